Context: an optimization exercise on an open-source flow, tuned for small area, a short achievable clock period and few clock cycles. The choices shown serve that exercise and are no tape-out recipe.
RTL that was checked went through simulation tests only; none was proved equivalent to the original.
The runs stand in the order in which they began. Some may have run side by side, so a run need not build on the results above it, and the first need not be the original design.
The series may have gaps, and a smaller design here may also do less where the tests do not look.
The RTL of runs 2, 3, 5, 6, 8, 10, 11, 17 and 18 was laid out without a check of its function.
Power and IR drop assume default switching activity.

==> flow/design.v <==
`default_nettype none
package dwconv_pkg;
  typedef logic signed [8-1:0] act_t;
  typedef logic [8*9*8-1:0] window_t;
  typedef logic signed [32-1:0] acc_t;
  typedef logic [8-1:0] out_act_t;
  typedef logic [8*8-1:0] out_word_t;
  typedef enum logic {
    in_idle,
    in_ack_hi
  } in_state_e;
  typedef enum logic [1:0] {
    out_idle,
    out_req_hi,
    out_wait_low
  } out_state_e;
endpackage
`default_nettype wire
`timescale 1ns/10ps
`default_nettype none
module dwconv_ctrl (
  input  logic clk,
  input  logic rstn,
  input  logic in_req,
  input  logic out_ack,
  input  logic fifo_empty,
  output logic in_ack,
  output logic out_req,
  output logic capture,
  output logic fifo_push,
  output logic fifo_pop
);
  localparam int CW = $clog2(4 + 1);
  dwconv_pkg::in_state_e  in_state;
  dwconv_pkg::out_state_e out_state;
  logic [CW-1:0] credit_cnt;
  logic          credit_ok;
  logic [5-1:0] pipe_v;
  assign credit_ok = (credit_cnt < CW'(4));
  assign capture = (in_state == dwconv_pkg::in_idle) && in_req && credit_ok;
  assign in_ack = (in_state == dwconv_pkg::in_ack_hi);
  always_ff @(posedge clk) begin
    if (!rstn) begin
      in_state <= dwconv_pkg::in_idle;
    end else begin
      case (in_state)
        dwconv_pkg::in_idle: begin
          if (capture) begin
            in_state <= dwconv_pkg::in_ack_hi;
          end
        end
        dwconv_pkg::in_ack_hi: begin
          if (!in_req) begin
            in_state <= dwconv_pkg::in_idle;
          end
        end
        default: in_state <= dwconv_pkg::in_idle;
      endcase
    end
  end
  always_ff @(posedge clk) begin
    if (!rstn) begin
      pipe_v <= '0;
    end else begin
      pipe_v <= {pipe_v[5-2:0], capture};
    end
  end
  assign fifo_push = pipe_v[5-1];
  assign fifo_pop = (out_state == dwconv_pkg::out_req_hi) && out_ack;
  assign out_req = (out_state == dwconv_pkg::out_req_hi);
  always_ff @(posedge clk) begin
    if (!rstn) begin
      out_state <= dwconv_pkg::out_idle;
    end else begin
      case (out_state)
        dwconv_pkg::out_idle: begin
          if (!fifo_empty && !out_ack) begin
            out_state <= dwconv_pkg::out_req_hi;
          end
        end
        dwconv_pkg::out_req_hi: begin
          if (out_ack) begin
            out_state <= dwconv_pkg::out_wait_low;
          end
        end
        dwconv_pkg::out_wait_low: begin
          if (!out_ack) begin
            out_state <= dwconv_pkg::out_idle;
          end
        end
        default: out_state <= dwconv_pkg::out_idle;
      endcase
    end
  end
  always_ff @(posedge clk) begin
    if (!rstn) begin
      credit_cnt <= '0;
    end else begin
      case ({capture, fifo_pop})
        2'b10:   credit_cnt <= credit_cnt + CW'(1);
        2'b01:   credit_cnt <= credit_cnt - CW'(1);
        default: credit_cnt <= credit_cnt;
      endcase
    end
  end
endmodule
`default_nettype wire
`timescale 1ns/10ps
`default_nettype none
module channel_mac #(
  parameter int ch_index = 0
) (
  input  logic                             clk,
  input  logic                             rstn,
  input  logic                             capture,
  input  logic [9*8-1:0]    window,
  output dwconv_pkg::acc_t                 sum
);
  localparam logic [8*9*8-1:0] KERNEL = {
    8'h18, 8'h22, 8'h04, 8'hf4, 8'hf3, 8'hfa, 8'he2, 8'he1, 8'h06,
    8'hd5, 8'he3, 8'h02, 8'h0d, 8'h1b, 8'hff, 8'h32, 8'h1f, 8'hdd,
    8'hfb, 8'hdc, 8'hec, 8'hfb, 8'h2d, 8'h09, 8'hdb, 8'h42, 8'h04,
    8'hfb, 8'hfc, 8'hfa, 8'h07, 8'hf8, 8'h08, 8'h13, 8'h01, 8'h02,
    8'h0b, 8'h08, 8'h04, 8'he1, 8'hfa, 8'h10, 8'hdd, 8'h03, 8'h1f,
    8'hfd, 8'h0e, 8'h11, 8'hf9, 8'hfe, 8'h03, 8'hf8, 8'hf7, 8'hfb,
    8'hfb, 8'h07, 8'hfa, 8'h04, 8'hb6, 8'hf8, 8'h00, 8'h45, 8'h0d,
    8'h13, 8'h17, 8'h13, 8'hf8, 8'hfb, 8'h0a, 8'hed, 8'hcd, 8'hed
  };
  logic [9*8-1:0] win_q;
  dwconv_pkg::act_t pix  [9];
  dwconv_pkg::acc_t prod [9];
  dwconv_pkg::acc_t kw   [9];
  dwconv_pkg::acc_t s0 [5];
  dwconv_pkg::acc_t s1 [3];
  dwconv_pkg::acc_t s2 [2];
  dwconv_pkg::acc_t s3;
  always_ff @(posedge clk) begin
    if (!rstn) begin
      win_q <= '0;
    end else if (capture) begin
      win_q <= window;
    end
  end
  always_comb begin
    for (int t = 0; t < 9; t++) begin
      pix[t]  = win_q[t*8 +: 8];
      kw[t]   = $signed(KERNEL[(ch_index*9+t)*8 +: 8]);
      prod[t] = pix[t] * kw[t];
    end
  end
  always_ff @(posedge clk) begin
    for (int k = 0; k < 4; k++) begin
      s0[k] <= prod[2*k] + prod[2*k+1];
    end
    s0[4] <= prod[8];
    s1[0] <= s0[0] + s0[1];
    s1[1] <= s0[2] + s0[3];
    s1[2] <= s0[4];
    s2[0] <= s1[0] + s1[1];
    s2[1] <= s1[2];
    s3 <= s2[0] + s2[1];
  end
  assign sum = s3;
endmodule
`default_nettype wire
`timescale 1ns/10ps
`default_nettype none
module requant_relu (
  input  dwconv_pkg::acc_t [8-1:0] sums,
  output dwconv_pkg::out_word_t               word
);
  localparam logic [8*8-1:0] BIAS = {8'h22, 8'h0e, 8'h1b, 8'hea, 8'h2e, 8'hf9, 8'h13, 8'h29};
  localparam logic signed [32-1:0] RELU_CAP = 96;
  function automatic dwconv_pkg::out_act_t relu6(input dwconv_pkg::acc_t s);
    dwconv_pkg::acc_t shifted;
    dwconv_pkg::out_act_t res;
    shifted = s >>> 4;
    if (s < 0) begin
      res = '0;
    end else if (shifted > RELU_CAP) begin
      res = RELU_CAP[8-1:0];
    end else begin
      res = shifted[8-1:0];
    end
    relu6 = res;
  endfunction
  dwconv_pkg::acc_t biased [8];
  dwconv_pkg::acc_t bias_c [8];
  always_comb begin
    for (int c = 0; c < 8; c++) begin
      bias_c[c] = $signed(BIAS[c*8 +: 8]);
      biased[c] = sums[c] + bias_c[c];
      word[c*8 +: 8] = relu6(biased[c]);
    end
  end
endmodule
`default_nettype wire
`timescale 1ns/10ps
`default_nettype none
module result_fifo (
  input  logic                  clk,
  input  logic                  rstn,
  input  logic                  push,
  input  logic                  pop,
  input  dwconv_pkg::out_word_t din,
  output dwconv_pkg::out_word_t dout,
  output logic                  empty
);
  localparam int AW = $clog2(4);
  dwconv_pkg::out_word_t mem [4];
  logic [AW:0] wr_ptr;
  logic [AW:0] rd_ptr;
  assign empty = (wr_ptr == rd_ptr);
  assign dout  = mem[rd_ptr[AW-1:0]];
  always_ff @(posedge clk) begin
    if (push) begin
      mem[wr_ptr[AW-1:0]] <= din;
    end
  end
  always_ff @(posedge clk) begin
    if (!rstn) begin
      wr_ptr <= '0;
    end else if (push) begin
      wr_ptr <= wr_ptr + 1'b1;
    end
  end
  always_ff @(posedge clk) begin
    if (!rstn) begin
      rd_ptr <= '0;
    end else if (pop && !empty) begin
      rd_ptr <= rd_ptr + 1'b1;
    end
  end
endmodule
`default_nettype wire
`timescale 1ns/10ps
`default_nettype none
module dwconv_top (
  input  logic                  clk,
  input  logic                  rstn,
  input  logic                  in_req,
  input  dwconv_pkg::window_t   in_data,
  output logic                  in_ack,
  output logic                  out_req,
  output dwconv_pkg::out_word_t out_data,
  input  logic                  out_ack
);
  localparam int WIN_W = 9 * 8;
  logic capture;
  logic fifo_push;
  logic fifo_pop;
  logic fifo_empty;
  dwconv_pkg::acc_t [8-1:0] sums;
  dwconv_pkg::out_word_t               result_word;
  dwconv_ctrl u_ctrl (
    .clk        (clk),
    .rstn       (rstn),
    .in_req     (in_req),
    .out_ack    (out_ack),
    .fifo_empty (fifo_empty),
    .in_ack     (in_ack),
    .out_req    (out_req),
    .capture    (capture),
    .fifo_push  (fifo_push),
    .fifo_pop   (fifo_pop)
  );
  for (genvar i = 0; i < 8; i++) begin : g_ch
    channel_mac #(
      .ch_index (i)
    ) u_mac (
      .clk     (clk),
      .rstn    (rstn),
      .capture (capture),
      .window  (in_data[i*WIN_W +: WIN_W]),
      .sum     (sums[i])
    );
  end
  requant_relu u_requant (
    .sums (sums),
    .word (result_word)
  );
  result_fifo u_fifo (
    .clk   (clk),
    .rstn  (rstn),
    .push  (fifo_push),
    .pop   (fifo_pop),
    .din   (result_word),
    .dout  (out_data),
    .empty (fifo_empty)
  );
endmodule
`default_nettype wire
==> flow/run.sh <==
#!/bin/bash
# synth_recipe.tcl (not shown) runs the flow's synth.tcl, then flattens the netlist and writes it again
# the make line also repeats each setting of config.mk as NAME=value (left out here)
make -C /OpenROAD-flow-scripts/flow DESIGN_CONFIG=/design/flow/config.mk WORK_HOME=/design/flow/orfs CLKGATE_MAP_FILE= SYNTH_SCRIPT=/design/flow/synth_recipe.tcl finish
==> flow/config.mk <==
export PLATFORM = sky130hd
export DESIGN_NAME = dwconv_top
export DESIGN_NICKNAME = dwconv_top
export VERILOG_FILES = /design/flow/design.v
export SDC_FILE = /design/flow/constraint.sdc
export NUM_CORES = 4
export LEC_CHECK = 0
export CAP_MARGIN = 20
export CORE_MARGIN = 2
export CORE_UTILIZATION = 40
export SLEW_MARGIN = 20
==> flow/constraint.sdc <==
create_clock -name core_clock -period 6.0 [get_ports {clk}]
set_input_delay 1.2000 -clock core_clock [delete_from_list [all_inputs] [get_ports {clk}]]
set_output_delay 1.2000 -clock core_clock [all_outputs]
set_load 0.01 [all_outputs]
==> metrics.cfg, run 1 <==
[floorplan]
core-area_um2=459000
start_util_pct=40.1
rows=249
fp.dieH_um=682
ios=646
die_area_um2=465000
die_x_um=682

[placed_design]
portBuffers=637
gp_congestion=0.867
dp_slack_ns=0.297
dp_hpwl_um=335000

[hold_path]
hp-class=flip-flop to flip-flop
hold_depth=0

[setup_path]
cp-start-kind=flip-flop
crit_arrival_ns=6.51
ff2ff_path_depth=19
worstPathRequired_ns=6.84
crit_path_end_kind=flip-flop
worst-path-max-fanout=9
worstSetupPathType=flip-flop to flip-flop

[global_route]
grt.overflow.total=0
grt_pass1_wl_um=672000
grt_max_degree=199
grt_antenna_before_repair=61
track_usage_pct=17.7
grt_pass1_vias=129000

[power]
combPwrFrac_pct=51.0
swShare_pct=39.3
p_int_mw=67.7
power_density_nw_per_um2=531
p_sw_mw=43.9
power_frac_clock_pct=20.4
irDropWorstVdd_v=0.000288
p_leak_nw=97.0
pwr-share-seq_pct=28.6

[clocking]
cts_hold_buffers=0
cts_buffers=355
cts_tree=built
root_buffer=clkbuf_16
h-tree-depth=5
clk_latency_ns=0.97
clk_pin_slew_ns=0.06
clk_path_buf_depth=4
numClockSinks=3030

[synthesis]
synth_top_flop_cell=dfxtp_1
muxShareOfSynthArea_pct=1.07
synthSimpleGateAreaFrac_pct=10.3
synth_area_per_cell_um2=9.50
synth_area_um2=184000
yosysWarningCount=61
async_flop_share_pct=0
synth_cells=19400
yosysSeqAreaShare_pct=34.4
synthAdderAreaFrac_pct=24.3
synth_top_area_share_pct=30.2
synth_compound_area_share_pct=16.6
synth_seq_cells=3030
synth.distinct_cells=93
synth_edf_count=256
synth_top_area_cell=dfxtp_1
synthTopCellsByArea=dfxtp_1 (30%), ha_1 (19%), xnor2_1 (6.3%)
synth_comb_area_leader=adder cells
synthXorXnorAreaFrac_pct=8.32

[sta]
setup_viol=0
tightest_slew_ns=1.18
slew_headroom_pct=21.6
period_minus_slack_ns=5.67
finClkSkew_ns=0.107
min_period_over_period_pct=94.5
timing.final.max_slew_violations=0
final.setup.worst_slack_ns=0.330
hold_viol=0
setup_tns_ns=0
rsz0062_at_grt=no
timing.fmax_mhz=176

[finish]
fillerInstances=43800
area_growth_pct=14.2
layout-drive-gt1-share_pct=4.38
nNetsFinal=24000

[drt]
drtAntennaViolNets=0
drt_iter0_markers=5335
wl_per_cell_um=15.8
dr.pass1.iters=6
viasPerCell=4.92
routed_wirelength_um=421000
route.vias.total=131000
drc=0

[outcome]
status=no timing/DRC/antenna violations

[run]
drv_cap=0

==> critical path: stages, from the launching register on <==
cell     delay [ns]
dfxtp_1        0.54
fa_1           0.48
inv_1          0.08
fa_1           0.43
fa_1           0.54
inv_1          0.04
ha_1           0.33
a21oi_1        0.14
o21ai_0        0.13
a21o_1         0.20
a21o_1         0.19
a21o_1         0.18
a21o_1         0.19
xor2_1         0.21
ha_1           0.24
or3_1          0.12
o21ai_0        0.07
a21oi_1        0.73
a31o_2         0.28
fa_1           0.41
==> layout by cell type (no fill, tap or decap), types with 316 or more instances in the layout <==
| cell | netlist | routed |
|---|---|---|
| xor2_1 | 427 | 427 |
| o21ai_0 | 690 | 690 |
| inv_1 | 2125 | 2124 |
| dfxtp_1 | 2774 | 2772 |
| xnor2_1 | 1316 | 1315 |
| o21bai_1 | 341 | 341 |
| nor3_1 | 316 | 316 |
| clkbuf_16 | 0 | 367 |
| a21oi_1 | 1225 | 1222 |
| a21boi_0 | 659 | 658 |
| clkdlybuf4s50_1 | 0 | 636 |
| ha_1 | 2726 | 2726 |
| fa_1 | 528 | 528 |
| a21o_1 | 617 | 617 |
| nor2_1 | 866 | 866 |
| nand2_1 | 1672 | 1672 |
==> power groups by stage <==
stage | Sequential, mW | Clock (mW) | Combinational [mW]
6_report | 31.9 | 22.7 | 56.9
5_1_grt | 32.6 | 24.2 | 64.7
4_1_cts | 32.0 | 23.4 | 57.2
3_5_place_dp | 32.4 | 0 | 56.7
3_3_place_gp | 32.4 | 0 | 56.0
2_1_floorplan | 30.6 | 0 | 45.6
==> logic make-up after synthesis <==
logic type	Yosys count
DFF	3030
muxes	114
xor gates and xnor gates	1745
and+or+nand+nor	4135
adders and majority gates	3254
other	1
AOI/OAI and AO/OA	4628
buffers and inverters	2463
==> metrics by stage <==
| stage | utilization, % | hold slack, ns | cell area [um2] | power [mW] | instances |
|---|---|---|---|---|---|
| 4_1_cts | 45.8 | 0.281 | 210000 | 113 | 26600 |
| 3_3_place_gp | 43.0 | 0.310 | 198000 | 88.4 | 25900 |
| 6_report | 45.8 | 0.277 | 210000 | 112 | 26600 |
| 5_1_grt | 45.8 | 0.303 | 210000 | 121 | 26600 |
| 2_1_floorplan | - | 0.310 | 184000 | 76.2 | 19400 |
| 3_5_place_dp | 43.0 | 0.312 | 198000 | 89.2 | 25900 |
==> routing by layer <==
metal	global-route usage [%]	share of wire, %	vias up
li1	-	-	68200
met1	22.3	45	60500
met2	31.4	48	1509
met4	6.17	3.7	14
met5	0	0.020	-
met3	1.94	3.1	670
==> cell usage after synthesis (all sizes together), types with 71 or more instances <==
cell / number
and3: 129
o21bai: 341
o31ai: 160
nand2: 1672
a31oi: 122
nand3: 248
ha: 2726
o21ai: 695
nor3: 316
o21a: 191
fa: 528
nor2b: 229
nor2: 866
a211oi: 107
nand2b: 212
inv: 2125
xnor2: 1316
a21boi: 661
and2: 71
nand4: 80
dfxtp: 2774
xor2: 427
or3: 100
a21oi: 1225
edfxtp: 256
a21o: 617
a211o: 75
clkbuf: 304
==> area by class of cell <==
cell class | instances | area, um2 | area share [%]
Antenna cell | 23 | 57.6 | 0.0274
Clock buffer | 465 | 10000 | 4.77
Sequential cell | 3030 | 63200 | 30.1
Clock inverter | 186 | 2450 | 1.16
Multi-Input combinational cell | 13900 | 112000 | 53.2
Timing Repair Buffer | 702 | 6970 | 3.32
Inverter | 2127 | 7990 | 3.80
Tap cell | 6149 | 7690 | 3.66
==> flip-flops by register name, indices dropped and copies added, names as in the netlist, named ones only <==
| register | cells |
|---|---|
| u_fifo.wr_ptr | 3 |
| u_fifo.rd_ptr | 3 |
| g_ch.u_mac.win_q | 568 |
| g_ch.u_mac.s1 | 612 |
| u_ctrl.credit_cnt | 3 |
| u_ctrl.in_state | 1 |
| g_ch.u_mac.s0 | 968 |
| u_ctrl.out_state | 2 |
| g_ch.u_mac.s2 | 355 |
| u_ctrl.pipe_v | 5 |
| g_ch.u_mac.s3 | 252 |
| u_fifo.mem | 256 |
==> repair_timing <==
action	in CTS	in global routing
setup buffers	0	1
resized for setup	0	8
endpoints found under the setup margin	0	12
==> worst paths after layout <==
check                                                          from                               to  slack [ns]
worst min register to register       g_ch[5].u_mac.s1[2][1]$_DFF_P_   g_ch[5].u_mac.s2[1][1]$_DFF_P_        0.28
worst min-delay path                 g_ch[5].u_mac.s1[2][1]$_DFF_P_   g_ch[5].u_mac.s2[1][1]$_DFF_P_        0.28
worst max register to register  g_ch[3].u_mac.win_q[5]$_SDFFE_PN0P_  g_ch[3].u_mac.s0[0][14]$_DFF_P_        0.33
worst max-delay path            g_ch[3].u_mac.win_q[5]$_SDFFE_PN0P_  g_ch[3].u_mac.s0[0][14]$_DFF_P_        0.33
Testbench counts, summed over its fixed seeds: cycles 16,024.
==> run 2: too many edits to list; what changed since run 1 <==
flow/design.v: 292 -> 5987 lines; modules unchanged: 0
  dwconv_ctrl: edited, 86 -> 51 lines
  channel_mac0: new, 907 lines, shown in part
  channel_mac1: new, 688 lines, not shown
  channel_mac2: new, 620 lines, not shown
  channel_mac3: new, 669 lines, not shown
  channel_mac4: new, 577 lines, not shown
  channel_mac5: new, 797 lines, not shown
  channel_mac6: new, 889 lines, not shown
  channel_mac7: new, 697 lines, not shown
  requant_relu: edited, 29 -> 17 lines
  result_fifo: edited, 35 -> 16 lines
  dwconv_top: edited, 54 -> 39 lines
  removed: channel_mac
  code outside the modules changed too, not shown
==> module dwconv_ctrl as of run 2 <==
module dwconv_ctrl (
  input  logic clk,
  input  logic rstn,
  input  logic in_req,
  input  logic out_ack,
  output logic in_ack,
  output logic out_req,
  output logic capture,
  output logic load
);
  localparam int L = 1;
  logic ack_q;
  logic req_q;
  logic busy;
  logic pend;
  logic pop;
  logic have;
  assign in_ack  = ack_q;
  assign out_req = req_q;
  assign pop = req_q && out_ack;
  assign capture = in_req && !ack_q && (!busy || pop);
  generate
    if (L == 0) begin : g_l0
      assign load = capture;
    end else begin : g_lv
      logic [L-1:0] v;
      always_ff @(posedge clk) begin
        if (!rstn) begin
          v <= '0;
        end else begin
          v <= (L == 1) ? capture : {v[L-2:0], capture};
        end
      end
      assign load = v[L-1];
    end
  endgenerate
  assign have = load || pend;
  always_ff @(posedge clk) begin
    if (!rstn) begin
      ack_q <= 1'b0;
      busy  <= 1'b0;
      req_q <= 1'b0;
      pend  <= 1'b0;
    end else begin
      ack_q <= capture || (ack_q && in_req);
      busy  <= capture || (busy && !pop);
      req_q <= req_q ? !out_ack : (have && !out_ack);
      pend  <= have && (req_q || out_ack);
    end
  end
endmodule
==> module channel_mac0 as of run 2, first 133 of 907 lines <==
module channel_mac0 (
  input  logic        clk,
  input  logic [71:0] win,
  output logic [6:0]  q
);
  logic n1;
  logic n2;
  logic n3;
  logic n4;
  logic n5;
  logic n6;
  logic n7;
  logic n8;
  logic n9;
  logic n10;
  logic n11;
  logic n12;
  logic n13;
  logic n14;
  logic n15;
  logic n16;
  logic n17;
  logic n18;
  logic n19;
  logic n20;
  logic n21;
  logic n22;
  logic n23;
  logic n24;
  logic n25;
  logic n26;
  logic n27;
  logic n28;
  logic n29;
  logic n30;
  logic n31;
  logic n32;
  logic n33;
  logic n34;
  logic n35;
  logic n36;
  logic n37;
  logic n38;
  logic n39;
  logic n40;
  logic n41;
  logic n42;
  logic n43;
  logic n44;
  logic n45;
  logic n46;
  logic n47;
  logic n48;
  logic n49;
  logic n50;
  logic n51;
  logic n52;
  logic n53;
  logic n54;
  logic n55;
  logic n56;
  logic n57;
  logic n58;
  logic n59;
  logic n60;
  logic n61;
  logic n62;
  logic n63;
  logic n64;
  logic n65;
  logic n66;
  logic n67;
  logic n68;
  logic n69;
  logic n70;
  logic n71;
  logic n72;
  logic n73;
  logic n74;
  logic n75;
  logic n76;
  logic n77;
  logic n78;
  logic n79;
  logic n80;
  logic n81;
  logic n82;
  logic n83;
  logic n84;
  logic n85;
  logic n86;
  logic n87;
  logic n88;
  logic n89;
  logic n90;
  logic n91;
  logic n92;
  logic n93;
  logic n94;
  logic n95;
  logic n96;
  logic n97;
  logic n98;
  logic n99;
  logic n100;
  logic n101;
  logic n102;
  logic n103;
  logic n104;
  logic n105;
  logic n106;
  logic n107;
  logic n108;
  logic n109;
  logic n110;
  logic n111;
  logic n112;
  logic n113;
  logic n114;
  logic n115;
  logic n116;
  logic n117;
  logic n118;
  logic n119;
  logic n120;
  logic n121;
  logic n122;
  logic n123;
  logic n124;
  logic n125;
  logic n126;
  logic n127;
  logic n128;
==> module requant_relu as of run 2 <==
module requant_relu #(
  parameter int W = 16
) (
  input  logic signed [W-1:0] s,
  output logic [6:0]          q
);
  localparam logic signed [W-1:0] SAT = (96 + 1) << 4;
  always_comb begin
    if (s[W-1]) begin
      q = '0;
    end else if (s >= SAT) begin
      q = 7'(96);
    end else begin
      q = s[10:4];
    end
  end
endmodule
==> module result_fifo as of run 2 <==
module result_fifo (
  input  logic                  clk,
  input  logic                  load,
  input  logic [55:0]           din,
  output dwconv_pkg::out_word_t dout
);
  logic [55:0] q;
  always_ff @(posedge clk) begin
    if (load) begin
      q <= din;
    end
  end
  for (genvar c = 0; c < 8; c++) begin : g_c
    assign dout[c*8 +: 8] = {1'b0, q[c*7 +: 7]};
  end
endmodule
==> module dwconv_top as of run 2 <==
module dwconv_top (
  input  logic                  clk,
  input  logic                  rstn,
  input  logic                  in_req,
  input  dwconv_pkg::window_t   in_data,
  output logic                  in_ack,
  output logic                  out_req,
  output dwconv_pkg::out_word_t out_data,
  input  logic                  out_ack
);
  localparam int WIN_W = 9 * 8;
  logic        capture;
  logic        load;
  logic [55:0] res;
  dwconv_ctrl u_ctrl (
    .clk     (clk),
    .rstn    (rstn),
    .in_req  (in_req),
    .out_ack (out_ack),
    .in_ack  (in_ack),
    .out_req (out_req),
    .capture (capture),
    .load    (load)
  );
  channel_mac0 u_mac0 (.clk(clk), .win(in_data[0*WIN_W +: WIN_W]), .q(res[0*7 +: 7]));
  channel_mac1 u_mac1 (.clk(clk), .win(in_data[1*WIN_W +: WIN_W]), .q(res[1*7 +: 7]));
  channel_mac2 u_mac2 (.clk(clk), .win(in_data[2*WIN_W +: WIN_W]), .q(res[2*7 +: 7]));
  channel_mac3 u_mac3 (.clk(clk), .win(in_data[3*WIN_W +: WIN_W]), .q(res[3*7 +: 7]));
  channel_mac4 u_mac4 (.clk(clk), .win(in_data[4*WIN_W +: WIN_W]), .q(res[4*7 +: 7]));
  channel_mac5 u_mac5 (.clk(clk), .win(in_data[5*WIN_W +: WIN_W]), .q(res[5*7 +: 7]));
  channel_mac6 u_mac6 (.clk(clk), .win(in_data[6*WIN_W +: WIN_W]), .q(res[6*7 +: 7]));
  channel_mac7 u_mac7 (.clk(clk), .win(in_data[7*WIN_W +: WIN_W]), .q(res[7*7 +: 7]));
  result_fifo u_out (
    .clk  (clk),
    .load (load),
    .din  (res),
    .dout (out_data)
  );
endmodule
==> run 2 against run 1 <==
Compared with the run above: combinational power decreased by 56%; sequential power shrank 84%; sequential share of layout area fell by 10 points; synthesized cell count down 81%; register-to-register slack better by 1.3 ns; clock power fell by 84%; cell count down 78%; global-route usage rose by 2.4 points; non-clock buffer count fell by 73; critical endpoint is now u_out.q[2]$_SDFFCE_PP0P_; flip-flop and latch count fell by 2545; largest cell class unchanged; count of clock-buffer cells in the layout shrank 390.
==> metrics.cfg, run 2 <==
[sta]
slew_headroom_pct=35.9  ; +14 points
hold_viol=0  ; unchanged
timing.final.max_slew_violations=0  ; unchanged
timing.fmax_mhz=229  ; +30%
holdWs_ns=0.446  ; +0.169 ns
tightest_slew_ns=0.961  ; -0.215 ns
setup_viol=0  ; unchanged
min_period_over_period_pct=72.9  ; -22 points
setup_tns_ns=0  ; unchanged
rsz0062_at_grt=no
finClkSkew_ns=0.0303  ; -0.0765 ns
period_minus_slack_ns=4.37  ; -1.30 ns

[setup_path]
worst-path-max-fanout=5  ; -4
worstSetupPathType=flip-flop to flip-flop
crit_path_end_kind=flip-flop
max_stage_delay_ns=0.59  ; -0.14 ns
crit_path_top_delay_cell=o311ai_0
cp-start-kind=flip-flop
worstPathRequired_ns=6.46  ; -0.38 ns
critPathTopFamily=compound AO/OA/AOI/OAI gates
crit_buf_inv=2  ; unchanged
crit_arrival_ns=4.83  ; -1.68 ns
path_cells=inv_1 > fa_1 > fa_1 > inv_1 > ha_1 > a211o_1 > and3b_4 > o311ai_0 > o21ai_0 > or3_1 > a211oi_2 > nor4b_2

[finish]
top_register=u_out.q
largest_reg_flops=56  ; -94%
final_cell_mix=inv_1 (1,445), fa_1 (966), clkdlybuf4s50_1 (629)
nNetsFinal=6254  ; -74%
area_growth_pct=23.6
fillerInstances=9684  ; -78%
final_core_util_pct=49.8  ; +4.0 points
final_common_cell=inv_1
layout-drive-gt1-share_pct=2.84  ; -1.5 points

[drt]
viasPerCell=4.42  ; -10%
drc=0  ; unchanged
drt_iter0_markers=873  ; -84%
route.vias.total=26100  ; -80%
routed_wirelength_um=106000  ; -75%
drtAntennaViolNets=0  ; unchanged
dr.pass1.iters=4  ; -2
wl_per_cell_um=17.9  ; +13%

[floorplan]
start_util_pct=40.3  ; +0.17 points
rows=119  ; -52%
core-area_um2=105000  ; -77%
fp.dieH_um=329  ; -52%
die_x_um=329  ; -52%
ios=646  ; unchanged
die_area_um2=108000  ; -77%

[power]
p_leak_nw=25.6  ; -74%
power_density_nw_per_um2=639  ; +20%
irDropWorstVdd_v=0.000563  ; +95%

[global_route]
grt_max_degree=59  ; -70%
track_usage_pct=20.2  ; +2.4 points
grt_antenna_before_repair=19  ; -69%
grt_pass1_wl_um=163000  ; -76%
grt_pass1_vias=29300  ; -77%
grt.overflow.total=0  ; unchanged

[clocking]
numClockSinks=485  ; -84%
cts_hold_buffers=0  ; unchanged
clk_latency_ns=0.65  ; -0.32 ns
post_cts_resized=0  ; unchanged
clk_path_buf_depth=3  ; -1
cts_tree=built
cts_buffers=59  ; -83%
root_buffer=clkbuf_16
h-tree-depth=2  ; -3
cts_setup_buffers=0  ; unchanged
clk_pin_slew_ns=0.06  ; about the same

[synthesis]
synth_seq_cells=485  ; -84%
synth_area_per_cell_um2=11.2  ; +18%
async_flop_share_pct=0  ; unchanged
synth_edf_count=56  ; -78%
yosysWarningCount=13  ; -79%
yosysSeqAreaShare_pct=24.3  ; -10 points
synth_top_area_cell=fa_1
synth_area_um2=42300  ; -77%
synth_top_flop_cell=dfxtp_1
synth_cells=3776  ; -81%
synth_top_area_share_pct=45.8  ; +16 points
synthTopCellsByArea=fa_1 (46%), dfxtp_1 (20%), inv_1 (13%)
synth_common_cells=inv_1 (1,445), fa_1 (966), dfxtp_1 (429)
synth.most_common_cell=inv_1
synth.distinct_cells=75  ; -19%

[run]
drv_cap=0  ; unchanged

[placed_design]
gp_congestion=0.953  ; +9.9%
dp_hpwl_um=96500  ; -71%
portBuffers=629  ; -1.3%

[hold_path]
hp-class=flip-flop to flip-flop

[outcome]
status=no timing/DRC/antenna violations

[run 2: changes by cell type in the layout (fill, tap and decap cells not counted), sizes merged, moves of 656 or more]
cell	before	now
nand2	1672	38
dfxtp	2774	429
xnor2	1316	32
nor2	866	56
a21oi	1225	69
a21boi	661	5
ha	2726	255
inv	2153	1453
[run 2: power breakdown]
group	leakage [nW]	internal [mW]	switching, mW
clock	0.987	2.11	1.49
combinational	20.4	10.5	14.3
sequential	4.17	4.60	0.358
total	25.6	17.2	16.1
[run 2: path summary, 6_finish.rpt]
| path | start | endpoint | slack, ns | cells past startpoint |
|---|---|---|---|---|
| min reg2reg | u_ctrl.ack_q$_SDFF_PN0_ | u_ctrl.g_lv.v$_SDFF_PN0_ | 0.45 | 1 |
| max reg2reg | u_mac0.n313_q$_DFF_P_ | u_out.q[2]$_SDFFCE_PP0P_ | 1.63 | 12 |
| min | u_ctrl.ack_q$_SDFF_PN0_ | u_ctrl.g_lv.v$_SDFF_PN0_ | 0.45 | 1 |
| max | u_mac0.n313_q$_DFF_P_ | u_out.q[2]$_SDFFCE_PP0P_ | 1.63 | 12 |
[run 2: final cells by class]
cell class	count	area (um2)	area share, %
sequential	485	10300	19.7
timing repair buffer	629	6300	12.1
multi-input combinational	1833	26500	50.7
clock inverter	35	314	0.601
antenna	13	32.5	0.0623
tap	1391	1740	3.33
clock buffer	75	1670	3.20
inverter	1445	5420	10.4
[run 2: layer usage]
metal	GRT usage, %	up-vias	wire, um
li1	-	12200	-
met1	23.9	13300	41700
met2	36.8	485	56100
met3	3.68	156	4790
met4	6.61	10	3380
met5	0	-	71
[run 2: cell families after synthesis]
| logic type | share of synthesized area (%) |
|---|---|
| XOR/XNOR | 1.68 |
| multiplexers | 0.169 |
| AO/OA/AOI/OAI | 4.32 |
| adder cells (fa/ha/maj) | 53.3 |
| flip-flops | 24.3 |
| buffers and inverters | 13.1 |
| AND/OR/NAND/NOR | 3.12 |
| other | 0.00887 |
[run 2: worst register-to-register path, delay by kind of cell (launching register included)]
| family | cells | cell delay (ns) |
|---|---|---|
| AO/OA/AOI/OAI | 4 | 1.58 |
| adder cells (fa/ha/maj) | 3 | 1.28 |
| AND/OR/NAND/NOR | 3 | 0.93 |
| flip-flops | 1 | 0.30 |
| buffers and inverters | 2 | 0.09 |
[run 2: stage by stage]
stage	instances	cell area [um2]	worst slack (ns)	power (mW)
2_1_floorplan	3783	42300	2.00	24.0
3_3_place_gp	5783	50200	1.18	29.5
3_5_place_dp	5783	50200	1.19	29.9
4_1_cts	5893	52200	1.66	33.8
5_1_grt	5903	52200	1.36	37.5
6_report	5906	52200	1.63	33.4
## Run 3: large edit since run 2, in outline
flow/design.v: 5987 -> 5408 lines; modules unchanged: 4
  channel_mac0: edited, 907 -> 829 lines, not shown
  channel_mac1: edited, 688 -> 613 lines, not shown
  channel_mac2: edited, 620 -> 554 lines, not shown
  channel_mac3: edited, 669 -> 597 lines, not shown
  channel_mac4: edited, 577 -> 511 lines, not shown
  channel_mac5: edited, 797 -> 722 lines, not shown
  channel_mac6: edited, 889 -> 814 lines, shown in part
  channel_mac7: edited, 697 -> 625 lines, not shown
==> module channel_mac6, changes in run 3, first 108 of 337 lines <==
@@ -389,84 +389,34 @@
   logic n384;
-  logic n385;
-  logic n386;
-  logic n387;
-  logic n388;
-  logic n389;
-  logic n390;
-  logic n391;
-  logic n392;
-  logic n393;
-  logic n394;
-  logic n395;
-  logic n396;
-  logic n397;
-  logic n398;
-  logic n399;
-  logic n400;
-  logic n401;
-  logic n402;
-  logic n403;
-  logic n404;
-  logic n405;
-  logic n406;
-  logic n407;
-  logic n408;
-  logic n409;
-  logic n293_q;
-  logic n294_q;
-  logic n295_q;
-  logic n296_q;
-  logic n297_q;
-  logic n298_q;
-  logic n299_q;
-  logic n300_q;
-  logic n301_q;
-  logic n302_q;
-  logic n303_q;
-  logic n304_q;
-  logic n305_q;
-  logic n306_q;
-  logic n307_q;
-  logic n308_q;
-  logic n309_q;
-  logic n310_q;
-  logic n311_q;
-  logic n312_q;
-  logic n313_q;
-  logic n314_q;
-  logic n315_q;
-  logic n316_q;
-  logic n317_q;
-  logic n318_q;
-  logic n319_q;
-  logic n320_q;
-  logic n321_q;
-  logic n322_q;
-  logic n323_q;
-  logic n324_q;
-  logic n325_q;
-  logic n326_q;
-  logic n327_q;
-  logic n328_q;
-  logic n329_q;
-  logic n330_q;
-  logic n331_q;
-  logic n332_q;
-  logic n333_q;
-  logic n334_q;
-  logic n335_q;
-  logic n336_q;
-  logic n337_q;
-  logic n338_q;
-  logic n339_q;
-  logic n340_q;
-  logic n341_q;
-  logic n342_q;
-  logic n343_q;
-  logic n344_q;
-  logic n345_q;
-  logic n346_q;
-  logic n347_q;
-  logic n348_q;
-  logic n349_q;
+  logic n353_q;
+  logic n354_q;
+  logic n355_q;
+  logic n356_q;
+  logic n357_q;
+  logic n358_q;
+  logic n359_q;
+  logic n360_q;
+  logic n361_q;
+  logic n362_q;
+  logic n363_q;
+  logic n364_q;
+  logic n365_q;
+  logic n366_q;
+  logic n367_q;
+  logic n368_q;
+  logic n369_q;
+  logic n370_q;
+  logic n371_q;
+  logic n372_q;
+  logic n373_q;
+  logic n374_q;
+  logic n375_q;
+  logic n376_q;
==> run 3 against run 2 <==
Compared with the run above: routed wire length down 9.4%; synthesized area down 8.5%; fmax fell by 18%; core utilization about the same; design area fell by 8.4%; non-clock buffer count grew 16; setup slack got worse by 0.96 ns; die area down 8.4%; largest power group unchanged.
==> metrics.cfg, run 3 <==
[global_route]
use_met1_pct=24.4  ; +0.49 points
grt_pass1_vias=28600  ; -2.5%
grt_antenna_before_repair=31  ; +12
grt_max_degree=59  ; unchanged
grt_pass1_wl_um=152000  ; -6.4%
globalRouteMet3Util_pct=4.82  ; +1.1 points
top_usage_layer=met2
track_usage_pct=20.3  ; +0.13 points
grt.overflow.total=0  ; unchanged
met2_usage_pct=35.8  ; -1.1 points

[drt]
viasPerCell=4.47  ; +1.1%
routed_wirelength_um=96100  ; -9.4%
wl_per_cell_um=17.1  ; -4.5%
drt_iter0_markers=850  ; -2.6%
drtAntennaViolNets=0  ; unchanged
route.vias.total=25100  ; -4.0%
dr.pass1.iters=5  ; +1
drc=0  ; unchanged

[setup_path]
worst-path-max-fanout=3  ; -2
worstPathRequired_ns=6.41  ; -0.05 ns
crit_arrival_ns=5.74  ; +0.91 ns
crit_path_end_kind=flip-flop
worstSetupPathType=input port to flip-flop
crit-reg2reg-capture=u_out.q[44]$_SDFFCE_PP0P_
max_stage_delay_ns=0.60  ; about the same
reg2reg_slack_ns=2.45  ; +0.82 ns
path_common_cell=fa_1
path_cells=clkdlybuf4s50_1 > inv_1 > fa_1 > inv_1 > fa_1 > fa_1 > inv_1 > fa_1 > fa_1 > inv_1 > fa_1 > inv_1 > fa_1
cp-start-kind=input port
crit_path_top_delay_cell=clkdlybuf4s50_1
ff2ff_path_depth=11  ; -1
r2r-start=u_mac6.n354_q$_DFF_P_

[floorplan]
rows=114  ; -4.2%
die_x_um=315  ; -4.3%
ios=646  ; unchanged
start_util_pct=40.2  ; -0.11 points
fp.dieH_um=315  ; -4.3%
core-area_um2=96300  ; -8.3%
die_area_um2=99200  ; -8.4%

[synthesis]
yosysWarningCount=13  ; unchanged
synth_cells=3623  ; -4.1%
synth_top_flop_cell=dfxtp_1
synth_top_area_share_pct=50.0  ; +4.3 points
synth_comb_area_leader=adder cells
muxShareOfSynthArea_pct=0.304  ; +0.14 points
async_flop_share_pct=0  ; unchanged
synth_area_per_cell_um2=10.7  ; -4.7%
synthAdderAreaFrac_pct=58.3  ; +5.0 points
synth_area_um2=38700  ; -8.5%
synth_compound_area_share_pct=5.07  ; +0.75 points
synth_edf_count=56  ; unchanged
synth_common_cells=inv_1 (1,452), fa_1 (966), ha_1 (255)
synthXorXnorAreaFrac_pct=1.52  ; -0.16 points
synthTopCellsByArea=fa_1 (50%), inv_1 (14%), dfxtp_1 (12%)
synth_seq_cells=296  ; -39%
synthSimpleGateAreaFrac_pct=3.63  ; +0.51 points
synth_top_area_cell=fa_1
synth.most_common_cell=inv_1
synth.distinct_cells=80  ; +6.7%
yosysSeqAreaShare_pct=16.8  ; -7.5 points

[sta]
tightest_slew_ns=0.925  ; -0.0365 ns
timing.fmax_mhz=188  ; -18%
timing.final.max_slew_violations=0  ; unchanged
setup_viol=0  ; unchanged
period_minus_slack_ns=5.33  ; +0.959 ns
setup_tns_ns=0  ; unchanged
finClkSkew_ns=0.0218  ; -0.00850 ns
hold_viol=0  ; unchanged
min_period_over_period_pct=88.9  ; +16 points
slew_headroom_pct=38.4  ; +2.4 points
rsz0062_at_grt=no

[clocking]
cts_hold_buffers=0  ; unchanged
numClockSinks=296  ; -39%
clk_pin_slew_ns=0.06  ; about the same
cts_buffers=38  ; -36%
post_cts_resized=0  ; unchanged
cts_setup_buffers=0  ; unchanged
root_buffer=clkbuf_16
h-tree-depth=2  ; unchanged
cts_tree=built
clk_path_buf_depth=3  ; unchanged
clk_latency_ns=0.55  ; -0.10 ns

[run]
drv_cap=0  ; unchanged

[hold_path]
hold_path_end=u_ctrl.g_lv.v$_SDFF_PN0_
hold_depth=1  ; unchanged
min-delay-start=u_ctrl.ack_q$_SDFF_PN0_
hp-class=flip-flop to flip-flop

[finish]
layout-drive-gt1-share_pct=2.48  ; -0.37 points
largest_reg_flops=56  ; unchanged
nNetsFinal=6092  ; -2.6%
fillerInstances=8915  ; -7.9%
top_register=u_out.q
final_cell_mix=inv_1 (1,452), fa_1 (966), clkdlybuf4s50_1 (629)
final_cells=5606  ; -5.1%
final_common_cell=inv_1
area_growth_pct=23.8

[placed_design]
place_inst=5527  ; -4.4%
dp_hpwl_um=89100  ; -7.6%
gp_congestion=0.949  ; -0.38%
portBuffers=629  ; unchanged

[power]
irDropWorstVdd_v=0.000266  ; -53%
power_density_nw_per_um2=447  ; -30%
p_leak_nw=23.8  ; -7.1%

[outcome]
status=no timing/DRC/antenna violations

run 3: metrics by stage:
step                      instance area (um2)  total power [mW]  utilization (%)  hold slack, ns  setup slack (ns)
final                                   47900              21.4             49.7           0.466             0.668
after global placement                  46600              19.1             48.4           0.437             0.119
after CTS                               47800              21.9             49.7           0.457             0.688
after detailed placement                46600              19.5             48.4           0.446            0.0866
after global routing                    47900              24.7             49.7           0.496             0.578
after floorplan                         38700              15.4                -           0.487             0.857
run 3: cells by family (layout without fill, tap and decap cells):
| logic type | after synthesis | in the layout |
|---|---|---|
| AOI/OAI and AO/OA | 288 | 288 |
| xor gates and xnor gates | 67 | 67 |
| adders and majority gates | 1221 | 1221 |
| buffers and inverters | 1476 | 2166 |
| DFF | 296 | 296 |
| muxes | 11 | 11 |
| other | 1 | 18 |
| and+or+nand+nor | 263 | 263 |
run 3: cell type report:
| class | instances | area (um2) | share of cell area (%) |
|---|---|---|---|
| diodes | 10 | 25.0 | 0.0523 |
| clock buffers | 55 | 1140 | 2.38 |
| clock inverters | 14 | 119 | 0.248 |
| inverters | 1452 | 5450 | 11.4 |
| multi-input cells | 1858 | 26600 | 55.6 |
| flip-flops and latches | 296 | 6490 | 13.6 |
| well taps | 1276 | 1600 | 3.34 |
| repair buffers | 645 | 6420 | 13.4 |
run 3: per-layer routing:
layer | up-vias | share of wire [%]
li1 | 11700 | -
met1 | 12600 | 39
met2 | 522 | 51
met3 | 174 | 6.1
met4 | 34 | 3.5
met5 | - | 0.23
run 3: where the power goes:
group | internal (mW) | switching, mW
logic | 6.72 | 8.96
registers | 3.20 | 0.250
clock network | 1.37 | 0.891
total | 11.3 | 10.1
run 3: critical path, delay by kind of cell:
family / cells / cell delay [ns]
fa+ha+maj: 7 / 3.59
buf+inv: 6 / 0.94
run 3: how the worst max path moves through the flow:
stage / cells past startpoint / slack (ns) / from / endpoint
3_3_place_gp: 13 / 0.12 / in_data[12] / u_mac0.n372_q$_DFF_P_
2_1_floorplan: 12 / 0.86 / in_data[8] / u_mac0.n372_q$_DFF_P_
3_5_place_dp: 13 / 0.09 / in_data[12] / u_mac0.n372_q$_DFF_P_
6_report: 13 / 0.67 / in_data[12] / u_mac0.n372_q$_DFF_P_
5_1_grt: 13 / 0.58 / in_data[12] / u_mac0.n372_q$_DFF_P_
4_1_cts: 13 / 0.69 / in_data[12] / u_mac0.n372_q$_DFF_P_
==> run 4: too many edits to list; what changed since run 3 <==
flow/design.v: 5408 -> 7205 lines; modules unchanged: 3
  dwconv_ctrl: edited, 51 -> 51 lines
  channel_mac0: edited, 829 -> 1063 lines, not shown
  channel_mac1: edited, 613 -> 832 lines, not shown
  channel_mac2: edited, 554 -> 764 lines, not shown
  channel_mac3: edited, 597 -> 828 lines, not shown
  channel_mac4: edited, 511 -> 712 lines, not shown
  channel_mac5: edited, 722 -> 956 lines, shown in part
  channel_mac6: edited, 814 -> 1060 lines, not shown
  channel_mac7: edited, 625 -> 847 lines, not shown
==> module dwconv_ctrl, changes in run 4 <==
@@ -10,3 +10,3 @@
 );
-  localparam int L = 1;
+  localparam int L = 2;
   logic ack_q;
==> module channel_mac5, changes in run 4, first 114 of 604 lines <==
@@ -343,34 +343,190 @@
   logic n338;
-  logic n307_q;
-  logic n308_q;
-  logic n309_q;
-  logic n310_q;
-  logic n311_q;
-  logic n312_q;
-  logic n313_q;
-  logic n314_q;
-  logic n315_q;
-  logic n316_q;
-  logic n317_q;
-  logic n318_q;
-  logic n319_q;
-  logic n320_q;
-  logic n321_q;
-  logic n322_q;
-  logic n323_q;
-  logic n324_q;
-  logic n325_q;
-  logic n326_q;
-  logic n327_q;
-  logic n328_q;
-  logic n329_q;
-  logic n330_q;
-  logic n331_q;
-  logic n332_q;
-  logic n333_q;
-  logic n334_q;
-  logic n335_q;
-  logic n336_q;
-  logic n337_q;
-  logic n338_q;
+  logic n339;
+  logic n340;
+  logic n341;
+  logic n342;
+  logic n343;
+  logic n344;
+  logic n345;
+  logic n346;
+  logic n347;
+  logic n348;
+  logic n349;
+  logic n350;
+  logic n351;
+  logic n352;
+  logic n353;
+  logic n354;
+  logic n355;
+  logic n356;
+  logic n357;
+  logic n358;
+  logic n359;
+  logic n360;
+  logic n361;
+  logic n362;
+  logic n363;
+  logic n364;
+  logic n365;
+  logic n366;
+  logic n367;
+  logic n368;
+  logic n369;
+  logic n370;
+  logic n371;
+  logic n372;
+  logic n373;
+  logic n374;
+  logic n375;
+  logic n376;
+  logic n377;
+  logic n378;
+  logic n379;
+  logic n380;
+  logic n381;
+  logic n382;
+  logic n383;
+  logic n384;
+  logic n385;
+  logic n386;
+  logic n387;
+  logic n388;
+  logic n389;
+  logic n390;
+  logic n391;
+  logic n392;
+  logic n393;
+  logic n394;
+  logic n395;
+  logic n396;
+  logic n397;
+  logic n398;
+  logic n399;
+  logic n400;
+  logic n401;
+  logic n402;
+  logic n403;
+  logic n404;
+  logic n405;
+  logic n406;
+  logic n407;
+  logic n408;
+  logic n409;
+  logic n410;
+  logic n411;
+  logic n412;
+  logic n413;
+  logic n414;
+  logic n415;
+  logic n416;
+  logic n193_q;
+  logic n194_q;
==> run 4 against run 3 <==
Compared with the run above: clock power rose to 2.6 times the previous value; die area increased by 30%; sequential share of layout area rose by 16 points; highest routed layer unchanged; core utilization decreased by 0.21 points.
==> metrics.cfg, run 4 <==
[drt]
wl_per_cell_um=17.3  ; +0.69%
route.vias.total=28900  ; +15%
viasPerCell=4.30  ; -3.8%
drt_iter0_markers=1092  ; +28%
dr.pass1.iters=5  ; unchanged
drtAntennaViolNets=0  ; unchanged
drc=0  ; unchanged
routed_wirelength_um=116000  ; +21%

[finish]
fillerInstances=11300  ; +27%
layout-drive-gt1-share_pct=3.43  ; +0.95 points
final_common_cell=inv_1
final_cell_mix=inv_1 (1,516), fa_1 (966), dfxtp_1 (828)
nNetsFinal=6781  ; +11%
largest_reg_flops=56  ; unchanged
final_area_um2=62200  ; +30%
top_regs=u_out.q (56), u_ctrl.g_lv.v (2)
area_growth_pct=22.9
top_register=u_out.q

[setup_path]
worst-path-max-fanout=3  ; unchanged
r2r-start=u_mac0.n444_q$_DFF_P_
crit_path_end_kind=flip-flop
reg2reg_slack_ns=2.56  ; +0.11 ns
crit_arrival_ns=4.05  ; -1.69 ns
cp-start-kind=input port
crit-reg2reg-capture=u_out.q[0]$_SDFFCE_PP0P_
worstSetupPathType=input port to flip-flop
ff2ff_path_depth=9  ; -2
worstPathRequired_ns=6.56  ; +0.15 ns

[synthesis]
synth_area_per_cell_um2=11.9  ; +11%
synth_top_area_cell=fa_1
synthTopCellsByArea=fa_1 (38%), dfxtp_1 (33%), inv_1 (11%)
synth_area_um2=50600  ; +31%
synth_common_cells=inv_1 (1,516), fa_1 (966), dfxtp_1 (829)
synth.distinct_cells=76  ; -5.0%
synth_top_flop_cell=dfxtp_1
synth_seq_cells=885  ; +200%
synth_edf_count=56  ; unchanged
synth.most_common_cell=inv_1
async_flop_share_pct=0  ; unchanged
yosysWarningCount=13  ; unchanged
synth_cells=4261  ; +18%
yosysSeqAreaShare_pct=36.1  ; +19 points
synth_top_area_share_pct=38.2  ; -12 points

[placed_design]
placed_area_um2=58900  ; +26%
dp_hpwl_um=101000  ; +14%
gp_congestion=0.925  ; -2.6%
portBuffers=629  ; unchanged

[clocking]
cts_buffers=100  ; +160%
cts_tree=built
clk_pin_slew_ns=0.05  ; about the same
cts_hold_buffers=0  ; unchanged
numClockSinks=885  ; +200%
clk_path_buf_depth=3  ; unchanged
root_buffer=clkbuf_16
clk_latency_ns=0.70  ; +0.15 ns
cts_setup_buffers=0  ; unchanged
post_cts_resized=0  ; unchanged
h-tree-depth=3  ; +1

[global_route]
grt_antenna_before_repair=49  ; +58%
grt_max_degree=59  ; unchanged
grt_pass1_wl_um=181000  ; +19%
track_usage_pct=18.6  ; -1.7 points
grt.overflow.total=0  ; unchanged
grt_pass1_vias=32900  ; +15%

[power]
power_density_nw_per_um2=462  ; +3.5%
irDropWorstVdd_v=0.000248  ; -6.5%
total_power_mw=28.7  ; +34%
p_leak_nw=30.0  ; +26%

[floorplan]
rows=130  ; +14%
core-area_um2=126000  ; +30%
ios=646  ; unchanged
start_util_pct=40.3  ; +0.14 points
die_area_um2=129000  ; +30%
fp.dieH_um=360  ; +14%
die_x_um=360  ; +14%

[sta]
hold_viol=0  ; unchanged
rsz0062_at_grt=no
finClkSkew_ns=0.0217  ; -0.000105 ns
setup_tns_ns=0  ; unchanged
setup_viol=0  ; unchanged
timing.fmax_mhz=286  ; +52%
period_minus_slack_ns=3.50  ; -1.84 ns
timing.final.max_slew_violations=0  ; unchanged
slew_headroom_pct=32.8  ; -5.6 points
holdWs_ns=0.325  ; -0.141 ns
min_period_over_period_pct=58.3  ; -31 points
tightest_slew_ns=1.01  ; +0.0837 ns

[outcome]
status=no timing/DRC/antenna violations

[hold_path]
hp-class=flip-flop to flip-flop
min-delay-start=u_mac6.n244_q$_DFF_P_
hold_path_end=u_mac6.n436_q$_DFF_P_
hold_depth=0  ; -1

[run]
drv_cap=0  ; unchanged

run 4: where the power goes:
part           switching [mW]  internal (mW)
Clock                    2.46           3.47
Combinational            8.08           6.15
Sequential              0.596           7.98
run 4: worst max-delay path by stage:
stage / start / end / slack [ns] / cells after the start
after floorplan: in_data[6] / u_mac0.n293_q$_DFF_P_ / 2.57 / 6
after global placement: in_data[67] / u_mac0.n299_q$_DFF_P_ / 1.82 / 7
after detailed placement: in_data[9] / u_mac0.n287_q$_DFF_P_ / 1.81 / 7
after CTS: u_mac0.n455_q$_DFF_P_ / u_out.q[3]$_SDFFCE_PP0P_ / 2.41 / 9
after global routing: u_mac5.n386_q$_DFF_P_ / u_out.q[37]$_SDFFCE_PP0P_ / 2.27 / 10
final: in_data[67] / u_mac0.n299_q$_DFF_P_ / 2.50 / 7
run 4: layer usage:
| layer | track usage (%) | vias to the layer above | wire length, um |
|---|---|---|---|
| li1 | - | 13700 | - |
| met1 | 22.0 | 14400 | 46800 |
| met2 | 32.6 | 601 | 58800 |
| met3 | 4.37 | 205 | 6450 |
| met4 | 7.55 | 44 | 3700 |
| met5 | 0 | - | 274 |
run 4: cell families (layout without fill, tap and decap cells):
family / Yosys count / after routing / share of synthesized area, %
buffers and inverters: 1535 / 2318 / 11.4
adder cells (fa/ha/maj): 1221 / 1221 / 44.5
AND/OR/NAND/NOR: 250 / 250 / 2.59
multiplexers: 2 / 2 / 0.0396
other: 1 / 33 / 0.00741
XOR/XNOR: 76 / 76 / 1.32
AO/OA/AOI/OAI: 291 / 291 / 3.94
flip-flops: 885 / 885 / 36.1
run 4: cell type report:
| type | instances | area, um2 | share of cell area, % |
|---|---|---|---|
| Sequential cell | 885 | 18300 | 29.4 |
| Inverter | 1516 | 5690 | 9.15 |
| Clock buffer | 137 | 2830 | 4.56 |
| Timing Repair Buffer | 629 | 6300 | 10.1 |
| Multi-Input combinational cell | 1848 | 26600 | 42.7 |
| Tap cell | 1650 | 2060 | 3.32 |
| Antenna cell | 25 | 62.6 | 0.101 |
| Clock inverter | 36 | 374 | 0.602 |
run 4: critical path, cell delays in order:
cell,delay (ns)
clkdlybuf4s50_1,0.64
inv_1,0.11
fa_1,0.55
inv_1,0.06
fa_1,0.56
fa_1,0.46
fa_1,0.48
run 4: per-stage QoR:
stage | utilization (%) | instances | setup WS (ns)
floorplan | - | 4268 | 2.57
global placement | 46.9 | 6528 | 1.82
detailed placement | 46.9 | 6528 | 1.81
CTS | 49.4 | 6701 | 2.41
global route | 49.5 | 6723 | 2.27
finish | 49.5 | 6726 | 2.50
Testbench counts for the RTL of run 4, summed over its fixed seeds: cycles 12,800.
--- run 5: outline of the changes from run 4 ---
flow/design.v: 7205 -> 5457 lines; modules unchanged: 4
  channel_mac0: edited, 1063 -> 817 lines, shown in part
  channel_mac1: edited, 832 -> 640 lines, not shown
  channel_mac2: edited, 764 -> 558 lines, not shown
  channel_mac3: edited, 828 -> 594 lines, not shown
  channel_mac4: edited, 712 -> 521 lines, not shown
  channel_mac5: edited, 956 -> 723 lines, not shown
  channel_mac6: edited, 1060 -> 803 lines, not shown
  channel_mac7: edited, 847 -> 639 lines, not shown
  dw_fa: new, 10 lines
  dw_ha: new, 9 lines
==> module channel_mac0 as of run 5, first 133 of 817 lines <==
module channel_mac0 (
  input  logic        clk,
  input  logic [71:0] win,
  output logic [6:0]  q
);
  logic n1;
  logic n2;
  logic n3;
  logic n4;
  logic n5;
  logic n6;
  logic n7;
  logic n8;
  logic n9;
  logic n10;
  logic n11;
  logic n12;
  logic n13;
  logic n14;
  logic n15;
  logic n16;
  logic n17;
  logic n18;
  logic n19;
  logic n20;
  logic n21;
  logic n22;
  logic n23;
  logic n24;
  logic n25;
  logic n26;
  logic n27;
  logic n28;
  logic n29;
  logic n30;
  logic n31;
  logic n32;
  logic n33;
  logic n34;
  logic n35;
  logic n36;
  logic n37;
  logic n38;
  logic n39;
  logic n40;
  logic n41;
  logic n42;
  logic n43;
  logic n44;
  logic n45;
  logic n46;
  logic n47;
  logic n48;
  logic n49;
  logic n50;
  logic n51;
  logic n52;
  logic n53;
  logic n54;
  logic n55;
  logic n56;
  logic n57;
  logic n58;
  logic n59;
  logic n60;
  logic n61;
  logic n62;
  logic n63;
  logic n64;
  logic n65;
  logic n66;
  logic n67;
  logic n68;
  logic n69;
  logic n70;
  logic n71;
  logic n72;
  logic n73;
  logic n74;
  logic n75;
  logic n76;
  logic n77;
  logic n78;
  logic n79;
  logic n80;
  logic n81;
  logic n82;
  logic n83;
  logic n84;
  logic n85;
  logic n86;
  logic n87;
  logic n88;
  logic n89;
  logic n90;
  logic n91;
  logic n92;
  logic n93;
  logic n94;
  logic n95;
  logic n96;
  logic n97;
  logic n98;
  logic n99;
  logic n100;
  logic n101;
  logic n102;
  logic n103;
  logic n104;
  logic n105;
  logic n106;
  logic n107;
  logic n108;
  logic n109;
  logic n110;
  logic n111;
  logic n112;
  logic n113;
  logic n114;
  logic n115;
  logic n116;
  logic n117;
  logic n118;
  logic n119;
  logic n120;
  logic n121;
  logic n122;
  logic n123;
  logic n124;
  logic n125;
  logic n126;
  logic n127;
  logic n128;
==> module dw_fa as of run 5 <==
module dw_fa (
  input  logic a,
  input  logic b,
  input  logic c,
  output logic s,
  output logic co
);
  assign s  = a ^ b ^ c;
  assign co = (a & b) | (a & c) | (b & c);
endmodule
==> module dw_ha as of run 5 <==
module dw_ha (
  input  logic a,
  input  logic b,
  output logic s,
  output logic co
);
  assign s  = a ^ b;
  assign co = a & b;
endmodule
--- a/flow/config.mk
+++ b/flow/config.mk
@@ -11 +11,3 @@
 export SLEW_MARGIN = 20
+export SYNTH_HIERARCHICAL = 1
+export SYNTH_MINIMUM_KEEP_SIZE = 0
==> run 5 against run 4 <==
Compared with the run above: clock skew rose by 0.0064 ns; combinational power fell by 6%; clock power fell by 12%; synthesized area fell by 11%; setup slack improved by 0.11 ns; critical path type is now flip-flop to flip-flop; first-iteration DRC count fell by 8.0%; core utilization rose by 0.49 points; still clean on timing, DRC and antenna; routed wire length fell by 7.1%; cell count fell by 14%.
==> metrics.cfg, run 5 <==
[hold_path]
min-delay-start=u_mac4.n208_q$_DFF_P_
hp-class=flip-flop to flip-flop
hold_path_end=u_mac4.n267_q$_DFF_P_
hold_depth=0  ; unchanged

[power]
power_density_nw_per_um2=465  ; +0.65%
p_sw_mw=10.2  ; -8.3%
swShare_pct=39.2  ; +0.42 points
p_leak_nw=25.2  ; -16%
pwr-share-seq_pct=29.2  ; -0.7 points
total_power_mw=26.1  ; -9.3%
combPwrFrac_pct=50.8  ; +1.3 points
p_int_mw=15.9  ; -9.9%
power_frac_clock_pct=19.9  ; -0.7 points
irDropWorstVdd_v=0.000219  ; -12%

[sta]
timing.final.max_slew_violations=0  ; unchanged
tightest_slew_ns=0.965  ; -0.0436 ns
period_minus_slack_ns=3.39  ; -0.107 ns
hold_viol=0  ; unchanged
setup_tns_ns=0  ; unchanged
finClkSkew_ns=0.0281  ; +0.00638 ns
min_period_over_period_pct=56.5  ; -1.8 points
setup_viol=0  ; unchanged
timing.fmax_mhz=295  ; +3.2%
slew_headroom_pct=35.2  ; +2.4 points
rsz0062_at_grt=no

[finish]
top_register=u_out.q
final_cell_mix=fa_1 (960), inv_1 (932), dfxtp_1 (645)
final_common_cell=fa_1
top_regs=u_out.q (56), u_ctrl.g_lv.v (2)
area_growth_pct=24.5
nNetsFinal=5978  ; -12%
largest_reg_flops=56  ; unchanged
layout-drive-gt1-share_pct=5.53  ; +2.1 points

[global_route]
grt_pass1_vias=29300  ; -11%
track_usage_pct=19.4  ; +0.82 points
grt.overflow.total=0  ; unchanged
grt_antenna_before_repair=17  ; -65%
grt_pass1_wl_um=167000  ; -7.9%
grt_max_degree=59  ; unchanged

[run]
drv_cap=0  ; unchanged

[drt]
route.vias.total=25500  ; -12%
drtAntennaViolNets=0  ; unchanged
dr.pass1.iters=5  ; unchanged
drt_iter0_markers=1005  ; -8.0%
drc=0  ; unchanged
viasPerCell=4.42  ; +2.7%
wl_per_cell_um=18.7  ; +8.2%
routed_wirelength_um=108000  ; -7.1%

[synthesis]
synth_cells=3492  ; -18%
yosysWarningCount=19  ; +6
synth_area_per_cell_um2=12.9  ; +8.5%
synth_area_um2=45000  ; -11%

[clocking]
post_cts_resized=0  ; unchanged
clk_latency_ns=0.65  ; -0.05 ns
cts_buffers=81  ; -19%
clk_path_buf_depth=3  ; unchanged
cts_tree=built
cts_setup_buffers=0  ; unchanged
root_buffer=clkbuf_16
h-tree-depth=3  ; unchanged
clk_pin_slew_ns=0.06  ; about the same
numClockSinks=702  ; -21%
cts_hold_buffers=0  ; unchanged

[setup_path]
worstPathRequired_ns=6.33  ; -0.23 ns
reg2reg_slack_ns=2.61  ; +0.05 ns
crit_path_end_kind=flip-flop
cp-start-kind=flip-flop
crit-reg2reg-capture=u_out.q[37]$_DFFE_PP_
r2r-start=u_mac5.n352_q$_DFF_P_
worstSetupPathType=flip-flop to flip-flop
crit_arrival_ns=3.72  ; -0.33 ns
ff2ff_path_depth=9  ; unchanged
worst-path-max-fanout=5  ; +2

[placed_design]
portBuffers=629  ; unchanged
gp_congestion=0.941  ; +1.8%
dp_hpwl_um=96700  ; -4.4%

[floorplan]
rows=123  ; -5.4%
core-area_um2=112000  ; -11%
die_area_um2=115000  ; -11%
start_util_pct=40.2  ; -0.13 points
fp.dieH_um=339  ; -5.6%
die_x_um=339  ; -5.6%
ios=646  ; unchanged

[outcome]
status=no timing/DRC/antenna violations

## run 5: how the worst max path moves through the flow
stage	start	end	slack [ns]	cells after the start
detailed placement	in_data[395]	u_mac5.n254_q$_DFF_P_	1.95	6
finish	u_mac5.n352_q$_DFF_P_	u_out.q[37]$_DFFE_PP_	2.61	9
floorplan	in_data[9]	u_mac0.n326_q$_DFF_P_	2.78	5
global route	u_mac5.n352_q$_DFF_P_	u_out.q[36]$_DFFE_PP_	2.44	9
CTS	u_mac5.n352_q$_DFF_P_	u_out.q[37]$_DFFE_PP_	2.58	9
global placement	in_data[395]	u_mac5.n254_q$_DFF_P_	1.94	6
## run 5: metal layers
metal	GRT usage [%]	wire [um]	part of all wire, %
met5	0	31	0.029
met4	6.23	2640	2.4
met1	24.4	44500	41
met3	3.93	5760	5.3
met2	33.6	54900	51
## run 5: final cells by class
class,count,area [um2]
antenna,11,27.5
clock buffer,106,2330
clock inverter,43,539
fill,9920,56000
inverter,932,3500
multi-input combinational,1851,26800
sequential,702,14600
tap,1500,1880
timing repair buffer,630,6300
## run 5: per-stage QoR
step | cell area, um2 | setup WS [ns] | hold WS, ns | utilization (%) | std cells
after floorplan | 45000 | 2.78 | 0.310 | - | 3499
after global placement | 53100 | 1.94 | 0.310 | 47.4 | 5615
after detailed placement | 53100 | 1.95 | 0.312 | 47.4 | 5615
after CTS | 56000 | 2.58 | 0.319 | 50.0 | 5764
after global routing | 56000 | 2.44 | 0.323 | 50.0 | 5773
final | 56000 | 2.61 | 0.316 | 50.0 | 5775
## run 5: power by group through the flow
stage	clock, mW	sequential (mW)	combinational, mW
floorplan	0	7.57	9.74
global placement	0	7.71	13.2
detailed placement	0	7.76	13.5
CTS	5.37	7.66	13.5
global route	5.56	7.83	15.5
finish	5.20	7.62	13.3
## run 5: worst max-delay path, stage by stage (launching register included)
cell and delay [ns]:
dfxtp_1 0.35, inv_1 0.05, ha_1 0.28, a211oi_1 0.41, o211ai_2 0.17, a31oi_2 0.30
o21ai_0 0.15, xor2_1 0.20, or4_4 0.56, nor4b_2 0.62
==> run 6, diff against run 5 <==
==> flow/flow/run.sh (new file) <==
#!/bin/bash
# Standard layout (standard.sh, standard synthesis included), except
# that the input and output port buffers are plain sky130_fd_sc_hd__buf_1
# cells rather than the delay cell that buffer_ports picks by default.
# Every port still gets its own buffer; the resizer may still upsize them.
set -e
export BUFFER_PORTS_ARGS="-buffer_cell sky130_fd_sc_hd__buf_1"
bash standard.sh > standard.log 2>&1
==> flow/standard.sh (new file) <==
#!/bin/bash
# synth_recipe.tcl (not shown) runs the flow's synth.tcl, then flattens the netlist and writes it again
# the make line also repeats each setting of config.mk as NAME=value (left out here)
make -C /OpenROAD-flow-scripts/flow DESIGN_CONFIG=/design/flow/config.mk WORK_HOME=/design/flow/orfs CLKGATE_MAP_FILE= SYNTH_SCRIPT=/design/flow/synth_recipe.tcl "${@:-finish}"
--- a/flow/config.mk
+++ b/flow/config.mk
@@ -7,2 +7,3 @@
 export LEC_CHECK = 0
+export ABC_CLOCK_PERIOD_IN_PS = 2500
 export CAP_MARGIN = 20
removed: flow/run.sh
==> run 6 against run 5 <==
Compared with the run above: critical path type unchanged; sequential share of layout area rose by 2.0 points; worst hold slack improved by 0.0021 ns; cell count hardly changed; power fell by 1.0%; routed wire length down 2.0%; clock skew fell by 0.0022 ns; first-iteration DRC count is 6.8% lower; largest power group unchanged; still clean; design area decreased by 7.1%; die area stayed put; highest routed layer unchanged; critical endpoint unchanged; via count is 0.37% higher; critical path depth unchanged; sequential power is essentially flat.
==> metrics.cfg, run 6 <==
[outcome]
status=no timing/DRC/antenna violations

[setup_path]
crit_end=u_out.q[37]$_DFFE_PP_
crit_path_end_kind=flip-flop
cp-start-kind=flip-flop
worstPathRequired_ns=6.32  ; about the same
crit-reg2reg-capture=u_out.q[37]$_DFFE_PP_
reg2reg_slack_ns=2.52  ; -0.09 ns
r2r-start=u_mac5.n352_q$_DFF_P_
crit_arrival_ns=3.80  ; +0.08 ns
worst-path-max-fanout=5  ; unchanged
worstSetupPathType=flip-flop to flip-flop
startpoint=u_mac5.n352_q$_DFF_P_
ff2ff_path_depth=9  ; unchanged

[sta]
rsz0062_at_grt=no
setup_viol=0  ; unchanged
hold_viol=0  ; unchanged
min_period_over_period_pct=58.1  ; +1.6 points
period_minus_slack_ns=3.48  ; +0.0948 ns
finClkSkew_ns=0.0259  ; -0.00216 ns
timing.final.max_slew_violations=0  ; unchanged
setup_tns_ns=0  ; unchanged
timing.fmax_mhz=287  ; -2.7%
slew_headroom_pct=34.3  ; -0.91 points
tightest_slew_ns=0.985  ; +0.0205 ns

[synthesis]
synth_area_um2=45000  ; unchanged
synth_area_per_cell_um2=12.9  ; unchanged
yosysWarningCount=19  ; unchanged
synth_cells=3492  ; unchanged

[run]
drv_cap=0  ; unchanged

[power]
power_density_nw_per_um2=496  ; +6.6%
irDropWorstVdd_v=0.000231  ; +5.6%
p_leak_nw=23.4  ; -6.9%
total_power_mw=25.8  ; -1.0%

[clocking]
post_cts_resized=0  ; unchanged
root_buffer=clkbuf_16
cts_buffers=80  ; -1.2%
cts_setup_buffers=0  ; unchanged
cts_hold_buffers=0  ; unchanged
clk_pin_slew_ns=0.06  ; about the same
numClockSinks=702  ; unchanged
clk_path_buf_depth=3  ; unchanged
cts_tree=built
clk_latency_ns=0.64  ; about the same
h-tree-depth=3  ; unchanged

[finish]
largest_reg_flops=56  ; unchanged
final_area_um2=52000  ; -7.1%
layout-drive-gt1-share_pct=5.40  ; -0.14 points
final_cell_mix=fa_1 (960), inv_1 (932), dfxtp_1 (645)
final_cells=5773  ; -0.035%
final_core_util_pct=46.4  ; -3.6 points
final_common_cell=fa_1
top_register=u_out.q
nNetsFinal=5977  ; -0.017%
fillerInstances=10400  ; +4.9%
top_regs=u_out.q (56), u_ctrl.g_lv.v (2)
area_growth_pct=15.6

[placed_design]
place_inst=5615  ; unchanged
portBuffers=629  ; unchanged
gp_congestion=0.951  ; +1.1%
dp_hpwl_um=94100  ; -2.7%
placed_area_um2=49200  ; -7.4%

[floorplan]
fp.dieH_um=339  ; unchanged
rows=123  ; unchanged
core-area_um2=112000  ; unchanged
die_area_um2=115000  ; unchanged
ios=646  ; unchanged
start_util_pct=40.2  ; unchanged
die_x_um=339  ; unchanged

[drt]
drc=0  ; unchanged
drtAntennaViolNets=0  ; unchanged
drt_iter0_markers=937  ; -6.8%
wl_per_cell_um=18.3  ; -2.0%
dr.pass1.iters=4  ; -1
routed_wirelength_um=106000  ; -2.0%
viasPerCell=4.44  ; +0.41%
route.vias.total=25600  ; +0.37%

[global_route]
grt_pass1_vias=29100  ; -0.55%
grt_antenna_before_repair=16  ; -1
grt.overflow.total=0  ; unchanged
track_usage_pct=19.0  ; -0.42 points
grt_max_degree=59  ; unchanged
grt_pass1_wl_um=164000  ; -1.6%

[hold_path]
hp-class=flip-flop to flip-flop

## run 6: final cells by class
class	instances	area (um2)	share of cell area [%]
multi-input combinational	1851	26800	51.5
sequential	702	14600	28.1
inverter	932	3500	6.72
timing repair buffer	630	2370	4.55
clock buffer	102	2230	4.28
tap	1500	1880	3.61
clock inverter	46	598	1.15
antenna	10	25.0	0.0481
## run 6: report_power, final
| part | switching (mW) | internal [mW] |
|---|---|---|
| Combinational | 7.50 | 5.53 |
| Clock | 2.01 | 3.14 |
| Sequential | 0.713 | 6.91 |
## run 6: how the worst min path moves through the flow
| stage | from | endpoint | cells past startpoint |
|---|---|---|---|
| finish | u_mac5.n242_q$_DFF_P_ | u_mac5.n351_q$_DFF_P_ | 0 |
| global route | u_mac6.n280_q$_DFF_P_ | u_mac6.n406_q$_DFF_P_ | 0 |
| CTS | u_mac5.n242_q$_DFF_P_ | u_mac5.n351_q$_DFF_P_ | 0 |
| detailed placement | u_mac0.n288_q$_DFF_P_ | u_mac0.n420_q$_DFF_P_ | 0 |
| global placement | u_mac5.n243_q$_DFF_P_ | u_mac5.n352_q$_DFF_P_ | 0 |
| floorplan | u_mac0.n281_q$_DFF_P_ | u_mac0.n413_q$_DFF_P_ | 0 |
## run 6: metal layers
| layer | wire length [um] | share of wire (%) | global-route usage (%) |
|---|---|---|---|
| met4 | 2600 | 2.5 | 5.81 |
| met5 | 13 | 0.012 | 0 |
| met2 | 52700 | 50 | 32.4 |
| met3 | 5380 | 5.1 | 3.50 |
| met1 | 45000 | 43 | 24.7 |
## run 6: worst max-delay path: stages (launching register included)
cell,delay [ns]
dfxtp_1,0.36
inv_1,0.05
ha_1,0.28
a211oi_1,0.40
o211ai_2,0.17
a31oi_2,0.29
o21ai_0,0.14
xor2_1,0.19
or4_4,0.56
nor4b_2,0.71
## run 6: metrics by stage
step	setup WS [ns]	hold slack, ns
after floorplan	2.78	0.310
after global placement	2.27	0.311
after detailed placement	2.23	0.312
after CTS	2.54	0.317
after global routing	2.37	0.323
final	2.52	0.318
==> run 7, diff against run 6 <==
--- a/flow/design.v
+++ b/flow/design.v
@@ -5384,3 +5384,4 @@
 );
-  localparam logic signed [W-1:0] SAT = (96 + 1) << 4;
+  logic sat;
+  assign sat = (|s[W-2:11]) || (s[10] && s[9] && (|s[8:4]));
   always_comb begin
@@ -5388,3 +5389,3 @@
       q = '0;
-    end else if (s >= SAT) begin
+    end else if (sat) begin
       q = 7'(96);
--- a/flow/config.mk
+++ b/flow/config.mk
@@ -7,3 +7,2 @@
 export LEC_CHECK = 0
-export ABC_CLOCK_PERIOD_IN_PS = 2500
 export CAP_MARGIN = 20
@@ -11,2 +10,3 @@
 export CORE_UTILIZATION = 40
+export SETUP_SLACK_MARGIN = 3.2
 export SLEW_MARGIN = 20
==> run 7 against run 6 <==
Compared with the run above: combinational power grew 3%; clock power shrank 5.8%; sequential share of layout area shrank 0.43 points; register-to-register slack gained 0.74 ns; fmax grew 24%; first-iteration DRC count shrank 2.6%; non-clock buffer count grew 8; synthesized cell count grew 0.52%; synthesized area shrank 0.33%.
==> metrics.cfg, run 7 <==
[outcome]
status=no timing/DRC/antenna violations

[floorplan]
fp.dieH_um=339  ; -0.16%
die_area_um2=115000  ; -0.33%
core-area_um2=111000  ; -0.95%
die_x_um=339  ; -0.16%
start_util_pct=40.4  ; +0.25 points
rows=122  ; -0.81%
ios=646  ; unchanged

[placed_design]
portBuffers=629  ; unchanged
placed_area_um2=49700  ; +1.1%
gp_congestion=0.958  ; +0.75%
dp_hpwl_um=97400  ; +3.5%

[power]
irDropWorstVdd_v=0.000247  ; +6.9%
power_density_nw_per_um2=490  ; -1.1%
p_leak_nw=23.4  ; -0.13%
swShare_pct=40.1  ; +0.45 points
pwr-share-seq_pct=29.4  ; about the same
p_int_mw=15.5  ; -0.33%
p_sw_mw=10.4  ; +1.6%
power_frac_clock_pct=18.7  ; -1.2 points
combPwrFrac_pct=51.9  ; +1.4 points
total_power_mw=25.9  ; +0.42%

[sta]
period_minus_slack_ns=2.82  ; -0.666 ns
min_period_over_period_pct=47.0  ; -11 points
rsz0062_at_grt=yes
setup_tns_ns=0  ; unchanged
finClkSkew_ns=0.0221  ; -0.00384 ns
setup_viol=0  ; unchanged
hold_viol=0  ; unchanged
slew_headroom_pct=32.3  ; -2.0 points
timing.final.max_slew_violations=0  ; unchanged
timing.fmax_mhz=355  ; +24%
tightest_slew_ns=1.02  ; +0.0306 ns

[setup_path]
crit-reg2reg-capture=u_out.q[1]$_DFFE_PP_
worstSetupPathType=input port to flip-flop
ff2ff_path_depth=11  ; +2
crit_arrival_ns=3.33  ; -0.47 ns
reg2reg_slack_ns=3.26  ; +0.74 ns
cp-start-kind=input port
worst-path-max-fanout=3  ; -2
r2r-start=u_mac0.n414_q$_DFF_P_
worstPathRequired_ns=6.51  ; +0.19 ns
crit_path_end_kind=flip-flop
startpoint=in_data[435]

[finish]
area_growth_pct=17.8
final_common_cell=inv_1
final_cell_mix=inv_1 (911), fa_1 (721), dfxtp_1 (643)
top_register=u_out.q
fillerInstances=10100  ; -3.0%
final_core_util_pct=47.6  ; +1.2 points
nNetsFinal=6002  ; +0.42%
top_regs=u_out.q (56), u_ctrl.g_lv.v (2)
largest_reg_flops=56  ; unchanged
layout-drive-gt1-share_pct=14.3  ; +8.9 points
final_area_um2=52800  ; +1.6%

[drt]
drtAntennaViolNets=0  ; unchanged
wl_met2_um=53000  ; +0.55%
route.vias.total=25800  ; +0.88%
drc=0  ; unchanged
drt-met1-wl_um=45800  ; +1.7%
wl_met3_um=7890  ; +47%
routed_wirelength_um=109000  ; +3.4%
wl_per_cell_um=18.9  ; +3.3%
viasPerCell=4.47  ; +0.78%
drt_iter0_markers=913  ; -2.6%
top_layer_used=met5
dr.pass1.iters=4  ; unchanged

[clocking]
clk_pin_slew_ns=0.06  ; about the same
numClockSinks=702  ; unchanged
cts_tree=built
cts_buffers=79  ; -1.3%
h-tree-depth=3  ; unchanged
cts_hold_buffers=0  ; unchanged
clk_path_buf_depth=3  ; unchanged
root_buffer=clkbuf_16
clk_latency_ns=0.63  ; about the same

[global_route]
grt_pass1_vias=29500  ; +1.1%
grt_max_degree=59  ; unchanged
grt_antenna_before_repair=54  ; +38
grt_pass1_wl_um=168000  ; +2.4%
track_usage_pct=19.6  ; +0.58 points
grt.overflow.total=0  ; unchanged

[hold_path]
min-delay-start=u_mac4.n169_q$_DFF_P_
hold_depth=0  ; unchanged
hp-class=flip-flop to flip-flop
hold_path_end=u_mac4.n241_q$_DFF_P_

[run]
drv_cap=0  ; unchanged

[synthesis]
synth_area_um2=44800  ; -0.33%
synth_cells=3510  ; +0.52%
synth_area_per_cell_um2=12.8  ; -0.84%
yosysWarningCount=19  ; unchanged

-- run 7: cell type report --
cell class / count / area (um2) / share of cell area [%]
inverter: 950 / 3600 / 6.81
tap: 1488 / 1860 / 3.52
antenna: 7 / 17.5 / 0.0331
multi-input combinational: 1851 / 27600 / 52.2
clock inverter: 39 / 392 / 0.741
timing repair buffer: 638 / 2480 / 4.70
sequential: 702 / 14600 / 27.7
clock buffer: 104 / 2270 / 4.29
-- run 7: power by group through the flow --
stage	Combinational, mW	Clock, mW	Sequential [mW]
3_3_place_gp	12.9	0	7.70
5_1_grt	15.7	5.20	7.82
4_1_cts	13.3	5.01	7.66
2_1_floorplan	9.63	0	7.57
6_report	13.4	4.85	7.62
3_5_place_dp	13.1	0	7.75
-- run 7: metrics by stage --
step           hold WS, ns  instances  worst slack [ns]
6_report             0.319       5779              3.18
3_3_place_gp         0.310       5620              2.46
2_1_floorplan        0.310       3517              2.90
4_1_cts              0.320       5764              3.19
5_1_grt              0.326       5774              3.18
3_5_place_dp         0.312       5620              2.42
-- run 7: what timing repair did --
item / 4_1_cts / 5_1_grt
setup buffers: 1 / 8
gates resized for setup: 29 / 82
setup endpoints to repair: 47 / 65
endpoints found under the hold margin: 0 / 0
pin swaps: 10 / 35
-- run 7: metal layers --
metal,vias to the layer above,global-route usage (%)
met5,-,0
met2,639,32.8
met1,13000,24.8
met4,78,4.86
li1,11900,-
met3,209,5.96
-- run 7: worst max path at each step --
stage               cells after the start  slack [ns]               endpoint
floorplan                               7        2.90  u_mac5.n255_q$_DFF_P_
global placement                        6        2.46  u_mac2.n218_q$_DFF_P_
detailed placement                      6        2.42  u_mac2.n218_q$_DFF_P_
CTS                                    11        3.19   u_out.q[1]$_DFFE_PP_
global route                           12        3.18  u_out.q[45]$_DFFE_PP_
finish                                  6        3.18  u_mac6.n286_q$_DFF_P_
-- run 7: worst max-delay path, stage by stage --
cell,delay [ns]
buf_1,0.30
inv_1,0.10
ha_1,0.33
fa_1,0.44
fa_1,0.54
fa_2,0.42
Testbench counts for the RTL of run 7, summed over its fixed seeds: cycles 12,800.
==> run 8: too many edits to list; what changed since run 7 <==
flow/design.v: 5458 -> 5533 lines; modules unchanged: 6
  channel_mac0: edited, 817 -> 841 lines, shown in part
  channel_mac1: edited, 640 -> 633 lines, not shown
  channel_mac2: edited, 558 -> 567 lines, not shown
  channel_mac3: edited, 594 -> 611 lines, not shown
  channel_mac4: edited, 521 -> 523 lines, not shown
  channel_mac5: edited, 723 -> 729 lines, not shown
  channel_mac6: edited, 803 -> 811 lines, not shown
  channel_mac7: edited, 639 -> 655 lines, not shown
==> module channel_mac0 as of run 8, first 133 of 841 lines <==
module channel_mac0 (
  input  logic        clk,
  input  logic [71:0] win,
  output logic [6:0]  q
);
  logic n1;
  logic n2;
  logic n3;
  logic n4;
  logic n5;
  logic n6;
  logic n7;
  logic n8;
  logic n9;
  logic n10;
  logic n11;
  logic n12;
  logic n13;
  logic n14;
  logic n15;
  logic n16;
  logic n17;
  logic n18;
  logic n19;
  logic n20;
  logic n21;
  logic n22;
  logic n23;
  logic n24;
  logic n25;
  logic n26;
  logic n27;
  logic n28;
  logic n29;
  logic n30;
  logic n31;
  logic n32;
  logic n33;
  logic n34;
  logic n35;
  logic n36;
  logic n37;
  logic n38;
  logic n39;
  logic n40;
  logic n41;
  logic n42;
  logic n43;
  logic n44;
  logic n45;
  logic n46;
  logic n47;
  logic n48;
  logic n49;
  logic n50;
  logic n51;
  logic n52;
  logic n53;
  logic n54;
  logic n55;
  logic n56;
  logic n57;
  logic n58;
  logic n59;
  logic n60;
  logic n61;
  logic n62;
  logic n63;
  logic n64;
  logic n65;
  logic n66;
  logic n67;
  logic n68;
  logic n69;
  logic n70;
  logic n71;
  logic n72;
  logic n73;
  logic n74;
  logic n75;
  logic n76;
  logic n77;
  logic n78;
  logic n79;
  logic n80;
  logic n81;
  logic n82;
  logic n83;
  logic n84;
  logic n85;
  logic n86;
  logic n87;
  logic n88;
  logic n89;
  logic n90;
  logic n91;
  logic n92;
  logic n93;
  logic n94;
  logic n95;
  logic n96;
  logic n97;
  logic n98;
  logic n99;
  logic n100;
  logic n101;
  logic n102;
  logic n103;
  logic n104;
  logic n105;
  logic n106;
  logic n107;
  logic n108;
  logic n109;
  logic n110;
  logic n111;
  logic n112;
  logic n113;
  logic n114;
  logic n115;
  logic n116;
  logic n117;
  logic n118;
  logic n119;
  logic n120;
  logic n121;
  logic n122;
  logic n123;
  logic n124;
  logic n125;
  logic n126;
  logic n127;
  logic n128;
--- a/flow/config.mk
+++ b/flow/config.mk
@@ -9,3 +9,5 @@
 export CORE_MARGIN = 2
-export CORE_UTILIZATION = 40
+export CORE_UTILIZATION = 60
+export CTS_CLUSTER_DIAMETER = 80
+export CTS_CLUSTER_SIZE = 30
 export SETUP_SLACK_MARGIN = 3.2
==> run 8 against run 7 <==
Compared with the run above: fmax about the same; clock skew down 0.0024 ns; clock power down 38%; core utilization up 20 points; count of clock-buffer cells in the layout down 61; first-iteration DRC count up 13%; critical path depth up 3; die area down 37%; sequential power down 1%; routed wire length down 13%; synthesized cell count down 20%; synthesized area down 6.3%; critical endpoint is now u_out.q[4]$_DFFE_PP_; largest power group unchanged.
==> metrics.cfg, run 8 <==
[finish]
final_cell_mix=fa_1 (966), dfxtp_1 (630), buf_1 (629)
final_common_cell=fa_1
final_area_um2=47200  ; -11%
fillerInstances=5162  ; -49%
area_growth_pct=12.3
final_cells=4481  ; -22%
largest_reg_flops=56  ; unchanged
top_regs=u_out.q (56), u_ctrl.g_lv.v (2)
layout-drive-gt1-share_pct=6.38  ; -8.0 points
nNetsFinal=5268  ; -12%
top_register=u_out.q

[drt]
wl_met2_um=47900  ; -9.6%
drt-met1-wl_um=35600  ; -22%
route.vias.total=22800  ; -12%
drtAntennaViolNets=0  ; unchanged
dr.pass1.iters=5  ; +1
top_layer_used=met5
wl_met3_um=8500  ; +7.7%
drc=0  ; unchanged
viasPerCell=5.08  ; +14%
routed_wirelength_um=95500  ; -13%
wl_per_cell_um=21.3  ; +13%
drt_iter0_markers=1036  ; +13%

[sta]
tightest_slew_ns=0.882  ; -0.134 ns
finClkSkew_ns=0.0197  ; -0.00237 ns
hold_viol=0  ; unchanged
min_period_over_period_pct=47.0  ; about the same
timing.fmax_mhz=355  ; about the same
slew_headroom_pct=41.2  ; +8.9 points
setup_viol=0  ; unchanged
setup_tns_ns=0  ; unchanged
rsz0062_at_grt=yes
period_minus_slack_ns=2.82  ; +0.00195 ns
timing.final.max_slew_violations=0  ; unchanged

[floorplan]
core-area_um2=69700  ; -37%
ios=646  ; unchanged
die_area_um2=72200  ; -37%
fp.dieH_um=269  ; -21%
die_x_um=269  ; -21%
rows=97  ; -20%
start_util_pct=60.3  ; +20 points

[global_route]
grt_antenna_before_repair=54  ; unchanged
grt_pass1_wl_um=145000  ; -14%
track_usage_pct=27.6  ; +8.0 points
grt_max_degree=59  ; unchanged
grt_pass1_vias=26400  ; -10%
grt.overflow.total=0  ; unchanged

[setup_path]
crit_path_end_kind=flip-flop
crit_arrival_ns=3.26  ; -0.07 ns
worst-path-max-fanout=5  ; +2
worstPathRequired_ns=6.44  ; -0.07 ns
worstSetupPathType=flip-flop to flip-flop
cp-start-kind=flip-flop

[clocking]
h-tree-depth=2  ; -1
clk_path_buf_depth=3  ; unchanged
cts_hold_buffers=0  ; unchanged
numClockSinks=692  ; -1.4%
clk_pin_slew_ns=0.11  ; +0.05 ns
cts_buffers=37  ; -53%
root_buffer=clkbuf_16
cts_tree=built
clk_latency_ns=0.59  ; -0.04 ns

[power]
combPwrFrac_pct=54.5  ; +2.6 points
p_leak_nw=19.6  ; -16%
irDropWorstVdd_v=0.000318  ; +28%
p_sw_mw=9.50  ; -8.5%
pwr-share-seq_pct=32.5  ; +3.1 points
total_power_mw=23.2  ; -11%
swShare_pct=41.0  ; +0.92 points
p_int_mw=13.7  ; -12%
power_density_nw_per_um2=491  ; +0.13%
power_frac_clock_pct=13.0  ; -5.7 points

[hold_path]
hp-class=flip-flop to flip-flop

[synthesis]
synth_area_per_cell_um2=14.9  ; +17%
yosysWarningCount=19  ; unchanged
synth_area_um2=42000  ; -6.3%
synth_cells=2815  ; -20%

[outcome]
status=no timing/DRC/antenna violations

[run]
drv_cap=0  ; unchanged

[placed_design]
gp_congestion=0.969  ; +1.1%
place_inst=4378  ; -22%
portBuffers=629  ; unchanged
placed_area_um2=45600  ; -8.3%
dp_hpwl_um=85700  ; -12%

==> run 8: path summary, 6_finish.rpt <==
| path | depth (start not counted) | startpoint | slack [ns] | endpoint |
|---|---|---|---|---|
| worst min register to register | 0 | u_mac3.s1_n233$_DFF_P_ | 0.34 | u_mac3.cs_n320$_DFF_P_ |
| worst min-delay path | 0 | u_mac3.s1_n233$_DFF_P_ | 0.34 | u_mac3.cs_n320$_DFF_P_ |
| worst max register to register | 9 | u_mac0.cs_n435$_DFF_P_ | 3.18 | u_out.q[4]$_DFFE_PP_ |
| worst max-delay path | 9 | u_mac0.cs_n435$_DFF_P_ | 3.18 | u_out.q[4]$_DFFE_PP_ |
==> run 8: final cells by class <==
cell class                      count  area, um2  share of cell area (%)
Clock inverter                     24        328                   0.695
Timing Repair Buffer              637       2420                    5.13
Tap cell                          940       1180                    2.49
Multi-Input combinational cell   1659      26100                    55.2
Sequential cell                   692      14400                    30.6
Clock buffer                       43        991                    2.10
Antenna cell                       28       70.1                   0.148
Inverter                          458       1720                    3.64
==> run 8: per-stage QoR <==
| step | hold WS (ns) | util, % | setup WS, ns |
|---|---|---|---|
| 6_report | 0.337 | 67.7 | 3.18 |
| 5_1_grt | 0.345 | 67.7 | 3.08 |
| 4_1_cts | 0.340 | 67.4 | 3.20 |
| 3_5_place_dp | 0.315 | 65.4 | 2.70 |
| 3_3_place_gp | 0.313 | 65.4 | 2.71 |
| 2_1_floorplan | 0.310 | - | 3.10 |
==> run 8: metal layers <==
metal	up-vias	GRT usage (%)
met2	661	45.8
met5	-	0.473
li1	10100	-
met4	52	9.46
met1	11800	33.7
met3	200	9.68
==> run 8: critical path, cell delays in order (launching register included) <==
cell and delay (ns):
dfxtp_2 0.35, ha_4 0.16, fa_2 0.40, a211oi_4 0.32, or3_1 0.16, nand4_1 0.15, a21oi_2 0.19, xnor2_1 0.10
or4_4 0.62, nor3_2 0.21
==> run 8: repair_timing <==
| action | 4_1_cts | 5_1_grt |
|---|---|---|
| pin swaps | 12 | 16 |
| gates resized for setup | 9 | 29 |
| setup buffers | 1 | 7 |
| endpoints found under the setup margin | 23 | 35 |
==> run 8: power groups by stage <==
stage               Sequential (mW)  Clock [mW]  Combinational [mW]
detailed placement             7.65           0                12.5
global route                   7.73        3.26                14.7
finish                         7.53        3.02                12.6
global placement               7.59           0                12.0
floorplan                      7.48           0                8.90
CTS                            7.55        3.10                12.7
==> run 9, diff against run 8 <==
--- a/flow/design.v
+++ b/flow/design.v
@@ -5459,13 +5459,8 @@
 );
+  logic neg;
   logic sat;
+  assign neg = s[W-1];
   assign sat = (|s[W-2:11]) || (s[10] && s[9] && (|s[8:4]));
-  always_comb begin
-    if (s[W-1]) begin
-      q = '0;
-    end else if (sat) begin
-      q = 7'(96);
-    end else begin
-      q = s[10:4];
-    end
-  end
+  assign q[6:5] = {2{!neg}} & ({2{sat}} | s[10:9]);
+  assign q[4:0] = {5{!neg && !sat}} & s[8:4];
 endmodule
--- a/flow/config.mk
+++ b/flow/config.mk
@@ -9,3 +9,3 @@
 export CORE_MARGIN = 2
-export CORE_UTILIZATION = 60
+export CORE_UTILIZATION = 75
 export CTS_CLUSTER_DIAMETER = 80
==> run 9 against run 8 <==
Compared with the run above: setup slack worse by 0.40 ns; via count increased by 10%; worst hold slack improved by 0.0082 ns; power rose by 6.0%; die area decreased by 20%; largest power group unchanged; global-route usage grew 12 points; critical endpoint is now u_out.q[3]$_DFFE_PP_; clock power shrank 14%; design area down 0.77%; fmax down 12%; sequential share of layout area is 0.24 points higher.
==> metrics.cfg, run 9 <==
[drt]
drc=0  ; unchanged
wl_per_cell_um=26.7  ; +25%
drtAntennaViolNets=0  ; unchanged
routed_wirelength_um=115000  ; +20%
route.vias.total=25100  ; +10%
dr.pass1.iters=6  ; +1
drt_iter0_markers=1876  ; +81%
viasPerCell=5.86  ; +15%

[setup_path]
cp-start-kind=flip-flop
path_cells=inv_1 > ha_1 > and3_1 > a2111oi_4 > a21oi_2 > a21boi_1 > xnor2_1 > or4_4 > nor3_2
crit_buf_inv=1  ; +1
crit_arrival_ns=3.67  ; +0.41 ns
max_stage_delay_ns=0.57  ; -0.05 ns
critPathTopFamily=simple AND/OR/NAND/NOR gates
crit_path_end_kind=flip-flop
worst-path-max-fanout=5  ; unchanged
r2r-start=u_mac0.cs_n442$_DFF_P_
worstPathRequired_ns=6.46  ; +0.02 ns
startpoint=u_mac0.cs_n442$_DFF_P_
crit_path_top_delay_cell=or4_4
worstSetupPathType=flip-flop to flip-flop

[finish]
nNetsFinal=5266  ; -0.038%
final_core_util_pct=84.7  ; +17 points
seq_area_um2=14400  ; about the same
fillerInstances=2625  ; -49%
final_cell_mix=fa_1 (965), buf_1 (629), dfxtp_1 (629)
largest_reg_flops=56  ; unchanged
top_regs=u_out.q (56), u_ctrl.g_lv.v (2)
multi_input_area_um2=26200  ; +0.45%
layout-drive-gt1-share_pct=6.27  ; -0.10 points
final_area_um2=46800  ; -0.77%
final_common_cell=fa_1
area_growth_pct=11.4
top_register=u_out.q

[floorplan]
fp.dieH_um=241  ; -10%
die_area_um2=58000  ; -20%
core-area_um2=55300  ; -21%
die_x_um=241  ; -10%
start_util_pct=76.0  ; +16 points
rows=86  ; -11%
ios=646  ; unchanged

[global_route]
grt_max_degree=59  ; unchanged
track_usage_pct=39.8  ; +12 points
grt_antenna_before_repair=51  ; -5.6%
grt_pass1_wl_um=165000  ; +13%
grt_pass1_vias=29400  ; +11%
grt.overflow.total=0  ; unchanged

[clocking]
clk_path_buf_depth=3  ; unchanged
cts_tree=built
clk_latency_ns=0.64  ; +0.05 ns
root_buffer=clkbuf_16
h-tree-depth=1  ; -1
numClockSinks=692  ; unchanged
clk_pin_slew_ns=0.11  ; about the same
cts_buffers=30  ; -19%

[synthesis]
synth_area_um2=42000  ; unchanged
synth_cells=2815  ; unchanged
synth_area_per_cell_um2=14.9  ; unchanged
yosysWarningCount=16  ; -3

[power]
irDropWorstVdd_v=0.000390  ; +23%
p_leak_nw=19.6  ; -0.37%
power_density_nw_per_um2=525  ; +6.9%

[placed_design]
dp_hpwl_um=91800  ; +7.2%
portBuffers=629  ; unchanged
gp_congestion=0.947  ; -2.3%
placed_area_um2=45400  ; -0.53%

[sta]
setup_tns_ns=0  ; unchanged
hold_viol=0  ; unchanged
setup_viol=0  ; unchanged
finClkSkew_ns=0.0269  ; +0.00713 ns
min_period_over_period_pct=53.6  ; +6.6 points
timing.fmax_mhz=311  ; -12%
slew_headroom_pct=38.8  ; -2.4 points
period_minus_slack_ns=3.22  ; +0.396 ns
rsz0062_at_grt=yes
timing.final.max_slew_violations=0  ; unchanged
tightest_slew_ns=0.918  ; +0.0356 ns

[run]
drv_cap=0  ; unchanged

[hold_path]
min-delay-start=u_mac6.s1_n326$_DFF_P_
hp-class=flip-flop to flip-flop

[outcome]
status=no timing/DRC/antenna violations

==> run 9: per-stage QoR <==
stage	power [mW]	instances	hold WS, ns	setup WS, ns
floorplan	16.4	2822	0.310	3.10
global placement	19.2	4186	0.313	2.72
detailed placement	20.6	4186	0.314	2.68
CTS	23.6	4248	0.339	3.15
global route	26.4	4283	0.356	2.83
finish	24.6	4294	0.345	2.78
==> run 9: power breakdown <==
part	switching (mW)	internal [mW]	leakage (nW)	total [mW]
Sequential	0.933	6.73	5.81	7.67
Combinational	8.28	6.03	13.3	14.3
Clock	1.53	1.07	0.503	2.60
Total	10.7	13.8	19.6	24.6
==> run 9: worst paths after layout <==
| kind | end | slack (ns) | cells after the start |
|---|---|---|---|
| setup / recovery | u_out.q[3]$_DFFE_PP_ | 2.78 | 9 |
| hold / removal | u_mac6.cs_n437$_DFF_P_ | 0.35 | 0 |
| setup reg to reg | u_out.q[3]$_DFFE_PP_ | 2.78 | 9 |
| hold reg to reg | u_mac6.cs_n437$_DFF_P_ | 0.35 | 0 |
==> run 9: routing by layer <==
layer,vias up,part of all wire [%],routed length [um],global-route usage (%)
met1,12900,32,36200,44.8
met4,32,8.3,9550,23.7
met2,1568,50,57800,67.9
li1,10100,-,-,-
met3,624,9.5,10900,11.7
met5,-,0.18,209,0
==> run 9: layout make-up <==
cell class,count,area share (%)
Antenna cell,40,0.214
Clock buffer,42,1.88
Clock inverter,13,0.275
Inverter,458,3.67
Multi-Input combinational cell,1659,55.9
Sequential cell,692,30.8
Tap cell,748,2.00
Timing Repair Buffer,642,5.25
==> run 9: what timing repair did <==
action | 4_1_cts | 5_1_grt
endpoints found under the setup margin | 24 | 38
gates resized for setup | 17 | 37
setup buffers | 7 | 6
hold buffers | 0 | 0
pin swaps | 16 | 18
Testbench counts for the RTL of run 9, summed over its fixed seeds: cycles 12,800.
==> run 10, diff against run 9 <==
--- a/flow/design.v
+++ b/flow/design.v
@@ -899,4 +899,8 @@
   assign ry = {cs_n456, cs_n455, cs_n453, cs_n451, cs_n449, cs_n447, cs_n445, cs_n443, cs_n441, ~cs_n439, cs_n437, cs_n435, 1'b0, 1'b0, 1'b0, 1'b0};
-  assign s = rx + ry;
-  requant_relu #(.W(16)) u_rq (.s(s), .q(q));
+  logic [7:0] lo;
+  logic [4:0] h0, h1;
+  assign lo = {1'b0, rx[10:4]} + {1'b0, ry[10:4]};
+  assign h0 = rx[15:11] + ry[15:11];
+  assign h1 = rx[15:11] + ry[15:11] + 5'd1;
+  requant_relu_cs #(.WH(5)) u_rq (.lo(lo), .h0(h0), .h1(h1), .q(q));
 endmodule
@@ -1532,4 +1536,8 @@
   assign ry = {1'b0, ~cs_n333, ~cs_n331, cs_n329, cs_n327, cs_n325, ~cs_n323, cs_n321, cs_n319, ~cs_n317, cs_n315, cs_n313, 1'b0, 1'b0, 1'b0, 1'b0};
-  assign s = rx + ry;
-  requant_relu #(.W(16)) u_rq (.s(s), .q(q));
+  logic [7:0] lo;
+  logic [4:0] h0, h1;
+  assign lo = {1'b0, rx[10:4]} + {1'b0, ry[10:4]};
+  assign h0 = rx[15:11] + ry[15:11];
+  assign h1 = rx[15:11] + ry[15:11] + 5'd1;
+  requant_relu_cs #(.WH(5)) u_rq (.lo(lo), .h0(h0), .h1(h1), .q(q));
 endmodule
@@ -2099,4 +2107,8 @@
   assign ry = {1'b0, cs_n300, cs_n298, cs_n296, cs_n294, ~cs_n292, cs_n290, cs_n288, cs_n286, cs_n284, cs_n282, 1'b0, 1'b0, 1'b0, 1'b0};
-  assign s = rx + ry;
-  requant_relu #(.W(15)) u_rq (.s(s), .q(q));
+  logic [7:0] lo;
+  logic [3:0] h0, h1;
+  assign lo = {1'b0, rx[10:4]} + {1'b0, ry[10:4]};
+  assign h0 = rx[14:11] + ry[14:11];
+  assign h1 = rx[14:11] + ry[14:11] + 4'd1;
+  requant_relu_cs #(.WH(4)) u_rq (.lo(lo), .h0(h0), .h1(h1), .q(q));
 endmodule
@@ -2710,4 +2722,8 @@
   assign ry = {1'b0, ~cs_n321, ~cs_n319, cs_n317, cs_n315, cs_n313, cs_n311, ~cs_n309, cs_n307, ~cs_n305, cs_n303, cs_n301, 1'b0, 1'b0, 1'b0, 1'b0};
-  assign s = rx + ry;
-  requant_relu #(.W(16)) u_rq (.s(s), .q(q));
+  logic [7:0] lo;
+  logic [4:0] h0, h1;
+  assign lo = {1'b0, rx[10:4]} + {1'b0, ry[10:4]};
+  assign h0 = rx[15:11] + ry[15:11];
+  assign h1 = rx[15:11] + ry[15:11] + 5'd1;
+  requant_relu_cs #(.WH(5)) u_rq (.lo(lo), .h0(h0), .h1(h1), .q(q));
 endmodule
@@ -3233,4 +3249,8 @@
   assign ry = {cs_n272, cs_n270, cs_n268, cs_n266, cs_n264, ~cs_n262, ~cs_n260, ~cs_n258, cs_n256, ~cs_n254, 1'b0, 1'b0, 1'b0, 1'b0};
-  assign s = rx + ry;
-  requant_relu #(.W(14)) u_rq (.s(s), .q(q));
+  logic [7:0] lo;
+  logic [2:0] h0, h1;
+  assign lo = {1'b0, rx[10:4]} + {1'b0, ry[10:4]};
+  assign h0 = rx[13:11] + ry[13:11];
+  assign h1 = rx[13:11] + ry[13:11] + 3'd1;
+  requant_relu_cs #(.WH(3)) u_rq (.lo(lo), .h0(h0), .h1(h1), .q(q));
 endmodule
@@ -3962,4 +3982,8 @@
   assign ry = {cs_n390, cs_n388, cs_n386, cs_n384, cs_n382, ~cs_n380, cs_n378, ~cs_n376, cs_n374, cs_n372, cs_n370, cs_n368, 1'b0, 1'b0, 1'b0, 1'b0};
-  assign s = rx + ry;
-  requant_relu #(.W(16)) u_rq (.s(s), .q(q));
+  logic [7:0] lo;
+  logic [4:0] h0, h1;
+  assign lo = {1'b0, rx[10:4]} + {1'b0, ry[10:4]};
+  assign h0 = rx[15:11] + ry[15:11];
+  assign h1 = rx[15:11] + ry[15:11] + 5'd1;
+  requant_relu_cs #(.WH(5)) u_rq (.lo(lo), .h0(h0), .h1(h1), .q(q));
 endmodule
@@ -4773,4 +4797,8 @@
   assign ry = {cs_n438, cs_n436, cs_n434, cs_n432, cs_n430, cs_n428, ~cs_n426, cs_n424, cs_n422, ~cs_n420, cs_n418, ~cs_n416, 1'b0, 1'b0, 1'b0, 1'b0};
-  assign s = rx + ry;
-  requant_relu #(.W(16)) u_rq (.s(s), .q(q));
+  logic [7:0] lo;
+  logic [4:0] h0, h1;
+  assign lo = {1'b0, rx[10:4]} + {1'b0, ry[10:4]};
+  assign h0 = rx[15:11] + ry[15:11];
+  assign h1 = rx[15:11] + ry[15:11] + 5'd1;
+  requant_relu_cs #(.WH(5)) u_rq (.lo(lo), .h0(h0), .h1(h1), .q(q));
 endmodule
@@ -5428,4 +5456,8 @@
   assign ry = {cs_n348, cs_n347, cs_n345, cs_n343, cs_n341, cs_n339, cs_n337, cs_n335, ~cs_n333, ~cs_n331, cs_n329, cs_n327, 1'b0, 1'b0, 1'b0, 1'b0};
-  assign s = rx + ry;
-  requant_relu #(.W(16)) u_rq (.s(s), .q(q));
+  logic [7:0] lo;
+  logic [4:0] h0, h1;
+  assign lo = {1'b0, rx[10:4]} + {1'b0, ry[10:4]};
+  assign h0 = rx[15:11] + ry[15:11];
+  assign h1 = rx[15:11] + ry[15:11] + 5'd1;
+  requant_relu_cs #(.WH(5)) u_rq (.lo(lo), .h0(h0), .h1(h1), .q(q));
 endmodule
@@ -5466,2 +5498,21 @@
 endmodule
+`default_nettype wire
+`default_nettype none
+module requant_relu_cs #(
+  parameter int WH = 5
+) (
+  input  logic [7:0]    lo,
+  input  logic [WH-1:0] h0,
+  input  logic [WH-1:0] h1,
+  output logic [6:0]    q
+);
+  logic neg;
+  logic hi;
+  logic sat;
+  assign neg = lo[7] ? h1[WH-1] : h0[WH-1];
+  assign hi  = lo[7] ? (|h1[WH-2:0]) : (|h0[WH-2:0]);
+  assign sat = hi || (lo[6] && lo[5] && (|lo[4:0]));
+  assign q[6:5] = {2{!neg}} & ({2{sat}} | lo[6:5]);
+  assign q[4:0] = {5{!neg && !sat}} & lo[4:0];
+endmodule
 `default_nettype wire
--- a/flow/config.mk
+++ b/flow/config.mk
@@ -9,3 +9,3 @@
 export CORE_MARGIN = 2
-export CORE_UTILIZATION = 75
+export CORE_UTILIZATION = 60
 export CTS_CLUSTER_DIAMETER = 80
==> run 10 against run 9 <==
Compared with the run above: die area rose by 24%; clock skew fell by 0.0037 ns; sequential share of layout area fell by 0.13 points; register-to-register slack improved by 0.53 ns; critical path type is now input port to flip-flop; largest power group unchanged.
==> metrics.cfg, run 10 <==
[placed_design]
dp_hpwl_um=81800  ; -11%
dp_slack_ns=2.67  ; -0.0110 ns
portBuffers=629  ; unchanged
gp_congestion=0.966  ; +2.0%

[hold_path]
hp-class=flip-flop to flip-flop
hold_depth=0  ; unchanged
min-delay-start=u_mac5.s1_n284$_DFF_P_
hold_path_end=u_mac5.cs_n389$_DFF_P_

[setup_path]
ff2ff_path_depth=6  ; -3
reg2reg_slack_ns=3.31  ; +0.53 ns
cp-start-kind=input port
crit-reg2reg-capture=u_mac0.cs_n447$_DFF_P_
worstSetupPathType=input port to flip-flop
crit_path_top_delay_cell=fa_1
worstPathRequired_ns=6.48  ; +0.02 ns
crit_arrival_ns=3.20  ; -0.47 ns
worst-path-max-fanout=3  ; -2
critPathTopFamily=adder cells
crit_path_end_kind=flip-flop
r2r-start=u_mac0.s1_n301$_DFF_P_
crit_buf_inv=2  ; +1
max_stage_delay_ns=0.59  ; +0.02 ns
path_cells=buf_1 > fa_1 > fa_1 > inv_1 > fa_1
path_common_cell=fa_1

[clocking]
clk_path_buf_depth=3  ; unchanged
clk_pin_slew_ns=0.10  ; about the same
root_buffer=clkbuf_16
cts_buffers=38  ; +27%
clk_latency_ns=0.60  ; -0.04 ns
h-tree-depth=2  ; +1
numClockSinks=692  ; unchanged
cts_tree=built

[sta]
period_minus_slack_ns=2.73  ; -0.489 ns
timing.fmax_mhz=367  ; +18%
setup_viol=0  ; unchanged
holdWs_ns=0.336  ; -0.00990 ns
hold_viol=0  ; unchanged
timing.final.max_slew_violations=0  ; unchanged
finClkSkew_ns=0.0231  ; -0.00374 ns
setup_tns_ns=0  ; unchanged
tightest_slew_ns=0.935  ; +0.0178 ns
rsz0062_at_grt=no
final.setup.worst_slack_ns=3.27  ; +0.489 ns
min_period_over_period_pct=45.4  ; -8.2 points
slew_headroom_pct=37.6  ; -1.2 points

[finish]
layout-drive-gt1-share_pct=4.22  ; -2.1 points
top_register=u_out.q
area_growth_pct=12.0
nNetsFinal=5230  ; -0.68%
final_core_util_pct=68.2  ; -16 points
top_regs=u_out.q (56), u_ctrl.g_lv.v (2)
fillerInstances=5066  ; +93%
largest_reg_flops=56  ; unchanged
final_cell_mix=fa_1 (978), dfxtp_1 (635), buf_1 (629)
multi_input_area_um2=26000  ; -0.69%
final_common_cell=fa_1
seq_area_um2=14400  ; about the same

[floorplan]
die_x_um=269  ; +12%
core-area_um2=68900  ; +25%
fp.dieH_um=269  ; +12%
start_util_pct=60.9  ; -15 points
die_area_um2=72100  ; +24%
rows=96  ; +12%
ios=646  ; unchanged

[power]
irDropWorstVdd_v=0.000338  ; -13%
p_leak_nw=19.6  ; about the same
total_power_mw=23.0  ; -6.4%
power_density_nw_per_um2=489  ; -6.7%

[global_route]
grt_pass1_vias=26500  ; -9.8%
grt_pass1_wl_um=143000  ; -13%
grt_antenna_before_repair=8  ; -84%
grt.overflow.total=0  ; unchanged
grt_max_degree=59  ; unchanged
track_usage_pct=26.9  ; -13 points

[drt]
drtAntennaViolNets=0  ; unchanged
drc=0  ; unchanged
wl_per_cell_um=20.8  ; -22%
dr.pass1.iters=5  ; -1
route.vias.total=22200  ; -12%
drt_iter0_markers=877  ; -53%
routed_wirelength_um=91500  ; -20%
viasPerCell=5.05  ; -14%

[synthesis]
synth_cells=2763  ; -1.8%
yosysWarningCount=16  ; unchanged
synth_area_per_cell_um2=15.2  ; +1.7%
synth_area_um2=42000  ; -0.15%

[outcome]
status=no timing/DRC/antenna violations

[run]
drv_cap=0  ; unchanged

## run 10: timing repair
item / CTS / global route
endpoints found under the setup margin: 2 / 18
setup buffers: 0 / 1
resized for setup: 2 / 6
hold buffers: 0 / 0
pin swaps: 0 / 2
## run 10: per-stage QoR
stage          cells  instance area (um2)
2_1_floorplan   2770                42100
3_3_place_gp    4322                45500
3_5_place_dp    4322                45500
4_1_cts         4389                46900
5_1_grt         4398                47000
6_report        4400                47000
## run 10: layer usage
metal  vias up  track usage (%)  wire (um)
li1       9820                -          -
met1     11600             33.5      34200
met2       608             47.4      48700
met3       163             5.58       5610
met4         0             8.75       3030
met5         -                0          0
## run 10: cell type report
cell class / instances / area share, %
sequential: 692 / 30.7
clock inverter: 23 / 0.822
tap: 931 / 2.48
antenna: 10 / 0.0532
multi-input combinational: 1633 / 55.3
clock buffer: 44 / 2.14
inverter: 437 / 3.49
timing repair buffer: 630 / 5.04
## run 10: worst max-delay path by stage
stage | startpoint | endpoint | cells after the start
final | in_data[432] | u_mac6.s1_n279$_DFF_P_ | 5
after global routing | u_mac4.cs_n260$_DFF_P_ | u_out.q[31]$_DFFE_PP_ | 8
after CTS | u_mac3.cs_n314$_DFF_P_ | u_out.q[22]$_DFFE_PP_ | 9
after detailed placement | in_data[465] | u_mac6.s1_n264$_DFF_P_ | 6
after global placement | in_data[432] | u_mac6.s1_n279$_DFF_P_ | 5
after floorplan | in_data[130] | u_mac1.s1_n200$_DFF_P_ | 5
## run 10: report_power, final
part           total [mW]  internal [mW]  switching (mW)
registers            7.56           6.75           0.808
clock network        3.11           1.38            1.73
logic                12.3           5.57            6.77
total                23.0           13.7            9.30
## run 10: worst reg2reg max path: stages (launching register included)
cell	delay [ns]
dfxtp_1	0.33
fa_1	0.49
fa_1	0.40
fa_1	0.49
inv_1	0.05
fa_1	0.38
fa_1	0.44
==> run 11, diff against run 10 <==
--- a/flow/design.v
+++ b/flow/design.v
@@ -66,2 +66,4 @@
 );
+  logic signed [9:0] wg0;
+  assign wg0 = $signed(win[55:48]) + $signed(win[71:64]) - $signed(win[7:0]) - $signed(win[23:16]);
   logic n1;
@@ -368,528 +370,279 @@
   logic n302;
-  logic n303;
-  logic n304;
-  logic n305;
-  logic n306;
-  logic n307;
-  logic n308;
-  logic n309;
-  logic n310;
-  logic n311;
-  logic n312;
-  logic n313;
-  logic n314;
-  logic n315;
-  logic n316;
-  logic n317;
-  logic n318;
-  logic n319;
-  logic n320;
-  logic n321;
-  logic n322;
-  logic n323;
-  logic n324;
-  logic n325;
-  logic n326;
-  logic n327;
-  logic n328;
-  logic n329;
-  logic n330;
-  logic n331;
-  logic n332;
-  logic n333;
-  logic n334;
-  logic n335;
-  logic n336;
-  logic n337;
-  logic n338;
-  logic n339;
-  logic n340;
-  logic n341;
-  logic n342;
-  logic n343;
-  logic n344;
-  logic n345;
-  logic n346;
-  logic n347;
-  logic n348;
-  logic n349;
-  logic n350;
-  logic n351;
-  logic n352;
-  logic n353;
-  logic n354;
-  logic n355;
-  logic n356;
-  logic n357;
-  logic n358;
-  logic n359;
-  logic n360;
-  logic n361;
-  logic n362;
-  logic n363;
-  logic n364;
-  logic n365;
-  logic n366;
-  logic n367;
-  logic n368;
-  logic n369;
-  logic n370;
-  logic n371;
-  logic n372;
-  logic n373;
-  logic n374;
-  logic n375;
-  logic n376;
-  logic n377;
-  logic n378;
-  logic n379;
-  logic n380;
-  logic n381;
-  logic n382;
-  logic n383;
-  logic n384;
-  logic n385;
-  logic n386;
-  logic n387;
-  logic n388;
-  logic n389;
-  logic n390;
-  logic n391;
-  logic n392;
-  logic n393;
-  logic n394;
-  logic n395;
-  logic n396;
-  logic n397;
-  logic n398;
-  logic n399;
-  logic n400;
-  logic n401;
-  logic n402;
-  logic n403;
-  logic n404;
-  logic n405;
-  logic n406;
-  logic n407;
-  logic n408;
-  logic n409;
-  logic n410;
-  logic n411;
-  logic n412;
-  logic n413;
-  logic n414;
-  logic n415;
-  logic n416;
-  logic n417;
-  logic n418;
-  logic n419;
-  logic n420;
-  logic n421;
-  logic n422;
-  logic n423;
-  logic n424;
-  logic n425;
-  logic n426;
-  logic n427;
-  logic n428;
-  logic n429;
-  logic n430;
-  logic n431;
-  logic n432;
-  logic n433;
-  logic n434;
-  logic n435;
-  logic n436;
-  logic n437;
-  logic n438;
-  logic n439;
-  logic n440;
-  logic n441;
-  logic n442;
-  logic n443;
-  logic n444;
-  logic n445;
-  logic n446;
-  logic n447;
-  logic n448;
-  logic n449;
-  logic n450;
-  logic n451;
-  logic n452;
-  logic n453;
-  logic n454;
-  logic n455;
-  logic n456;
-  logic s1_n263;
-  logic s1_n264;
-  logic s1_n265;
-  logic s1_n266;
-  logic s1_n267;
-  logic s1_n268;
-  logic s1_n269;
-  logic s1_n270;
-  logic s1_n271;
-  logic s1_n272;
-  logic s1_n273;
-  logic s1_n274;
-  logic s1_n275;
-  logic s1_n276;
-  logic s1_n277;
-  logic s1_n278;
-  logic s1_n279;
-  logic s1_n280;
-  logic s1_n281;
-  logic s1_n282;
-  logic s1_n283;
-  logic s1_n284;
-  logic s1_n285;
-  logic s1_n286;
-  logic s1_n287;
-  logic s1_n288;
-  logic s1_n289;
-  logic s1_n290;
-  logic s1_n291;
-  logic s1_n292;
-  logic s1_n293;
-  logic s1_n294;
-  logic s1_n295;
-  logic s1_n296;
-  logic s1_n297;
-  logic s1_n298;
-  logic s1_n299;
-  logic s1_n300;
-  logic s1_n301;
-  logic s1_n302;
-  logic s1_n303;
-  logic s1_n304;
-  logic s1_n305;
-  logic s1_n306;
-  logic s1_n307;
-  logic s1_n308;
-  logic s1_n309;
-  logic s1_n310;
-  logic s1_n311;
-  logic s1_n312;
-  logic s1_n313;
-  logic s1_n314;
-  logic s1_n315;
-  logic s1_n316;
-  logic s1_n317;
-  logic s1_n318;
-  logic s1_n319;
-  logic s1_n320;
-  logic s1_n321;
-  logic s1_n322;
-  logic s1_n323;
-  logic s1_n324;
-  logic s1_n325;
-  logic s1_n326;
-  logic s1_n327;
-  logic s1_n328;
-  logic s1_n329;
-  logic s1_n330;
-  logic s1_n331;
-  logic cs_n434;
-  logic cs_n435;
-  logic cs_n436;
-  logic cs_n437;
-  logic cs_n438;
-  logic cs_n439;
-  logic cs_n440;
-  logic cs_n441;
-  logic cs_n442;
-  logic cs_n443;
-  logic cs_n444;
-  logic cs_n445;
-  logic cs_n446;
-  logic cs_n447;
-  logic cs_n448;
-  logic cs_n449;
-  logic cs_n450;
-  logic cs_n451;
-  logic cs_n452;
-  logic cs_n453;
-  logic cs_n454;
-  logic cs_n455;
-  logic cs_n456;
-  dw_fa u_n1 (.a(win[0]), .b(win[8]), .c(win[16]), .s(n1), .co(n2));
-  dw_fa u_n3 (.a(win[32]), .b(win[48]), .c(win[56]), .s(n3), .co(n4));
-  dw_ha u_n5 (.a(win[64]), .b(~n1), .s(n5), .co(n6));
-  dw_fa u_n7 (.a(win[1]), .b(win[9]), .c(win[17]), .s(n7), .co(n8));
-  dw_fa u_n9 (.a(win[33]), .b(win[49]), .c(win[57]), .s(n9), .co(n10));
-  dw_fa u_n11 (.a(win[24]), .b(n2), .c(n7), .s(n11), .co(n12));
-  dw_fa u_n13 (.a(win[65]), .b(n4), .c(n9), .s(n13), .co(n14));
-  dw_ha u_n15 (.a(~n6), .b(n11), .s(n15), .co(n16));
-  dw_fa u_n17 (.a(win[2]), .b(win[10]), .c(win[18]), .s(n17), .co(n18));
-  dw_fa u_n19 (.a(win[25]), .b(win[48]), .c(win[64]), .s(n19), .co(n20));
-  dw_fa u_n21 (.a(win[0]), .b(win[8]), .c(win[16]), .s(n21), .co(n22));
-  dw_fa u_n23 (.a(win[34]), .b(win[32]), .c(win[50]), .s(n23), .co(n24));
-  dw_ha u_n25 (.a(win[58]), .b(win[66]), .s(n25), .co(n26));
-  dw_fa u_n27 (.a(n8), .b(n17), .c(n19), .s(n27), .co(n28));
-  dw_fa u_n29 (.a(n25), .b(n10), .c(n21), .s(n29), .co(n30));
-  dw_fa u_n31 (.a(n23), .b(n14), .c(n29), .s(n31), .co(n32));
-  dw_fa u_n33 (.a(n12), .b(n27), .c(n16), .s(n33), .co(n34));
-  dw_fa u_n35 (.a(win[3]), .b(win[11]), .c(win[19]), .s(n35), .co(n36));
-  dw_fa u_n37 (.a(win[26]), .b(win[24]), .c(win[49]), .s(n37), .co(n38));
-  dw_fa u_n39 (.a(win[1]), .b(win[9]), .c(win[17]), .s(n39), .co(n40));
-  dw_fa u_n41 (.a(win[35]), .b(win[33]), .c(win[40]), .s(n41), .co(n42));
-  dw_fa u_n43 (.a(win[51]), .b(win[59]), .c(win[56]), .s(n43), .co(n44));
-  dw_ha u_n45 (.a(win[67]), .b(~win[65]), .s(n45), .co(n46));
-  dw_fa u_n47 (.a(n18), .b(n20), .c(n35), .s(n47), .co(n48));
-  dw_fa u_n49 (.a(n26), .b(n45), .c(n22), .s(n49), .co(n50));
-  dw_fa u_n51 (.a(n24), .b(n39), .c(n41), .s(n51), .co(n52));
-  dw_fa u_n53 (.a(n37), .b(n28), .c(n47), .s(n53), .co(n54));
-  dw_fa u_n55 (.a(n43), .b(n30), .c(n49), .s(n55), .co(n56));
-  dw_fa u_n57 (.a(win[4]), .b(win[12]), .c(win[8]), .s(n57), .co(n58));
-  dw_fa u_n59 (.a(win[20]), .b(win[27]), .c(win[25]), .s(n59), .co(n60));
-  dw_fa u_n61 (.a(win[50]), .b(win[48]), .c(win[66]), .s(n61), .co(n62));
-  dw_fa u_n63 (.a(win[2]), .b(win[0]), .c(win[10]), .s(n63), .co(n64));
-  dw_fa u_n65 (.a(win[18]), .b(win[16]), .c(win[36]), .s(n65), .co(n66));
-  dw_fa u_n67 (.a(win[34]), .b(win[41]), .c(win[52]), .s(n67), .co(n68));
-  dw_fa u_n69 (.a(win[60]), .b(win[57]), .c(win[68]), .s(n69), .co(n70));
-  dw_fa u_n71 (.a(win[64]), .b(n36), .c(n38), .s(n71), .co(n72));
-  dw_fa u_n73 (.a(n57), .b(n59), .c(n61), .s(n73), .co(n74));
-  dw_fa u_n75 (.a(n46), .b(n40), .c(n42), .s(n75), .co(n76));
-  dw_fa u_n77 (.a(n44), .b(n63), .c(n65), .s(n77), .co(n78));
-  dw_fa u_n79 (.a(n67), .b(n69), .c(n50), .s(n79), .co(n80));
-  dw_fa u_n81 (.a(n48), .b(n71), .c(n73), .s(n81), .co(n82));
-  dw_fa u_n83 (.a(n52), .b(n75), .c(n77), .s(n83), .co(n84));
-  dw_fa u_n85 (.a(win[5]), .b(win[13]), .c(win[9]), .s(n85), .co(n86));
-  dw_fa u_n87 (.a(win[21]), .b(win[28]), .c(win[26]), .s(n87), .co(n88));
-  dw_fa u_n89 (.a(win[51]), .b(win[49]), .c(win[56]), .s(n89), .co(n90));
-  dw_fa u_n91 (.a(win[3]), .b(win[1]), .c(win[11]), .s(n91), .co(n92));
-  dw_fa u_n93 (.a(win[19]), .b(win[17]), .c(win[37]), .s(n93), .co(n94));
-  dw_fa u_n95 (.a(win[35]), .b(win[42]), .c(win[53]), .s(n95), .co(n96));
-  dw_fa u_n97 (.a(win[61]), .b(win[58]), .c(win[69]), .s(n97), .co(n98));
-  assign n99 = ~(win[67] ^ win[65]);
-  assign n100 = win[67] | win[65];
-  dw_fa u_n101 (.a(n99), .b(n58), .c(n60), .s(n101), .co(n102));
-  dw_fa u_n103 (.a(n62), .b(n85), .c(n87), .s(n103), .co(n104));
-  dw_fa u_n105 (.a(n64), .b(n66), .c(n68), .s(n105), .co(n106));
-  dw_fa u_n107 (.a(n70), .b(n91), .c(n93), .s(n107), .co(n108));
-  dw_fa u_n109 (.a(~n89), .b(n95), .c(n97), .s(n109), .co(n110));
-  dw_fa u_n111 (.a(n72), .b(n74), .c(n101), .s(n111), .co(n112));
-  dw_fa u_n113 (.a(n76), .b(n78), .c(n105), .s(n113), .co(n114));
-  dw_fa u_n115 (.a(~n103), .b(n107), .c(n109), .s(n115), .co(n116));
-  dw_fa u_n117 (.a(win[6]), .b(win[14]), .c(win[10]), .s(n117), .co(n118));
-  dw_fa u_n119 (.a(win[22]), .b(win[29]), .c(win[27]), .s(n119), .co(n120));
-  dw_fa u_n121 (.a(win[52]), .b(win[50]), .c(win[57]), .s(n121), .co(n122));
-  dw_fa u_n123 (.a(win[4]), .b(win[2]), .c(win[12]), .s(n123), .co(n124));
-  dw_fa u_n125 (.a(win[8]), .b(win[20]), .c(win[18]), .s(n125), .co(n126));
-  dw_fa u_n127 (.a(win[38]), .b(win[36]), .c(win[43]), .s(n127), .co(n128));
-  dw_fa u_n129 (.a(win[54]), .b(win[62]), .c(win[59]), .s(n129), .co(n130));
-  dw_fa u_n131 (.a(~win[70]), .b(win[68]), .c(win[66]), .s(n131), .co(n132));
-  dw_fa u_n133 (.a(n100), .b(n86), .c(n88), .s(n133), .co(n134));
-  dw_fa u_n135 (.a(n90), .b(n117), .c(n119), .s(n135), .co(n136));
-  dw_fa u_n137 (.a(n92), .b(n94), .c(n96), .s(n137), .co(n138));
-  dw_fa u_n139 (.a(n98), .b(n123), .c(n125), .s(n139), .co(n140));
-  dw_fa u_n141 (.a(~n121), .b(n127), .c(n129), .s(n141), .co(n142));
-  dw_fa u_n143 (.a(n131), .b(n102), .c(n104), .s(n143), .co(n144));
-  dw_fa u_n145 (.a(n106), .b(n108), .c(n137), .s(n145), .co(n146));
-  dw_fa u_n147 (.a(n110), .b(n139), .c(n141), .s(n147), .co(n148));
-  dw_fa u_n149 (.a(win[11]), .b(win[30]), .c(win[28]), .s(n149), .co(n150));
-  dw_fa u_n151 (.a(win[39]), .b(win[55]), .c(win[53]), .s(n151), .co(n152));
-  dw_fa u_n153 (.a(win[51]), .b(win[63]), .c(win[58]), .s(n153), .co(n154));
-  dw_fa u_n155 (.a(win[71]), .b(win[69]), .c(win[67]), .s(n155), .co(n156));
-  dw_fa u_n157 (.a(win[7]), .b(win[5]), .c(win[3]), .s(n157), .co(n158));
-  dw_fa u_n159 (.a(win[15]), .b(win[13]), .c(win[9]), .s(n159), .co(n160));
-  dw_fa u_n161 (.a(win[23]), .b(win[21]), .c(win[19]), .s(n161), .co(n162));
-  dw_fa u_n163 (.a(win[37]), .b(win[44]), .c(win[60]), .s(n163), .co(n164));
-  dw_fa u_n165 (.a(n118), .b(n120), .c(n122), .s(n165), .co(n166));
-  dw_fa u_n167 (.a(n132), .b(n149), .c(n151), .s(n167), .co(n168));
-  dw_fa u_n169 (.a(n124), .b(n126), .c(n128), .s(n169), .co(n170));
-  dw_fa u_n171 (.a(n130), .b(n157), .c(n159), .s(n171), .co(n172));
-  dw_fa u_n173 (.a(n153), .b(n155), .c(~n161), .s(n173), .co(n174));
-  dw_fa u_n175 (.a(n134), .b(n136), .c(n165), .s(n175), .co(n176));
-  dw_fa u_n177 (.a(n163), .b(n138), .c(n140), .s(n177), .co(n178));
-  dw_fa u_n179 (.a(n169), .b(n142), .c(n171), .s(n179), .co(n180));
-  dw_fa u_n181 (.a(win[12]), .b(win[29]), .c(win[54]), .s(n181), .co(n182));
-  dw_fa u_n183 (.a(win[52]), .b(win[59]), .c(win[70]), .s(n183), .co(n184));
-  dw_fa u_n185 (.a(win[6]), .b(win[4]), .c(win[14]), .s(n185), .co(n186));
-  dw_fa u_n187 (.a(win[10]), .b(win[22]), .c(win[20]), .s(n187), .co(n188));
-  dw_fa u_n189 (.a(win[31]), .b(win[38]), .c(win[45]), .s(n189), .co(n190));
-  dw_fa u_n191 (.a(win[68]), .b(n150), .c(n152), .s(n191), .co(n192));
-  dw_fa u_n193 (.a(n154), .b(n156), .c(n181), .s(n193), .co(n194));
-  dw_fa u_n195 (.a(win[61]), .b(n158), .c(n160), .s(n195), .co(n196));
-  dw_fa u_n197 (.a(n162), .b(n164), .c(n185), .s(n197), .co(n198));
-  dw_fa u_n199 (.a(~n183), .b(n187), .c(n189), .s(n199), .co(n200));
-  dw_fa u_n201 (.a(n166), .b(n168), .c(n191), .s(n201), .co(n202));
-  dw_fa u_n203 (.a(n170), .b(n172), .c(n195), .s(n203), .co(n204));
-  dw_fa u_n205 (.a(n174), .b(n193), .c(~n197), .s(n205), .co(n206));
-  dw_fa u_n207 (.a(win[7]), .b(win[15]), .c(win[13]), .s(n207), .co(n208));
-  dw_fa u_n209 (.a(win[23]), .b(win[30]), .c(win[39]), .s(n209), .co(n210));
-  dw_fa u_n211 (.a(win[53]), .b(win[60]), .c(win[69]), .s(n211), .co(n212));
-  dw_fa u_n213 (.a(win[5]), .b(win[11]), .c(win[21]), .s(n213), .co(n214));
-  dw_fa u_n215 (.a(win[46]), .b(win[55]), .c(win[62]), .s(n215), .co(n216));
-  dw_fa u_n217 (.a(n182), .b(n184), .c(n207), .s(n217), .co(n218));
-  dw_fa u_n219 (.a(win[71]), .b(n186), .c(n188), .s(n219), .co(n220));
-  dw_fa u_n221 (.a(n190), .b(n213), .c(n215), .s(n221), .co(n222));
-  dw_fa u_n223 (.a(n209), .b(n211), .c(n192), .s(n223), .co(n224));
-  dw_fa u_n225 (.a(n196), .b(n198), .c(n219), .s(n225), .co(n226));
-  dw_fa u_n227 (.a(n194), .b(~n200), .c(n217), .s(n227), .co(n228));
-  dw_fa u_n229 (.a(win[14]), .b(win[47]), .c(win[54]), .s(n229), .co(n230));
-  dw_fa u_n231 (.a(win[63]), .b(win[61]), .c(win[70]), .s(n231), .co(n232));
-  dw_fa u_n233 (.a(win[6]), .b(win[12]), .c(win[22]), .s(n233), .co(n234));
-  dw_fa u_n235 (.a(n208), .b(n210), .c(n212), .s(n235), .co(n236));
-  dw_fa u_n237 (.a(win[31]), .b(n214), .c(n216), .s(n237), .co(n238));
-  assign n239 = ~(n229 ^ n231);
-  assign n240 = n229 | n231;
-  dw_fa u_n241 (.a(n239), .b(n218), .c(n235), .s(n241), .co(n242));
-  dw_fa u_n243 (.a(n233), .b(n220), .c(n222), .s(n243), .co(n244));
-  dw_fa u_n245 (.a(win[7]), .b(win[23]), .c(win[62]), .s(n245), .co(n246));
-  dw_fa u_n247 (.a(win[15]), .b(win[13]), .c(win[55]), .s(n247), .co(n248));
-  dw_fa u_n249 (.a(n230), .b(n232), .c(n245), .s(n249), .co(n250));
-  dw_fa u_n251 (.a(win[71]), .b(n234), .c(n247), .s(n251), .co(n252));
-  assign n253 = ~(n240 ^ n236);
-  assign n254 = n240 | n236;
-  dw_fa u_n255 (.a(n238), .b(~n249), .c(n251), .s(n255), .co(n256));
-  dw_fa u_n257 (.a(win[14]), .b(win[63]), .c(n248), .s(n257), .co(n258));
-  dw_fa u_n259 (.a(n246), .b(n250), .c(~n252), .s(n259), .co(n260));
-  dw_ha u_n261 (.a(win[15]), .b(~n258), .s(n261), .co(n262));
-  assign n332 = s1_n263 ^ s1_n264;
-  assign n333 = s1_n263 | s1_n264;
-  dw_fa u_n334 (.a(s1_n265), .b(~s1_n266), .c(n333), .s(n334), .co(n335));
-  dw_fa u_n336 (.a(s1_n267), .b(~s1_n268), .c(n335), .s(n336), .co(n337));
-  dw_fa u_n338 (.a(s1_n269), .b(s1_n270), .c(s1_n271), .s(n338), .co(n339));
-  dw_fa u_n340 (.a(s1_n272), .b(s1_n273), .c(~n338), .s(n340), .co(n341));
-  dw_ha u_n342 (.a(~n337), .b(n340), .s(n342), .co(n343));
-  dw_fa u_n344 (.a(s1_n274), .b(s1_n275), .c(s1_n278), .s(n344), .co(n345));
-  dw_fa u_n346 (.a(s1_n276), .b(s1_n277), .c(~n339), .s(n346), .co(n347));
-  dw_fa u_n348 (.a(~n344), .b(n341), .c(n346), .s(n348), .co(n349));
-  dw_fa u_n350 (.a(s1_n279), .b(s1_n281), .c(s1_n283), .s(n350), .co(n351));
-  dw_fa u_n352 (.a(s1_n280), .b(s1_n282), .c(~s1_n284), .s(n352), .co(n353));
-  dw_fa u_n354 (.a(n345), .b(n350), .c(~n352), .s(n354), .co(n355));
-  dw_ha u_n356 (.a(n347), .b(~n354), .s(n356), .co(n357));
-  dw_fa u_n358 (.a(s1_n285), .b(s1_n286), .c(s1_n287), .s(n358), .co(n359));
-  dw_fa u_n360 (.a(s1_n288), .b(s1_n290), .c(s1_n291), .s(n360), .co(n361));
-  dw_fa u_n362 (.a(s1_n289), .b(n353), .c(n358), .s(n362), .co(n363));
-  dw_fa u_n364 (.a(s1_n292), .b(n351), .c(n360), .s(n364), .co(n365));
-  dw_fa u_n366 (.a(~n362), .b(n364), .c(n355), .s(n366), .co(n367));
-  dw_fa u_n368 (.a(s1_n293), .b(s1_n294), .c(s1_n295), .s(n368), .co(n369));
-  dw_fa u_n370 (.a(s1_n296), .b(s1_n298), .c(s1_n299), .s(n370), .co(n371));
-  dw_fa u_n372 (.a(s1_n297), .b(n359), .c(n368), .s(n372), .co(n373));
-  dw_fa u_n374 (.a(s1_n300), .b(n361), .c(n370), .s(n374), .co(n375));
-  dw_fa u_n376 (.a(n363), .b(~n365), .c(n372), .s(n376), .co(n377));
-  assign n378 = n374 ^ n367;
-  assign n379 = n374 | n367;
-  dw_fa u_n380 (.a(s1_n302), .b(s1_n305), .c(s1_n307), .s(n380), .co(n381));
-  dw_fa u_n382 (.a(s1_n301), .b(s1_n303), .c(s1_n304), .s(n382), .co(n383));
-  dw_fa u_n384 (.a(s1_n306), .b(n371), .c(n382), .s(n384), .co(n385));
-  dw_fa u_n386 (.a(n369), .b(n380), .c(n373), .s(n386), .co(n387));
-  dw_fa u_n388 (.a(n375), .b(n384), .c(~n377), .s(n388), .co(n389));
-  dw_ha u_n390 (.a(n386), .b(~n379), .s(n390), .co(n391));
-  dw_fa u_n392 (.a(s1_n309), .b(s1_n311), .c(s1_n313), .s(n392), .co(n393));
-  dw_fa u_n394 (.a(s1_n308), .b(s1_n310), .c(s1_n312), .s(n394), .co(n395));
-  dw_fa u_n396 (.a(s1_n314), .b(n381), .c(n392), .s(n396), .co(n397));
-  dw_fa u_n398 (.a(n383), .b(n394), .c(n385), .s(n398), .co(n399));
-  dw_fa u_n400 (.a(n396), .b(n387), .c(~n398), .s(n400), .co(n401));
-  dw_ha u_n402 (.a(~n389), .b(n400), .s(n402), .co(n403));
-  dw_fa u_n404 (.a(s1_n316), .b(s1_n318), .c(s1_n320), .s(n404), .co(n405));
-  dw_fa u_n406 (.a(s1_n315), .b(s1_n317), .c(s1_n319), .s(n406), .co(n407));
-  dw_fa u_n408 (.a(n393), .b(~n395), .c(n404), .s(n408), .co(n409));
-  dw_fa u_n410 (.a(~n406), .b(n397), .c(n408), .s(n410), .co(n411));
-  dw_fa u_n412 (.a(~n399), .b(n410), .c(n401), .s(n412), .co(n413));
-  dw_fa u_n414 (.a(s1_n321), .b(s1_n322), .c(~s1_n323), .s(n414), .co(n415));
-  dw_fa u_n416 (.a(s1_n324), .b(~n405), .c(n407), .s(n416), .co(n417));
-  dw_fa u_n418 (.a(n414), .b(n409), .c(~n416), .s(n418), .co(n419));
-  dw_ha u_n420 (.a(n411), .b(n418), .s(n420), .co(n421));
-  dw_fa u_n422 (.a(s1_n325), .b(~s1_n326), .c(s1_n327), .s(n422), .co(n423));
-  dw_fa u_n424 (.a(s1_n328), .b(n415), .c(~n422), .s(n424), .co(n425));
-  dw_fa u_n426 (.a(~n417), .b(n424), .c(n419), .s(n426), .co(n427));
-  dw_fa u_n428 (.a(s1_n329), .b(s1_n330), .c(~n423), .s(n428), .co(n429));
-  dw_ha u_n430 (.a(n425), .b(n428), .s(n430), .co(n431));
-  dw_ha u_n432 (.a(s1_n331), .b(n429), .s(n432), .co(n433));
+  logic s1_n141;
+  logic s1_n142;
+  logic s1_n143;
+  logic s1_n144;
+  logic s1_n145;
+  logic s1_n146;
+  logic s1_n147;
+  logic s1_n148;
+  logic s1_n149;
+  logic s1_n150;
+  logic s1_n151;
+  logic s1_n152;
+  logic s1_n153;
+  logic s1_n154;
+  logic s1_n155;
+  logic s1_n156;
+  logic s1_n157;
+  logic s1_n158;
+  logic s1_n159;
+  logic s1_n160;
+  logic s1_n161;
+  logic s1_n162;
+  logic s1_n163;
+  logic s1_n164;
+  logic s1_n165;
+  logic s1_n166;
+  logic s1_n167;
+  logic s1_n168;
+  logic s1_n169;
+  logic s1_n170;
+  logic s1_n171;
+  logic s1_n172;
+  logic s1_n173;
+  logic s1_n174;
+  logic s1_n175;
+  logic s1_n176;
+  logic s1_n177;
+  logic s1_n178;
+  logic s1_n179;
+  logic s1_n180;
+  logic s1_n181;
+  logic s1_n182;
+  logic s1_n183;
+  logic s1_n184;
+  logic s1_n185;
+  logic s1_n186;
+  logic s1_n187;
+  logic s1_n188;
+  logic s1_n189;
+  logic s1_n190;
+  logic s1_n191;
+  logic s1_n192;
+  logic s1_n193;
+  logic s1_n194;
+  logic s1_n195;
+  logic s1_n196;
+  logic s1_n197;
+  logic s1_n198;
+  logic s1_n199;
+  logic s1_n200;
+  logic cs_n281;
+  logic cs_n282;
+  logic cs_n283;
+  logic cs_n284;
+  logic cs_n285;
+  logic cs_n286;
+  logic cs_n287;
+  logic cs_n288;
+  logic cs_n289;
+  logic cs_n290;
+  logic cs_n291;
+  logic cs_n292;
+  logic cs_n293;
+  logic cs_n294;
+  logic cs_n295;
+  logic cs_n296;
+  logic cs_n297;
+  logic cs_n298;
+  logic cs_n299;
+  logic cs_n300;
+  logic cs_n301;
+  logic cs_n302;
+  dw_fa u_n1 (.a(~win[8]), .b(win[32]), .c(win[56]), .s(n1), .co(n2));
+  dw_fa u_n3 (.a(win[9]), .b(win[24]), .c(~win[33]), .s(n3), .co(n4));
+  dw_fa u_n5 (.a(win[57]), .b(n2), .c(~n3), .s(n5), .co(n6));
+  dw_fa u_n7 (.a(win[8]), .b(win[34]), .c(win[32]), .s(n7), .co(n8));
+  assign n9 = ~(win[10] ^ win[25]);
+  assign n10 = win[10] | win[25];
+  dw_fa u_n11 (.a(~win[58]), .b(n9), .c(n4), .s(n11), .co(n12));
+  dw_fa u_n13 (.a(n7), .b(n6), .c(wg0[2]), .s(n13), .co(n14));
+  dw_ha u_n15 (.a(n11), .b(wg0[0]), .s(n15), .co(n16));
+  dw_fa u_n17 (.a(win[11]), .b(win[26]), .c(win[24]), .s(n17), .co(n18));
+  dw_fa u_n19 (.a(win[9]), .b(win[35]), .c(win[33]), .s(n19), .co(n20));
+  dw_fa u_n21 (.a(win[40]), .b(win[59]), .c(win[56]), .s(n21), .co(n22));
+  dw_fa u_n23 (.a(n8), .b(n19), .c(n21), .s(n23), .co(n24));
+  dw_fa u_n25 (.a(n10), .b(n17), .c(n12), .s(n25), .co(n26));
+  dw_fa u_n27 (.a(n23), .b(wg0[3]), .c(~wg0[1]), .s(n27), .co(n28));
+  dw_fa u_n29 (.a(win[12]), .b(win[8]), .c(win[27]), .s(n29), .co(n30));
+  dw_fa u_n31 (.a(win[10]), .b(win[36]), .c(win[34]), .s(n31), .co(n32));
+  dw_fa u_n33 (.a(win[41]), .b(win[60]), .c(win[57]), .s(n33), .co(n34));
+  dw_fa u_n35 (.a(win[25]), .b(n18), .c(n29), .s(n35), .co(n36));
+  dw_fa u_n37 (.a(n20), .b(n22), .c(n31), .s(n37), .co(n38));
+  dw_fa u_n39 (.a(n35), .b(wg0[2]), .c(wg0[0]), .s(n39), .co(n40));
+  dw_fa u_n41 (.a(n33), .b(n24), .c(n37), .s(n41), .co(n42));
+  dw_fa u_n43 (.a(win[13]), .b(win[9]), .c(win[28]), .s(n43), .co(n44));
+  dw_fa u_n45 (.a(win[11]), .b(win[37]), .c(win[35]), .s(n45), .co(n46));
+  dw_fa u_n47 (.a(win[42]), .b(win[61]), .c(win[58]), .s(n47), .co(n48));
+  dw_fa u_n49 (.a(win[26]), .b(win[56]), .c(n30), .s(n49), .co(n50));
+  dw_fa u_n51 (.a(n32), .b(n34), .c(n45), .s(n51), .co(n52));
+  dw_fa u_n53 (.a(n43), .b(n36), .c(n49), .s(n53), .co(n54));
+  dw_fa u_n55 (.a(n47), .b(n38), .c(n51), .s(n55), .co(n56));
+  dw_fa u_n57 (.a(~wg0[5]), .b(wg0[3]), .c(wg0[1]), .s(n57), .co(n58));
+  dw_fa u_n59 (.a(win[14]), .b(win[10]), .c(win[29]), .s(n59), .co(n60));
+  dw_fa u_n61 (.a(win[12]), .b(win[8]), .c(win[38]), .s(n61), .co(n62));
+  dw_fa u_n63 (.a(win[36]), .b(win[43]), .c(win[62]), .s(n63), .co(n64));
+  dw_fa u_n65 (.a(win[27]), .b(~win[59]), .c(win[57]), .s(n65), .co(n66));
+  dw_fa u_n67 (.a(n46), .b(n48), .c(n61), .s(n67), .co(n68));
+  dw_fa u_n69 (.a(n44), .b(n59), .c(n65), .s(n69), .co(n70));
+  dw_fa u_n71 (.a(n63), .b(n52), .c(n67), .s(n71), .co(n72));
+  dw_fa u_n73 (.a(n50), .b(n69), .c(wg0[4]), .s(n73), .co(n74));
+  dw_fa u_n75 (.a(win[11]), .b(win[30]), .c(win[28]), .s(n75), .co(n76));
+  dw_fa u_n77 (.a(win[39]), .b(win[63]), .c(win[58]), .s(n77), .co(n78));
+  dw_fa u_n79 (.a(win[15]), .b(win[13]), .c(win[9]), .s(n79), .co(n80));
+  dw_fa u_n81 (.a(win[37]), .b(win[44]), .c(win[60]), .s(n81), .co(n82));
+  dw_fa u_n83 (.a(n60), .b(n66), .c(n75), .s(n83), .co(n84));
+  dw_fa u_n85 (.a(n62), .b(n64), .c(n79), .s(n85), .co(n86));
+  dw_fa u_n87 (.a(n77), .b(n70), .c(n83), .s(n87), .co(n88));
+  dw_fa u_n89 (.a(n81), .b(n68), .c(n85), .s(n89), .co(n90));
+  dw_fa u_n91 (.a(~wg0[7]), .b(wg0[5]), .c(wg0[3]), .s(n91), .co(n92));
+  dw_fa u_n93 (.a(win[12]), .b(win[29]), .c(win[59]), .s(n93), .co(n94));
+  dw_fa u_n95 (.a(win[14]), .b(win[10]), .c(win[31]), .s(n95), .co(n96));
+  dw_fa u_n97 (.a(win[38]), .b(win[45]), .c(win[61]), .s(n97), .co(n98));
+  dw_fa u_n99 (.a(n76), .b(n78), .c(n93), .s(n99), .co(n100));
+  dw_fa u_n101 (.a(n80), .b(n82), .c(n95), .s(n101), .co(n102));
+  dw_fa u_n103 (.a(n97), .b(n86), .c(n101), .s(n103), .co(n104));
+  dw_fa u_n105 (.a(n84), .b(n99), .c(wg0[6]), .s(n105), .co(n106));
+  dw_fa u_n107 (.a(win[15]), .b(win[13]), .c(win[30]), .s(n107), .co(n108));
+  dw_fa u_n109 (.a(win[11]), .b(win[46]), .c(win[62]), .s(n109), .co(n110));
+  dw_fa u_n111 (.a(win[39]), .b(win[60]), .c(n94), .s(n111), .co(n112));
+  dw_fa u_n113 (.a(n96), .b(n98), .c(n109), .s(n113), .co(n114));
+  dw_fa u_n115 (.a(n107), .b(n100), .c(n111), .s(n115), .co(n116));
+  dw_fa u_n117 (.a(wg0[9]), .b(wg0[7]), .c(wg0[5]), .s(n117), .co(n118));
+  dw_fa u_n119 (.a(win[14]), .b(win[47]), .c(win[63]), .s(n119), .co(n120));
+  dw_ha u_n121 (.a(win[12]), .b(win[31]), .s(n121), .co(n122));
+  dw_fa u_n123 (.a(win[61]), .b(n108), .c(n119), .s(n123), .co(n124));
+  dw_fa u_n125 (.a(n121), .b(n110), .c(n114), .s(n125), .co(n126));
+  dw_fa u_n127 (.a(n112), .b(n123), .c(wg0[8]), .s(n127), .co(n128));
+  dw_ha u_n129 (.a(win[15]), .b(win[13]), .s(n129), .co(n130));
+  dw_fa u_n131 (.a(~win[62]), .b(n122), .c(n129), .s(n131), .co(n132));
+  dw_fa u_n133 (.a(n120), .b(~n131), .c(n124), .s(n133), .co(n134));
+  dw_fa u_n135 (.a(win[14]), .b(win[63]), .c(n130), .s(n135), .co(n136));
+  dw_fa u_n137 (.a(n132), .b(n135), .c(~wg0[8]), .s(n137), .co(n138));
+  dw_fa u_n139 (.a(~win[15]), .b(n136), .c(wg0[9]), .s(n139), .co(n140));
+  assign n201 = s1_n141 ^ s1_n142;
+  assign n202 = s1_n141 | s1_n142;
+  dw_fa u_n203 (.a(s1_n143), .b(s1_n144), .c(n202), .s(n203), .co(n204));
+  dw_fa u_n205 (.a(s1_n145), .b(~s1_n146), .c(n204), .s(n205), .co(n206));
+  dw_fa u_n207 (.a(s1_n147), .b(s1_n148), .c(~s1_n149), .s(n207), .co(n208));
+  dw_fa u_n209 (.a(s1_n150), .b(~n207), .c(n206), .s(n209), .co(n210));
+  dw_fa u_n211 (.a(s1_n151), .b(s1_n153), .c(s1_n154), .s(n211), .co(n212));
+  dw_fa u_n213 (.a(s1_n152), .b(s1_n155), .c(n208), .s(n213), .co(n214));
+  dw_ha u_n215 (.a(~n211), .b(n213), .s(n215), .co(n216));
+  dw_fa u_n217 (.a(s1_n157), .b(s1_n158), .c(s1_n160), .s(n217), .co(n218));
+  dw_fa u_n219 (.a(s1_n156), .b(s1_n159), .c(n212), .s(n219), .co(n220));
+  dw_fa u_n221 (.a(n217), .b(n214), .c(~n219), .s(n221), .co(n222));
+  dw_fa u_n223 (.a(s1_n162), .b(s1_n163), .c(s1_n166), .s(n223), .co(n224));
+  dw_fa u_n225 (.a(s1_n161), .b(s1_n164), .c(s1_n165), .s(n225), .co(n226));
+  dw_fa u_n227 (.a(s1_n167), .b(n218), .c(n223), .s(n227), .co(n228));
+  dw_fa u_n229 (.a(n225), .b(n220), .c(~n227), .s(n229), .co(n230));
+  dw_fa u_n231 (.a(s1_n169), .b(s1_n170), .c(s1_n172), .s(n231), .co(n232));
+  dw_fa u_n233 (.a(s1_n168), .b(s1_n171), .c(n226), .s(n233), .co(n234));
+  dw_fa u_n235 (.a(n224), .b(n231), .c(n228), .s(n235), .co(n236));
+  dw_ha u_n237 (.a(~n233), .b(n235), .s(n237), .co(n238));
+  dw_fa u_n239 (.a(s1_n174), .b(s1_n175), .c(s1_n178), .s(n239), .co(n240));
+  dw_fa u_n241 (.a(s1_n173), .b(s1_n176), .c(s1_n177), .s(n241), .co(n242));
+  dw_fa u_n243 (.a(s1_n179), .b(n232), .c(n239), .s(n243), .co(n244));
+  dw_fa u_n245 (.a(n241), .b(n234), .c(~n243), .s(n245), .co(n246));
+  dw_ha u_n247 (.a(n236), .b(~n245), .s(n247), .co(n248));
+  dw_fa u_n249 (.a(s1_n183), .b(s1_n184), .c(s1_n185), .s(n249), .co(n250));
+  dw_fa u_n251 (.a(s1_n180), .b(s1_n181), .c(s1_n182), .s(n251), .co(n252));
+  dw_fa u_n253 (.a(n240), .b(~n242), .c(n249), .s(n253), .co(n254));
+  dw_fa u_n255 (.a(~n251), .b(n244), .c(n253), .s(n255), .co(n256));
+  dw_ha u_n257 (.a(~n246), .b(n255), .s(n257), .co(n258));
+  dw_fa u_n259 (.a(s1_n186), .b(s1_n187), .c(s1_n189), .s(n259), .co(n260));
+  dw_fa u_n261 (.a(s1_n190), .b(n250), .c(n259), .s(n261), .co(n262));
+  dw_fa u_n263 (.a(s1_n188), .b(n252), .c(~n254), .s(n263), .co(n264));
+  dw_fa u_n265 (.a(n261), .b(n256), .c(~n263), .s(n265), .co(n266));
+  dw_fa u_n267 (.a(s1_n192), .b(s1_n194), .c(s1_n195), .s(n267), .co(n268));
+  dw_fa u_n269 (.a(s1_n191), .b(s1_n193), .c(~n260), .s(n269), .co(n270));
+  dw_fa u_n271 (.a(n267), .b(n262), .c(~n269), .s(n271), .co(n272));
+  dw_ha u_n273 (.a(~n264), .b(n271), .s(n273), .co(n274));
+  dw_fa u_n275 (.a(s1_n196), .b(~s1_n197), .c(n268), .s(n275), .co(n276));
+  dw_fa u_n277 (.a(~n270), .b(n275), .c(n272), .s(n277), .co(n278));
+  dw_fa u_n279 (.a(s1_n198), .b(s1_n199), .c(~n276), .s(n279), .co(n280));
   always_ff @(posedge clk) begin
-    s1_n263 <= n3;
-    s1_n264 <= n5;
-    s1_n265 <= n13;
-    s1_n266 <= n15;
-    s1_n267 <= n31;
-    s1_n268 <= n33;
-    s1_n269 <= n51;
-    s1_n270 <= n32;
-    s1_n271 <= n55;
-    s1_n272 <= n53;
-    s1_n273 <= n34;
-    s1_n274 <= n56;
-    s1_n275 <= n79;
-    s1_n276 <= n54;
-    s1_n277 <= n81;
-    s1_n278 <= n83;
-    s1_n279 <= n80;
-    s1_n280 <= n82;
-    s1_n281 <= n84;
-    s1_n282 <= n111;
-    s1_n283 <= n113;
-    s1_n284 <= n115;
-    s1_n285 <= n133;
-    s1_n286 <= n135;
-    s1_n287 <= n112;
-    s1_n288 <= n114;
-    s1_n289 <= n143;
-    s1_n290 <= n145;
-    s1_n291 <= n116;
-    s1_n292 <= n147;
-    s1_n293 <= n167;
-    s1_n294 <= n173;
-    s1_n295 <= n144;
-    s1_n296 <= n146;
-    s1_n297 <= n175;
-    s1_n298 <= n177;
-    s1_n299 <= n148;
-    s1_n300 <= n179;
-    s1_n301 <= n199;
-    s1_n302 <= n176;
-    s1_n303 <= n178;
-    s1_n304 <= n180;
-    s1_n305 <= n201;
-    s1_n306 <= n203;
-    s1_n307 <= n205;
-    s1_n308 <= n221;
-    s1_n309 <= n202;
-    s1_n310 <= n204;
-    s1_n311 <= n223;
-    s1_n312 <= n225;
-    s1_n313 <= n206;
-    s1_n314 <= n227;
-    s1_n315 <= n237;
-    s1_n316 <= n224;
-    s1_n317 <= n226;
-    s1_n318 <= n241;
-    s1_n319 <= n243;
-    s1_n320 <= n228;
-    s1_n321 <= n253;
-    s1_n322 <= n242;
-    s1_n323 <= n244;
-    s1_n324 <= n255;
-    s1_n325 <= n257;
-    s1_n326 <= n254;
-    s1_n327 <= n256;
-    s1_n328 <= n259;
-    s1_n329 <= n260;
-    s1_n330 <= n261;
-    s1_n331 <= n262;
-    cs_n434 <= n343;
-    cs_n435 <= n348;
-    cs_n436 <= n349;
-    cs_n437 <= n356;
-    cs_n438 <= n357;
-    cs_n439 <= n366;
-    cs_n440 <= n376;
-    cs_n441 <= n378;
-    cs_n442 <= n388;
-    cs_n443 <= n390;
-    cs_n444 <= n391;
-    cs_n445 <= n402;
-    cs_n446 <= n403;
-    cs_n447 <= n412;
-    cs_n448 <= n413;
-    cs_n449 <= n420;
-    cs_n450 <= n421;
-    cs_n451 <= n426;
-    cs_n452 <= n427;
-    cs_n453 <= n430;
-    cs_n454 <= n431;
-    cs_n455 <= n432;
-    cs_n456 <= n433;
+    s1_n141 <= wg0[0];
+    s1_n142 <= n1;
+    s1_n143 <= wg0[1];
+    s1_n144 <= n5;
+    s1_n145 <= n13;
+    s1_n146 <= n15;
+    s1_n147 <= n16;
+    s1_n148 <= n25;
+    s1_n149 <= n14;
+    s1_n150 <= n27;
+    s1_n151 <= wg0[4];
+    s1_n152 <= n26;
+    s1_n153 <= n41;
+    s1_n154 <= n28;
+    s1_n155 <= n39;
+    s1_n156 <= n42;
+    s1_n157 <= n53;
+    s1_n158 <= n40;
+    s1_n159 <= n55;
+    s1_n160 <= n57;
+    s1_n161 <= wg0[6];
+    s1_n162 <= wg0[2];
+    s1_n163 <= n54;
+    s1_n164 <= n56;
+    s1_n165 <= n71;
+    s1_n166 <= n58;
+    s1_n167 <= n73;
+    s1_n168 <= n72;
+    s1_n169 <= n74;
+    s1_n170 <= n87;
+    s1_n171 <= n89;
+    s1_n172 <= n91;
+    s1_n173 <= wg0[8];
+    s1_n174 <= wg0[4];
+    s1_n175 <= n88;
+    s1_n176 <= n90;
+    s1_n177 <= n103;
+    s1_n178 <= n92;
+    s1_n179 <= n105;
+    s1_n180 <= n102;
+    s1_n181 <= n113;
+    s1_n182 <= n104;
+    s1_n183 <= n115;
+    s1_n184 <= n106;
+    s1_n185 <= n117;
+    s1_n186 <= wg0[6];
+    s1_n187 <= n116;
+    s1_n188 <= n125;
+    s1_n189 <= n118;
+    s1_n190 <= n127;
+    s1_n191 <= wg0[9];
+    s1_n192 <= wg0[7];
+    s1_n193 <= n126;
+    s1_n194 <= n133;
+    s1_n195 <= n128;
+    s1_n196 <= n134;
+    s1_n197 <= n137;
+    s1_n198 <= n138;
+    s1_n199 <= n139;
+    s1_n200 <= n140;
+    cs_n281 <= n210;
+    cs_n282 <= n215;
+    cs_n283 <= n216;
+    cs_n284 <= n221;
+    cs_n285 <= n222;
+    cs_n286 <= n229;
+    cs_n287 <= n230;
+    cs_n288 <= n237;
+    cs_n289 <= n238;
+    cs_n290 <= n247;
+    cs_n291 <= n248;
+    cs_n292 <= n257;
+    cs_n293 <= n258;
+    cs_n294 <= n265;
+    cs_n295 <= n266;
+    cs_n296 <= n273;
+    cs_n297 <= n274;
+    cs_n298 <= n277;
+    cs_n299 <= n278;
+    cs_n300 <= n279;
+    cs_n301 <= s1_n200;
+    cs_n302 <= n280;
   end
@@ -897,4 +650,4 @@
   logic signed [15:0] s;
-  assign rx = {1'b1, cs_n454, cs_n452, cs_n450, cs_n448, cs_n446, cs_n444, ~cs_n442, cs_n440, cs_n438, cs_n436, cs_n434, 1'b0, 1'b0, 1'b0, 1'b0};
-  assign ry = {cs_n456, cs_n455, cs_n453, cs_n451, cs_n449, cs_n447, cs_n445, cs_n443, cs_n441, ~cs_n439, cs_n437, cs_n435, 1'b0, 1'b0, 1'b0, 1'b0};
+  assign rx = {1'b1, ~cs_n301, cs_n299, cs_n297, cs_n295, cs_n293, cs_n291, cs_n289, ~cs_n287, cs_n285, cs_n283, ~cs_n281, 1'b0, 1'b0, 1'b0, 1'b0};
+  assign ry = {1'b0, ~cs_n302, ~cs_n300, cs_n298, cs_n296, cs_n294, cs_n292, cs_n290, cs_n288, ~cs_n286, cs_n284, cs_n282, 1'b0, 1'b0, 1'b0, 1'b0};
   logic [7:0] lo;
==> run 11 against run 10 <==
Compared with the run above: synthesized area shrank 1.9%; worst hold slack gained 0.0030 ns; routed wire length shrank 0.69%; still clean on timing, DRC and antenna; combinational power is essentially flat; synthesized cell count grew 0.18%; first-iteration DRC count grew 19%; cell count shrank 0.73%; clock power shrank 5%; clock skew shrank 0.0038 ns; largest power group unchanged; register-to-register slack gained 0.05 ns; core utilization grew 0.18 points; count of clock-buffer cells in the layout is the same.
==> metrics.cfg, run 11 <==
[outcome]
status=no timing/DRC/antenna violations

[clocking]
clk_path_buf_depth=3  ; unchanged
clk_pin_slew_ns=0.10  ; about the same
numClockSinks=680  ; -1.7%
root_buffer=clkbuf_16
cts_buffers=36  ; -5.3%
clk_latency_ns=0.58  ; -0.02 ns
cts_tree=built
h-tree-depth=2  ; unchanged

[global_route]
grt_pass1_wl_um=142000  ; -0.93%
track_usage_pct=26.8  ; -0.079 points
grt_antenna_before_repair=3  ; -5
grt_max_degree=59  ; unchanged
grt_pass1_vias=26400  ; -0.47%
grt.overflow.total=0  ; unchanged

[sta]
setup_viol=0  ; unchanged
period_minus_slack_ns=3.82  ; +1.09 ns
hold_viol=0  ; unchanged
rsz0062_at_grt=yes
slew_headroom_pct=40.3  ; +2.7 points
tightest_slew_ns=0.895  ; -0.0402 ns
timing.fmax_mhz=262  ; -29%
timing.final.max_slew_violations=0  ; unchanged
setup_tns_ns=0  ; unchanged
finClkSkew_ns=0.0193  ; -0.00381 ns
min_period_over_period_pct=63.6  ; +18 points

[setup_path]
crit-reg2reg-capture=u_out.q[25]$_DFFE_PP_
r2r-start=u_mac3.cs_n314$_DFF_P_
reg2reg_slack_ns=3.36  ; +0.05 ns
worstSetupPathType=input port to flip-flop
crit_path_end_kind=flip-flop
crit_arrival_ns=4.27  ; +1.07 ns
worstPathRequired_ns=6.46  ; -0.02 ns
ff2ff_path_depth=9  ; +3
cp-start-kind=input port
worst-path-max-fanout=2  ; -1

[floorplan]
die_x_um=266  ; -0.95%
die_area_um2=70700  ; -1.9%
ios=646  ; unchanged
start_util_pct=60.4  ; -0.53 points
fp.dieH_um=266  ; -0.95%
core-area_um2=68200  ; -1.0%
rows=96  ; unchanged

[drt]
drtAntennaViolNets=0  ; unchanged
drc=0  ; unchanged
dr.pass1.iters=5  ; unchanged
drt_iter0_markers=1045  ; +19%
route.vias.total=22300  ; +0.43%
routed_wirelength_um=90900  ; -0.69%
viasPerCell=5.11  ; +1.2%
wl_per_cell_um=20.8  ; about the same

[synthesis]
synth_area_um2=41200  ; -1.9%
synth_cells=2768  ; +0.18%
yosysWarningCount=16  ; unchanged
synth_area_per_cell_um2=14.9  ; -2.1%

[placed_design]
placed_area_um2=44800  ; -1.6%
dp_hpwl_um=80500  ; -1.6%
portBuffers=629  ; unchanged
gp_congestion=0.997  ; +3.2%
place_inst=4278  ; -1.0%

[finish]
layout-drive-gt1-share_pct=6.35  ; +2.1 points
final_common_cell=fa_1
final_cells=4368  ; -0.73%
final_core_util_pct=68.4  ; +0.18 points
nNetsFinal=5211  ; -0.36%
area_growth_pct=13.3
fillerInstances=4949  ; -2.3%
final_area_um2=46600  ; -0.79%
top_register=u_out.q
top_regs=u_out.q (56), u_ctrl.g_lv.v (2)
largest_reg_flops=56  ; unchanged
final_cell_mix=fa_1 (917), buf_1 (624), dfxtp_1 (623)

[hold_path]
hp-class=flip-flop to flip-flop
min-delay-start=u_mac1.s1_n245$_DFF_P_
hold_path_end=u_mac1.cs_n332$_DFF_P_
hold_depth=0  ; unchanged

[power]
irDropWorstVdd_v=0.000281  ; -17%
total_power_mw=23.1  ; +0.36%
power_density_nw_per_um2=495  ; +1.2%
p_leak_nw=19.5  ; -0.35%

[run]
drv_cap=0  ; unchanged

## run 11: timing repair
action                     4_1_cts  5_1_grt
gates resized for setup         50       19
setup endpoints to repair       28       38
cloned                           0        0
hold buffers                     0        0
setup buffers                   20        4
pin swaps                       35        7
## run 11: area by class of cell
cell class                 count  area, um2  area share (%)
antenna                        3       7.51          0.0161
timing repair buffer         653       2610            5.59
tap                          882       1100            2.37
clock inverter                19        327           0.700
clock buffer                  44        962            2.06
multi-input combinational   1628      25700            55.2
sequential                   680      14200            30.4
inverter                     459       1720            3.69
## run 11: through the flow
stage / setup WS [ns] / hold slack (ns)
after global routing: 2.15 / 0.350
after global placement: 1.64 / 0.312
after detailed placement: 1.59 / 0.314
after CTS: 2.29 / 0.338
after floorplan: 1.93 / 0.310
final: 2.18 / 0.339
## run 11: critical path: stages
cell and delay [ns]:
buf_1 0.09, inv_2 0.04, fa_1 0.51, inv_1 0.06
fa_1 0.51, inv_2 0.06, ha_4 0.16, fa_2 0.38
a21oi_4 0.21, o2111ai_2 0.13, a31o_4 0.29, xnor2_2 0.19
fa_2 0.45
## run 11: how the worst max path moves through the flow
stage	startpoint	to	slack (ns)	cells past startpoint
final	in_data[16]	u_mac0.s1_n197$_DFF_P_	2.18	13
after global routing	in_data[16]	u_mac0.s1_n197$_DFF_P_	2.15	13
after CTS	in_data[16]	u_mac0.s1_n190$_DFF_P_	2.29	13
after detailed placement	in_data[48]	u_mac0.s1_n199$_DFF_P_	1.59	11
after global placement	in_data[16]	u_mac0.s1_n197$_DFF_P_	1.64	13
after floorplan	in_data[48]	u_mac0.s1_n190$_DFF_P_	1.93	11
## run 11: report_power, final
group,internal (mW),switching (mW)
combinational,5.76,6.89
clock,1.31,1.65
sequential,6.67,0.815
## run 11: per-layer routing
metal  GRT usage (%)  vias to the layer above  routed length [um]
met4            7.09                        0                2420
met1            33.3                    11600               34800
li1                -                     9883                   -
met2            48.4                      649               48300
met3            5.05                      137                5270
met5               0                        -                   0
==> run 12, diff against run 11 <==
==> flow/design.v: back to that of run 9 <==
==> run 12 against run 11 <==
Compared with the run above: largest cell class unchanged; design area grew 1.0%; sequential share of layout area grew 0.21 points; non-clock buffer count shrank 18; highest routed layer is now met5; flip-flop and latch count grew 12; critical path type is now flip-flop to flip-flop; sequential power grew 0.8%; still clean; fmax grew 40%.
==> metrics.cfg, run 12 <==
[setup_path]
worst-path-max-fanout=5  ; +3
ff2ff_path_depth=8  ; -1
worstPathRequired_ns=6.44  ; -0.02 ns
worstSetupPathType=flip-flop to flip-flop
r2r-start=u_mac6.cs_n430$_DFF_P_
crit_arrival_ns=3.17  ; -1.10 ns
cp-start-kind=flip-flop
startpoint=u_mac6.cs_n430$_DFF_P_
crit_path_end_kind=flip-flop

[finish]
largest_reg_flops=56  ; unchanged
final_common_cell=fa_1
final_area_um2=47100  ; +1.0%
nNetsFinal=5266  ; +1.1%
area_growth_pct=12.1
top_register=u_out.q
layout-drive-gt1-share_pct=6.13  ; -0.21 points
top_regs=u_out.q (56), u_ctrl.g_lv.v (2)
fillerInstances=5190  ; +4.9%
final_cell_mix=fa_1 (966), buf_1 (629), dfxtp_1 (629)

[sta]
timing.final.max_slew_violations=0  ; unchanged
period_minus_slack_ns=2.73  ; -1.09 ns
slew_headroom_pct=41.1  ; +0.74 points
min_period_over_period_pct=45.5  ; -18 points
setup_viol=0  ; unchanged
hold_viol=0  ; unchanged
finClkSkew_ns=0.0279  ; +0.00855 ns
setup_tns_ns=0  ; unchanged
tightest_slew_ns=0.884  ; -0.0111 ns
timing.fmax_mhz=366  ; +40%
rsz0062_at_grt=yes

[clocking]
clk_path_buf_depth=3  ; unchanged
clk_latency_ns=0.59  ; about the same
h-tree-depth=2  ; unchanged
numClockSinks=692  ; +1.8%
cts_hold_buffers=0  ; unchanged
cts_tree=built
root_buffer=clkbuf_16
clk_pin_slew_ns=0.11  ; about the same
cts_buffers=37  ; +2.8%

[power]
pwr-share-seq_pct=33.1  ; +0.7 points
power_frac_clock_pct=13.0  ; +0.2 points
power_density_nw_per_um2=484  ; -2.3%
p_sw_mw=9.29  ; -0.68%
p_leak_nw=19.6  ; +0.45%
p_int_mw=13.5  ; -1.6%
combPwrFrac_pct=53.9  ; -0.9 points
swShare_pct=40.7  ; +0.24 points
irDropWorstVdd_v=0.000316  ; +13%

[drt]
drt_iter0_markers=1026  ; -1.8%
drc=0  ; unchanged
wl_per_cell_um=21.4  ; +3.1%
route.vias.total=22700  ; +1.6%
routed_wirelength_um=95900  ; +5.6%
drtAntennaViolNets=0  ; unchanged
dr.pass1.iters=5  ; unchanged
viasPerCell=5.07  ; -0.80%

[hold_path]
min-delay-start=u_mac6.s1_n326$_DFF_P_
hold_depth=0  ; unchanged
hp-class=flip-flop to flip-flop

[global_route]
grt.overflow.total=0  ; unchanged
grt_antenna_before_repair=42  ; +39
track_usage_pct=27.8  ; +0.98 points
grt_pass1_vias=26700  ; +1.3%
grt_max_degree=59  ; unchanged
grt_pass1_wl_um=146000  ; +2.9%

[synthesis]
synth_area_um2=42000  ; +2.1%
synth_cells=2815  ; +1.7%
yosysWarningCount=16  ; unchanged
synth_area_per_cell_um2=14.9  ; +0.40%

[placed_design]
placed_area_um2=45600  ; +1.7%
gp_congestion=0.955  ; -4.1%
portBuffers=629  ; unchanged
dp_hpwl_um=86300  ; +7.3%

[outcome]
status=no timing/DRC/antenna violations

[floorplan]
rows=97  ; +1.0%
die_area_um2=72200  ; +2.1%
die_x_um=269  ; +1.0%
fp.dieH_um=269  ; +1.0%
ios=646  ; unchanged
start_util_pct=60.3  ; about the same
core-area_um2=69700  ; +2.1%

[run]
drv_cap=0  ; unchanged

==> run 12: area by class of cell <==
type	instances	area, um2	area share, %
diodes	28	70.1	0.149
clock buffers	44	972	2.06
clock inverters	19	309	0.656
inverters	458	1720	3.65
multi-input cells	1659	26100	55.3
flip-flops and latches	692	14400	30.6
well taps	940	1180	2.50
repair buffers	635	2410	5.11
==> run 12: timing repair <==
action,CTS,global route
resized for setup,9,27
setup endpoints to repair,19,35
setup buffers,0,6
pin swaps,4,12
==> run 12: path summary, 6_finish.rpt <==
path / slack [ns] / endpoint
worst min register to register: 0.34 / u_mac6.cs_n437$_DFF_P_
worst max-delay path: 3.27 / u_out.q[44]$_DFFE_PP_
worst max register to register: 3.27 / u_out.q[44]$_DFFE_PP_
worst min-delay path: 0.34 / u_mac6.cs_n437$_DFF_P_
==> run 12: worst max-delay path, cell delays in order (launching register included) <==
cell      delay (ns)
dfxtp_1         0.33
ha_1            0.35
and2_4          0.21
a32o_1          0.25
a2111o_1        0.40
a21oi_2         0.18
xnor2_2         0.09
or4_4           0.61
nor3_2          0.17
==> run 12: power by group through the flow <==
stage	registers, mW	clock network, mW	logic, mW
after floorplan	7.48	0	8.90
after global placement	7.59	0	11.9
after detailed placement	7.66	0	12.3
after CTS	7.55	3.05	12.4
after global routing	7.73	3.22	14.4
final	7.54	2.97	12.3
==> run 12: per-layer routing <==
metal	vias up	GRT usage (%)	routed length, um
met5	-	0	188
met3	154	7.89	7330
met1	11900	33.5	35000
met4	30	8.78	2720
li1	10000	-	-
met2	590	48.7	50700
==> run 12: per-stage QoR <==
| step | power (mW) | util (%) | setup WS, ns | hold WS, ns | instances |
|---|---|---|---|---|---|
| CTS | 23.0 | 67.3 | 3.21 | 0.337 | 4441 |
| floorplan | 16.4 | - | 3.10 | 0.310 | 2822 |
| detailed placement | 20.0 | 65.4 | 2.67 | 0.312 | 4378 |
| global route | 25.3 | 67.6 | 3.16 | 0.352 | 4462 |
| finish | 22.8 | 67.7 | 3.27 | 0.338 | 4475 |
| global placement | 19.5 | 65.4 | 2.74 | 0.312 | 4378 |
Testbench counts for the RTL of run 12, summed over its fixed seeds: cycles 12,800.
## Run 13: large edit since run 12, in outline
flow/design.v: 5528 -> 5608 lines; modules unchanged: 6
  channel_mac0: edited, 841 -> 848 lines, shown in part
  channel_mac1: edited, 633 -> 647 lines, not shown
  channel_mac2: edited, 567 -> 577 lines, not shown
  channel_mac3: edited, 611 -> 615 lines
  channel_mac4: edited, 523 -> 527 lines, not shown
  channel_mac5: edited, 729 -> 740 lines, not shown
  channel_mac6: edited, 811 -> 815 lines, not shown
  channel_mac7: edited, 655 -> 662 lines, not shown
  requant_relu_cs: new, 17 lines
  code outside the modules changed too, not shown
==> module channel_mac0, changes in run 13, first 36 of 529 lines <==
@@ -461,2 +461,5 @@
   logic n456;
+  logic n457;
+  logic s1_n261;
+  logic s1_n262;
   logic s1_n263;
@@ -529,4 +532,2 @@
   logic s1_n330;
-  logic s1_n331;
-  logic cs_n434;
   logic cs_n435;
@@ -553,2 +554,3 @@
   logic cs_n456;
+  logic cs_n457;
   dw_fa u_n1 (.a(win[0]), .b(win[8]), .c(win[16]), .s(n1), .co(n2));
@@ -569,263 +571,263 @@
   dw_fa u_n31 (.a(n23), .b(n14), .c(n29), .s(n31), .co(n32));
-  dw_fa u_n33 (.a(n12), .b(n27), .c(n16), .s(n33), .co(n34));
-  dw_fa u_n35 (.a(win[3]), .b(win[11]), .c(win[19]), .s(n35), .co(n36));
-  dw_fa u_n37 (.a(win[26]), .b(win[24]), .c(win[49]), .s(n37), .co(n38));
-  dw_fa u_n39 (.a(win[1]), .b(win[9]), .c(win[17]), .s(n39), .co(n40));
-  dw_fa u_n41 (.a(win[35]), .b(win[33]), .c(win[40]), .s(n41), .co(n42));
-  dw_fa u_n43 (.a(win[51]), .b(win[59]), .c(win[56]), .s(n43), .co(n44));
-  dw_ha u_n45 (.a(win[67]), .b(~win[65]), .s(n45), .co(n46));
-  dw_fa u_n47 (.a(n18), .b(n20), .c(n35), .s(n47), .co(n48));
-  dw_fa u_n49 (.a(n26), .b(n45), .c(n22), .s(n49), .co(n50));
-  dw_fa u_n51 (.a(n24), .b(n39), .c(n41), .s(n51), .co(n52));
-  dw_fa u_n53 (.a(n37), .b(n28), .c(n47), .s(n53), .co(n54));
-  dw_fa u_n55 (.a(n43), .b(n30), .c(n49), .s(n55), .co(n56));
-  dw_fa u_n57 (.a(win[4]), .b(win[12]), .c(win[8]), .s(n57), .co(n58));
-  dw_fa u_n59 (.a(win[20]), .b(win[27]), .c(win[25]), .s(n59), .co(n60));
-  dw_fa u_n61 (.a(win[50]), .b(win[48]), .c(win[66]), .s(n61), .co(n62));
-  dw_fa u_n63 (.a(win[2]), .b(win[0]), .c(win[10]), .s(n63), .co(n64));
-  dw_fa u_n65 (.a(win[18]), .b(win[16]), .c(win[36]), .s(n65), .co(n66));
-  dw_fa u_n67 (.a(win[34]), .b(win[41]), .c(win[52]), .s(n67), .co(n68));
-  dw_fa u_n69 (.a(win[60]), .b(win[57]), .c(win[68]), .s(n69), .co(n70));
==> module channel_mac3, changes in run 13 <==
@@ -608,4 +608,8 @@
   assign ry = {1'b0, ~cs_n321, ~cs_n319, cs_n317, cs_n315, cs_n313, cs_n311, ~cs_n309, cs_n307, ~cs_n305, cs_n303, cs_n301, 1'b0, 1'b0, 1'b0, 1'b0};
-  assign s = rx + ry;
-  requant_relu #(.W(16)) u_rq (.s(s), .q(q));
+  logic [7:0] lo;
+  logic [4:0] h0, h1;
+  assign lo = {1'b0, rx[10:4]} + {1'b0, ry[10:4]};
+  assign h0 = rx[15:11] + ry[15:11];
+  assign h1 = rx[15:11] + ry[15:11] + 5'd1;
+  requant_relu_cs #(.WH(5)) u_rq (.lo(lo), .h0(h0), .h1(h1), .q(q));
 endmodule
==> module requant_relu_cs as of run 13 <==
module requant_relu_cs #(
  parameter int WH = 5
) (
  input  logic [7:0]    lo,
  input  logic [WH-1:0] h0,
  input  logic [WH-1:0] h1,
  output logic [6:0]    q
);
  logic neg;
  logic hi;
  logic sat;
  assign neg = lo[7] ? h1[WH-1] : h0[WH-1];
  assign hi  = lo[7] ? (|h1[WH-2:0]) : (|h0[WH-2:0]);
  assign sat = hi || (lo[6] && lo[5] && (|lo[4:0]));
  assign q[6:5] = {2{!neg}} & ({2{sat}} | lo[6:5]);
  assign q[4:0] = {5{!neg && !sat}} & lo[4:0];
endmodule
--- a/flow/config.mk
+++ b/flow/config.mk
@@ -12,3 +12,3 @@
 export CTS_CLUSTER_SIZE = 30
-export SETUP_SLACK_MARGIN = 3.2
+export SETUP_SLACK_MARGIN = 3.6
 export SLEW_MARGIN = 20
==> run 13 against run 12 <==
Compared with the run above: setup slack gained 0.078 ns; die area grew 0.64%; clock power grew 3%; highest routed layer unchanged; design area grew 6.9%.
==> metrics.cfg, run 13 <==
[outcome]
status=no timing/DRC/antenna violations

[hold_path]
hold_depth=0  ; unchanged
hp-class=flip-flop to flip-flop
min-delay-start=u_mac3.s1_n233$_DFF_P_

[sta]
tightest_slew_ns=0.896  ; +0.0120 ns
timing.final.max_slew_violations=0  ; unchanged
rsz0062_at_grt=yes
hold_viol=0  ; unchanged
finClkSkew_ns=0.0265  ; -0.00141 ns
period_minus_slack_ns=2.65  ; -0.0783 ns
final.setup.worst_slack_ns=3.35  ; +0.0783 ns
setup_tns_ns=0  ; unchanged
timing.fmax_mhz=377  ; +3.0%
setup_viol=0  ; unchanged
slew_headroom_pct=40.3  ; -0.80 points
min_period_over_period_pct=44.2  ; -1.3 points

[drt]
routed_wirelength_um=99000  ; +3.2%
drt_iter0_markers=1153  ; +12%
wl_per_cell_um=22.0  ; +2.8%
drtAntennaViolNets=0  ; unchanged
dr.pass1.iters=5  ; unchanged
drc=0  ; unchanged
route.vias.total=23100  ; +2.0%
viasPerCell=5.15  ; +1.6%

[clocking]
cts_tree=built
cts_buffers=37  ; unchanged
clk_latency_ns=0.60  ; about the same
h-tree-depth=2  ; unchanged
clk_path_buf_depth=3  ; unchanged
numClockSinks=702  ; +1.4%
clk_pin_slew_ns=0.11  ; about the same
root_buffer=clkbuf_16

[power]
p_leak_nw=20.7  ; +5.5%
power_density_nw_per_um2=508  ; +5.1%
irDropWorstVdd_v=0.000372  ; +18%

[placed_design]
dp_hpwl_um=87500  ; +1.4%
gp_congestion=0.980  ; +2.6%
dp_slack_ns=2.67  ; -0.00128 ns
portBuffers=629  ; unchanged

[synthesis]
synth_area_per_cell_um2=15.1  ; +1.2%
synth_area_um2=42300  ; +0.65%
yosysWarningCount=16  ; unchanged
synth_cells=2801  ; -0.50%

[finish]
nNetsFinal=5308  ; +0.80%
layout-drive-gt1-share_pct=28.4  ; +22 points
top_register=u_out.q
final_cell_mix=dfxtp_1 (632), fa_1 (568), inv_1 (437)
final_core_util_pct=72.1  ; +4.4 points
largest_reg_flops=56  ; unchanged
final_common_cell=dfxtp_1
area_growth_pct=19.1
top_regs=u_out.q (56), u_ctrl.g_lv.v (2)

[setup_path]
worstSetupPathType=flip-flop to flip-flop
crit_path_end_kind=flip-flop
crit_arrival_ns=3.19  ; +0.02 ns
startpoint=u_mac0.s1_n300$_DFF_P_
cp-start-kind=flip-flop
r2r-start=u_mac0.s1_n300$_DFF_P_
worstPathRequired_ns=6.54  ; +0.10 ns
worst-path-max-fanout=1  ; -4
ff2ff_path_depth=6  ; -2

[global_route]
grt_max_degree=59  ; unchanged
grt_antenna_before_repair=26  ; -38%
grt_pass1_vias=28000  ; +4.6%
track_usage_pct=28.4  ; +0.60 points
grt.overflow.total=0  ; unchanged
grt_pass1_wl_um=154000  ; +5.2%

[floorplan]
fp.dieH_um=270  ; +0.32%
die_x_um=270  ; +0.32%
ios=646  ; unchanged
die_area_um2=72700  ; +0.64%
core-area_um2=69900  ; +0.35%
rows=97  ; unchanged
start_util_pct=60.5  ; +0.18 points

[run]
drv_cap=0  ; unchanged

run 13: worst max-delay path, cell delays in order (launching register included):
cell     delay, ns
dfxtp_2       0.34
fa_1          0.49
fa_2          0.36
fa_1          0.48
inv_1         0.05
fa_2          0.33
fa_2          0.55
run 13: cell type report:
cell class | count | area [um2]
Antenna cell | 14 | 35.0
Clock buffer | 45 | 998
Clock inverter | 23 | 353
Fill cell | 4766 | 19500
Inverter | 460 | 1740
Multi-Input combinational cell | 1638 | 28000
Sequential cell | 702 | 14600
Tap cell | 940 | 1180
Timing Repair Buffer | 672 | 3430
run 13: worst paths after layout:
check | end | slack [ns]
max | u_mac0.cs_n448$_DFF_P_ | 3.35
min | u_mac3.cs_n320$_DFF_P_ | 0.34
max reg2reg | u_mac0.cs_n448$_DFF_P_ | 3.35
min reg2reg | u_mac3.cs_n320$_DFF_P_ | 0.34
run 13: layer usage:
metal / routed length, um / track usage [%] / part of all wire (%)
met5: 82 / 0 / 0.083
met2: 53300 / 50.8 / 54
met3: 5790 / 5.41 / 5.8
met4: 4010 / 10.4 / 4.1
met1: 35900 / 34.5 / 36
run 13: metrics by stage:
stage                     power (mW)  std cells  hold WS (ns)  cell area, um2
after floorplan                 16.8       2808         0.310           43500
after global placement          20.0       4369         0.313           47000
after detailed placement        20.7       4369         0.313           47000
after CTS                       24.4       4449         0.340           49100
after global routing            28.2       4494         0.344           50400
final                           25.6       4494         0.339           50400
run 13: power by group:
part	leakage, nW	internal [mW]	switching [mW]	total [mW]
Sequential	5.90	6.81	0.802	7.61
Clock	0.645	1.36	1.72	3.07
Combinational	14.1	7.05	7.89	14.9
Total	20.7	15.2	10.4	25.6
run 13: timing repair:
action / in CTS / in global routing
setup buffers: 12 / 31
pin swaps: 54 / 135
endpoints found under the hold margin: 0 / 0
hold buffers: 0 / 0
endpoints found under the setup margin: 209 / 124
gates resized for setup: 314 / 322
Testbench counts for the RTL of run 13, summed over its fixed seeds: cycles 12,800.
==> run 14, diff against run 13 <==
--- a/flow/config.mk
+++ b/flow/config.mk
@@ -12,3 +12,3 @@
 export CTS_CLUSTER_SIZE = 30
-export SETUP_SLACK_MARGIN = 3.6
+export SETUP_SLACK_MARGIN = 3.4
 export SLEW_MARGIN = 20
==> run 14 against run 13 <==
Compared with the run above: clock skew fell by 0.0018 ns; first-iteration DRC count down 3.5%; global-route usage decreased by 0.056 points; fmax increased by 1.0%; routed wire length is essentially flat; cell count fell by 1.1%; setup slack better by 0.027 ns; clock power barely moved; highest routed layer unchanged.
==> metrics.cfg, run 14 <==
[outcome]
status=no timing/DRC/antenna violations

[power]
pwr-share-seq_pct=31.6  ; +1.9 points
p_leak_nw=19.7  ; -4.6%
swShare_pct=40.6  ; about the same
power_density_nw_per_um2=500  ; -1.7%
irDropWorstVdd_v=0.000345  ; -7.3%
p_sw_mw=9.77  ; -6.1%
p_int_mw=14.3  ; -6.1%
combPwrFrac_pct=55.6  ; -2.7 points
power_frac_clock_pct=12.8  ; +0.8 points

[sta]
slew_headroom_pct=35.6  ; -4.7 points
min_period_over_period_pct=43.7  ; -0.45 points
setup_viol=0  ; unchanged
rsz0062_at_grt=yes
finClkSkew_ns=0.0247  ; -0.00179 ns
setup_tns_ns=0  ; unchanged
hold_viol=0  ; unchanged
timing.fmax_mhz=381  ; +1.0%
period_minus_slack_ns=2.62  ; -0.0267 ns
tightest_slew_ns=0.966  ; +0.0702 ns
final.setup.worst_slack_ns=3.38  ; +0.0267 ns
timing.final.max_slew_violations=0  ; unchanged
holdWs_ns=0.338  ; -0.000901 ns

[finish]
top_register=u_out.q
nNetsFinal=5273  ; -0.66%
area_growth_pct=13.7
final_common_cell=fa_1
diodes=0  ; -14
top_regs=u_out.q (56), u_ctrl.g_lv.v (2)
final_area_um2=48100  ; -4.5%
final_cell_mix=fa_1 (778), dfxtp_1 (644), buf_1 (596)
largest_reg_flops=56  ; unchanged
layout-drive-gt1-share_pct=11.9  ; -16 points

[synthesis]
synth_area_um2=42300  ; unchanged
yosysWarningCount=16  ; unchanged
synth_cells=2801  ; unchanged
synth_area_per_cell_um2=15.1  ; unchanged

[setup_path]
crit_arrival_ns=3.09  ; -0.10 ns
worst-path-max-fanout=1  ; unchanged
worstPathRequired_ns=6.46  ; -0.08 ns
ff2ff_path_depth=6  ; unchanged
cp-start-kind=flip-flop
crit_path_end_kind=flip-flop
crit_path_top_delay_cell=fa_1
path_common_cell=fa_1
max_stage_delay_ns=0.50  ; -0.05 ns
worstSetupPathType=flip-flop to flip-flop
path_cells=fa_1 > fa_2 > fa_1 > inv_2 > fa_2 > fa_1

[floorplan]
rows=97  ; unchanged
fp.dieH_um=270  ; unchanged
core-area_um2=69900  ; unchanged
die_area_um2=72700  ; unchanged
ios=646  ; unchanged
start_util_pct=60.5  ; unchanged
die_x_um=270  ; unchanged

[placed_design]
portBuffers=629  ; unchanged
dp_slack_ns=2.60  ; -0.0697 ns
placed_area_um2=46400  ; -1.3%
dp_hpwl_um=88600  ; +1.2%
gp_congestion=1.01  ; +3.0%

[drt]
drt_iter0_markers=1113  ; -3.5%
routed_wirelength_um=99100  ; about the same
drtAntennaViolNets=0  ; unchanged
wl_per_cell_um=22.3  ; +1.2%
viasPerCell=5.11  ; -0.65%
dr.pass1.iters=4  ; -1
route.vias.total=22700  ; -1.7%
drc=0  ; unchanged

[hold_path]
hp-class=flip-flop to flip-flop
hold_depth=0  ; unchanged

[clocking]
cts_tree=built
clk_path_buf_depth=3  ; unchanged
root_buffer=clkbuf_16
clk_pin_slew_ns=0.11  ; about the same
numClockSinks=702  ; unchanged
h-tree-depth=2  ; unchanged
clk_latency_ns=0.58  ; -0.02 ns
cts_buffers=38  ; +2.7%

[global_route]
grt_pass1_vias=27600  ; -1.2%
grt_antenna_before_repair=1  ; -96%
grt_pass1_wl_um=155000  ; +0.73%
grt_max_degree=59  ; unchanged
track_usage_pct=28.4  ; -0.056 points
grt.overflow.total=0  ; unchanged

[run]
drv_cap=0  ; unchanged

run 14: worst max-delay path: cells and delay by family (launching register included):
family / cells / cell delay (ns)
adders and majority gates: 5 / 2.12
buffers and inverters: 1 / 0.04
DFF: 1 / 0.34
run 14: per-layer routing:
metal	share of wire [%]	track usage, %	routed length, um
met3	5.0	4.53	4970
met4	2.0	5.77	1930
met5	0.015	0	15
met1	40	36.5	39200
met2	53	51.1	52900
run 14: repair_timing:
action                     CTS  global route
setup buffers                0             7
setup endpoints to repair   37            65
resized for setup           24            67
pin swaps                    2            14
hold buffers                 0             0
hold endpoints to repair     0             0
cloned                       0             0
run 14: path summary, 6_finish.rpt:
path / startpoint / to / slack (ns)
hold / removal: u_mac1.s1_n240$_DFF_P_ / u_mac1.cs_n335$_DFF_P_ / 0.34
hold reg to reg: u_mac1.s1_n240$_DFF_P_ / u_mac1.cs_n335$_DFF_P_ / 0.34
setup reg to reg: u_mac0.s1_n300$_DFF_P_ / u_mac0.cs_n448$_DFF_P_ / 3.38
setup / recovery: u_mac0.s1_n300$_DFF_P_ / u_mac0.cs_n448$_DFF_P_ / 3.38
run 14: per-stage QoR:
step	cells	utilization, %	power [mW]
3_3_place_gp	4369	66.3	19.8
5_1_grt	4445	68.8	26.5
6_report	4445	68.8	24.1
3_5_place_dp	4369	66.3	20.6
2_1_floorplan	2808	-	16.7
4_1_cts	4438	68.4	23.9
run 14: area by class of cell:
cell class / instances / area [um2]
Clock buffer: 47 / 1010
Clock inverter: 22 / 378
Fill cell: 4957 / 21800
Inverter: 460 / 1730
Multi-Input combinational cell: 1638 / 26800
Sequential cell: 702 / 14600
Tap cell: 940 / 1180
Timing Repair Buffer: 636 / 2450
run 14: power by group through the flow:
| stage | clock network, mW | registers, mW | logic, mW |
|---|---|---|---|
| 3_5_place_dp | 0 | 7.74 | 12.9 |
| 6_report | 3.08 | 7.61 | 13.4 |
| 2_1_floorplan | 0 | 7.55 | 9.12 |
| 3_3_place_gp | 0 | 7.64 | 12.1 |
| 4_1_cts | 3.17 | 7.64 | 13.1 |
| 5_1_grt | 3.33 | 7.80 | 15.4 |
==> run 15, diff against run 14 <==
--- a/flow/config.mk
+++ b/flow/config.mk
@@ -9,3 +9,3 @@
 export CORE_MARGIN = 2
-export CORE_UTILIZATION = 60
+export CORE_UTILIZATION = 50
 export CTS_CLUSTER_DIAMETER = 80
==> run 15 against run 14 <==
Compared with the run above: clock power barely moved; largest power group unchanged; design area up 0.55%; still clean on timing, DRC and antenna; flip-flop and latch count unchanged; count of clock-buffer cells in the layout decreased by 3; sequential power is essentially flat; sequential share of layout area down 0.17 points; synthesized area unchanged; power decreased by 1.6%; critical path type unchanged.
==> metrics.cfg, run 15 <==
[outcome]
status=no timing/DRC/antenna violations

[floorplan]
fp.dieH_um=295  ; +9.4%
ios=646  ; unchanged
rows=106  ; +9.3%
core-area_um2=83700  ; +20%
die_x_um=295  ; +9.4%
die_area_um2=87000  ; +20%
start_util_pct=50.6  ; -10 points

[setup_path]
crit_path_top_delay_cell=fa_1
cp-start-kind=flip-flop
reg2reg_slack_ns=3.30  ; -0.07 ns
ff2ff_path_depth=6  ; unchanged
worstSetupPathType=flip-flop to flip-flop
path_common_cell=fa_2
crit_arrival_ns=3.24  ; +0.15 ns
path_cells=fa_1 > fa_2 > fa_1 > inv_2 > fa_2 > fa_2
crit-reg2reg-capture=u_mac0.cs_n448$_DFF_P_
r2r-start=u_mac0.s1_n300$_DFF_P_
worst-path-max-fanout=1  ; unchanged
worstPathRequired_ns=6.55  ; +0.09 ns
crit_path_end_kind=flip-flop
max_stage_delay_ns=0.53  ; +0.03 ns

[synthesis]
synth_area_um2=42300  ; unchanged
synth_cells=2801  ; unchanged
yosysWarningCount=16  ; unchanged
synth_area_per_cell_um2=15.1  ; unchanged

[finish]
multi_input_area_um2=26800  ; +0.13%
largest_reg_flops=56  ; unchanged
top_regs=u_out.q (56), u_ctrl.g_lv.v (2)
final_common_cell=fa_1
final_cells=4645  ; +4.5%
fillerInstances=6884  ; +39%
top_register=u_out.q
layout-drive-gt1-share_pct=12.2  ; +0.25 points
seq_area_um2=14600  ; unchanged
nNetsFinal=5274  ; +0.019%
final_cell_mix=fa_1 (774), dfxtp_1 (644), buf_1 (597)
area_growth_pct=14.3

[power]
p_leak_nw=19.7  ; about the same
irDropWorstVdd_v=0.000259  ; -25%
power_density_nw_per_um2=489  ; -2.2%

[clocking]
h-tree-depth=2  ; unchanged
clk_path_buf_depth=3  ; unchanged
root_buffer=clkbuf_16
clk_pin_slew_ns=0.11  ; about the same
numClockSinks=702  ; unchanged
cts_tree=built
cts_hold_buffers=0  ; unchanged
clk_latency_ns=0.60  ; +0.02 ns
cts_buffers=37  ; -2.6%

[global_route]
grt_pass1_vias=26700  ; -3.4%
globalRouteMet3Util_pct=4.46  ; -0.076 points
track_usage_pct=23.4  ; -5.0 points
grt.overflow.total=0  ; unchanged
use_met1_pct=29.6  ; -7.0 points
grt_max_degree=59  ; unchanged
grt_antenna_before_repair=23  ; +22
top_usage_layer=met2
met2_usage_pct=41.6  ; -9.5 points
grt_pass1_wl_um=150000  ; -2.9%

[drt]
dr.pass1.iters=4  ; unchanged
drc=0  ; unchanged
drtAntennaViolNets=0  ; unchanged
route.vias.total=22400  ; -1.3%
routed_wirelength_um=97100  ; -2.0%
wl_per_cell_um=20.9  ; -6.2%
viasPerCell=4.83  ; -5.5%
drt_iter0_markers=746  ; -33%

[placed_design]
place_inst=4563  ; +4.4%
gp_congestion=0.933  ; -7.6%
dp_hpwl_um=87500  ; -1.2%
portBuffers=629  ; unchanged

[sta]
min_period_over_period_pct=45.0  ; +1.2 points
timing.final.max_slew_violations=0  ; unchanged
rsz0062_at_grt=yes
holdWs_ns=0.328  ; -0.0100 ns
setup_tns_ns=0  ; unchanged
period_minus_slack_ns=2.70  ; +0.0731 ns
finClkSkew_ns=0.0268  ; +0.00214 ns
tightest_slew_ns=0.963  ; -0.00330 ns
timing.fmax_mhz=371  ; -2.7%
hold_viol=0  ; unchanged
slew_headroom_pct=35.8  ; +0.22 points
setup_viol=0  ; unchanged

[run]
drv_cap=0  ; unchanged

[hold_path]
hold_path_end=u_mac1.cs_n335$_DFF_P_
hp-class=flip-flop to flip-flop
hold_depth=0  ; unchanged
min-delay-start=u_mac1.s1_n240$_DFF_P_

run 15: worst max path at each step:
stage / from / to / slack [ns] / cells after the start
floorplan: in_data[51] / u_mac0.s1_n283$_DFF_P_ / 3.19 / 4
global placement: in_data[393] / u_mac5.s1_n240$_DFF_P_ / 2.59 / 4
detailed placement: in_data[395] / u_mac5.s1_n240$_DFF_P_ / 2.56 / 4
CTS: in_data[376] / u_mac5.s1_n240$_DFF_P_ / 3.30 / 4
global route: u_mac0.s1_n300$_DFF_P_ / u_mac0.cs_n448$_DFF_P_ / 3.28 / 6
finish: u_mac0.s1_n300$_DFF_P_ / u_mac0.cs_n448$_DFF_P_ / 3.30 / 6
run 15: stage by stage:
step	setup WS (ns)	power [mW]	utilization [%]	cell area (um2)
floorplan	3.19	16.7	-	42900
global placement	2.59	19.9	55.7	46600
detailed placement	2.56	20.4	55.7	46600
CTS	3.30	23.7	57.4	48100
global route	3.28	26.4	57.8	48400
finish	3.30	23.7	57.8	48400
run 15: what timing repair did:
item | 4_1_cts | 5_1_grt
endpoints found under the setup margin | 48 | 70
gates resized for setup | 31 | 67
setup buffers | 0 | 9
pin swaps | 2 | 16
cloned | 0 | 0
run 15: report_power, final:
group	switching [mW]	total [mW]	internal, mW
clock network	1.74	3.11	1.37
registers	0.777	7.58	6.80
logic	6.97	13.0	6.00
total	9.49	23.7	14.2
run 15: critical path: cells and delay by family (launching register included):
kind       cells  cell delay [ns]
flops          1             0.34
buf+inv        1             0.05
fa+ha+maj      5             2.26
run 15: final cells by class:
| cell class | count | area share [%] |
|---|---|---|
| flip-flops and latches | 702 | 30.2 |
| diodes | 5 | 0.0259 |
| well taps | 1134 | 2.93 |
| multi-input cells | 1638 | 55.4 |
| clock inverters | 24 | 0.704 |
| clock buffers | 44 | 2.08 |
| inverters | 460 | 3.57 |
| repair buffers | 638 | 5.10 |
run 15: per-layer routing:
layer | wire, um | vias to the layer above
li1 | - | 9934
met1 | 38300 | 11800
met2 | 51100 | 518
met3 | 5340 | 140
met4 | 2100 | 36
met5 | 229 | -
==> run 16, diff against run 15 <==
--- a/flow/config.mk
+++ b/flow/config.mk
@@ -7,5 +7,6 @@
 export LEC_CHECK = 0
+export ABC_AREA = 1
 export CAP_MARGIN = 20
 export CORE_MARGIN = 2
-export CORE_UTILIZATION = 50
+export CORE_UTILIZATION = 60
 export CTS_CLUSTER_DIAMETER = 80
==> run 16 against run 15 <==
Compared with the run above: fmax up 2.8%; global-route usage up 4.4 points; largest cell class unchanged; clock skew up 0.0039 ns; critical path depth down 2; highest routed layer unchanged; design area up 0.30%; cell count up 4.7%; via count up 7.4%; setup slack better by 0.074 ns; still clean on timing, DRC and antenna; sequential share of layout area down 0.089 points.
==> metrics.cfg, run 16 <==
[finish]
layout-drive-gt1-share_pct=10.6  ; -1.5 points
area_growth_pct=12.8
final_cell_mix=fa_1 (782), dfxtp_1 (643), inv_1 (626)
largest_reg_flops=56  ; unchanged
final_common_cell=fa_1
top_register=u_out.q
final_core_util_pct=68.1  ; +10 points
nNetsFinal=5662  ; +7.4%
top_regs=u_out.q (56), u_ctrl.g_lv.v (2)

[clocking]
clk_pin_slew_ns=0.11  ; about the same
cts_buffers=37  ; unchanged
numClockSinks=702  ; unchanged
clk_latency_ns=0.60  ; about the same
clk_path_buf_depth=3  ; unchanged
cts_tree=built
root_buffer=clkbuf_16
h-tree-depth=2  ; unchanged

[global_route]
grt.overflow.total=0  ; unchanged
grt_pass1_wl_um=153000  ; +2.1%
grt_antenna_before_repair=33  ; +43%
grt_max_degree=58  ; -1.7%
grt_pass1_vias=28600  ; +6.9%
track_usage_pct=27.8  ; +4.4 points

[floorplan]
ios=646  ; unchanged
die_x_um=272  ; -7.9%
fp.dieH_um=272  ; -7.9%
start_util_pct=60.4  ; +9.8 points
core-area_um2=71200  ; -15%
die_area_um2=73800  ; -15%
rows=98  ; -7.5%

[sta]
timing.fmax_mhz=381  ; +2.8%
setup_viol=0  ; unchanged
finClkSkew_ns=0.0307  ; +0.00388 ns
min_period_over_period_pct=43.7  ; -1.2 points
hold_viol=0  ; unchanged
timing.final.max_slew_violations=0  ; unchanged
setup_tns_ns=0  ; unchanged
tightest_slew_ns=0.846  ; -0.117 ns
slew_headroom_pct=43.6  ; +7.8 points
rsz0062_at_grt=yes
period_minus_slack_ns=2.62  ; -0.0739 ns

[drt]
drtAntennaViolNets=0  ; unchanged
viasPerCell=4.96  ; +2.6%
dr.pass1.iters=5  ; +1
drc=0  ; unchanged
routed_wirelength_um=96900  ; -0.24%
drt_iter0_markers=1005  ; +35%
wl_per_cell_um=19.9  ; -4.7%
route.vias.total=24100  ; +7.4%

[setup_path]
path_cells=buf_1 > fa_2 > fa_2 > fa_2
worst-path-max-fanout=2  ; +1
max_stage_delay_ns=0.56  ; +0.03 ns
path_common_cell=fa_2
worstPathRequired_ns=6.49  ; -0.06 ns
crit_path_top_delay_cell=fa_2
cp-start-kind=input port
crit_path_end_kind=flip-flop
worstSetupPathType=input port to flip-flop
crit_arrival_ns=3.11  ; -0.13 ns

[power]
p_leak_nw=21.1  ; +7.1%
irDropWorstVdd_v=0.000432  ; +67%
total_power_mw=23.5  ; -0.75%
power_density_nw_per_um2=484  ; -1.0%

[outcome]
status=no timing/DRC/antenna violations

[placed_design]
dp_hpwl_um=87200  ; -0.37%
gp_congestion=0.980  ; +5.0%
portBuffers=629  ; unchanged

[synthesis]
yosysWarningCount=16  ; unchanged
synth_area_um2=43000  ; +1.6%
synth_area_per_cell_um2=13.4  ; -11%
synth_cells=3198  ; +14%

[hold_path]
hp-class=flip-flop to flip-flop

[run]
drv_cap=0  ; unchanged

-- run 16: cell types whose count changed in the layout (fill, tap and decap cells not counted), sizes merged, moves of 27 or more --
cell    delta
nand2    +254
inv      +179
nor2     +100
nand3     +82
xnor2     -32
a21boi    -31
nor2b     -27
-- run 16: layout make-up --
class / instances / area (um2)
sequential: 702 / 14600
timing repair buffer: 629 / 2390
tap: 950 / 1190
clock buffer: 44 / 1000
inverter: 644 / 2420
antenna: 21 / 52.6
clock inverter: 23 / 317
multi-input combinational: 1851 / 26500
fill: 5299 / 22700
-- run 16: path summary, 6_finish.rpt --
path                                        startpoint                      to  slack (ns)  cells after the start
worst max-delay path                      in_data[516]  u_mac7.s1_n212$_DFF_P_        3.38                      4
worst min register to register  u_mac6.s1_n320$_DFF_P_  u_mac6.cs_n437$_DFF_P_        0.34                      0
worst min-delay path            u_mac6.s1_n320$_DFF_P_  u_mac6.cs_n437$_DFF_P_        0.34                      0
worst max register to register  u_mac0.s1_n300$_DFF_P_  u_mac0.cs_n448$_DFF_P_        3.40                      6
-- run 16: worst max-delay path, delay by kind of cell --
family | cells | cell delay [ns]
buf+inv | 1 | 0.36
fa+ha+maj | 3 | 1.55
-- run 16: power breakdown --
part / total [mW] / internal, mW / leakage, nW / switching, mW
Combinational: 12.9 / 5.46 / 14.5 / 7.41
Sequential: 7.58 / 6.78 / 6.02 / 0.793
Clock: 3.03 / 1.32 / 0.644 / 1.71
-- run 16: routing by layer --
metal	GRT usage, %	up-vias	wire, um
met5	0	-	181
met4	9.09	24	3300
met3	6.03	178	5100
met2	50.7	570	52800
met1	32.7	12500	35500
li1	-	10800	-
-- run 16: timing repair --
action	in CTS	in global routing
setup endpoints to repair	9	33
pin swaps	2	2
hold buffers	0	0
gates resized for setup	14	20
setup buffers	0	0
-- run 16: metrics by stage --
step                cell area (um2)  setup slack (ns)  std cells  hold slack [ns]
floorplan                     43600              3.19       3205            0.310
global placement              47100              2.67       4776            0.313
detailed placement            47100              2.69       4776            0.312
CTS                           48400              3.35       4843            0.337
global route                  48500              3.34       4857            0.339
finish                        48500              3.38       4864            0.336
==> run 17: too many edits to list; what changed since run 16 <==
flow/design.v: 5608 -> 5637 lines; modules unchanged: 9
  channel_mac0: edited, 848 -> 858 lines, shown in part
  channel_mac1: edited, 647 -> 650 lines, not shown
  channel_mac3: edited, 615 -> 618 lines, not shown
  channel_mac4: edited, 527 -> 530 lines, not shown
  channel_mac6: edited, 815 -> 818 lines, not shown
  channel_mac7: edited, 662 -> 669 lines, not shown
==> module channel_mac0, changes in run 17, first 46 of 595 lines <==
@@ -462,2 +462,11 @@
   logic n457;
+  logic n458;
+  logic n459;
+  logic n460;
+  logic s1_n255;
+  logic s1_n256;
+  logic s1_n257;
+  logic s1_n258;
+  logic s1_n259;
+  logic s1_n260;
   logic s1_n261;
@@ -529,8 +538,2 @@
   logic s1_n327;
-  logic s1_n328;
-  logic s1_n329;
-  logic s1_n330;
-  logic cs_n435;
-  logic cs_n436;
-  logic cs_n437;
   logic cs_n438;
@@ -555,283 +558,290 @@
   logic cs_n457;
-  dw_fa u_n1 (.a(win[0]), .b(win[8]), .c(win[16]), .s(n1), .co(n2));
-  dw_fa u_n3 (.a(win[32]), .b(win[48]), .c(win[56]), .s(n3), .co(n4));
-  dw_ha u_n5 (.a(win[64]), .b(~n1), .s(n5), .co(n6));
+  logic cs_n458;
+  logic cs_n459;
+  logic cs_n460;
+  assign n1 = ~(win[0] ^ win[8]);
+  assign n2 = win[0] | win[8];
+  dw_fa u_n3 (.a(~win[16]), .b(win[32]), .c(win[48]), .s(n3), .co(n4));
+  dw_fa u_n5 (.a(win[56]), .b(win[64]), .c(~n1), .s(n5), .co(n6));
   dw_fa u_n7 (.a(win[1]), .b(win[9]), .c(win[17]), .s(n7), .co(n8));
-  dw_fa u_n9 (.a(win[33]), .b(win[49]), .c(win[57]), .s(n9), .co(n10));
-  dw_fa u_n11 (.a(win[24]), .b(n2), .c(n7), .s(n11), .co(n12));
-  dw_fa u_n13 (.a(win[65]), .b(n4), .c(n9), .s(n13), .co(n14));
-  dw_ha u_n15 (.a(~n6), .b(n11), .s(n15), .co(n16));
-  dw_fa u_n17 (.a(win[2]), .b(win[10]), .c(win[18]), .s(n17), .co(n18));
-  dw_fa u_n19 (.a(win[25]), .b(win[48]), .c(win[64]), .s(n19), .co(n20));
-  dw_fa u_n21 (.a(win[0]), .b(win[8]), .c(win[16]), .s(n21), .co(n22));
-  dw_fa u_n23 (.a(win[34]), .b(win[32]), .c(win[50]), .s(n23), .co(n24));
-  dw_ha u_n25 (.a(win[58]), .b(win[66]), .s(n25), .co(n26));
-  dw_fa u_n27 (.a(n8), .b(n17), .c(n19), .s(n27), .co(n28));
-  dw_fa u_n29 (.a(n25), .b(n10), .c(n21), .s(n29), .co(n30));
-  dw_fa u_n31 (.a(n23), .b(n14), .c(n29), .s(n31), .co(n32));
--- a/flow/config.mk
+++ b/flow/config.mk
@@ -7,3 +7,2 @@
 export LEC_CHECK = 0
-export ABC_AREA = 1
 export CAP_MARGIN = 20
==> run 17 against run 16 <==
Compared with the run above: synthesized area down 0.51%; critical path depth up 3; die area down 0.50%; via count down 5.2%; combinational power about the same; count of clock-buffer cells in the layout up 6; power up 1.4%; clock power up 5%; clock skew down 0.0043 ns; still clean; global-route usage down 0.91 points; sequential share of layout area up 0.32 points.
==> metrics.cfg, run 17 <==
[outcome]
status=no timing/DRC/antenna violations

[setup_path]
crit_arrival_ns=3.12  ; about the same
worstSetupPathType=flip-flop to flip-flop
worst-path-max-fanout=1  ; -1
cp-start-kind=flip-flop
reg2reg_slack_ns=3.37  ; -0.03 ns
worstPathRequired_ns=6.50  ; about the same
crit_path_end_kind=flip-flop

[finish]
layout-drive-gt1-share_pct=11.5  ; +0.88 points
top_register=u_out.q
top_regs=u_out.q (56), u_ctrl.g_lv.v (2)
final_cell_mix=fa_1 (785), dfxtp_1 (651), buf_1 (616)
fillerInstances=4984  ; -5.9%
final_common_cell=fa_1
final_core_util_pct=69.2  ; +1.1 points
largest_reg_flops=56  ; unchanged
nNetsFinal=5362  ; -5.3%
area_growth_pct=13.6

[global_route]
grt.overflow.total=0  ; unchanged
grt_pass1_wl_um=147000  ; -3.9%
grt_max_degree=59  ; +1.7%
grt_pass1_vias=27400  ; -4.1%
grt_antenna_before_repair=17  ; -48%
track_usage_pct=26.9  ; -0.91 points

[clocking]
numClockSinks=711  ; +1.3%
cts_tree=built
cts_buffers=38  ; +2.7%
cts_hold_buffers=0  ; unchanged
root_buffer=clkbuf_16
clk_latency_ns=0.60  ; about the same
clk_pin_slew_ns=0.11  ; about the same
h-tree-depth=2  ; unchanged
clk_path_buf_depth=3  ; unchanged

[placed_design]
portBuffers=629  ; unchanged
gp_congestion=0.995  ; +1.5%
dp_hpwl_um=84900  ; -2.6%

[sta]
timing.final.max_slew_violations=0  ; unchanged
period_minus_slack_ns=2.63  ; +0.00214 ns
rsz0062_at_grt=yes
setup_viol=0  ; unchanged
tightest_slew_ns=0.873  ; +0.0266 ns
finClkSkew_ns=0.0264  ; -0.00433 ns
slew_headroom_pct=41.8  ; -1.8 points
holdWs_ns=0.337  ; +0.00142 ns
min_period_over_period_pct=43.8  ; about the same
hold_viol=0  ; unchanged
setup_tns_ns=0  ; unchanged
timing.fmax_mhz=381  ; about the same

[power]
p_int_mw=14.2  ; +4.8%
power_density_nw_per_um2=490  ; +1.2%
p_leak_nw=20.2  ; -4.3%
power_frac_clock_pct=13.3  ; +0.4 points
combPwrFrac_pct=54.6  ; -0.2 points
total_power_mw=23.8  ; +1.4%
p_sw_mw=9.58  ; -3.3%
irDropWorstVdd_v=0.000275  ; -36%
swShare_pct=40.2  ; -2.0 points
pwr-share-seq_pct=32.0  ; -0.3 points

[drt]
wl_per_cell_um=20.9  ; +4.7%
viasPerCell=5.04  ; +1.6%
drt_iter0_markers=960  ; -4.5%
routed_wirelength_um=94700  ; -2.3%
route.vias.total=22900  ; -5.2%
drtAntennaViolNets=0  ; unchanged
dr.pass1.iters=5  ; unchanged
drc=0  ; unchanged

[synthesis]
synth_area_um2=42800  ; -0.51%
yosysWarningCount=16  ; unchanged
synth_area_per_cell_um2=14.8  ; +10%
synth_cells=2892  ; -9.6%

[floorplan]
ios=646  ; unchanged
rows=97  ; -1.0%
start_util_pct=60.9  ; +0.52 points
fp.dieH_um=271  ; -0.25%
core-area_um2=70300  ; -1.4%
die_x_um=271  ; -0.25%
die_area_um2=73500  ; -0.50%

[run]
drv_cap=0  ; unchanged

[hold_path]
hp-class=flip-flop to flip-flop

## run 17: layer usage
metal | part of all wire, % | global-route usage (%) | vias to the layer above
met5 | 0.18 | 0 | -
met4 | 3.8 | 9.54 | 24
met3 | 6.5 | 6.53 | 200
met2 | 53 | 47.7 | 656
met1 | 37 | 32.0 | 11900
li1 | - | - | 10100
## run 17: what timing repair did
action,4_1_cts,5_1_grt
setup endpoints to repair,17,61
gates resized for setup,5,76
setup buffers,0,6
pin swaps,0,30
## run 17: area by class of cell
type	count	area [um2]	area share (%)
antenna	4	10.0	0.0206
clock buffer	50	1090	2.24
clock inverter	19	324	0.667
inverter	543	2040	4.19
multi-input combinational	1637	26700	55.0
sequential	711	14800	30.5
tap	940	1180	2.42
timing repair buffer	635	2420	4.98
## run 17: worst paths after layout
kind | from | endpoint | depth (start not counted)
setup / recovery | u_mac0.s1_n296$_DFF_P_ | u_mac0.cs_n451$_DFF_P_ | 7
hold / removal | u_mac1.s1_n239$_DFF_P_ | u_mac1.cs_n336$_DFF_P_ | 0
setup reg to reg | u_mac0.s1_n296$_DFF_P_ | u_mac0.cs_n451$_DFF_P_ | 7
hold reg to reg | u_mac1.s1_n239$_DFF_P_ | u_mac1.cs_n336$_DFF_P_ | 0
## run 17: worst max-delay path, cell delays in order, from the launching register on
cell and delay (ns):
dfxtp_2 0.34, fa_1 0.54, inv_2 0.04, fa_2 0.33, fa_1 0.48, inv_1 0.05, fa_2 0.33, fa_1 0.43
## run 17: through the flow
step                      area, um2  setup WS, ns  std cells
final                         48600          3.37       4539
after detailed placement      46800          2.75       4460
after global placement        46800          2.75       4460
after CTS                     48300          3.37       4529
after floorplan               43300          3.23       2899
after global routing          48600          3.27       4537
## run 17: power by group through the flow
stage	sequential [mW]	combinational, mW	clock (mW)
floorplan	7.59	9.19	0
global placement	7.69	12.2	0
detailed placement	7.76	12.7	0
CTS	7.65	12.8	3.27
global route	7.81	15.2	3.42
finish	7.63	13.0	3.17
==> run 18: too many edits to list; what changed since run 17 <==
flow/design.v: 5637 -> 5615 lines; modules unchanged: 9
  channel_mac0: edited, 858 -> 855 lines, shown in part
  channel_mac1: edited, 650 -> 647 lines, not shown
  channel_mac3: edited, 618 -> 615 lines, not shown
  channel_mac4: edited, 530 -> 527 lines, not shown
  channel_mac6: edited, 818 -> 815 lines, not shown
  channel_mac7: edited, 669 -> 662 lines, not shown
==> module channel_mac0 as of run 18, first 133 of 855 lines <==
module channel_mac0 (
  input  logic        clk,
  input  logic [71:0] win,
  output logic [6:0]  q
);
  logic n1;
  logic n2;
  logic n3;
  logic n4;
  logic n5;
  logic n6;
  logic n7;
  logic n8;
  logic n9;
  logic n10;
  logic n11;
  logic n12;
  logic n13;
  logic n14;
  logic n15;
  logic n16;
  logic n17;
  logic n18;
  logic n19;
  logic n20;
  logic n21;
  logic n22;
  logic n23;
  logic n24;
  logic n25;
  logic n26;
  logic n27;
  logic n28;
  logic n29;
  logic n30;
  logic n31;
  logic n32;
  logic n33;
  logic n34;
  logic n35;
  logic n36;
  logic n37;
  logic n38;
  logic n39;
  logic n40;
  logic n41;
  logic n42;
  logic n43;
  logic n44;
  logic n45;
  logic n46;
  logic n47;
  logic n48;
  logic n49;
  logic n50;
  logic n51;
  logic n52;
  logic n53;
  logic n54;
  logic n55;
  logic n56;
  logic n57;
  logic n58;
  logic n59;
  logic n60;
  logic n61;
  logic n62;
  logic n63;
  logic n64;
  logic n65;
  logic n66;
  logic n67;
  logic n68;
  logic n69;
  logic n70;
  logic n71;
  logic n72;
  logic n73;
  logic n74;
  logic n75;
  logic n76;
  logic n77;
  logic n78;
  logic n79;
  logic n80;
  logic n81;
  logic n82;
  logic n83;
  logic n84;
  logic n85;
  logic n86;
  logic n87;
  logic n88;
  logic n89;
  logic n90;
  logic n91;
  logic n92;
  logic n93;
  logic n94;
  logic n95;
  logic n96;
  logic n97;
  logic n98;
  logic n99;
  logic n100;
  logic n101;
  logic n102;
  logic n103;
  logic n104;
  logic n105;
  logic n106;
  logic n107;
  logic n108;
  logic n109;
  logic n110;
  logic n111;
  logic n112;
  logic n113;
  logic n114;
  logic n115;
  logic n116;
  logic n117;
  logic n118;
  logic n119;
  logic n120;
  logic n121;
  logic n122;
  logic n123;
  logic n124;
  logic n125;
  logic n126;
  logic n127;
  logic n128;
==> run 18 against run 17 <==
Compared with the run above: still clean on timing, DRC and antenna; routed wire length up 5.9%; setup slack better by 0.0053 ns; combinational power about the same; sequential share of layout area down 0.21 points; power up 0.41%; clock skew up 0.0011 ns; sequential power about the same; synthesized cell count down 0.28%; critical path type is now input port to flip-flop; critical endpoint is now u_mac7.s1_n232$_DFF_P_.
==> metrics.cfg, run 18 <==
[sta]
min_period_over_period_pct=43.7  ; -0.088 points
rsz0062_at_grt=yes
final.setup.worst_slack_ns=3.38  ; +0.00529 ns
timing.fmax_mhz=382  ; +0.20%
slew_headroom_pct=36.8  ; -5.0 points
tightest_slew_ns=0.949  ; +0.0756 ns
timing.final.max_slew_violations=0  ; unchanged
holdWs_ns=0.340  ; +0.00245 ns
period_minus_slack_ns=2.62  ; -0.00529 ns
finClkSkew_ns=0.0275  ; +0.00109 ns
hold_viol=0  ; unchanged
setup_viol=0  ; unchanged
setup_tns_ns=0  ; unchanged

[floorplan]
die_area_um2=73200  ; -0.31%
fp.dieH_um=271  ; -0.15%
ios=646  ; unchanged
rows=97  ; unchanged
die_x_um=271  ; -0.15%
start_util_pct=60.8  ; -0.084 points
core-area_um2=70100  ; -0.17%

[clocking]
clk_pin_slew_ns=0.10  ; about the same
root_buffer=clkbuf_16
clk_path_buf_depth=3  ; unchanged
clk_latency_ns=0.60  ; about the same
h-tree-depth=2  ; unchanged
cts_tree=built
cts_hold_buffers=0  ; unchanged
numClockSinks=704  ; -0.98%
cts_buffers=37  ; -2.6%

[synthesis]
synth_area_per_cell_um2=14.8  ; about the same
yosysWarningCount=16  ; unchanged
synth_area_um2=42700  ; -0.31%
synth_cells=2884  ; -0.28%

[global_route]
grt_pass1_vias=27800  ; +1.3%
grt_antenna_before_repair=7  ; -10
grt.overflow.total=0  ; unchanged
grt_max_degree=59  ; unchanged
track_usage_pct=28.6  ; +1.7 points
grt_pass1_wl_um=154000  ; +4.8%

[drt]
wl_per_cell_um=22.1  ; +6.0%
route.vias.total=23100  ; +1.2%
routed_wirelength_um=100000  ; +5.9%
dr.pass1.iters=5  ; unchanged
viasPerCell=5.10  ; +1.3%
drt_iter0_markers=1188  ; +24%
drtAntennaViolNets=0  ; unchanged
drc=0  ; unchanged

[setup_path]
cp-start-kind=input port
worstSetupPathType=input port to flip-flop
crit_arrival_ns=3.10  ; -0.02 ns
crit_path_end_kind=flip-flop
reg2reg_slack_ns=3.42  ; +0.05 ns
worst-path-max-fanout=2  ; +1
worstPathRequired_ns=6.48  ; -0.02 ns
path_cells=buf_1 > fa_2 > fa_2 > fa_2
crit_path_top_delay_cell=fa_2
crit_buf_inv=1  ; -1
max_stage_delay_ns=0.55  ; about the same
path_common_cell=fa_2
critPathTopFamily=adder cells

[finish]
final_common_cell=fa_1
final_cell_mix=fa_1 (796), dfxtp_1 (643), buf_1 (602)
final_cells=4533  ; -0.13%
area_growth_pct=13.7  ; about the same
final_core_util_pct=69.1  ; about the same
nNetsFinal=5355  ; -0.13%
top_register=u_out.q
layout-drive-gt1-share_pct=11.7  ; +0.14 points
top_regs=u_out.q (56), u_ctrl.g_lv.v (2)
final_area_um2=48500  ; -0.24%
largest_reg_flops=56  ; unchanged

[power]
p_leak_nw=20.2  ; +0.17%
total_power_mw=23.9  ; +0.41%
power_density_nw_per_um2=493  ; +0.65%
irDropWorstVdd_v=0.000337  ; +23%

[placed_design]
gp_congestion=0.997  ; +0.17%
dp_hpwl_um=89500  ; +5.4%
place_inst=4452  ; -0.18%
placed_area_um2=46700  ; -0.36%
dp_slack_ns=2.60  ; -0.153 ns
portBuffers=629  ; unchanged

[run]
drv_cap=0  ; unchanged

[hold_path]
hp-class=flip-flop to flip-flop

[outcome]
status=no timing/DRC/antenna violations

==> run 18: path summary, 6_finish.rpt <==
path | startpoint | endpoint | cells after the start
max | in_data[523] | u_mac7.s1_n232$_DFF_P_ | 4
min | u_mac1.s1_n240$_DFF_P_ | u_mac1.cs_n335$_DFF_P_ | 0
max reg2reg | u_mac6.cs_n429$_DFF_P_ | u_out.q[44]$_DFFE_PP_ | 10
min reg2reg | u_mac1.s1_n240$_DFF_P_ | u_mac1.cs_n335$_DFF_P_ | 0
==> run 18: worst reg2reg max path, delay by kind of cell, from the launching register on <==
kind / cells / cell delay, ns
compound gates: 2 / 0.40
xor+xnor: 1 / 0.11
fa+ha+maj: 3 / 1.05
buf+inv: 1 / 0.04
flops: 1 / 0.32
mux: 1 / 0.20
simple gates: 2 / 0.33
==> run 18: layout make-up <==
class / count / area [um2]
Antenna cell: 6 / 15.0
Clock buffer: 46 / 1030
Clock inverter: 21 / 298
Fill cell: 5132 / 21700
Inverter: 542 / 2040
Multi-Input combinational cell: 1637 / 26800
Sequential cell: 704 / 14700
Tap cell: 940 / 1180
Timing Repair Buffer: 637 / 2450
==> run 18: repair_timing <==
| action | 4_1_cts | 5_1_grt |
|---|---|---|
| setup buffers | 0 | 8 |
| pin swaps | 4 | 22 |
| gates resized for setup | 22 | 88 |
| setup endpoints to repair | 28 | 65 |
| hold endpoints to repair | 0 | 0 |
==> run 18: report_power, final <==
part           total (mW)  switching, mW  internal (mW)  leakage [nW]
Clock                3.06           1.71           1.35         0.649
Sequential           7.60          0.784           6.81          5.91
Combinational        13.3           7.21           6.04          13.7
Total                23.9           9.70           14.2          20.2
==> run 18: routing by layer <==
| layer | GRT usage, % | part of all wire (%) |
|---|---|---|
| met5 | 0 | 0.013 |
| met4 | 6.92 | 2.3 |
| met3 | 5.46 | 6.1 |
| met2 | 49.6 | 52 |
| met1 | 37.4 | 39 |

## port drivers added, routing unchanged
No port has a modelled driver above. Below, the same layouts with a new extraction and two added sets of constraints. Step 1 sets driving cells, clkbuf_16 on the clock port and buf_2 on the other inputs (assumed; they add their load-dependent delay and slew). Step 2, shift: input delay + t, output delay - t, t = (earliest + latest rising clock arrival at the registers) / 2. This alone moves slack from input paths to output paths. Three values: ideal ports, drivers, drivers and shift; two values: the first two.
run	shift t [ns]	slack for setup (ns)	slew at the worst register clock pin (ns)
run 1	1.034	0.330 / 0.330 / 0.330	0.07 / 0.07
run 2	0.698	1.627 / 1.627 / 1.176	0.07 / 0.07
run 3	0.606	0.668 / 0.708 / 0.102	0.06 / 0.06
run 4	0.754	2.503 / 2.546 / 1.792	0.06 / 0.06
run 5	0.708	2.611 / 2.611 / 1.953	0.07 / 0.07
run 6	0.703	2.516 / 2.516 / 2.236	0.06 / 0.06
run 7	0.692	3.182 / 3.205 / 2.513	0.06 / 0.06
run 8	0.660	3.180 / 3.180 / 2.647	0.11 / 0.11
run 9	0.691	2.784 / 2.784 / 2.596	0.12 / 0.12
run 10	0.649	3.273 / 3.295 / 2.646	0.11 / 0.11
run 11	0.641	2.182 / 2.218 / 1.577	0.11 / 0.11
run 12	0.641	3.271 / 3.271 / 2.689	0.11 / 0.11
run 13	0.653	3.349 / 3.349 / 2.913	0.12 / 0.12
run 14	0.643	3.376 / 3.376 / 2.756	0.11 / 0.11
run 15	0.653	3.303 / 3.303 / 2.764	0.12 / 0.12
run 16	0.657	3.377 / 3.403 / 2.761	0.12 / 0.12
run 17	0.650	3.375 / 3.375 / 2.802	0.11 / 0.11
run 18	0.659	3.380 / 3.411 / 2.752	0.11 / 0.11
After both steps setup and hold are still met in every run listed. The setup slack of run 4, which loses most, moves by +0.043 ns with the drivers and by -0.711 ns with both steps.
